This is an optimization exercise on Yosys and OpenROAD, whose aim is small area, not a production implementation. Function was checked by simulation only, so behaviour that the tests miss may differ from the original. Runs are listed by start time; runs that overlapped did not see each other's results, and the first one shown may already differ from the original design. The series may have gaps, and a smaller design here may also do less where the tests do not look.

==> flow/design.v <==
module avst_pkt_gen #(
  parameter int          DATA_WIDTH  = 512,
  parameter int          EMPTY_WIDTH = 6,
  parameter int          LEN_WIDTH   = 16,
  parameter logic [31:0] SEED        = 32'h2022_0001
) (
  input  logic                 clk,
  input  logic                 rst_n,
  input  logic                 start_i,
  input  logic [15:0]          cfg_num_pkts_i,
  input  logic [LEN_WIDTH-1:0] cfg_len_i,
  input  logic                 cfg_rand_len_i,
  input  logic [7:0]           cfg_gap_i,
  output logic [DATA_WIDTH-1:0]  src_data,
  output logic                   src_valid,
  input  logic                   src_ready,
  output logic                   src_sop,
  output logic                   src_eop,
  output logic [EMPTY_WIDTH-1:0] src_empty,
  output logic                 busy_o,
  output logic                 done_o,
  output logic [15:0]          pkt_count_o
);
  localparam int BYTES = DATA_WIDTH / 8;
  localparam logic [31:0] LFSR_MASK = 32'h8020_0003;   
  logic        busy_q, valid_q, done_q;
  logic [31:0] lfsr_q;
  logic [15:0] num_pkts_q;
  logic [15:0] pkt_count_q;
  logic [15:0] lenm1_q;      
  logic        rand_q;
  logic [7:0]  gap_q;
  logic [9:0]  cnt_q;        
  logic [5:0]  lastb_q;      
  logic [1:0]  base_q;       
  logic        sop_q;
  logic [15:0] rem_d;        
  logic [15:0] m_d;          
  logic [15:0] pkt_inc_d;
  logic        cnt_zero, accept, last_pkt_d;
  function automatic logic [15:0] urem16(input logic [15:0] x, input logic [15:0] dm1);
    logic [16:0] r, v, t, msk;
    logic        big;
    r = '0;
    for (int w = 1; w <= 16; w++) begin
      msk = (17'd1 << w) - 17'd1;
      v   = ((r << 1) | 17'(x[16-w])) & msk;
      big = |(17'(dm1) & ~msk);
      t   = v + (17'(~dm1) & msk);
      r   = ((t[w] && !big) ? t : v) & msk;
    end
    urem16 = r[15:0];
  endfunction
  always_comb begin
    cnt_zero   = (cnt_q == '0);
    accept     = valid_q && src_ready;
    rem_d      = urem16(lfsr_q[15:0], lenm1_q);
    m_d        = rand_q ? rem_d : lenm1_q;
    pkt_inc_d  = pkt_count_q + 16'd1;
    last_pkt_d = (pkt_inc_d == num_pkts_q);
  end
  always_ff @(posedge clk or negedge rst_n) begin
    if (!rst_n) begin
      busy_q      <= 1'b0;
      valid_q     <= 1'b0;
      done_q      <= 1'b0;
      pkt_count_q <= '0;
      lfsr_q      <= SEED;
    end else begin
      if (!busy_q) begin
        if (start_i) begin
          busy_q      <= 1'b1;
          done_q      <= (cfg_num_pkts_i == '0);
          pkt_count_q <= '0;
        end
      end else if (done_q) begin
        busy_q <= 1'b0;
        done_q <= 1'b0;
      end else if (valid_q) begin
        if (accept && cnt_zero) begin
          valid_q     <= 1'b0;
          pkt_count_q <= pkt_inc_d;
          done_q      <= last_pkt_d;
        end
      end else if (cnt_zero) begin
        valid_q <= 1'b1;
        lfsr_q  <= {1'b0, lfsr_q[31:1]} ^ (lfsr_q[0] ? LFSR_MASK : 32'h0);
      end
    end
  end
  always_ff @(posedge clk) begin
    if (!busy_q) begin
      if (start_i) begin
        num_pkts_q <= cfg_num_pkts_i;
        lenm1_q    <= cfg_len_i - 16'(cfg_len_i != '0);
        rand_q     <= cfg_rand_len_i;
        gap_q      <= cfg_gap_i;
        cnt_q      <= '0;
      end
    end else if (valid_q) begin
      if (accept) begin
        if (cnt_zero) begin
          cnt_q <= 10'(gap_q);
        end else begin
          cnt_q  <= cnt_q - 10'd1;
          base_q <= base_q + 2'd1;
          sop_q  <= 1'b0;
        end
      end
    end else if (!done_q) begin
      if (cnt_zero) begin
        cnt_q   <= m_d[15:6];
        lastb_q <= m_d[5:0];
        base_q  <= pkt_count_q[7:6];
        sop_q   <= 1'b1;
      end else begin
        cnt_q <= cnt_q - 10'd1;
      end
    end
  end
  logic [7:0] base8;
  assign base8 = {base_q, pkt_count_q[5:0]};
  always_comb begin
    for (int i = 0; i < BYTES; i++) begin
      src_data[DATA_WIDTH-1-8*i -: 8] =
          (!cnt_zero || (6'(i) <= lastb_q)) ? base8 + 8'(i) : 8'h00;
    end
  end
  assign src_valid   = valid_q;
  assign src_sop     = sop_q;
  assign src_eop     = cnt_zero;
  assign src_empty   = cnt_zero ? ~lastb_q : '0;
  assign busy_o      = busy_q;
  assign done_o      = done_q;
  assign pkt_count_o = pkt_count_q;
endmodule
==> flow/run.sh <==
#!/bin/bash
# synth_recipe.tcl (not shown) runs the flow's synth.tcl, then flattens the netlist and writes it again
# the make line also repeats each setting of config.mk as NAME=value (left out here)
make -C /OpenROAD-flow-scripts/flow DESIGN_CONFIG=/design/flow/config.mk WORK_HOME=/design/flow/orfs CLKGATE_MAP_FILE= SYNTH_SCRIPT=/design/flow/synth_recipe.tcl finish
==> flow/config.mk <==
export PLATFORM = sky130hd
export DESIGN_NAME = avst_pkt_gen
export DESIGN_NICKNAME = avst_pkt_gen
export VERILOG_FILES = /design/flow/design.v
export SDC_FILE = /design/flow/constraint.sdc
export NUM_CORES = 4
export LEC_CHECK = 0
export CAP_MARGIN = 20
export CORE_MARGIN = 2
export CORE_UTILIZATION = 40
export SLEW_MARGIN = 20
==> flow/constraint.sdc <==
create_clock -name core_clock -period 28.0 [get_ports {clk}]
set_input_delay 5.6000 -clock core_clock [delete_from_list [all_inputs] [get_ports {clk}]]
set_output_delay 5.6000 -clock core_clock [all_outputs]
set_load 0.01 [all_outputs]
==> Implementation_results.wiki, run 1 <==
{| class="wikitable"
! Metric !! Value
|-
| Run status || no timing/DRC/antenna violations
|-
| Post-detailed-placement cell area || 28500 um2
|-
| CTS clock-pin slew for the worst setup and hold paths || 0.09 ns
|-
| Worst reg-to-reg setup slack || 1.79 ns
|-
| CTS root buf || clkbuf_16
|-
| Max-Slew Margin vs Limit || 0.0930
|-
| Final count of pins violating max slew || 0
|-
| Launching point of the worst reg2reg path || lenm1_q[14]$_DFFE_PP_
|-
| Number of nets still failing antenna checks after routing || 0
|-
| TritonCTS clock tree || built
|-
| Routed vias || 25600
|-
| Number of warnings reported in the yosys synthesis log || 1
|-
| Sum of overflow across all layers after global routing || 0
|-
| Mux contribution to synthesized area || 0.0362
|-
| Port Buf Inserts || 583
|-
| Number of storage elements in the synthesis netlist || 111
|-
| Final hold violation count || 0
|-
| Die Area || 49600 um2
|-
| Highest clock rate || 0.0382 GHz
|-
| Largest net degree at the start of global routing || between 60 and 70
|-
| Post-Syn Instances || 2696
|-
| Unrepaired setup endpoints after global routing || false
|-
| Overall global routing resource usage || 0.446
|-
| Shortest period the worst path allows || 26.21 ns
|-
| Most common cell in the synthesized netlist || nor2_1
|-
| Hold-fix buffer count after cts || 0
|-
| Top-Level Pins || a little under 600
|-
| Met2 track demand over resource in global routing || 0.658
|-
| Largest stage delay, worst path || 0.49 ns
|-
| Share of layout cells above drive strength 1 || 0.170
|-
| Worst slew pin tran || 1.36 ns
|-
| Mapped Nets || 2915
|-
| Number of synthesized flops with an enable pin || 60
|-
| Clock buffer depth || 2
|-
| Worst-path fanout max || 10
|-
| Post-route fraction of the period consumed by the critical path || 0.936
|-
| Sort of element at the start of the critical path || flip-flop
|-
| Area delta synth->final || 51.2%
|-
| Fraction of synthesized cell area taken by the top area cell type || 0.125
|-
| Global-route track usage on met3 || 0.177
|-
| Final RePlAce weighted congestion || 1.06
|-
| First-pass GRT wire length || roughly 160 mm
|-
| Antenna violations before repair || 9
|-
| Combined area of the multi-input logic cells || between 15000 and 20000 um2
|-
| H-tree level count || 3
|-
| Clock latency on the worst-skew pair || a little under 0.4 ns
|-
| Post-route design area || just under 30000 um2
|-
| Number of fill cells in the layout || 4399
|-
| Number of failing setup endpoints in the final timing report || 0
|-
| Total Nets Final || roughly 3800
|-
| WL per Instance || around 27 um
|-
| Largest cells by area after synthesis || nor2_1 12%, ha_1 10%, edfxtp_1 9.4%, xnor2_1 9.2%, dfrtp_1 6.1%
|-
| Basic-gate share of the synthesized area counting and, or, nand and nor cells || 0.268
|-
| Critical path class || reg2reg
|-
| M1 GR Usage || 0.548
|-
| Number of global-route vias before repair || 24000
|-
| Gr busiest metal || met2
|-
| Share of the synthesized area in compound gates (AO/OA/AOI/OAI) || 0.215
|-
| Storage cell area || 3090 um2
|-
| Die span in y || between 200 and 250 um
|-
| Post-Syn Area || around 19000 um2
|-
| Crit path max-delay family || compound AO/OA/AOI/OAI gates
|-
| FFs w/ async S/R, synth || 0.459
|-
| Post-synthesis share of cell area spent on full adders, half adders and majority gates || 0.120
|-
| Average via count per standard cell || 6.09
|-
| Sinks on Clock Net || 111
|-
| Placeable core area || between 40000 and 50000 um2
|-
| Number of max-capacitance violations reported || 0
|-
| Critical path capture point type || flip-flop
|-
| Final Routed Wirelength || 115 mm
|-
| Crit path buffers/inverters || 14
|-
| DRT iter0 DRCs || 2923
|-
| Share of the synthesized netlist area taken by xor and xnor gates || 0.149
|-
| Leading post-synthesis cells by instance count || 635 x nor2_1, 202 x xnor2_1, 197 x a21oi_1
|-
| Critical Path Start || lenm1_q[14]$_DFFE_PP_
|-
| Critical-path cell with the highest stage delay || a2111oi_1
|-
| Post-Syn Area per Cell || between 7 and 8 um2
|-
| Number of standard-cell rows in the floorplan || 80
|-
| Setup TNS Final || 0 ns
|-
| Area leader, netlist || nor2_1
|-
| CP Data Arrival Time || around 26 ns
|-
| Data required time at the worst endpoint || between 20 and 30 ns
|-
| Clock tree skew after final layout || ~0.014 ns
|-
| Hold path startpoint || lfsr_q[24]$_DFFE_PN0P_
|-
| Die width || 223 um
|-
| Most frequently used flop master after synthesis || edfxtp_1
|-
| Total clock buffers created by CTS || 9
|-
| Share of the yosys chip area belonging to registers || 0.161
|-
| Starting utilization of the core area || 0.403
|-
| Type of the worst min-delay path || reg2reg
|-
| Number of library cell types mapped by synthesis || 104
|-
| HPWL reported at the end of detailed placement || 92.5 mm
|-
| Core occupancy in the finished layout || 0.610
|-
| First-pass iteration count of the detailed router || 9
|-
| DRC violation count after routing || 0
|-
| Main combinational cell family by area after synthesis || simple AND/OR/NAND/NOR gates
|}
cells in the final DEF, fill, tap and decap left out, types with 18 or more instances in the layout:
cell type	n
nor2_1	630
clkdlybuf4s50_1	582
buf_4	441
xnor2_1	202
a21oi_1	190
nand2_1	185
ha_1	158
xor2_1	124
o21ai_0	116
inv_1	82
nor2b_1	72
edfxtp_1	60
a21o_1	49
nand3_1	48
mux2_2	47
nor3_1	45
dfrtp_1	41
a31oi_1	38
a211oi_1	31
o21a_1	29
nor4_1	21
nand2b_1	20
and3_1	20
and2_1	18
per-layer routing:
metal  up-vias  part of all wire  wire length [um]
li1      11100                 -                 -
met1     12200              0.38             43800
met2      1860              0.42             48200
met3       362              0.14             16100
met4         6             0.064              7390
met5         -           0.00029                34
flip-flops by register name, indices dropped and copies added (netlist names):
signal / cells
base_q: 2
busy_q: 1
cnt_q: 10
done_q: 1
gap_q: 8
lastb_q: 6
lenm1_q: 16
lfsr_q: 32
num_pkts_q: 16
pkt_count_q: 16
rand_q: 1
sop_q: 1
valid_q: 1
final cells by class:
class                           instances  area share
Multi-Input combinational cell       2340       0.526
Timing Repair Buffer                 1026       0.317
Sequential cell                       111       0.107
Tap cell                              615      0.0266
Inverter                               88      0.0114
Clock buffer                            9     0.00778
Clock inverter                          7     0.00324
Antenna cell                            4    0.000346
metrics by stage:
| stage | hold WS (ns) | std cells | worst slack [ns] |
|---|---|---|---|
| after global placement | 0.478 | 4177 | 1.95 |
| after CTS | 0.508 | 4193 | 1.30 |
| after global routing | 0.521 | 4196 | 0.0528 |
| final | 0.507 | 4200 | 1.79 |
| after detailed placement | 0.479 | 4177 | 1.43 |
| after floorplan | 0.446 | 2696 | 1.94 |
repair_timing:
action / 4_1_cts / 5_1_grt
setup buffers: 0 / 3
gates resized for setup: 0 / 15
endpoints found under the setup margin: 0 / 16
worst paths after layout:
kind | end | cells after the start
hold reg to reg | lfsr_q[23]$_DFFE_PN0P_ | 1
max in group asynchronous | pkt_count_q[2]$_DFFE_PN0P_ | 2
hold / removal | lfsr_q[23]$_DFFE_PN0P_ | 1
min in group asynchronous | lfsr_q[10]$_DFFE_PN0P_ | 2
setup reg to reg | lastb_q[4]$_DFFE_PP_ | 112
setup / recovery | lastb_q[4]$_DFFE_PP_ | 112
cell families (layout without fill, tap and decap cells):
family	after synthesis	count (layout)
mux	62	62
buf+inv	245	1130
flops	111	111
xor+xnor	326	326
simple gates	1148	1148
fa+ha+maj	174	174
compound gates	630	630
other cells	0	4
worst reg2reg max path: cells and delay by family (launching register included):
kind | cells | cell delay [ns]
buffers and inverters | 14 | 2.10
adders and majority gates | 15 | 5.15
AOI/OAI and AO/OA | 47 | 10.72
muxes | 6 | 1.98
DFF | 1 | 0.48
and+or+nand+nor | 30 | 5.50
Power of run 1 is not shown: the default activity estimate is doubtful for this run.
==> run 2, diff against run 1 <==
--- a/flow/design.v
+++ b/flow/design.v
@@ -34,27 +34,34 @@
   logic [5:0]  lastb_q;      
   logic [1:0]  base_q;       
   logic        sop_q;
+  logic [7:0]  prem_q;       
+  logic [15:0] lenm1_d;
   logic [15:0] rem_d;        
   logic [15:0] m_d;          
   logic [15:0] pkt_inc_d;
-  logic        cnt_zero, accept, last_pkt_d;
-  function automatic logic [15:0] urem16(input logic [15:0] x, input logic [15:0] dm1);
+  logic        cnt_zero, accept, load, last_pkt_d;
+  function automatic logic [15:0] urem_pass(input logic [7:0]  r0,
+                                            input logic [7:0]  x,
+                                            input logic [15:0] dm1);
     logic [16:0] r, v, t, msk;
     logic        big;
-    r = '0;
-    for (int w = 1; w <= 16; w++) begin
-      msk = (17'd1 << w) - 17'd1;
-      v   = ((r << 1) | 17'(x[16-w])) & msk;
+    r = 17'(r0);
+    for (int j = 1; j <= 8; j++) begin
+      msk = (17'd1 << (8 + j)) - 17'd1;
+      v   = ((r << 1) | 17'(x[8-j])) & msk;
       big = |(17'(dm1) & ~msk);
       t   = v + (17'(~dm1) & msk);
-      r   = ((t[w] && !big) ? t : v) & msk;
+      r   = ((t[8+j] && !big) ? t : v) & msk;
     end
-    urem16 = r[15:0];
+    urem_pass = r[15:0];
   endfunction
   always_comb begin
     cnt_zero   = (cnt_q == '0);
     accept     = valid_q && src_ready;
-    rem_d      = urem16(lfsr_q[15:0], lenm1_q);
+    load       = busy_q && !valid_q && !done_q && cnt_zero;
+    lenm1_d    = busy_q ? lenm1_q : cfg_len_i - 16'(cfg_len_i != '0);
+    rem_d      = urem_pass(load ? prem_q : 8'h00,
+                           load ? lfsr_q[7:0] : lfsr_q[15:8], lenm1_d);
     m_d        = rand_q ? rem_d : lenm1_q;
     pkt_inc_d  = pkt_count_q + 16'd1;
     last_pkt_d = (pkt_inc_d == num_pkts_q);
@@ -89,14 +96,13 @@
     end
   end
   always_ff @(posedge clk) begin
+    prem_q  <= rem_d[7:0];
+    lenm1_q <= lenm1_d;
     if (!busy_q) begin
-      if (start_i) begin
-        num_pkts_q <= cfg_num_pkts_i;
-        lenm1_q    <= cfg_len_i - 16'(cfg_len_i != '0);
-        rand_q     <= cfg_rand_len_i;
-        gap_q      <= cfg_gap_i;
-        cnt_q      <= '0;
-      end
+      num_pkts_q <= cfg_num_pkts_i;
+      rand_q     <= cfg_rand_len_i;
+      gap_q      <= cfg_gap_i;
+      cnt_q      <= '0;
     end else if (valid_q) begin
       if (accept) begin
         if (cnt_zero) begin
==> run 2 against run 1 <==
  * Via count down 18%
  * Sequential cell count is 8 higher
  * Maximum frequency barely moved
  * Area after synthesis fell by 10%
  * Largest cell class unchanged
  * Non-clock buffer count shrank 387
  * Setup slack got worse by 0.025 ns
  * Clock skew is essentially flat
  * Die area down 9.9%
  * Cell count shrank 15%
  * Still clean
==> Implementation_results.wiki, run 2 <==
{| class="wikitable"
! Metric !! Value
|-
| Post-route design area || around 24000 um2
|-
| Number of global-route vias before repair || 19900
|-
| Crit path max-delay family || compound AO/OA/AOI/OAI gates
|-
| Critical path capture point type || flip-flop
|-
| CP Data Arrival Time || around 26 ns
|-
| Number of failing setup endpoints in the final timing report || 0
|-
| Number of warnings reported in the yosys synthesis log || 1
|-
| Largest cells by area after synthesis || nor2_1 14%, xnor2_1 10%, ha_1 8.9%, dfrtp_1 6.8%, edfxtp_1 5.9%
|-
| Critical-path cell with the highest stage delay || or4_1
|-
| Basic-gate share of the synthesized area counting and, or, nand and nor cells || 0.282
|-
| Type of the worst min-delay path || reg2reg
|-
| Post-Syn Instances || between 2000 and 2500
|-
| Most common cell in the synthesized netlist || nor2_1
|-
| Clock buffer depth || 2
|-
| TritonCTS clock tree || built
|-
| Number of max-capacitance violations reported || 0
|-
| Sort of element at the start of the critical path || input port
|-
| Starting utilization of the core area || 0.407
|-
| Antenna violations before repair || 2
|-
| Max-Slew Margin vs Limit || 0.169
|-
| Cell depth of the worst flop-to-flop path || 85
|-
| Fraction of synthesized cell area taken by the top area cell type || 0.136
|-
| Total Nets Final || 3182
|-
| Launching point of the worst reg2reg path || cnt_q[0]$_SDFFE_PN0P_
|-
| Top-Level Pins || 584
|-
| Cell count along the critical path || 87
|-
| Worst slew pin tran || between 1 and 1.5 ns
|-
| Critical Path Start || cfg_len_i[8]
|-
| Leading post-synthesis cells by instance count || 624 x nor2_1, 245 x nand2_1, 201 x xnor2_1
|-
| DRC violation count after routing || 0
|-
| FFs w/ async S/R, synth || 0.429
|-
| Area leader, netlist || nor2_1
|-
| Sinks on Clock Net || 119
|-
| Post-detailed-placement cell area || 23600 um2
|-
| CTS clock-pin slew for the worst setup and hold paths || about 0.060 ns
|-
| Most used cells in the layout excluding fill and tap cells || 622 x nor2_1, 582 x clkdlybuf4s50_1, 242 x nand2_1, 200 x xnor2_1, 175 x a21oi_1
|-
| Hold path startpoint || lfsr_q[29]$_DFFE_PN1P_
|-
| Critical path class || in2reg
|-
| Shortest period the worst path allows || between 20 and 30 ns
|-
| Mux contribution to synthesized area || 0.0462
|-
| Worst-path fanout max || 23
|-
| Most frequently used flop master after synthesis || dfrtp_1
|-
| Unrepaired setup endpoints after global routing || false
|-
| Mapped Nets || around 2700
|-
| First-pass GRT wire length || approximately 130 mm
|-
| Number of storage elements in the synthesis netlist || around 120
|-
| Largest net degree at the start of global routing || 64
|-
| Clock tree skew after final layout || around 0.014 ns
|-
| Crit path buffers/inverters || 6
|-
| Post-Syn Area || roughly 17000 um2
|-
| Flip-flop count of the largest register, all copies and words added || 32
|-
| Sum of overflow across all layers after global routing || 0
|-
| CTS root buf || clkbuf_16
|-
| Placeable core area || between 40000 and 50000 um2
|-
| Cell occurring most often along the worst timing path || a21oi_1
|-
| Routed vias || between 20000 and 25000
|-
| Overall global routing resource usage || 0.410
|-
| Highest clock rate || around 0.038 GHz
|-
| Final Routed Wirelength || 95.3 mm
|-
| First-pass iteration count of the detailed router || 7
|-
| Most common cell after layout, fill and taps aside || nor2_1
|-
| Data required time at the worst endpoint || between 20 and 30 ns
|-
| Share of the synthesized netlist area taken by xor and xnor gates || 0.160
|-
| Average via count per standard cell || 5.90
|-
| Port Buf Inserts || 583
|-
| Final count of pins violating max slew || 0
|-
| Share of the synthesized area in compound gates (AO/OA/AOI/OAI) || 0.185
|-
| DRT iter0 DRCs || 2540
|-
| Number of synthesized flops with an enable pin || 34
|-
| Setup TNS Final || 0 ns
|-
| Clock latency on the worst-skew pair || 0.43 ns
|-
| Share of the yosys chip area belonging to registers || 0.173
|-
| Run status || no timing/DRC/antenna violations
|-
| Post-Syn Area per Cell || 6.89 um2
|-
| Core occupancy in the finished layout || 0.573
|-
| Final hold violation count || 0
|-
| Post-route fraction of the period consumed by the critical path || 0.937
|-
| Count of cells along the worst hold path || 2
|-
| Largest stage delay, worst path || 0.66 ns
|-
| Die span in y || 211 um
|-
| Main combinational cell family by area after synthesis || simple AND/OR/NAND/NOR gates
|-
| Final RePlAce weighted congestion || 0.996
|-
| HPWL reported at the end of detailed placement || around 76 mm
|-
| Register with the most flip-flops || lfsr_q
|-
| H-tree level count || 4
|-
| Number of standard-cell rows in the floorplan || 75
|-
| Number of nets still failing antenna checks after routing || 0
|-
| Share of layout cells above drive strength 1 || 0.0719
|-
| Area delta synth->final || 40.7%
|-
| Total clock buffers created by CTS || 17
|-
| Die Area || 44700 um2
|-
| Number of library cell types mapped by synthesis || 95
|-
| WL per Instance || around 27 um
|-
| Die width || 211 um
|-
| Post-synthesis share of cell area spent on full adders, half adders and majority gates || 0.100
|}
==> run 2: cell types whose count changed after synthesis, sizes merged, moves of 13 or more <==
cell,previous run,this run
nand2,185,247
ha,159,123
dfxtp,0,34
edfxtp,60,34
nor3,49,25
a211oi,37,15
a21oi,200,181
nand3,48,32
o21ai,126,113
==> run 2: area by class of cell <==
cell class	instances	area (um2)
Multi-Input combinational cell	2142	13400
Timing Repair Buffer	639	6250
Antenna cell	1	2.50
Inverter	87	327
Sequential cell	119	2990
Fill cell	4129	18000
Tap cell	539	674
Clock inverter	15	144
Clock buffer	17	425
==> run 2: final timing paths <==
| kind | to | slack (ns) |
|---|---|---|
| min in group asynchronous | pkt_count_q[12]$_DFFE_PN0P_ | 5.30 |
| min | lfsr_q[29]$_DFFE_PN1P_ | 0.45 |
| max in group asynchronous | pkt_count_q[4]$_DFFE_PN0P_ | 22.19 |
| max reg2reg | lastb_q[0]$_DFFE_PP_ | 7.52 |
| min reg2reg | lfsr_q[29]$_DFFE_PN1P_ | 0.45 |
| max | lastb_q[0]$_DFFE_PP_ | 1.77 |
==> run 2: what timing repair did <==
item / 4_1_cts / 5_1_grt
setup buffers: 0 / 1
endpoints found under the setup margin: 0 / 24
gates resized for setup: 0 / 7
hold buffers: 0 / 0
==> run 2: kinds of logic after synthesis <==
kind of cell               count (synthesis)
and+or+nand+nor                         1119
AOI/OAI and AO/OA                        505
xor gates and xnor gates                 315
buffers and inverters                    235
adders and majority gates                133
DFF                                      119
muxes                                     70
==> run 2: worst reg2reg max path, delay by kind of cell, from the launching register on <==
family | cells | cell delay [ns]
AO/OA/AOI/OAI | 43 | 8.71
adder cells (fa/ha/maj) | 9 | 3.17
buffers and inverters | 6 | 1.12
flip-flops | 1 | 0.35
multiplexers | 6 | 2.03
AND/OR/NAND/NOR | 21 | 4.82
==> run 2: metrics by stage <==
stage | hold WS [ns] | instances | setup WS (ns)
after floorplan | 0.435 | 2496 | 3.45
after global placement | 0.441 | 3524 | 1.40
after detailed placement | 0.445 | 3525 | 0.570
after CTS | 0.454 | 3557 | 0.920
after global routing | 0.480 | 3559 | 0.0485
final | 0.452 | 3559 | 1.77
==> run 2: layer usage <==
metal	track usage	wire length (um)	vias to the layer above
met2	0.633	41400	1258
met3	0.135	11400	268
met5	0	0	-
li1	-	-	9403
met4	0.224	5850	0
met1	0.504	36700	10100
Power of run 2 is not shown: the default activity estimate is doubtful for this run.
==> run 3, diff against run 2 <==
==> flow/flow/run.sh (new file) <==
#!/bin/bash
# Own layout flow: the standard ORFS flow (standard.sh, synthesis unchanged),
# with the port buffers that global placement inserts on every input and output
# made the platform's smallest buffer (buf_1) instead of the buffer ORFS picks.
set -euo pipefail
export BUFFER_PORTS_ARGS="-buffer_cell sky130_fd_sc_hd__buf_1"
bash standard.sh finish > standard_flow.log 2>&1
==> flow/standard.sh (new file) <==
#!/bin/bash
# synth_recipe.tcl (not shown) runs the flow's synth.tcl, then flattens the netlist and writes it again
# the make line also repeats each setting of config.mk as NAME=value (left out here)
make -C /OpenROAD-flow-scripts/flow DESIGN_CONFIG=/design/flow/config.mk WORK_HOME=/design/flow/orfs CLKGATE_MAP_FILE= SYNTH_SCRIPT=/design/flow/synth_recipe.tcl "${@:-finish}"
removed: flow/run.sh
==> run 3 against run 2 <==
  * Still clean on timing, DRC and antenna
  * Critical path depth shrank 2
  * Clock skew increased by 0.0038 ns
  * Global-route usage fell by 0.95 points
  * Critical endpoint unchanged
  * Setup slack better by 0.091 ns
  * Sequential share of layout area up 2.1 points
  * Non-clock buffer count up 1
  * Cell count about the same
  * Register-to-register slack worse by 0.37 ns
  * Utilization decreased by 8.5 points
  * Sequential cell count unchanged
  * Via count is 0.20% higher
  * Design area fell by 15%
==> Implementation_results.wiki, run 3 <==
{| class="wikitable"
! Metric !! Value
|-
| Number of gates resized after CTS || 0
|-
| Sinks on Clock Net || around 120
|-
| Setup TNS Final || 0 ns
|-
| Register with the most flip-flops || lfsr_q
|-
| Die Area || ~45000 um2
|-
| H-tree level count || 4
|-
| Type of the worst min-delay path || reg2reg
|-
| Clock latency on the worst-skew pair || 0.43 ns
|-
| Antenna violations before repair || 6
|-
| Critical path class || in2reg
|-
| Mapped Nets || between 2000 and 3000
|-
| Shortest period the worst path allows || 26.14 ns
|-
| Die width || 211 um
|-
| Clock tree skew after final layout || 0.0183 ns
|-
| CP Data Arrival Time || 26.31 ns
|-
| End of the worst hold path || lfsr_q[29]$_DFFE_PN1P_
|-
| Count of cells along the worst hold path || 2
|-
| Routed vias || 21000
|-
| Most frequently used flop master after synthesis || dfrtp_1
|-
| Total Nets Final || roughly 3200
|-
| Number of warnings reported in the yosys synthesis log || 1
|-
| Share of layout cells above drive strength 1 || 0.0709
|-
| First-pass GRT wire length || between 100 and 150 mm
|-
| Fraction of synthesized cell area taken by the top area cell type || 0.136
|-
| HPWL reported at the end of detailed placement || ~75 mm
|-
| Unrepaired setup endpoints after global routing || false
|-
| Final hold violation count || 0
|-
| Hold path startpoint || lfsr_q[29]$_DFFE_PN1P_
|-
| CTS clock-pin slew for the worst setup and hold paths || about 0.060 ns
|-
| Post-Syn Instances || 2496
|-
| Number of storage elements in the synthesis netlist || roughly 120
|-
| Leading post-synthesis cells by instance count || 624 x nor2_1, 245 x nand2_1, 201 x xnor2_1
|-
| Launching point of the worst reg2reg path || busy_q$_DFF_PN0_
|-
| Critical-path cell with the highest stage delay || or4_1
|-
| Area delta synth->final || 19.9%
|-
| Final RePlAce weighted congestion || 0.989
|-
| Number of global-route vias before repair || around 19000
|-
| Largest stage delay, worst path || 0.66 ns
|-
| Hold-fix buffer count after cts || 0
|-
| Highest clock rate || 0.0383 GHz
|-
| Run status || no timing/DRC/antenna violations
|-
| Clock buffer depth || 2
|-
| FFs w/ async S/R, synth || 0.429
|-
| Number of max-capacitance violations reported || 0
|-
| Sort of element at the start of the critical path || input port
|-
| Post-detailed-placement cell area || 19900 um2
|-
| Number of synthesized flops with an enable pin || 34
|-
| TritonCTS clock tree || built
|-
| RR Endpoint || lastb_q[0]$_DFFE_PP_
|-
| Worst slew pin tran || 1.29 ns
|-
| Placeable core area || approximately 42000 um2
|-
| Number of library cell types mapped by synthesis || 95
|-
| DRT iter0 DRCs || ~2800
|-
| DRC violation count after routing || 0
|-
| Largest net degree at the start of global routing || 64
|-
| Number of standard-cell rows in the floorplan || between 70 and 80
|-
| Most common cell after layout, fill and taps aside || nor2_1
|-
| Worst-path fanout max || 16
|-
| Area leader, netlist || nor2_1
|-
| Top-Level Pins || 584
|-
| Final count of pins violating max slew || 0
|-
| Max-Slew Margin vs Limit || 0.135
|-
| Largest cells by area after synthesis || nor2_1 14%, xnor2_1 10%, ha_1 8.9%, dfrtp_1 6.8%, edfxtp_1 5.9%
|-
| Worst reg-to-reg setup slack || 7.15 ns
|-
| Starting utilization of the core area || 0.407
|-
| Post-Syn Area per Cell || 6.89 um2
|-
| Average via count per standard cell || 5.90
|-
| Post-route design area || 20600 um2
|-
| Number of nets still failing antenna checks after routing || 0
|-
| Most used cells in the layout excluding fill and tap cells || 620 x nor2_1, 582 x buf_1, 242 x nand2_1, 200 x xnor2_1, 175 x a21oi_1
|-
| Post-Syn Area || 17200 um2
|-
| Port Buf Inserts || slightly below 600
|-
| Final Routed Wirelength || 93.8 mm
|-
| Number of fill cells in the layout || around 4400
|-
| Share of the yosys chip area belonging to registers || 0.173
|-
| Cell depth of the worst flop-to-flop path || 79
|-
| Buffers inserted during post-CTS setup optimization || 0
|-
| Sum of overflow across all layers after global routing || 0
|-
| Number of failing setup endpoints in the final timing report || 0
|-
| Most common cell in the synthesized netlist || nor2_1
|-
| CTS root buf || clkbuf_16
|-
| Data required time at the worst endpoint || around 28 ns
|-
| Overall global routing resource usage || 0.401
|-
| Post-route fraction of the period consumed by the critical path || 0.934
|-
| Total clock buffers created by CTS || 17
|-
| WL per Instance || 26.3 um
|-
| Die span in y || 211 um
|-
| Flip-flop count of the largest register, all copies and words added || 32
|-
| Critical path capture point type || flip-flop
|-
| First-pass iteration count of the detailed router || 9
|}
==> run 3: final cells by class <==
type | instances | area, um2 | share of cell area
clock inverter | 11 | 133 | 0.00643
tap | 539 | 674 | 0.0327
multi-input combinational | 2142 | 13400 | 0.648
timing repair buffer | 640 | 2630 | 0.127
antenna | 3 | 7.51 | 0.000364
clock buffer | 21 | 493 | 0.0239
sequential | 119 | 2990 | 0.145
inverter | 87 | 327 | 0.0158
==> run 3: metrics by stage <==
step | instances | worst slack, ns | util | hold slack [ns]
global placement | 3525 | 1.74 | 0.472 | 0.442
global route | 3561 | 0.118 | 0.489 | 0.467
detailed placement | 3527 | 1.13 | 0.472 | 0.445
CTS | 3559 | 1.48 | 0.487 | 0.457
floorplan | 2496 | 3.45 | - | 0.435
finish | 3562 | 1.86 | 0.489 | 0.455
==> run 3: kinds of logic after synthesis <==
| group | after synthesis | synth area share |
|---|---|---|
| xor gates and xnor gates | 315 | 0.160 |
| adders and majority gates | 133 | 0.100 |
| buffers and inverters | 235 | 0.0533 |
| muxes | 70 | 0.0462 |
| AOI/OAI and AO/OA | 505 | 0.185 |
| and+or+nand+nor | 1119 | 0.282 |
| DFF | 119 | 0.173 |
==> run 3: worst max-delay path by stage <==
stage / endpoint / cells past startpoint / start / slack (ns)
floorplan: lastb_q[1]$_DFFE_PP_ / 87 / cfg_len_i[8] / 3.45
global placement: lastb_q[1]$_DFFE_PP_ / 86 / cfg_len_i[8] / 1.74
detailed placement: lastb_q[0]$_DFFE_PP_ / 86 / cfg_len_i[8] / 1.13
CTS: lastb_q[0]$_DFFE_PP_ / 86 / cfg_len_i[8] / 1.48
global route: lastb_q[4]$_DFFE_PP_ / 85 / cfg_len_i[8] / 0.12
finish: lastb_q[0]$_DFFE_PP_ / 85 / cfg_len_i[8] / 1.86
==> run 3: layer usage <==
layer  share of wire  global-route usage
met5          0.0017                   0
met2            0.42               0.600
met1            0.40               0.525
met3            0.11               0.105
met4           0.060               0.218
==> run 3: worst max-delay path: cells and delay by family <==
kind | cells | cell delay (ns)
buffers and inverters | 6 | 0.91
AND/OR/NAND/NOR | 19 | 4.02
AO/OA/AOI/OAI | 43 | 10.07
XOR/XNOR | 1 | 0.13
adder cells (fa/ha/maj) | 10 | 3.44
multiplexers | 6 | 2.07
Power of run 3 is not shown: the default activity estimate is doubtful for this run.
==> run 4, diff against run 3 <==
==> flow/flow/run.sh (replaced) <==
#!/bin/bash
# Own layout flow: the standard ORFS flow (standard.sh) with these changes:
#  - ABC maps the logic with flow/abc.script (area-oriented mapping with a delay
#    target, then buffering/sizing) instead of ORFS's abc_speed.script; Yosys
#    keeps its own adder mapping (no Kogge-Stone $lcu map, no full/half adder
#    cell extraction). Everything before ABC, and so every register, is the
#    standard synthesis's.
#  - the port buffers that global placement puts on every input and output are
#    sky130_fd_sc_hd__buf_1.
# Each tool writes its full log under orfs/logs; make's output is in standard_flow.log.
set -euo pipefail
here=$(pwd)
rm -rf "$here/orfs_scripts"
cp -r "$FLOW_HOME/scripts" "$here/orfs_scripts"
cp "$here/flow/abc.script" "$here/orfs_scripts/abc_speed.script"
export SCRIPTS_DIR="$here/orfs_scripts"
export BUFFER_PORTS_ARGS="-buffer_cell sky130_fd_sc_hd__buf_1"
export SYNTH_OPERATIONS_ARGS="-nofsm"
export ADDER_MAP_FILE=""
bash standard.sh finish > standard_flow.log 2>&1
==> flow/flow/abc.script (new file) <==
strash
&get -n
&fraig -x
&put
scorr
dc2
strash
dch -f
map -D 17000
topo
buffer -c
upsize -D 17000
dnsize -D 17000
--- a/flow/config.mk
+++ b/flow/config.mk
@@ -8,4 +8,5 @@
 export CAP_MARGIN = 20
 export CORE_MARGIN = 2
 export CORE_UTILIZATION = 40
+export GPL_TIMING_DRIVEN = 0
 export SLEW_MARGIN = 20
==> run 4 against run 3 <==
  * Area after synthesis down 11%
  * Synthesized cell count up 5.7%
  * Non-clock buffer count up 49
  * Clock skew down 0.0082 ns
  * Maximum frequency up 0.85%
  * Setup slack better by 0.22 ns
  * Sequential share of layout area up 1.3 points
  * Global-route usage up 7.1 points
  * Via count up 3.0%
  * Still clean on timing, DRC and antenna
==> Implementation_results.wiki, run 4 <==
{| class="wikitable"
! Metric !! Value
|-
| Number of failing setup endpoints in the final timing report || 0
|-
| Critical Path Start || cfg_len_i[4]
|-
| Average via count per standard cell || 5.73
|-
| Sum of overflow across all layers after global routing || 0
|-
| Worst-path fanout max || 10
|-
| Count of cells along the worst hold path || 2
|-
| Endpoint of the worst setup timing path || lastb_q[0]$_DFFE_PP_
|-
| Run status || no timing/DRC/antenna violations
|-
| Critical path capture point type || flip-flop
|-
| Setup TNS Final || 0 ns
|-
| Cell depth of the worst flop-to-flop path || 181
|-
| Routed vias || 21700
|-
| Critical-path cell with the highest stage delay || nor3_1
|-
| Number of storage elements in the synthesis netlist || about 120
|-
| Largest net degree at the start of global routing || 35
|-
| Post-Syn Area || 15200 um2
|-
| Clock tree skew after final layout || roughly 0.01 ns
|-
| Post-route fraction of the period consumed by the critical path || 0.926
|-
| Worst slew pin tran || 1.24 ns
|-
| Antenna violations before repair || 8
|-
| Worst reg-to-reg setup slack || between 6 and 7 ns
|-
| Most used cells in the layout excluding fill and tap cells || 837 x nor2_1, 582 x buf_1, 481 x nand2_1, 263 x inv_1, 113 x xor2_1
|-
| Die width || 199 um
|-
| WL per Instance || approximately 25 um
|-
| Die Area || 39700 um2
|-
| Number of max-capacitance violations reported || 0
|-
| Most common cell in the synthesized netlist || nor2_1
|-
| Launching point of the worst reg2reg path || cnt_q[0]$_SDFFE_PN0P_
|-
| Area leader, netlist || nor2_1
|-
| Hold-fix buffer count after cts || 0
|-
| Clock buffer depth || 2
|-
| Share of layout cells above drive strength 1 || 0.0965
|-
| Final hold violation count || 0
|-
| DRT iter0 DRCs || 2450
|-
| Critical path class || in2reg
|-
| Post-Syn Instances || 2639
|-
| Number of library cell types mapped by synthesis || 79
|-
| FFs w/ async S/R, synth || 0.429
|-
| Total Nets Final || 3296
|-
| Final count of pins violating max slew || 0
|-
| Flip-flop count of the largest register, all copies and words added || 32
|-
| Post-Syn Area per Cell || 5.77 um2
|-
| Data required time at the worst endpoint || 28.18 ns
|-
| Number of nets still failing antenna checks after routing || 0
|-
| Placeable core area || 37600 um2
|-
| Max-Slew Margin vs Limit || 0.176
|-
| Die span in y || 199 um
|-
| Largest stage delay, worst path || 0.55 ns
|-
| Total clock buffers created by CTS || 17
|-
| CTS root buf || clkbuf_16
|-
| Register with the most flip-flops || lfsr_q
|-
| Sort of element at the start of the critical path || input port
|-
| First-pass GRT wire length || 133 mm
|-
| Clock latency on the worst-skew pair || 0.44 ns
|-
| Top-Level Pins || 584
|-
| First-pass iteration count of the detailed router || 6
|-
| Most frequently used flop master after synthesis || dfrtp_1
|-
| Share of the yosys chip area belonging to registers || 0.196
|-
| Most common cell after layout, fill and taps aside || nor2_1
|-
| Area delta synth->final || 24.0%
|-
| Highest clock rate || 0.0386 GHz
|-
| Number of fill cells in the layout || 4162
|-
| Final Routed Wirelength || about 96 mm
|-
| DRC violation count after routing || 0
|-
| HPWL reported at the end of detailed placement || 77.2 mm
|-
| Overall global routing resource usage || 0.472
|-
| Cell occurring most often along the worst timing path || nand2_2
|-
| H-tree level count || 4
|-
| Largest cells by area after synthesis || nor2_1 21%, nand2_1 12%, dfrtp_1 7.7%, edfxtp_1 6.7%, xor2_1 6.5%
|-
| Type of the worst min-delay path || reg2reg
|-
| Number of synthesized flops with an enable pin || 34
|-
| RR Endpoint || lastb_q[0]$_DFFE_PP_
|-
| Leading post-synthesis cells by instance count || 839 x nor2_1, 481 x nand2_1, 263 x inv_1
|-
| Fraction of synthesized cell area taken by the top area cell type || 0.207
|-
| Final RePlAce weighted congestion || 1.08
|-
| CTS clock-pin slew for the worst setup and hold paths || around 0.060 ns
|-
| Port Buf Inserts || 583
|-
| TritonCTS clock tree || built
|-
| Starting utilization of the core area || 0.405
|-
| Number of global-route vias before repair || 19300
|-
| Shortest period the worst path allows || roughly 26 ns
|-
| Number of standard-cell rows in the floorplan || 71
|-
| Sinks on Clock Net || 119
|-
| Mapped Nets || around 2700
|-
| Number of warnings reported in the yosys synthesis log || 1
|-
| CP Data Arrival Time || about 26 ns
|}
-- run 4: changes by cell type in the layout (fill, tap and decap cells not counted), sizes merged, moves of 53 or more --
cell	previous run	this run
nand2	247	532
xnor2	201	43
nor2	625	858
nor3	25	81
inv	86	295
clkbuf	22	80
nor2b	60	0
ha	123	0
mux2	54	1
-- run 4: cell families (layout without fill, tap and decap cells) --
| kind of cell | Yosys count | count (layout) | share of synthesized area |
|---|---|---|---|
| simple gates | 1565 | 1565 | 0.429 |
| buf+inv | 395 | 1020 | 0.114 |
| compound gates | 393 | 393 | 0.164 |
| xor+xnor | 156 | 156 | 0.0897 |
| flops | 119 | 119 | 0.196 |
| mux | 9 | 9 | 0.00599 |
| fa+ha+maj | 2 | 2 | 0.00148 |
| other cells | 0 | 4 | 0 |
-- run 4: repair_timing --
item / in CTS / in global routing
resized for setup: 0 / 4
endpoints found under the setup margin: 0 / 16
setup buffers: 0 / 4
-- run 4: stage by stage --
| stage | setup slack (ns) | hold slack, ns | area [um2] | std cells | util |
|---|---|---|---|---|---|
| floorplan | 5.40 | 0.442 | 15200 | 2639 | - |
| global placement | 2.15 | 0.453 | 18100 | 3733 | 0.481 |
| detailed placement | 1.67 | 0.454 | 18200 | 3738 | 0.485 |
| CTS | 2.00 | 0.471 | 18800 | 3770 | 0.501 |
| global route | -0.00287 | 0.483 | 18900 | 3778 | 0.503 |
| finish | 2.08 | 0.469 | 18900 | 3779 | 0.503 |
-- run 4: how the worst min path moves through the flow --
stage | end | slack (ns) | startpoint
after detailed placement | lfsr_q[7]$_DFFE_PN0P_ | 0.45 | lfsr_q[8]$_DFFE_PN0P_
after global routing | lfsr_q[29]$_DFFE_PN1P_ | 0.48 | lfsr_q[29]$_DFFE_PN1P_
final | lfsr_q[7]$_DFFE_PN0P_ | 0.47 | lfsr_q[8]$_DFFE_PN0P_
after CTS | lfsr_q[7]$_DFFE_PN0P_ | 0.47 | lfsr_q[8]$_DFFE_PN0P_
after floorplan | lfsr_q[18]$_DFFE_PN0P_ | 0.44 | lfsr_q[19]$_DFFE_PN0P_
after global placement | lfsr_q[18]$_DFFE_PN0P_ | 0.45 | lfsr_q[19]$_DFFE_PN0P_
-- run 4: layout make-up --
type / count / area (um2) / share of cell area
diodes: 4 / 10.0 / 0.000530
plain buffers: 96 / 603 / 0.0319
clock buffers: 18 / 450 / 0.0238
clock inverters: 14 / 126 / 0.00669
inverters: 299 / 1140 / 0.0605
multi-input cells: 2125 / 10700 / 0.564
flip-flops and latches: 119 / 2980 / 0.158
well taps: 511 / 639 / 0.0338
repair buffers: 593 / 2290 / 0.121
-- run 4: worst max-delay path: cells and delay by family --
kind / cells / cell delay, ns
simple gates: 104 / 10.03
compound gates: 53 / 7.87
buf+inv: 16 / 1.91
fa+ha+maj: 1 / 0.37
xor+xnor: 1 / 0.18
-- run 4: routing by layer --
layer | up-vias | part of all wire | track usage
li1 | 9571 | - | -
met1 | 10300 | 0.37 | 0.560
met2 | 1416 | 0.41 | 0.672
met3 | 390 | 0.13 | 0.190
met4 | 12 | 0.083 | 0.361
met5 | - | 0.0029 | 0.0600
Power of run 4 is not shown: the default activity estimate is doubtful for this run.
==> run 5, diff against run 4 <==
--- a/flow/design.v
+++ b/flow/design.v
@@ -27,7 +27,7 @@
   logic [31:0] lfsr_q;
   logic [15:0] num_pkts_q;
   logic [15:0] pkt_count_q;
-  logic [15:0] lenm1_q;      
+  logic [15:0] len_q;        
   logic        rand_q;
   logic [7:0]  gap_q;
   logic [9:0]  cnt_q;        
@@ -35,22 +35,23 @@
   logic [1:0]  base_q;       
   logic        sop_q;
   logic [7:0]  prem_q;       
-  logic [15:0] lenm1_d;
+  logic [15:0] len_d;
   logic [15:0] rem_d;        
+  logic [5:0]  lastb_eff;    
   logic [15:0] m_d;          
   logic [15:0] pkt_inc_d;
   logic        cnt_zero, accept, load, last_pkt_d;
   function automatic logic [15:0] urem_pass(input logic [7:0]  r0,
                                             input logic [7:0]  x,
-                                            input logic [15:0] dm1);
+                                            input logic [15:0] d);
     logic [16:0] r, v, t, msk;
     logic        big;
     r = 17'(r0);
     for (int j = 1; j <= 8; j++) begin
       msk = (17'd1 << (8 + j)) - 17'd1;
       v   = ((r << 1) | 17'(x[8-j])) & msk;
-      big = |(17'(dm1) & ~msk);
-      t   = v + (17'(~dm1) & msk);
+      big = |(17'(d) & ~msk);
+      t   = v + (17'(~d) & msk) + 17'd1;
       r   = ((t[8+j] && !big) ? t : v) & msk;
     end
     urem_pass = r[15:0];
@@ -59,10 +60,11 @@
     cnt_zero   = (cnt_q == '0);
     accept     = valid_q && src_ready;
     load       = busy_q && !valid_q && !done_q && cnt_zero;
-    lenm1_d    = busy_q ? lenm1_q : cfg_len_i - 16'(cfg_len_i != '0);
+    len_d      = busy_q ? len_q : {cfg_len_i[15:1], cfg_len_i[0] | (cfg_len_i == '0)};
     rem_d      = urem_pass(load ? prem_q : 8'h00,
-                           load ? lfsr_q[7:0] : lfsr_q[15:8], lenm1_d);
-    m_d        = rand_q ? rem_d : lenm1_q;
+                           load ? lfsr_q[7:0] : lfsr_q[15:8], len_d);
+    m_d        = rand_q ? rem_d : len_q - 16'd1;
+    lastb_eff  = lastb_q | {6{!cnt_zero}};
     pkt_inc_d  = pkt_count_q + 16'd1;
     last_pkt_d = (pkt_inc_d == num_pkts_q);
   end
@@ -97,7 +99,7 @@
   end
   always_ff @(posedge clk) begin
     prem_q  <= rem_d[7:0];
-    lenm1_q <= lenm1_d;
+    len_q   <= len_d;
     if (!busy_q) begin
       num_pkts_q <= cfg_num_pkts_i;
       rand_q     <= cfg_rand_len_i;
@@ -129,13 +131,13 @@
   always_comb begin
     for (int i = 0; i < BYTES; i++) begin
       src_data[DATA_WIDTH-1-8*i -: 8] =
-          (!cnt_zero || (6'(i) <= lastb_q)) ? base8 + 8'(i) : 8'h00;
+          (6'(i) <= lastb_eff) ? base8 + 8'(i) : 8'h00;
     end
   end
   assign src_valid   = valid_q;
   assign src_sop     = sop_q;
   assign src_eop     = cnt_zero;
-  assign src_empty   = cnt_zero ? ~lastb_q : '0;
+  assign src_empty   = ~lastb_eff;
   assign busy_o      = busy_q;
   assign done_o      = done_q;
   assign pkt_count_o = pkt_count_q;
==> flow/flow/abc.script (replaced) <==
strash
&get -n
&fraig -x
&put
scorr
dc2
strash
dch -f
map -D 20000
topo
buffer -c
upsize -D 20000
dnsize -D 20000
--- a/flow/config.mk
+++ b/flow/config.mk
@@ -8,5 +8,7 @@
 export CAP_MARGIN = 20
 export CORE_MARGIN = 2
 export CORE_UTILIZATION = 40
+export CTS_BUF_LIST = sky130_fd_sc_hd__clkbuf_8
 export GPL_TIMING_DRIVEN = 0
+export SETUP_SLACK_MARGIN = 0.6
 export SLEW_MARGIN = 20
==> run 5 against run 4 <==
  * Still clean on timing, DRC and antenna
  * Register-to-register slack got worse by 1.9 ns
  * Routed wire length decreased by 2.9%
  * Cell count increased by 0.26%
  * Non-clock buffer count increased by 58
  * Design area decreased by 0.33%
  * Critical path depth increased by 19
  * Via count increased by 0.44%
  * Area after synthesis decreased by 5.5%
  * Hold slack improved by 0.0017 ns
  * Setup slack got worse by 0.34 ns
  * Critical path type unchanged
==> Implementation_results.wiki, run 5 <==
{| class="wikitable"
! Metric !! Value
|-
| Most common cell after layout, fill and taps aside || nor2_1
|-
| Overall global routing resource usage || 0.470
|-
| Fraction of synthesized cell area taken by the top area cell type || 0.230
|-
| Cell depth of the worst flop-to-flop path || 208
|-
| Die span in y || 194 um
|-
| HPWL reported at the end of detailed placement || 74.8 mm
|-
| DRC violation count after routing || 0
|-
| Number of warnings reported in the yosys synthesis log || 1
|-
| Antenna violations before repair || 7
|-
| Number of nets still failing antenna checks after routing || 0
|-
| Sum of overflow across all layers after global routing || 0
|-
| Most used cells in the layout excluding fill and tap cells || 868 x nor2_1, 583 x buf_1, 454 x nand2_1, 282 x inv_1, 134 x a21oi_1
|-
| Highest clock rate || 0.0381 GHz
|-
| Port Buf Inserts || 583
|-
| Starting utilization of the core area || 0.406
|-
| Final RePlAce weighted congestion || 1.11
|-
| First-pass iteration count of the detailed router || 8
|-
| Shortest period the worst path allows || 26.26 ns
|-
| Post-Syn Area per Cell || 5.45 um2
|-
| Number of failing setup endpoints in the final timing report || 0
|-
| Number of standard-cell rows in the floorplan || 69
|-
| Placeable core area || about 35000 um2
|-
| Final Routed Wirelength || slightly above 90 mm
|-
| Hold-fix buffer count after cts || 0
|-
| Clock tree skew after final layout || 0.0253 ns
|-
| DRT iter0 DRCs || 2467
|-
| First-pass GRT wire length || 130 mm
|-
| Area leader, netlist || nor2_1
|-
| Largest net degree at the start of global routing || 32
|-
| Post-Syn Area || 14400 um2
|-
| Mapped Nets || roughly 2700
|-
| WL per Instance || 24.7 um
|-
| Worst-path fanout max || 8
|-
| TritonCTS clock tree || built
|-
| Sinks on Clock Net || 119
|-
| Max-Slew Margin vs Limit || 0.134
|-
| Clock latency on the worst-skew pair || approximately 0.46 ns
|-
| Top-Level Pins || between 500 and 600
|-
| Count of cells along the worst hold path || 2
|-
| Share of the yosys chip area belonging to registers || 0.207
|-
| Most frequently used flop master after synthesis || dfrtp_1
|-
| Area delta synth->final || 30.8%
|-
| Sort of element at the start of the critical path || input port
|-
| Run status || no timing/DRC/antenna violations
|-
| Routed vias || 21800
|-
| Largest stage delay, worst path || 0.41 ns
|-
| Data required time at the worst endpoint || 28.31 ns
|-
| Die width || 194 um
|-
| Type of the worst min-delay path || reg2reg
|-
| Number of max-capacitance violations reported || 0
|-
| FFs w/ async S/R, synth || 0.429
|-
| Die Area || 37500 um2
|-
| Critical path class || in2reg
|-
| Post-Syn Instances || 2643
|-
| Count of inserted antenna diode cells || 0
|-
| Average via count per standard cell || 5.74
|-
| Number of synthesized flops with an enable pin || 34
|-
| Total clock buffers created by CTS || 17
|-
| Leading post-synthesis cells by instance count || 881 x nor2_1, 504 x nand2_1, 283 x inv_1
|-
| Flip-flop count of the largest register, all copies and words added || 32
|-
| CTS root buf || clkbuf_8
|-
| Critical path capture point type || flip-flop
|-
| Critical-path cell with the highest stage delay || nor4_4
|-
| Total Nets Final || 3360
|-
| Final worst hold slack || 0.470 ns
|-
| Unrepaired setup endpoints after global routing || false
|-
| CTS clock-pin slew for the worst setup and hold paths || around 0.10 ns
|-
| Register with the most flip-flops || lfsr_q
|-
| Final count of pins violating max slew || 0
|-
| Number of library cell types mapped by synthesis || 60
|-
| Setup TNS Final || 0 ns
|-
| Number of storage elements in the synthesis netlist || about 120
|-
| Share of layout cells above drive strength 1 || 0.0986
|-
| Cell occurring most often along the worst timing path || nand2_2
|-
| Worst slew pin tran || 1.29 ns
|-
| CP Data Arrival Time || 26.58 ns
|-
| Number of global-route vias before repair || 19300
|-
| Clock buffer depth || 2
|-
| H-tree level count || 4
|-
| Most common cell in the synthesized netlist || nor2_1
|-
| Final hold violation count || 0
|-
| Post-route fraction of the period consumed by the critical path || 0.938
|-
| Largest cells by area after synthesis || nor2_1 23%, nand2_1 13%, dfrtp_1 8.2%, inv_1 7.4%, edfxtp_1 7.1%
|}
[run 5: cell types whose count changed after synthesis, moves of 16 or more]
cell	change
nor2_1	+42
nand2_2	-38
a21oi_1	+34
o21ai_0	+30
nand2_1	+23
inv_1	+20
o21ai_2	-19
o21ai_1	-16
[run 5: kinds of logic (layout without fill, tap and decap cells)]
| family | after synthesis | in the layout | synth area share |
|---|---|---|---|
| compound gates | 398 | 398 | 0.157 |
| xor+xnor | 149 | 149 | 0.0906 |
| fa+ha+maj | 3 | 3 | 0.00226 |
| buf+inv | 399 | 1084 | 0.108 |
| flops | 119 | 119 | 0.207 |
| mux | 3 | 3 | 0.00208 |
| simple gates | 1572 | 1572 | 0.433 |
[run 5: critical path: cells and delay by family]
family / cells / cell delay, ns
AND/OR/NAND/NOR: 122 / 11.65
AO/OA/AOI/OAI: 46 / 5.66
XOR/XNOR: 8 / 1.46
buffers and inverters: 15 / 1.32
adder cells (fa/ha/maj): 3 / 0.77
[run 5: worst paths after layout]
check | from | endpoint | slack, ns
min | lfsr_q[29]$_DFFE_PN1P_ | lfsr_q[29]$_DFFE_PN1P_ | 0.47
max reg2reg | cnt_q[1]$_SDFFE_PN0P_ | cnt_q[5]$_SDFFE_PN0P_ | 5.01
min reg2reg | lfsr_q[29]$_DFFE_PN1P_ | lfsr_q[29]$_DFFE_PN1P_ | 0.47
min in group asynchronous | rst_n | pkt_count_q[11]$_DFFE_PN0P_ | 4.95
max | cfg_len_i[4] | cnt_q[5]$_SDFFE_PN0P_ | 1.74
max in group asynchronous | rst_n | lfsr_q[17]$_DFFE_PN1P_ | 22.35
[run 5: repair_timing]
item                                    4_1_cts  5_1_grt
gates resized for setup                      28      135
setup buffers                                13       51
pin swaps                                    11       78
endpoints found under the setup margin       24       24
[run 5: through the flow]
step | std cells | utilization | worst slack, ns | instance area, um2
4_1_cts | 3737 | 0.505 | 0.630 | 17900
3_3_place_gp | 3687 | 0.484 | -1.51 | 17200
5_1_grt | 3789 | 0.531 | 0.0776 | 18800
6_report | 3789 | 0.531 | 1.74 | 18800
2_1_floorplan | 2643 | - | 3.11 | 14400
3_5_place_dp | 3692 | 0.487 | -2.00 | 17300
[run 5: layer usage]
layer / part of all wire / wire (um) / vias up / global-route usage
li1: - / - / 9670 / -
met1: 0.38 / 35300 / 10200 / 0.579
met2: 0.41 / 38500 / 1481 / 0.677
met3: 0.13 / 12600 / 360 / 0.189
met4: 0.075 / 7010 / 8 / 0.306
met5: 0.00052 / 49 / - / 0
[run 5: area by class of cell]
class                           count  area [um2]
Tap cell                          461         577
Clock buffer                       18         248
Multi-Input combinational cell   2125       10500
Fill cell                        3947       16600
Inverter                          305        1160
Timing Repair Buffer              653        2770
Buffer                             94         427
Sequential cell                   119        2980
Clock inverter                     14         173
Power of run 5 is not shown: the default activity estimate is doubtful for this run.
==> run 6, diff against run 5 <==
==> flow/flow/abc.script (replaced) <==
strash
&get -n
&fraig -x
&put
scorr
dc2
strash
dch -f
map -D 17000
topo
buffer -c
upsize -D 17000
dnsize -D 17000
--- a/flow/config.mk
+++ b/flow/config.mk
@@ -10,5 +10,4 @@
 export CORE_UTILIZATION = 40
 export CTS_BUF_LIST = sky130_fd_sc_hd__clkbuf_8
 export GPL_TIMING_DRIVEN = 0
-export SETUP_SLACK_MARGIN = 0.6
 export SLEW_MARGIN = 20
==> run 6 against run 5 <==
  * Hold slack better by 0.0030 ns
  * Still clean
  * Count of clock-buffer cells in the layout is the same
  * Area after synthesis grew 5.8%
  * Sequential share of layout area up 0.23 points
  * Routed wire length rose by 4.1%
  * Via count up 0.19%
  * Utilization fell by 3.7 points
  * Die area is 5.6% higher
==> Implementation_results.wiki, run 6 <==
{| class="wikitable"
! Metric !! Value
|-
| Run status || no timing/DRC/antenna violations
|-
| TritonCTS clock tree || built
|-
| Number of standard-cell rows in the floorplan || slightly above 70
|-
| Highest clock rate || 0.0387 GHz
|-
| Number of gates resized after CTS || 0
|-
| Final RePlAce weighted congestion || 1.08
|-
| Total Nets Final || 3306
|-
| Number of nets still failing antenna checks after routing || 0
|-
| Clock latency on the worst-skew pair || between 0.4 and 0.5 ns
|-
| Critical Path Start || cfg_len_i[4]
|-
| Pre-CTS WS || 2.00 ns
|-
| Sum of overflow across all layers after global routing || 0
|-
| Mapped Nets || between 2000 and 3000
|-
| Worst slew pin tran || 1.28 ns
|-
| Average via count per standard cell || approximately 5.8
|-
| Clock buffer depth || 2
|-
| Most used cells in the layout excluding fill and tap cells || 846 x nor2_1, 585 x buf_1, 458 x nand2_1, 276 x inv_1, 143 x a21oi_1
|-
| Die width || roughly 200 um
|-
| Final hold violation count || 0
|-
| Sort of element at the start of the critical path || input port
|-
| Final Routed Wirelength || 97.3 mm
|-
| Critical path class || in2reg
|-
| Critical-path cell with the highest stage delay || nor4_1
|-
| Most common cell in the synthesized netlist || nor2_1
|-
| Shortest period the worst path allows || 25.83 ns
|-
| Largest stage delay, worst path || 0.78 ns
|-
| Share of the yosys chip area belonging to registers || 0.196
|-
| Leading post-synthesis cells by instance count || 851 x nor2_1, 458 x nand2_1, 276 x inv_1
|-
| FFs w/ async S/R, synth || 0.429
|-
| Cell occurring most often along the worst timing path || nand2_2
|-
| Largest net degree at the start of global routing || 33
|-
| Post-Syn Area || 15200 um2
|-
| Total clock buffers created by CTS || 17
|-
| H-tree level count || 4
|-
| Worst-path fanout max || 10
|-
| Port Buf Inserts || 583
|-
| Die span in y || 199 um
|-
| Clock tree skew after final layout || 0.0271 ns
|-
| CTS clock-pin slew for the worst setup and hold paths || 0.08 ns
|-
| Starting utilization of the core area || 0.405
|-
| Number of max-capacitance violations reported || 0
|-
| Setup TNS Final || 0 ns
|-
| CP Data Arrival Time || 26.02 ns
|-
| Placeable core area || 37600 um2
|-
| Final count of pins violating max slew || 0
|-
| Critical path capture point type || flip-flop
|-
| CTS root buf || clkbuf_8
|-
| Largest cells by area after synthesis || nor2_1 21%, nand2_1 11%, dfrtp_1 7.7%, inv_1 6.8%, edfxtp_1 6.7%
|-
| Share of layout cells above drive strength 1 || 0.0843
|-
| Sinks on Clock Net || 119
|-
| Post-Syn Instances || between 2000 and 3000
|-
| Worst setup slack after layout || 2.17 ns
|-
| Fraction of synthesized cell area taken by the top area cell type || 0.210
|-
| Routed vias || 21800
|-
| Number of synthesized flops with an enable pin || 34
|-
| HPWL reported at the end of detailed placement || 78.1 mm
|-
| Most frequently used flop master after synthesis || dfrtp_1
|-
| Top-Level Pins || 584
|-
| Buffers inserted during post-CTS setup optimization || 0
|-
| Most common cell after layout, fill and taps aside || nor2_1
|-
| Register with the most flip-flops || lfsr_q
|-
| DRC violation count after routing || 0
|-
| Post-route fraction of the period consumed by the critical path || 0.922
|-
| Number of storage elements in the synthesis netlist || 119
|-
| WL per Instance || 25.7 um
|-
| Area delta synth->final || 21.9%
|-
| Data required time at the worst endpoint || 28.19 ns
|-
| Number of failing setup endpoints in the final timing report || 0
|-
| Type of the worst min-delay path || reg2reg
|-
| First-pass iteration count of the detailed router || 6
|-
| Overall global routing resource usage || 0.476
|-
| Hold-fix buffer count after cts || 0
|-
| Unrepaired setup endpoints after global routing || false
|-
| Flip-flop count of the largest register, all copies and words added || 32
|-
| DRT iter0 DRCs || around 2600
|-
| Number of global-route vias before repair || 18900
|-
| Antenna violations before repair || 9
|-
| Post-Syn Area per Cell || 5.73 um2
|-
| Max-Slew Margin vs Limit || 0.142
|-
| First-pass GRT wire length || 133 mm
|-
| Area leader, netlist || nor2_1
|-
| Number of warnings reported in the yosys synthesis log || 1
|-
| Hold path startpoint || lfsr_q[29]$_DFFE_PN1P_
|-
| Die Area || 39700 um2
|-
| Number of library cell types mapped by synthesis || 74
|-
| Launching point of the worst reg2reg path || busy_q$_DFF_PN0_
|}
-- run 6: metrics by stage --
step                hold slack (ns)  utilization  instance area, um2  cells
detailed placement            0.458        0.483               18100   3753
floorplan                     0.442            -               15200   2656
global placement              0.452        0.481               18100   3750
finish                        0.473        0.494               18600   3789
global route                  0.491        0.494               18600   3786
CTS                           0.471        0.493               18500   3785
-- run 6: area by class of cell --
| type | instances | area [um2] |
|---|---|---|
| clock inverters | 14 | 148 |
| plain buffers | 99 | 676 |
| diodes | 4 | 10.0 |
| clock buffers | 18 | 248 |
| flip-flops and latches | 119 | 2980 |
| multi-input cells | 2135 | 10500 |
| fillers | 4235 | 19000 |
| inverters | 303 | 1140 |
| well taps | 511 | 639 |
| repair buffers | 586 | 2230 |
-- run 6: worst paths after layout --
check / to / slack (ns) / cells past startpoint
worst max register to register: lastb_q[0]$_DFFE_PP_ / 6.86 / 173
max in group asynchronous: lfsr_q[21]$_DFFE_PN1P_ / 22.28 / 2
worst min-delay path: lfsr_q[29]$_DFFE_PN1P_ / 0.47 / 2
worst max-delay path: lastb_q[0]$_DFFE_PP_ / 2.17 / 171
min in group asynchronous: pkt_count_q[14]$_DFFE_PN0P_ / 5.09 / 1
worst min register to register: lfsr_q[29]$_DFFE_PN1P_ / 0.47 / 2
-- run 6: routing by layer --
metal  share of wire  up-vias  global-route usage
li1                -     9595                   -
met1            0.38    10200               0.574
met2            0.41     1551               0.674
met3            0.14      387               0.229
met4           0.068       16               0.289
met5          0.0037        -              0.0562
-- run 6: critical path: cells and delay by family --
| kind | cells | cell delay (ns) |
|---|---|---|
| XOR/XNOR | 8 | 1.70 |
| buffers and inverters | 6 | 0.67 |
| multiplexers | 1 | 0.16 |
| AO/OA/AOI/OAI | 42 | 6.78 |
| AND/OR/NAND/NOR | 114 | 11.00 |
-- run 6: kinds of logic after synthesis --
logic type | count (synthesis) | synth area share
and+or+nand+nor | 1575 | 0.433
muxes | 8 | 0.00542
AOI/OAI and AO/OA | 401 | 0.160
buffers and inverters | 402 | 0.119
xor gates and xnor gates | 151 | 0.0873
DFF | 119 | 0.196
Power of run 6 is not shown: the default activity estimate is doubtful for this run.
==> run 7, diff against run 6 <==
--- a/flow/design.v
+++ b/flow/design.v
@@ -41,28 +41,15 @@
   logic [15:0] m_d;          
   logic [15:0] pkt_inc_d;
   logic        cnt_zero, accept, load, last_pkt_d;
-  function automatic logic [15:0] urem_pass(input logic [7:0]  r0,
-                                            input logic [7:0]  x,
-                                            input logic [15:0] d);
-    logic [16:0] r, v, t, msk;
-    logic        big;
-    r = 17'(r0);
-    for (int j = 1; j <= 8; j++) begin
-      msk = (17'd1 << (8 + j)) - 17'd1;
-      v   = ((r << 1) | 17'(x[8-j])) & msk;
-      big = |(17'(d) & ~msk);
-      t   = v + (17'(~d) & msk) + 17'd1;
-      r   = ((t[8+j] && !big) ? t : v) & msk;
-    end
-    urem_pass = r[15:0];
-  endfunction
+  logic [7:0]  urem_r0, urem_x;
+  avst_pkt_gen_urem u_urem (.r0(urem_r0), .x(urem_x), .d(len_d), .r(rem_d));
   always_comb begin
     cnt_zero   = (cnt_q == '0);
     accept     = valid_q && src_ready;
     load       = busy_q && !valid_q && !done_q && cnt_zero;
     len_d      = busy_q ? len_q : {cfg_len_i[15:1], cfg_len_i[0] | (cfg_len_i == '0)};
-    rem_d      = urem_pass(load ? prem_q : 8'h00,
-                           load ? lfsr_q[7:0] : lfsr_q[15:8], len_d);
+    urem_r0    = load ? prem_q : 8'h00;
+    urem_x     = load ? lfsr_q[7:0] : lfsr_q[15:8];
     m_d        = rand_q ? rem_d : len_q - 16'd1;
     lastb_eff  = lastb_q | {6{!cnt_zero}};
     pkt_inc_d  = pkt_count_q + 16'd1;
@@ -142,3 +129,23 @@
   assign done_o      = done_q;
   assign pkt_count_o = pkt_count_q;
 endmodule
+module avst_pkt_gen_urem (
+  input  logic [7:0]  r0,
+  input  logic [7:0]  x,
+  input  logic [15:0] d,
+  output logic [15:0] r
+);
+  logic [16:0] rr, v, t, msk;
+  logic        big;
+  always_comb begin
+    rr = 17'(r0);
+    for (int j = 1; j <= 8; j++) begin
+      msk = (17'd1 << (8 + j)) - 17'd1;
+      v   = ((rr << 1) | 17'(x[8-j])) & msk;
+      big = |(17'(d) & ~msk);
+      t   = v + (17'(~d) & msk) + 17'd1;
+      rr  = ((t[8+j] && !big) ? t : v) & msk;
+    end
+    r = rr[15:0];
+  end
+endmodule
==> flow/flow/run.sh (replaced) <==
#!/bin/bash
# Own layout flow: the standard ORFS flow (standard.sh) with these changes:
#  - synthesis keeps the remainder array as its own module (SYNTH_HIERARCHICAL 1
#    in config.mk) and ABC maps it with flow/abc_speed.script (area mapping under
#    a delay target), and the rest of the design with flow/abc_area_top.script
#    (area mapping); see flow/abc_split.tcl. Yosys keeps its own adder mapping
#    (no Kogge-Stone $lcu map, no full/half adder cell extraction). Everything
#    before ABC, and so every register, is the standard synthesis's.
#  - the port buffers that global placement puts on every input and output are
#    sky130_fd_sc_hd__buf_1.
# Each tool writes its full log under orfs/logs; make's output is in standard_flow.log.
set -euo pipefail
here=$(pwd)
rm -rf "$here/orfs_scripts"
cp -r "$FLOW_HOME/scripts" "$here/orfs_scripts"
cp "$here/flow/abc_speed.script" "$here/flow/abc_area_top.script" "$here/flow/abc_split.tcl" "$here/orfs_scripts/"
grep -q '^  log_cmd abc {\*}\$abc_args$' "$here/orfs_scripts/synth.tcl"
sed -i 's|^  log_cmd abc {\*}\$abc_args$|  source $::env(SCRIPTS_DIR)/abc_split.tcl|' "$here/orfs_scripts/synth.tcl"
export SCRIPTS_DIR="$here/orfs_scripts"
export BUFFER_PORTS_ARGS="-buffer_cell sky130_fd_sc_hd__buf_1"
export SYNTH_OPERATIONS_ARGS="-nofsm"
export ADDER_MAP_FILE=""
bash standard.sh finish > standard_flow.log 2>&1
==> flow/flow/abc_area_top.script (new file) <==
strash
 &get -n
 &fraig -x
 &put
 scorr
 dc2
 strash
 dch -f
 amap
 topo
 buffer -c
 upsize -D 17000
 dnsize -D 17000
==> flow/flow/abc_speed.script (new file) <==
strash
 &get -n
 &fraig -x
 &put
 scorr
 dc2
 strash
 dch -f
 map -D 17000
 topo
 buffer -c
 upsize -D 17000
 dnsize -D 17000
==> flow/flow/abc_split.tcl (new file) <==
# Own flow: ABC maps the remainder array (module avst_pkt_gen_urem, kept apart by
# SYNTH_HIERARCHICAL 1) with a delay target (abc_speed.script), then the rest of
# the design for area (abc_area_top.script). Registers were mapped before this.
set abc_rest [lrange $abc_args 2 end]
log_cmd abc -script $::env(SCRIPTS_DIR)/abc_speed.script {*}$abc_rest avst_pkt_gen_urem
log_cmd abc -script $::env(SCRIPTS_DIR)/abc_area_top.script {*}$abc_rest
--- a/flow/config.mk
+++ b/flow/config.mk
@@ -11,3 +11,4 @@
 export CTS_BUF_LIST = sky130_fd_sc_hd__clkbuf_8
 export GPL_TIMING_DRIVEN = 0
 export SLEW_MARGIN = 20
+export SYNTH_HIERARCHICAL = 1
removed: flow/flow/abc.script
==> run 7 against run 6 <==
  * Count of clock-buffer cells in the layout increased by 1
  * Critical path depth decreased by 11
  * Maximum frequency decreased by 2.4%
  * Via count decreased by 6.1%
  * Utilization increased by 2.5 points
  * Critical endpoint is now cnt_q[8]$_SDFFE_PN0P_
  * Highest routed layer unchanged
==> Implementation_results.wiki, run 7 <==
{| class="wikitable"
! Metric !! Value
|-
| Critical path class || in2reg
|-
| Main combinational cell family by area after synthesis || simple AND/OR/NAND/NOR gates
|-
| H-tree level count || 4
|-
| Basic-gate share of the synthesized area counting and, or, nand and nor cells || 0.368
|-
| Post-Syn Area per Cell || 5.97 um2
|-
| Register with the most flip-flops || lfsr_q
|-
| Number of max-capacitance violations reported || 0
|-
| Mux contribution to synthesized area || 0.000709
|-
| Worst reg-to-reg setup slack || 3.34 ns
|-
| End of the worst hold path || lfsr_q[1]$_DFFE_PN0P_
|-
| Final RePlAce weighted congestion || 1.05
|-
| Number of synthesized flops with an enable pin || 34
|-
| Final hold violation count || 0
|-
| Max-Slew Margin vs Limit || 0.176
|-
| Most common cell after layout, fill and taps aside || nor2_1
|-
| Area delta synth->final || 27.3%
|-
| Cell depth of the worst flop-to-flop path || 180
|-
| Flip-flop count of the largest register, all copies and words added || 32
|-
| Sinks on Clock Net || 119
|-
| Cell count along the critical path || 160
|-
| Largest cells by area after synthesis || nor2_1 21%, dfrtp_1 8.3%, nand2_1 7.7%, edfxtp_1 7.2%, inv_1 6.2%
|-
| TritonCTS clock tree || built
|-
| Post-Syn Area || 14100 um2
|-
| Share of the synthesized area in compound gates (AO/OA/AOI/OAI) || 0.234
|-
| Post-Syn Instances || 2365
|-
| Data required time at the worst endpoint || 28.37 ns
|-
| Fraction of synthesized cell area taken by the top area cell type || 0.207
|-
| Top-Level Pins || a little under 600
|-
| Port Buf Inserts || 583
|-
| Routed wire length on met2 || 37.8 mm
|-
| First-pass iteration count of the detailed router || 9
|-
| CTS clock-pin slew for the worst setup and hold paths || 0.08 ns
|-
| Max layer used || met5
|-
| Met3 wirelength from detailed routing || approximately 13 mm
|-
| Largest stage delay, worst path || between 0.5 and 0.6 ns
|-
| Clock latency on the worst-skew pair || 0.48 ns
|-
| Run status || no timing/DRC/antenna violations
|-
| Mapped Nets || between 2000 and 2500
|-
| Total Nets Final || roughly 3100
|-
| Clock buffer depth || 2
|-
| Hold-fix buffer count after cts || 0
|-
| Crit path max-delay family || compound AO/OA/AOI/OAI gates
|-
| Post-route fraction of the period consumed by the critical path || 0.945
|-
| Number of storage elements in the synthesis netlist || 119
|-
| Worst setup slack after layout || 1.54 ns
|-
| Pre-CTS WS || -0.133 ns
|-
| Total clock buffers created by CTS || 17
|-
| Worst-path fanout max || 10
|-
| Type of the worst min-delay path || reg2reg
|-
| CP Data Arrival Time || 26.83 ns
|-
| Final Routed Wirelength || 92.1 mm
|-
| Number of failing setup endpoints in the final timing report || 0
|-
| Number of fill cells in the layout || between 3000 and 4000
|-
| Critical path capture point type || flip-flop
|-
| Most common cell in the synthesized netlist || nor2_1
|-
| Wire length on met1 || about 35 mm
|-
| First-pass GRT wire length || approximately 120 mm
|-
| Sort of element at the start of the critical path || input port
|-
| Hold path startpoint || lfsr_q[2]$_DFFE_PN0P_
|-
| Number of nets still failing antenna checks after routing || 0
|-
| Share of the yosys chip area belonging to registers || 0.211
|-
| Most used cells in the layout excluding fill and tap cells || 771 x nor2_1, 585 x buf_1, 288 x nand2_1, 233 x inv_1, 97 x o21ai_0
|-
| Die span in y || 192 um
|-
| HPWL reported at the end of detailed placement || 72.7 mm
|-
| Cell occurring most often along the worst timing path || nand2_2
|-
| Final count of pins violating max slew || 0
|-
| Number of global-route vias before repair || 17500
|-
| WL per Instance || about 26 um
|-
| Area leader, netlist || nor2_1
|-
| DRC violation count after routing || 0
|-
| Post-synthesis share of cell area spent on full adders, half adders and majority gates || 0.00319
|-
| Critical-path cell with the highest stage delay || or4_1
|-
| Die Area || 36800 um2
|-
| Antenna violations before repair || 6
|-
| Share of layout cells above drive strength 1 || 0.102
|-
| Clock tree skew after final layout || 0.0192 ns
|-
| Average via count per standard cell || approximately 5.9
|-
| Leading post-synthesis cells by instance count || 778 x nor2_1, 289 x nand2_1, 233 x inv_1
|-
| Number of standard-cell rows in the floorplan || 68
|-
| Share of the synthesized netlist area taken by xor and xnor gates || 0.0681
|-
| Crit path buffers/inverters || 10
|-
| Die width || 192 um
|-
| Sum of overflow across all layers after global routing || 0
|-
| Number of library cell types mapped by synthesis || 73
|-
| Highest clock rate || 0.0378 GHz
|-
| RR Endpoint || cnt_q[8]$_SDFFE_PN0P_
|-
| Starting utilization of the core area || 0.408
|-
| Most frequently used flop master after synthesis || dfrtp_1
|-
| Worst slew pin tran || 1.24 ns
|-
| CTS root buf || clkbuf_8
|-
| Largest net degree at the start of global routing || 30
|-
| Number of warnings reported in the yosys synthesis log || 8
|-
| Launching point of the worst reg2reg path || cnt_q[0]$_SDFFE_PN0P_
|-
| Routed vias || 20500
|-
| Count of cells along the worst hold path || 1
|-
| Overall global routing resource usage || 0.480
|-
| Final worst hold slack || 0.469 ns
|-
| Shortest period the worst path allows || 26.46 ns
|-
| FFs w/ async S/R, synth || 0.429
|-
| Placeable core area || 34600 um2
|-
| DRT iter0 DRCs || 2479
|}
[run 7: cell types whose count changed in the layout (fill, tap and decap cells not counted), moves of 31 or more]
cell,delta
o22ai_1,+35
a211oi_1,+46
nand2_1,-170
nor2_1,-75
xor2_1,-47
inv_1,-43
a21oi_1,-57
clkbuf_1,+31
[run 7: cells by family after synthesis]
family,after synthesis
adder cells (fa/ha/maj),4
AO/OA/AOI/OAI,494
XOR/XNOR,108
AND/OR/NAND/NOR,1265
flip-flops,119
multiplexers,1
buffers and inverters,374
[run 7: Yosys stat by module, one instance, submodules excluded]
module	cell area, um2	cells	times used	flip-flops and latches
avst_pkt_gen	9670	1610	1	119
avst_pkt_gen_urem	4450	755	1	0
[run 7: layout make-up]
| cell class | instances | area (um2) | area share |
|---|---|---|---|
| tap | 455 | 569 | 0.0317 |
| buffer | 118 | 656 | 0.0365 |
| multi-input combinational | 1872 | 9870 | 0.549 |
| antenna | 4 | 10.0 | 0.000557 |
| clock inverter | 13 | 134 | 0.00745 |
| sequential | 119 | 2980 | 0.166 |
| inverter | 256 | 968 | 0.0539 |
| timing repair buffer | 621 | 2520 | 0.140 |
| clock buffer | 19 | 262 | 0.0146 |
[run 7: worst max-delay path by stage]
stage,end,from,slack (ns)
2_1_floorplan,cnt_q[1]$_SDFFE_PN0P_,cfg_len_i[9],3.74
3_3_place_gp,cnt_q[1]$_SDFFE_PN0P_,cfg_len_i[13],0.35
3_5_place_dp,cnt_q[8]$_SDFFE_PN0P_,cfg_len_i[13],-0.13
4_1_cts,cnt_q[8]$_SDFFE_PN0P_,cfg_len_i[13],0.27
5_1_grt,cnt_q[8]$_SDFFE_PN0P_,cfg_len_i[13],-0.02
6_report,cnt_q[8]$_SDFFE_PN0P_,cfg_len_i[14],1.54
[run 7: repair_timing]
action / in CTS / in global routing
setup endpoints to repair: 0 / 24
setup buffers: 0 / 30
gates resized for setup: 0 / 49
[run 7: routing by layer]
layer  GRT usage  vias up
li1            -     9004
met3       0.225      383
met5      0.0275        -
met1       0.588     9588
met4       0.279        8
met2       0.681     1483
[run 7: stage by stage]
stage	TNS (ns)	util	std cells	instance area [um2]
4_1_cts	0	0.503	3442	17400
5_1_grt	-0.0516	0.519	3474	18000
3_5_place_dp	-0.235	0.492	3410	17000
2_1_floorplan	0	-	2365	14100
3_3_place_gp	0	0.487	3403	16900
6_report	0	0.519	3477	18000
Power of run 7 is not shown: the default activity estimate is doubtful for this run.
==> run 8, diff against run 7 <==
--- a/flow/design.v
+++ b/flow/design.v
@@ -38,19 +38,25 @@
   logic [15:0] len_d;
   logic [15:0] rem_d;        
   logic [5:0]  lastb_eff;    
-  logic [15:0] m_d;          
+  logic [15:0] lenm1_d;      
+  logic [9:0]  cnt_nl_d;     
   logic [15:0] pkt_inc_d;
   logic        cnt_zero, accept, load, last_pkt_d;
   logic [7:0]  urem_r0, urem_x;
-  avst_pkt_gen_urem u_urem (.r0(urem_r0), .x(urem_x), .d(len_d), .r(rem_d));
+  avst_pkt_gen_urem u_urem (.r0(urem_r0), .x(urem_x), .d(len_d), .nosub(load && !rand_q),
+                            .r(rem_d));
   always_comb begin
     cnt_zero   = (cnt_q == '0);
     accept     = valid_q && src_ready;
     load       = busy_q && !valid_q && !done_q && cnt_zero;
     len_d      = busy_q ? len_q : {cfg_len_i[15:1], cfg_len_i[0] | (cfg_len_i == '0)};
-    urem_r0    = load ? prem_q : 8'h00;
-    urem_x     = load ? lfsr_q[7:0] : lfsr_q[15:8];
-    m_d        = rand_q ? rem_d : len_q - 16'd1;
+    lenm1_d    = len_q - 16'd1;
+    urem_r0    = !load ? 8'h00        : rand_q ? prem_q      : lenm1_d[15:8];
+    urem_x     = !load ? lfsr_q[15:8] : rand_q ? lfsr_q[7:0] : lenm1_d[7:0];
+    if (!busy_q)                  cnt_nl_d = '0;
+    else if (valid_q && !accept)  cnt_nl_d = cnt_q;
+    else if (valid_q && cnt_zero) cnt_nl_d = 10'(gap_q);
+    else                          cnt_nl_d = cnt_q - 10'd1;
     lastb_eff  = lastb_q | {6{!cnt_zero}};
     pkt_inc_d  = pkt_count_q + 16'd1;
     last_pkt_d = (pkt_inc_d == num_pkts_q);
@@ -87,30 +93,19 @@
   always_ff @(posedge clk) begin
     prem_q  <= rem_d[7:0];
     len_q   <= len_d;
+    cnt_q   <= load ? rem_d[15:6] : cnt_nl_d;
     if (!busy_q) begin
       num_pkts_q <= cfg_num_pkts_i;
       rand_q     <= cfg_rand_len_i;
       gap_q      <= cfg_gap_i;
-      cnt_q      <= '0;
-    end else if (valid_q) begin
-      if (accept) begin
-        if (cnt_zero) begin
-          cnt_q <= 10'(gap_q);
-        end else begin
-          cnt_q  <= cnt_q - 10'd1;
-          base_q <= base_q + 2'd1;
-          sop_q  <= 1'b0;
-        end
-      end
-    end else if (!done_q) begin
-      if (cnt_zero) begin
-        cnt_q   <= m_d[15:6];
-        lastb_q <= m_d[5:0];
-        base_q  <= pkt_count_q[7:6];
-        sop_q   <= 1'b1;
-      end else begin
-        cnt_q <= cnt_q - 10'd1;
-      end
+    end
+    if (load) begin
+      lastb_q <= rem_d[5:0];
+      base_q  <= pkt_count_q[7:6];
+      sop_q   <= 1'b1;
+    end else if (accept && !cnt_zero) begin
+      base_q  <= base_q + 2'd1;
+      sop_q   <= 1'b0;
     end
   end
   logic [7:0] base8;
@@ -133,6 +128,7 @@
   input  logic [7:0]  r0,
   input  logic [7:0]  x,
   input  logic [15:0] d,
+  input  logic        nosub,
   output logic [15:0] r
 );
   logic [16:0] rr, v, t, msk;
@@ -142,7 +138,7 @@
     for (int j = 1; j <= 8; j++) begin
       msk = (17'd1 << (8 + j)) - 17'd1;
       v   = ((rr << 1) | 17'(x[8-j])) & msk;
-      big = |(17'(d) & ~msk);
+      big = (|(17'(d) & ~msk)) | nosub;
       t   = v + (17'(~d) & msk) + 17'd1;
       rr  = ((t[8+j] && !big) ? t : v) & msk;
     end
==> run 8 against run 7 <==
  * Still clean
  * Register-to-register slack barely moved
  * Cell count fell by 0.95%
  * Global-route usage fell by 1.4 points
  * Critical path type unchanged
  * Highest routed layer is now met4
==> Implementation_results.wiki, run 8 <==
{| class="wikitable"
! Metric !! Value
|-
| Run status || no timing/DRC/antenna violations
|-
| Clock buffer depth || 2
|-
| HPWL reported at the end of detailed placement || 70.3 mm
|-
| Most common cell in the synthesized netlist || nor2_1
|-
| Die Area || 36700 um2
|-
| Routed vias || 20400
|-
| Cell occurring most often along the worst timing path || nand3_2
|-
| Max-Slew Margin vs Limit || 0.168
|-
| Largest net degree at the start of global routing || 34
|-
| Sum of overflow across all layers after global routing || 0
|-
| Hold-fix buffer count after cts || 0
|-
| Largest stage delay, worst path || roughly 0.36 ns
|-
| Overall global routing resource usage || 0.466
|-
| Most frequently used flop master after synthesis || dfrtp_1
|-
| Critical Path Start || cfg_len_i[14]
|-
| Launching point of the worst reg2reg path || cnt_q[1]$_DFFE_PP_
|-
| Shortest period the worst path allows || 26.48 ns
|-
| Leading post-synthesis cells by instance count || 763 x nor2_1, 323 x nand2_1, 238 x inv_1
|-
| Share of the yosys chip area belonging to registers || 0.218
|-
| Highest clock rate || roughly 0.038 GHz
|-
| Number of storage elements in the synthesis netlist || 119
|-
| Post-Syn Area per Cell || 5.98 um2
|-
| Clock latency on the worst-skew pair || 0.47 ns
|-
| Post-route fraction of the period consumed by the critical path || 0.946
|-
| Largest cells by area after synthesis || nor2_1 20%, edfxtp_1 9.2%, nand2_1 8.6%, dfrtp_1 8.4%, inv_1 6.4%
|-
| Post-Syn Area || 14100 um2
|-
| Antenna violations before repair || 3
|-
| Most common cell after layout, fill and taps aside || nor2_1
|-
| Worst-path fanout max || 10
|-
| Critical path capture point type || flip-flop
|-
| Number of standard-cell rows in the floorplan || 68
|-
| H-tree level count || 4
|-
| Number of max-capacitance violations reported || 0
|-
| Worst slew pin tran || roughly 1.2 ns
|-
| Placed cell count || 3396
|-
| Die width || 192 um
|-
| Critical path class || in2reg
|-
| Final RePlAce weighted congestion || 1.04
|-
| Endpoint of the worst setup timing path || cnt_q[4]$_DFFE_PP_
|-
| Post-Syn Instances || 2353
|-
| Number of library cell types mapped by synthesis || 67
|-
| DRC violation count after routing || 0
|-
| Number of global-route vias before repair || 17600
|-
| CTS clock-pin slew for the worst setup and hold paths || 0.08 ns
|-
| Area leader, netlist || nor2_1
|-
| Final hold violation count || 0
|-
| Worst reg-to-reg setup slack || 3.33 ns
|-
| Number of nets still failing antenna checks after routing || 0
|-
| TritonCTS clock tree || built
|-
| Area delta synth->final || 25.7%
|-
| Port Buf Inserts || 583
|-
| Number of fill cells in the layout || 3819
|-
| CTS root buf || clkbuf_8
|-
| Data required time at the worst endpoint || 28.20 ns
|-
| Total Nets Final || 3020
|-
| Critical-path cell with the highest stage delay || maj3_2
|-
| Flip-flop count of the largest register, all copies and words added || 32
|-
| Clock tree skew after final layout || 0.0246 ns
|-
| Placeable core area || 34600 um2
|-
| CP Data Arrival Time || around 27 ns
|-
| Total clock buffers created by CTS || 17
|-
| Non-Filler Instances || 3444
|-
| Starting utilization of the core area || 0.406
|-
| Average via count per standard cell || 5.93
|-
| Fraction of synthesized cell area taken by the top area cell type || 0.204
|-
| First-pass iteration count of the detailed router || 6
|-
| Mapped Nets || 2398
|-
| Number of warnings reported in the yosys synthesis log || 8
|-
| Most used cells in the layout excluding fill and tap cells || 752 x nor2_1, 583 x buf_1, 321 x nand2_1, 238 x inv_1, 120 x o21ai_0
|-
| First-pass GRT wire length || 122 mm
|-
| Sinks on Clock Net || 119
|-
| WL per Instance || 26.0 um
|-
| DRT iter0 DRCs || 2392
|-
| Sort of element at the start of the critical path || input port
|-
| Final Routed Wirelength || 89.4 mm
|-
| Register with the most flip-flops || lfsr_q
|-
| Cell depth of the worst flop-to-flop path || 179
|-
| Share of layout cells above drive strength 1 || 0.0870
|-
| Number of synthesized flops with an enable pin || 43
|-
| Final count of pins violating max slew || 0
|-
| RR Endpoint || cnt_q[4]$_DFFE_PP_
|-
| Top-Level Pins || 584
|-
| Number of failing setup endpoints in the final timing report || 0
|-
| Type of the worst min-delay path || reg2reg
|-
| FFs w/ async S/R, synth || 0.429
|-
| Die span in y || 192 um
|}
[run 8: changes by cell type after synthesis, sizes merged, moves of 7 or more]
cell	before	now
a211oi	61	72
a21oi	114	95
dfxtp	34	25
edfxtp	34	43
nand2	316	339
nand3	25	42
nand3b	10	19
nor2	786	767
nor2b	16	8
o21ai	143	155
xnor2	42	35
[run 8: cell families after synthesis]
group / count (synthesis) / synth area share
compound gates: 485 / 0.225
xor+xnor: 97 / 0.0609
fa+ha+maj: 5 / 0.00382
buf+inv: 372 / 0.116
flops: 119 / 0.218
simple gates: 1275 / 0.376
[run 8: critical path, delay by kind of cell]
kind	cells	cell delay, ns
AOI/OAI and AO/OA	53	7.91
xor gates and xnor gates	2	0.42
adders and majority gates	5	1.51
buffers and inverters	18	1.86
and+or+nand+nor	91	9.30
[run 8: area by class of cell]
type                            instances  area, um2  share of cell area
Inverter                              256        977              0.0553
Tap cell                              455        569              0.0322
Multi-Input combinational cell       1862       9620               0.544
Buffer                                116        662              0.0374
Antenna cell                            1       2.50            0.000142
Clock buffer                           17        234              0.0132
Clock inverter                         15        168             0.00948
Timing Repair Buffer                  603       2380               0.134
Sequential cell                       119       3070               0.174
[run 8: stage by stage]
stage	setup TNS, ns	util	cell area, um2	hold WS [ns]	worst slack [ns]
floorplan	0	-	14100	0.450	4.16
global placement	0	0.486	16800	0.477	0.518
detailed placement	-0.194	0.489	17000	0.479	-0.0826
CTS	0	0.501	17400	0.503	0.291
global route	-1.11	0.510	17700	0.521	-0.177
finish	0	0.511	17700	0.503	1.52
[run 8: per-layer routing]
| layer | up-vias | share of wire | global-route usage |
|---|---|---|---|
| li1 | 8927 | - | - |
| met1 | 9764 | 0.39 | 0.593 |
| met2 | 1441 | 0.41 | 0.658 |
| met3 | 296 | 0.13 | 0.191 |
| met4 | 0 | 0.065 | 0.269 |
| met5 | - | 0 | 0 |
[run 8: timing repair]
item,CTS,global route
resized for setup,0,40
setup buffers,0,14
setup endpoints to repair,0,24
[run 8: how the worst min path moves through the flow]
| stage | start | end | slack [ns] | cells past startpoint |
|---|---|---|---|---|
| 2_1_floorplan | lfsr_q[11]$_DFFE_PN0P_ | lfsr_q[10]$_DFFE_PN0P_ | 0.45 | 2 |
| 3_3_place_gp | lfsr_q[8]$_DFFE_PN0P_ | lfsr_q[7]$_DFFE_PN0P_ | 0.48 | 2 |
| 3_5_place_dp | sop_q$_SDFFE_PP1P_ | sop_q$_SDFFE_PP1P_ | 0.48 | 2 |
| 4_1_cts | lfsr_q[29]$_DFFE_PN1P_ | lfsr_q[29]$_DFFE_PN1P_ | 0.50 | 2 |
| 5_1_grt | sop_q$_SDFFE_PP1P_ | sop_q$_SDFFE_PP1P_ | 0.52 | 2 |
| 6_report | lfsr_q[29]$_DFFE_PN1P_ | lfsr_q[29]$_DFFE_PN1P_ | 0.50 | 2 |
[run 8: modules after synthesis, one instance, submodules excluded]
module,times used,flip-flops and latches
avst_pkt_gen,1,119
avst_pkt_gen_urem,1,0
Power of run 8 is not shown: the default activity estimate is doubtful for this run.
==> run 9, diff against run 8 <==
==> flow/flow/abc_speed.script (replaced) <==
strash
 &get -n
 &fraig -x
 &put
 scorr
 dc2
 strash
 dch -f
 map -D 18000
 topo
 buffer -c
 upsize -D 18000
 dnsize -D 18000
==> run 9 against run 8 <==
  * Non-clock buffer count rose by 11
  * Critical path type unchanged
  * Maximum frequency rose by 0.44%
  * Cell count rose by 0.93%
  * Largest cell class unchanged
  * Design area fell by 1.5%
  * Routed wire length fell by 1.4%
  * Utilization rose by 1.1 points
==> Implementation_results.wiki, run 9 <==
{| class="wikitable"
! Metric !! Value
|-
| Port Buf Inserts || 583
|-
| Wire length on met1 || 33.9 mm
|-
| Total Nets Final || a little over 3000
|-
| Share of the synthesized netlist area taken by xor and xnor gates || 0.0577
|-
| Mux contribution to synthesized area || 0.000741
|-
| Max-Slew Margin vs Limit || 0.0760
|-
| Most used cells in the layout excluding fill and tap cells || 752 x nor2_1, 585 x buf_1, 344 x nand2_1, 249 x inv_1, 120 x o21ai_0
|-
| TritonCTS clock tree || built
|-
| Sinks on Clock Net || 119
|-
| DRT iter0 DRCs || 2904
|-
| Placeable core area || 33400 um2
|-
| Sort of element at the start of the critical path || input port
|-
| Crit path buffers/inverters || 21
|-
| Number of global-route vias before repair || 17900
|-
| Total clock buffers created by CTS || 17
|-
| Number of failing setup endpoints in the final timing report || 0
|-
| Flip-flop count of the largest register, all copies and words added || 32
|-
| Run status || no timing/DRC/antenna violations
|-
| Starting utilization of the core area || 0.405
|-
| Main combinational cell family by area after synthesis || simple AND/OR/NAND/NOR gates
|-
| CTS clock-pin slew for the worst setup and hold paths || 0.10 ns
|-
| Largest net degree at the start of global routing || 32
|-
| Routed wire length on met2 || 35.7 mm
|-
| Basic-gate share of the synthesized area counting and, or, nand and nor cells || 0.391
|-
| Most frequently used flop master after synthesis || dfrtp_1
|-
| Number of fill cells in the layout || 3627
|-
| HPWL reported at the end of detailed placement || approximately 71 mm
|-
| Post-synthesis share of cell area spent on full adders, half adders and majority gates || 0.00370
|-
| Routed vias || 20500
|-
| CP Data Arrival Time || 26.54 ns
|-
| First-pass iteration count of the detailed router || 8
|-
| Final count of pins violating max slew || 0
|-
| Post-route fraction of the period consumed by the critical path || 0.941
|-
| Critical path class || in2reg
|-
| Number of library cell types mapped by synthesis || 47
|-
| Die span in y || 188 um
|-
| Cell count along the critical path || 175
|-
| Number of warnings reported in the yosys synthesis log || 8
|-
| Met3 wirelength from detailed routing || 12.7 mm
|-
| First-pass GRT wire length || 121 mm
|-
| Number of storage elements in the synthesis netlist || 119
|-
| Share of the yosys chip area belonging to registers || 0.227
|-
| Critical-path cell with the highest stage delay || o21ai_0
|-
| Die width || 188 um
|-
| Number of max-capacitance violations reported || 0
|-
| Most common cell in the synthesized netlist || nor2_1
|-
| Shortest period the worst path allows || approximately 26 ns
|-
| Top-Level Pins || about 600
|-
| Number of synthesized flops with an enable pin || 43
|-
| Type of the worst min-delay path || reg2reg
|-
| Share of layout cells above drive strength 1 || 0.0681
|-
| Overall global routing resource usage || 0.472
|-
| Highest clock rate || 0.0379 GHz
|-
| H-tree level count || 4
|-
| Share of the synthesized area in compound gates (AO/OA/AOI/OAI) || 0.212
|-
| Worst-path fanout max || 10
|-
| Post-Syn Instances || 2375
|-
| Area leader, netlist || nor2_1
|-
| Antenna violations before repair || 4
|-
| Combined area of the multi-input logic cells || 9400 um2
|-
| Data required time at the worst endpoint || 28.18 ns
|-
| Mapped Nets || 2420
|-
| Most common cell after layout, fill and taps aside || nor2_1
|-
| Largest cells by area after synthesis || nor2_1 21%, nand2_1 9.9%, edfxtp_1 9.6%, dfrtp_1 8.7%, inv_1 7.0%
|-
| Register with the most flip-flops || lfsr_q
|-
| Final RePlAce weighted congestion || approximately 1.0
|-
| Final hold violation count || 0
|-
| Area delta synth->final || 28.9%
|-
| Die Area || between 30000 and 40000 um2
|-
| Core occupancy in the finished layout || 0.522
|-
| Clock tree skew after final layout || 0.0262 ns
|-
| Average via count per standard cell || about 5.9
|-
| Number of standard-cell rows in the floorplan || 67
|-
| Critical Path Start || cfg_len_i[12]
|-
| Post-Syn Area || 13500 um2
|-
| Critical path capture point type || flip-flop
|-
| Number of nets still failing antenna checks after routing || 0
|-
| Clock buffer depth || 2
|-
| Largest stage delay, worst path || 0.57 ns
|-
| Cell occurring most often along the worst timing path || nand2_1
|-
| Leading post-synthesis cells by instance count || 762 x nor2_1, 355 x nand2_1, 252 x inv_1
|-
| Fraction of synthesized cell area taken by the top area cell type || 0.212
|-
| Sum of overflow across all layers after global routing || 0
|-
| Max layer used || met5
|-
| WL per Instance || 25.4 um
|-
| Final Routed Wirelength || just under 90 mm
|-
| Worst slew pin tran || 1.38 ns
|-
| Launching point of the worst reg2reg path || cnt_q[0]$_DFFE_PP_
|-
| CTS root buf || clkbuf_8
|-
| DRC violation count after routing || 0
|-
| Cell depth of the worst flop-to-flop path || 188
|-
| FFs w/ async S/R, synth || 0.429
|-
| Endpoint of the worst setup timing path || cnt_q[0]$_DFFE_PP_
|-
| RR Endpoint || cnt_q[0]$_DFFE_PP_
|-
| Hold-fix buffer count after cts || 0
|-
| Storage cell area || ~3100 um2
|-
| Crit path max-delay family || simple AND/OR/NAND/NOR gates
|-
| Worst reg-to-reg setup slack || 3.57 ns
|-
| Post-Syn Area per Cell || ~5.7 um2
|-
| Clock latency on the worst-skew pair || about 0.46 ns
|}
## run 9: cell types whose count changed after synthesis, sizes merged, moves of 5 or more
cell	previous run	this run
a21boi	6	0
a21oi	95	100
a31oi	23	16
buf	20	11
clkbuf	96	101
inv	245	256
nand2	339	355
nand3	42	62
nor2	767	762
xnor2	35	30
## run 9: area by class of cell
class | instances | area share
diodes | 3 | 0.000431
plain buffers | 112 | 0.0267
clock buffers | 17 | 0.0134
clock inverters | 15 | 0.00984
inverters | 266 | 0.0579
multi-input cells | 1878 | 0.540
flip-flops and latches | 119 | 0.176
well taps | 448 | 0.0322
repair buffers | 618 | 0.143
## run 9: timing repair
item                                    CTS  global route
hold endpoints to repair                  0             0
gates resized for setup                  18            89
pin swaps                                 0            22
setup buffers                             1            29
endpoints found under the setup margin   24            24
## run 9: how the worst min path moves through the flow
| stage | startpoint | end | slack, ns | depth (start not counted) |
|---|---|---|---|---|
| CTS | lfsr_q[8]$_DFFE_PN0P_ | lfsr_q[7]$_DFFE_PN0P_ | 0.48 | 2 |
| detailed placement | lfsr_q[8]$_DFFE_PN0P_ | lfsr_q[7]$_DFFE_PN0P_ | 0.47 | 2 |
| global route | lfsr_q[17]$_DFFE_PN1P_ | lfsr_q[17]$_DFFE_PN1P_ | 0.52 | 2 |
| finish | lfsr_q[8]$_DFFE_PN0P_ | lfsr_q[7]$_DFFE_PN0P_ | 0.48 | 2 |
| floorplan | lfsr_q[11]$_DFFE_PN0P_ | lfsr_q[10]$_DFFE_PN0P_ | 0.45 | 2 |
| global placement | sop_q$_SDFFE_PP1P_ | sop_q$_SDFFE_PP1P_ | 0.46 | 2 |
## run 9: worst min-delay path: stages (launching register included)
cell     delay, ns
dfrtp_1       0.35
nand2_1       0.05
o21ai_0       0.06
## run 9: per-stage QoR
stage               worst slack (ns)  std cells  setup TNS [ns]  cell area, um2  hold WS [ns]
finish                          1.64       3476               0           17400         0.481
global route                  -0.189       3474           -1.89           17400         0.522
CTS                           0.0185       3444               0           16800         0.479
detailed placement             -1.99       3411          -42.16           16400         0.472
global placement               -1.22       3406          -23.98           16300         0.461
floorplan                       3.39       2375               0           13500         0.450
## run 9: cell families (layout without fill, tap and decap cells)
family | after synthesis | after routing
flip-flops | 119 | 119
AND/OR/NAND/NOR | 1312 | 1312
XOR/XNOR | 89 | 89
AO/OA/AOI/OAI | 471 | 471
multiplexers | 1 | 1
adder cells (fa/ha/maj) | 5 | 5
other | 0 | 3
buffers and inverters | 378 | 1028
## run 9: Yosys stat by module, one instance, submodules excluded
module,times used,cells inside,cell area [um2]
avst_pkt_gen,1,1587,9630
avst_pkt_gen_urem,1,788,3880
## run 9: routing by layer
metal | vias up | track usage
met5 | - | 0
met4 | 2 | 0.267
met3 | 325 | 0.159
met2 | 1610 | 0.675
met1 | 9578 | 0.618
li1 | 9021 | -
Power of run 9 is not shown: the default activity estimate is doubtful for this run.
==> run 10, diff against run 9 <==
--- a/flow/design.v
+++ b/flow/design.v
@@ -36,6 +36,8 @@
   logic        sop_q;
   logic [7:0]  prem_q;       
   logic [15:0] len_d;
+  logic [15:0] div_d;        
+  logic        lenm1_ld;     
   logic [15:0] rem_d;        
   logic [5:0]  lastb_eff;    
   logic [15:0] lenm1_d;      
@@ -43,16 +45,18 @@
   logic [15:0] pkt_inc_d;
   logic        cnt_zero, accept, load, last_pkt_d;
   logic [7:0]  urem_r0, urem_x;
-  avst_pkt_gen_urem u_urem (.r0(urem_r0), .x(urem_x), .d(len_d), .nosub(load && !rand_q),
+  avst_pkt_gen_urem u_urem (.r0(urem_r0), .x(urem_x), .d(div_d), .nosub(load && lenm1_ld),
                             .r(rem_d));
   always_comb begin
     cnt_zero   = (cnt_q == '0);
     accept     = valid_q && src_ready;
     load       = busy_q && !valid_q && !done_q && cnt_zero;
     len_d      = busy_q ? len_q : {cfg_len_i[15:1], cfg_len_i[0] | (cfg_len_i == '0)};
+    div_d      = busy_q ? len_q : cfg_len_i;
     lenm1_d    = len_q - 16'd1;
-    urem_r0    = !load ? 8'h00        : rand_q ? prem_q      : lenm1_d[15:8];
-    urem_x     = !load ? lfsr_q[15:8] : rand_q ? lfsr_q[7:0] : lenm1_d[7:0];
+    lenm1_ld   = !rand_q || (len_q[15:1] == '0);
+    urem_r0    = !load ? 8'h00        : lenm1_ld ? lenm1_d[15:8] : prem_q;
+    urem_x     = !load ? lfsr_q[15:8] : lenm1_ld ? lenm1_d[7:0]  : lfsr_q[7:0];
     if (!busy_q)                  cnt_nl_d = '0;
     else if (valid_q && !accept)  cnt_nl_d = cnt_q;
     else if (valid_q && cnt_zero) cnt_nl_d = 10'(gap_q);
==> flow/flow/abc_speed.script (replaced) <==
strash
 &get -n
 &fraig -x
 &put
 scorr
 dc2
 strash
 dch -f
 map -D 17000
 topo
 buffer -c
 upsize -D 17000
 dnsize -D 17000
==> run 10 against run 9 <==
  * Maximum frequency rose by 1.9%
  * First-iteration DRC count fell by 21%
  * Synthesized cell count fell by 0.84%
  * Sequential cell count did not move
  * Register-to-register slack got worse by 0.68 ns
  * Non-clock buffer count fell by 28
  * Hold slack got worse by 0.0078 ns
  * Via count rose by 0.46%
  * Largest cell class unchanged
  * Highest routed layer unchanged
==> Implementation_results.wiki, run 10 <==
{| class="wikitable"
! Metric !! Value
|-
| Largest cells by area after synthesis || nor2_1 19%, edfxtp_1 12%, nand2_1 8.7%, dfrtp_1 8.2%, inv_1 6.4%
|-
| Post-detailed-placement cell area || 17100 um2
|-
| TritonCTS clock tree || built
|-
| Number of global-route vias before repair || about 18000
|-
| RR Endpoint || lastb_q[4]$_DFFE_PP_
|-
| CTS clock-pin slew for the worst setup and hold paths || ~0.08 ns
|-
| Clock tree skew after final layout || 0.0230 ns
|-
| Type of the worst min-delay path || reg2reg
|-
| Sinks on Clock Net || 119
|-
| Number of nets still failing antenna checks after routing || 0
|-
| Number of library cell types mapped by synthesis || 76
|-
| Largest net degree at the start of global routing || 30
|-
| Worst-path fanout max || 10
|-
| Max-Slew Margin vs Limit || 0.0913
|-
| First-pass GRT wire length || 126 mm
|-
| Shortest period the worst path allows || between 20 and 30 ns
|-
| Placeable core area || 35400 um2
|-
| Most frequently used flop master after synthesis || edfxtp_1
|-
| Share of layout cells above drive strength 1 || 0.0760
|-
| Post-Syn Area || around 14000 um2
|-
| First-pass iteration count of the detailed router || 7
|-
| Unrepaired setup endpoints after global routing || false
|-
| Cell depth of the worst flop-to-flop path || approximately 170
|-
| Routed vias || ~21000
|-
| Number of warnings reported in the yosys synthesis log || 8
|-
| Top-Level Pins || 584
|-
| Area leader, netlist || nor2_1
|-
| Post-route fraction of the period consumed by the critical path || 0.924
|-
| Number of failing setup endpoints in the final timing report || 0
|-
| Port Buf Inserts || 583
|-
| Final RePlAce weighted congestion || 1.10
|-
| Final Routed Wirelength || 93.9 mm
|-
| Overall global routing resource usage || 0.483
|-
| Antenna violations before repair || 10
|-
| DRT iter0 DRCs || 2304
|-
| Mapped Nets || 2400
|-
| Share of the yosys chip area belonging to registers || 0.226
|-
| Sort of element at the start of the critical path || input port
|-
| Most common cell in the synthesized netlist || nor2_1
|-
| Setup TNS Final || 0 ns
|-
| End of the worst hold path || sop_q$_SDFFE_PP1P_
|-
| Final count of pins violating max slew || 0
|-
| Run status || no timing/DRC/antenna violations
|-
| Average via count per standard cell || 6.00
|-
| HPWL reported at the end of detailed placement || 73.4 mm
|-
| DRC violation count after routing || 0
|-
| Number of synthesized flops with an enable pin || 59
|-
| Worst setup slack after layout || 2.13 ns
|-
| Total Nets Final || 3006
|-
| CTS root buf || clkbuf_8
|-
| Total clock buffers created by CTS || 17
|-
| Most used cells in the layout excluding fill and tap cells || 734 x nor2_1, 583 x buf_1, 332 x nand2_1, 243 x inv_1, 139 x o21ai_0
|-
| Number of storage elements in the synthesis netlist || about 120
|-
| Critical path class || in2reg
|-
| CP Data Arrival Time || 26.04 ns
|-
| Final hold violation count || 0
|-
| WL per Instance || roughly 27 um
|-
| Fraction of synthesized cell area taken by the top area cell type || 0.194
|-
| Data required time at the worst endpoint || roughly 28 ns
|-
| Post-route design area || 17600 um2
|-
| Hold-fix buffer count after cts || 0
|-
| Die Area || 37200 um2
|-
| Pre-CTS WS || 1.21 ns
|-
| Flip-flop count of the largest register, all copies and words added || 32
|-
| Post-Syn Instances || 2355
|-
| Register with the most flip-flops || lfsr_q
|-
| Worst reg-to-reg setup slack || just under 3 ns
|-
| FFs w/ async S/R, synth || 0.429
|-
| Largest stage delay, worst path || 0.52 ns
|-
| Die width || 193 um
|-
| Critical path capture point type || flip-flop
|-
| Post-Syn Area per Cell || 6.06 um2
|-
| Leading post-synthesis cells by instance count || 738 x nor2_1, 332 x nand2_1, 244 x inv_1
|-
| Number of max-capacitance violations reported || 0
|-
| H-tree level count || 4
|-
| Die span in y || 193 um
|-
| Most common cell after layout, fill and taps aside || nor2_1
|-
| Sum of overflow across all layers after global routing || 0
|-
| Critical-path cell with the highest stage delay || o21ai_0
|-
| Count of cells along the worst hold path || 2
|-
| Number of standard-cell rows in the floorplan || 69
|-
| Launching point of the worst reg2reg path || cnt_q[0]$_DFFE_PP_
|-
| Area delta synth->final || 23.2%
|-
| Clock latency on the worst-skew pair || 0.46 ns
|-
| Clock buffer depth || 2
|-
| Starting utilization of the core area || 0.403
|-
| Highest clock rate || 0.0386 GHz
|-
| Hold path startpoint || sop_q$_SDFFE_PP1P_
|-
| Worst slew pin tran || 1.36 ns
|}
## run 10: how the worst max path moves through the flow
| stage | start | endpoint | slack [ns] | depth (start not counted) |
|---|---|---|---|---|
| floorplan | cfg_len_i[0] | cnt_q[9]$_DFFE_PP_ | 4.68 | 165 |
| global placement | cfg_len_i[0] | cnt_q[0]$_DFFE_PP_ | 1.90 | 165 |
| detailed placement | cfg_len_i[0] | cnt_q[0]$_DFFE_PP_ | 1.21 | 165 |
| CTS | cfg_len_i[0] | cnt_q[0]$_DFFE_PP_ | 1.63 | 165 |
| global route | cfg_len_i[0] | cnt_q[0]$_DFFE_PP_ | 0.03 | 165 |
| finish | cfg_len_i[0] | lastb_q[4]$_DFFE_PP_ | 2.13 | 163 |
## run 10: cell type report
cell class,count,area (um2)
Fill cell,3906,17800
Multi-Input combinational cell,1857,9450
Sequential cell,119,3230
Timing Repair Buffer,587,2260
Inverter,264,1010
Buffer,115,661
Tap cell,461,577
Clock buffer,17,234
Clock inverter,15,166
Antenna cell,4,10.0
## run 10: worst max-delay path, delay by kind of cell
family / cells / cell delay [ns]
adder cells (fa/ha/maj): 4 / 1.35
buffers and inverters: 15 / 1.44
XOR/XNOR: 4 / 0.78
AO/OA/AOI/OAI: 51 / 8.35
AND/OR/NAND/NOR: 89 / 8.47
## run 10: timing repair
| action | 4_1_cts | 5_1_grt |
|---|---|---|
| gates resized for setup | 0 | 9 |
| setup buffers | 0 | 1 |
| setup endpoints to repair | 0 | 24 |
## run 10: per-layer routing
layer  vias up  track usage  routed length, um
li1       8964            -                  -
met1      9686        0.580              34800
met2      1553        0.682              38200
met3       420        0.245              14100
met4         8        0.293               6660
met5         -       0.0265                192
## run 10: kinds of logic after synthesis
group | synth area share
AO/OA/AOI/OAI | 0.223
XOR/XNOR | 0.0600
adder cells (fa/ha/maj) | 0.00377
buffers and inverters | 0.116
flip-flops | 0.226
AND/OR/NAND/NOR | 0.370
## run 10: stage by stage
step / hold WS [ns] / utilization / cells
floorplan: 0.450 / - / 2355
global placement: 0.454 / 0.482 / 3399
detailed placement: 0.457 / 0.484 / 3402
CTS: 0.474 / 0.496 / 3434
global route: 0.487 / 0.497 / 3436
finish: 0.473 / 0.497 / 3439
## run 10: Yosys stat by module (local to each module, per instance)
module / flip-flops and latches / copies in the design / cells inside
avst_pkt_gen_urem: 0 / 1 / 766
avst_pkt_gen: 119 / 1 / 1589
Power of run 10 is not shown: the default activity estimate is doubtful for this run.
==> run 11, diff against run 10 <==
==> flow/flow/abc_speed.script (replaced) <==
strash
 &get -n
 &fraig -x
 &put
 scorr
 dc2
 strash
 dch -f
 map -D 18000
 topo
 buffer -c
 upsize -D 18000
 dnsize -D 18000
==> run 11 against run 10 <==
  * Via count increased by 0.91%
  * Still clean
  * First-iteration DRC count increased by 32%
  * Utilization increased by 2.5 points
  * Critical path type unchanged
  * Die area decreased by 3.8%
  * Global-route usage decreased by 0.089 points
  * Hold slack improved by 0.0055 ns
==> Implementation_results.wiki, run 11 <==
{| class="wikitable"
! Metric !! Value
|-
| Run status || no timing/DRC/antenna violations
|-
| Post-Syn Instances || 2377
|-
| Leading post-synthesis cells by instance count || 737 x nor2_1, 364 x nand2_1, 258 x inv_1
|-
| Number of synthesized flops with an enable pin || 59
|-
| CTS root buf || clkbuf_8
|-
| Most common cell after layout, fill and taps aside || nor2_1
|-
| Total clock buffers created by CTS || 17
|-
| First-pass GRT wire length || ~120 mm
|-
| Number of global-route vias before repair || 18100
|-
| CP Data Arrival Time || 26.22 ns
|-
| Number of fill cells in the layout || 3709
|-
| Share of the synthesized area in compound gates (AO/OA/AOI/OAI) || 0.211
|-
| Largest cells by area after synthesis || nor2_1 20%, edfxtp_1 13%, nand2_1 10%, dfrtp_1 8.6%, inv_1 7.1%
|-
| Worst-path fanout max || 10
|-
| Sum of overflow across all layers after global routing || 0
|-
| Post-Syn Area per Cell || 5.77 um2
|-
| Clock buffer depth || 2
|-
| Port Buf Inserts || 583
|-
| TritonCTS clock tree || built
|-
| Clock tree skew after final layout || 0.0192 ns
|-
| Final Routed Wirelength || 91.3 mm
|-
| Most used cells in the layout excluding fill and tap cells || 724 x nor2_1, 584 x buf_1, 353 x nand2_1, 254 x inv_1, 137 x o21ai_0
|-
| Type of the worst min-delay path || reg2reg
|-
| Final hold violation count || 0
|-
| First-pass iteration count of the detailed router || 7
|-
| Number of library cell types mapped by synthesis || 55
|-
| Average via count per standard cell || 6.00
|-
| Final count of pins violating max slew || 0
|-
| Mapped Nets || approximately 2400
|-
| Setup TNS Final || 0 ns
|-
| Share of the yosys chip area belonging to registers || 0.236
|-
| Sinks on Clock Net || approximately 120
|-
| Shortest period the worst path allows || 26.02 ns
|-
| Storage cell area || 3230 um2
|-
| DRT iter0 DRCs || 3033
|-
| Register with the most flip-flops || lfsr_q
|-
| DRC violation count after routing || 0
|-
| Sort of element at the start of the critical path || input port
|-
| Hold-fix buffer count after cts || 0
|-
| H-tree level count || 4
|-
| Die Area || 35800 um2
|-
| Cell depth of the worst flop-to-flop path || between 150 and 200
|-
| Critical path capture point type || flip-flop
|-
| WL per Instance || roughly 26 um
|-
| Number of warnings reported in the yosys synthesis log || 8
|-
| Number of storage elements in the synthesis netlist || around 120
|-
| Critical path class || in2reg
|-
| Post-route fraction of the period consumed by the critical path || 0.929
|-
| Fraction of synthesized cell area taken by the top area cell type || 0.202
|-
| Overall global routing resource usage || 0.482
|-
| CTS clock-pin slew for the worst setup and hold paths || 0.08 ns
|-
| Total Nets Final || ~3100
|-
| Area delta synth->final || 27.8%
|-
| Count of cells along the worst hold path || 2
|-
| Basic-gate share of the synthesized area counting and, or, nand and nor cells || 0.385
|-
| Placed cell count || ~3400
|-
| Placeable core area || around 34000 um2
|-
| Top-Level Pins || 584
|-
| Antenna violations before repair || 6
|-
| Share of the synthesized netlist area taken by xor and xnor gates || 0.0568
|-
| Critical-path cell with the highest stage delay || maj3_2
|-
| Post-Syn Area || 13700 um2
|-
| Number of max-capacitance violations reported || 0
|-
| Most common cell in the synthesized netlist || nor2_1
|-
| Clock latency on the worst-skew pair || 0.46 ns
|-
| Combined area of the multi-input logic cells || 9390 um2
|-
| Flip-flop count of the largest register, all copies and words added || 32
|-
| Post-synthesis share of cell area spent on full adders, half adders and majority gates || 0.00365
|-
| Mux contribution to synthesized area || 0.000729
|-
| Number of failing setup endpoints in the final timing report || 0
|-
| Final RePlAce weighted congestion || 1.10
|-
| Share of layout cells above drive strength 1 || 0.0675
|-
| Data required time at the worst endpoint || ~28 ns
|-
| Largest stage delay, worst path || 0.38 ns
|-
| Die width || 189 um
|-
| Number of nets still failing antenna checks after routing || 0
|-
| Routed vias || 20800
|-
| Worst slew pin tran || ~1.3 ns
|-
| Cell occurring most often along the worst timing path || nand2_1
|-
| HPWL reported at the end of detailed placement || 71.5 mm
|-
| Most frequently used flop master after synthesis || edfxtp_1
|-
| Number of standard-cell rows in the floorplan || between 60 and 70
|-
| Non-Filler Instances || 3469
|-
| Largest net degree at the start of global routing || 33
|-
| Max-Slew Margin vs Limit || 0.109
|-
| Starting utilization of the core area || 0.408
|-
| FFs w/ async S/R, synth || 0.429
|-
| Die span in y || 189 um
|-
| Area leader, netlist || nor2_1
|-
| Post-route design area || 17500 um2
|-
| Highest clock rate || roughly 0.038 GHz
|-
| Main combinational cell family by area after synthesis || simple AND/OR/NAND/NOR gates
|-
| Post-detailed-placement cell area || 16600 um2
|}
-- run 11: worst paths after layout --
| path | start | to | slack [ns] |
|---|---|---|---|
| worst min-delay path | sop_q$_SDFFE_PP1P_ | sop_q$_SDFFE_PP1P_ | 0.48 |
| worst max register to register | cnt_q[0]$_DFFE_PP_ | cnt_q[8]$_DFFE_PP_ | 2.43 |
| worst max-delay path | cfg_len_i[2] | cnt_q[8]$_DFFE_PP_ | 1.98 |
| worst min register to register | sop_q$_SDFFE_PP1P_ | sop_q$_SDFFE_PP1P_ | 0.48 |
| min in group asynchronous | rst_n | done_q$_DFFE_PN0P_ | 5.14 |
| max in group asynchronous | rst_n | lfsr_q[29]$_DFFE_PN1P_ | 22.18 |
-- run 11: cell type report --
class	count	area share
clock inverter	13	0.00670
multi-input combinational	1873	0.535
inverter	274	0.0593
clock buffer	19	0.0149
buffer	111	0.0269
antenna	1	0.000143
timing repair buffer	611	0.141
tap	448	0.0320
sequential	119	0.184
-- run 11: modules after synthesis, one instance, submodules excluded --
module | area [um2] | cells | copies in the design | flops+latches
avst_pkt_gen_urem | 3880 | 788 | 1 | 0
avst_pkt_gen | 9840 | 1589 | 1 | 119
-- run 11: timing repair --
item / 4_1_cts / 5_1_grt
endpoints found under the hold margin: 0 / 0
gates resized for setup: 10 / 105
setup buffers: 0 / 21
pin swaps: 0 / 18
endpoints found under the setup margin: 24 / 24
-- run 11: logic make-up after synthesis --
kind of cell | after synthesis
AO/OA/AOI/OAI | 472
XOR/XNOR | 89
adder cells (fa/ha/maj) | 5
buffers and inverters | 385
flip-flops | 119
multiplexers | 1
AND/OR/NAND/NOR | 1306
-- run 11: worst max-delay path, delay by kind of cell --
family	cells	cell delay (ns)
xor+xnor	4	0.72
compound gates	36	4.95
buf+inv	22	2.23
simple gates	109	10.88
fa+ha+maj	5	1.68
-- run 11: stage by stage --
step	util	hold slack, ns	setup slack (ns)
6_report	0.522	0.479	1.98
5_1_grt	0.522	0.503	-0.290
4_1_cts	0.506	0.483	0.110
3_5_place_dp	0.494	0.461	-1.58
3_3_place_gp	0.490	0.459	-0.827
2_1_floorplan	-	0.450	3.92
-- run 11: routing by layer --
layer  vias up  global-route usage  wire, um
met1      9795               0.622     34800
li1       9046                   -         -
met5         -              0.0151       136
met4        12               0.227      5720
met3       356               0.213     14100
met2      1610               0.684     36600
Power of run 11 is not shown: the default activity estimate is doubtful for this run.
==> run 12, diff against run 11 <==
--- a/flow/flow/run.sh
+++ b/flow/flow/run.sh
@@ -8,6 +8,8 @@
 #    before ABC, and so every register, is the standard synthesis's.
 #  - the port buffers that global placement puts on every input and output are
 #    sky130_fd_sc_hd__buf_1.
+#  - clock tree synthesis runs with ORFS's arguments (clkbuf_8 from config.mk)
+#    but inserts no dummy loads to balance the tree.
 # Each tool writes its full log under orfs/logs; make's output is in standard_flow.log.
 set -euo pipefail
 here=$(pwd)
@@ -20,4 +22,5 @@
 export BUFFER_PORTS_ARGS="-buffer_cell sky130_fd_sc_hd__buf_1"
 export SYNTH_OPERATIONS_ARGS="-nofsm"
 export ADDER_MAP_FILE=""
+export CTS_ARGS="-sink_clustering_enable -repair_clock_nets -buf_list sky130_fd_sc_hd__clkbuf_8 -dont_use_dummy_load"
 bash standard.sh finish > standard_flow.log 2>&1
==> run 12 against run 11 <==
  * Still clean on timing, DRC and antenna
  * Sequential share of layout area is 0.16 points higher
  * Sequential cell count stayed put
  * Setup slack worse by 0.17 ns
  * Register-to-register slack worse by 0.18 ns
  * Area after synthesis stayed put
  * Critical path depth is 1 higher
  * Via count hardly changed
  * Maximum frequency is 0.63% lower
  * Global-route usage hardly changed
  * Die area stayed put
  * Synthesized cell count stayed put
  * Count of clock-buffer cells in the layout is 2 lower
  * Critical path type unchanged
==> Implementation_results.wiki, run 12 <==
{| class="wikitable"
! Metric !! Value
|-
| Run status || no timing/DRC/antenna violations
|-
| Post-route design area || 17400 um2
|-
| Share of the synthesized netlist area taken by xor and xnor gates || 0.0568
|-
| HPWL reported at the end of detailed placement || 71.5 mm
|-
| Largest stage delay, worst path || 0.38 ns
|-
| Sinks on Clock Net || 119
|-
| Clock latency on the worst-skew pair || approximately 0.45 ns
|-
| Sort of element at the start of the critical path || input port
|-
| Clock buffer depth || 2
|-
| Top-Level Pins || 584
|-
| Average via count per standard cell || ~6
|-
| Final Routed Wirelength || between 90 and 100 mm
|-
| WL per Instance || 26.4 um
|-
| CTS root buf || clkbuf_8
|-
| Highest clock rate || 0.0382 GHz
|-
| Area delta synth->final || 26.7%
|-
| Die Area || roughly 36000 um2
|-
| Mapped Nets || 2422
|-
| Placeable core area || 33600 um2
|-
| H-tree level count || 4
|-
| Main combinational cell family by area after synthesis || simple AND/OR/NAND/NOR gates
|-
| Register with the most flip-flops || lfsr_q
|-
| Core occupancy in the finished layout || 0.517
|-
| Max-Slew Margin vs Limit || 0.0244
|-
| TritonCTS clock tree || built
|-
| Launching point of the worst reg2reg path || cnt_q[0]$_DFFE_PP_
|-
| Most common cell in the synthesized netlist || nor2_1
|-
| Shortest period the worst path allows || around 26 ns
|-
| Flip-flop count of the largest register, all copies and words added || 32
|-
| Port Buf Inserts || 583
|-
| Share of the yosys chip area belonging to registers || 0.236
|-
| End of the worst hold path || sop_q$_SDFFE_PP1P_
|-
| Most used cells in the layout excluding fill and tap cells || 724 x nor2_1, 584 x buf_1, 353 x nand2_1, 253 x inv_1, 136 x o21ai_0
|-
| DRC violation count after routing || 0
|-
| Total Nets Final || 3051
|-
| Most frequently used flop master after synthesis || edfxtp_1
|-
| Post-route fraction of the period consumed by the critical path || 0.935
|-
| Die width || between 150 and 200 um
|-
| Final count of pins violating max slew || 0
|-
| Clock tree skew after final layout || approximately 0.037 ns
|-
| Worst slew pin tran || 1.46 ns
|-
| DRT iter0 DRCs || between 2000 and 3000
|-
| Leading post-synthesis cells by instance count || 737 x nor2_1, 364 x nand2_1, 258 x inv_1
|-
| Number of failing setup endpoints in the final timing report || 0
|-
| Cell depth of the worst flop-to-flop path || around 190
|-
| First-pass GRT wire length || around 120 mm
|-
| Data required time at the worst endpoint || 28.28 ns
|-
| Type of the worst min-delay path || reg2reg
|-
| Post-Syn Area per Cell || 5.77 um2
|-
| Number of nets still failing antenna checks after routing || 0
|-
| Total clock buffers created by CTS || 17
|-
| Final RePlAce weighted congestion || 1.10
|-
| Starting utilization of the core area || 0.408
|-
| Critical-path cell with the highest stage delay || maj3_2
|-
| Hold path startpoint || sop_q$_SDFFE_PP1P_
|-
| Number of standard-cell rows in the floorplan || 67
|-
| First-pass iteration count of the detailed router || 6
|-
| Post-Syn Instances || ~2400
|-
| Post-synthesis share of cell area spent on full adders, half adders and majority gates || 0.00365
|-
| Count of cells along the worst hold path || 2
|-
| Area leader, netlist || nor2_1
|-
| Critical path class || in2reg
|-
| Number of library cell types mapped by synthesis || 55
|-
| CTS clock-pin slew for the worst setup and hold paths || 0.07 ns
|-
| Number of synthesized flops with an enable pin || 59
|-
| Post-Syn Area || ~14000 um2
|-
| Post-detailed-placement cell area || 16600 um2
|-
| Overall global routing resource usage || 0.482
|-
| Most common cell after layout, fill and taps aside || nor2_1
|-
| Share of the synthesized area in compound gates (AO/OA/AOI/OAI) || 0.211
|-
| Largest cells by area after synthesis || nor2_1 20%, edfxtp_1 13%, nand2_1 10%, dfrtp_1 8.6%, inv_1 7.1%
|-
| CP Data Arrival Time || 26.46 ns
|-
| Antenna violations before repair || 8
|-
| Worst reg-to-reg setup slack || 2.25 ns
|-
| Final hold violation count || 0
|-
| Number of max-capacitance violations reported || 0
|-
| Basic-gate share of the synthesized area counting and, or, nand and nor cells || 0.385
|-
| Hold-fix buffer count after cts || 0
|-
| FFs w/ async S/R, synth || 0.429
|-
| Critical path capture point type || flip-flop
|-
| Mux contribution to synthesized area || 0.000729
|-
| Cell occurring most often along the worst timing path || nand2_1
|-
| Sum of overflow across all layers after global routing || 0
|-
| Routed vias || 20800
|-
| RR Endpoint || cnt_q[3]$_DFFE_PP_
|-
| Number of warnings reported in the yosys synthesis log || 8
|-
| Die span in y || 189 um
|-
| Worst-path fanout max || 10
|-
| Number of global-route vias before repair || between 15000 and 20000
|-
| Fraction of synthesized cell area taken by the top area cell type || 0.202
|-
| Largest net degree at the start of global routing || 33
|-
| Share of layout cells above drive strength 1 || 0.0629
|-
| Number of storage elements in the synthesis netlist || around 120
|}
run 12: cell counts after synthesis:
No cell type changed its count.
run 12: through the flow:
| stage | setup WS [ns] | hold WS (ns) | cells | TNS (ns) |
|---|---|---|---|---|
| final | 1.82 | 0.488 | 3454 | 0 |
| after global routing | -0.328 | 0.497 | 3452 | -4.35 |
| after detailed placement | -1.58 | 0.461 | 3414 | -30.78 |
| after global placement | -0.827 | 0.459 | 3408 | -12.24 |
| after floorplan | 3.92 | 0.450 | 2377 | 0 |
| after CTS | 0.0841 | 0.479 | 3431 | 0 |
run 12: how the worst max path moves through the flow:
stage | cells past startpoint | end | from
2_1_floorplan | 174 | cnt_q[9]$_DFFE_PP_ | cfg_len_i[0]
3_3_place_gp | 175 | cnt_q[0]$_DFFE_PP_ | cfg_len_i[0]
3_5_place_dp | 176 | cnt_q[0]$_DFFE_PP_ | cfg_len_i[0]
4_1_cts | 174 | cnt_q[0]$_DFFE_PP_ | cfg_len_i[0]
5_1_grt | 182 | cnt_q[0]$_DFFE_PP_ | cfg_len_i[15]
6_report | 177 | cnt_q[3]$_DFFE_PP_ | cfg_len_i[0]
run 12: critical path, delay by kind of cell:
family | cells | cell delay (ns)
simple gates | 109 | 11.03
buf+inv | 24 | 2.35
xor+xnor | 3 | 0.57
compound gates | 36 | 5.11
fa+ha+maj | 5 | 1.68
run 12: cells by family after synthesis:
family,after synthesis
flops,119
simple gates,1306
xor+xnor,89
fa+ha+maj,5
compound gates,472
mux,1
buf+inv,385
run 12: final cells by class:
class | count | area, um2
flip-flops and latches | 119 | 3230
diodes | 2 | 5.00
well taps | 448 | 561
repair buffers | 610 | 2460
fillers | 3717 | 16200
multi-input cells | 1873 | 9390
clock buffers | 17 | 234
plain buffers | 111 | 472
inverters | 274 | 1040
run 12: per-layer routing:
layer	vias up	global-route usage	part of all wire
met5	-	0.0151	0.0016
met4	14	0.229	0.063
met3	364	0.219	0.16
met2	1660	0.682	0.40
met1	9781	0.619	0.38
li1	9015	-	-
run 12: Yosys stat by module (local to each module, per instance):
module / cells / flops+latches / cell area, um2
avst_pkt_gen: 1589 / 119 / 9840
avst_pkt_gen_urem: 788 / 0 / 3880
run 12: timing repair:
item | in CTS | in global routing
gates resized for setup | 10 | 106
pin swaps | 0 | 19
endpoints found under the setup margin | 24 | 24
cloned | 0 | 0
setup buffers | 0 | 21
Power of run 12 is not shown: the default activity estimate is doubtful for this run.
==> run 13, diff against run 12 <==
--- a/flow/config.mk
+++ b/flow/config.mk
@@ -10,5 +10,6 @@
 export CORE_UTILIZATION = 40
 export CTS_BUF_LIST = sky130_fd_sc_hd__clkbuf_8
 export GPL_TIMING_DRIVEN = 0
+export SETUP_SLACK_MARGIN = -0.5
 export SLEW_MARGIN = 20
 export SYNTH_HIERARCHICAL = 1
==> run 13 against run 12 <==
  * Still clean
  * Sequential cell count stayed put
  * Setup slack lost 0.17 ns
  * Count of clock-buffer cells in the layout did not move
  * Cell count about the same
  * Routed wire length about the same
  * Register-to-register slack worse by 0.24 ns
  * Non-clock buffer count unchanged
  * First-iteration DRC count is 2.6% higher
  * Utilization fell by 0.17 points
  * Hold slack worse by 0.0016 ns
  * Global-route usage is essentially flat
  * Die area unchanged
  * Highest routed layer unchanged
==> Implementation_results.wiki, run 13 <==
{| class="wikitable"
! Metric !! Value
|-
| Run status || no timing/DRC/antenna violations
|-
| Critical path class || in2reg
|-
| Critical-path cell with the highest stage delay || maj3_1
|-
| TritonCTS clock tree || built
|-
| Crit path max-delay family || simple AND/OR/NAND/NOR gates
|-
| Total clock buffers created by CTS || 17
|-
| Data required time at the worst endpoint || 28.27 ns
|-
| Average via count per standard cell || approximately 6.0
|-
| Final Routed Wirelength || 91.3 mm
|-
| Number of failing setup endpoints in the final timing report || 0
|-
| Number of warnings reported in the yosys synthesis log || 8
|-
| First-pass iteration count of the detailed router || 8
|-
| Number of library cell types mapped by synthesis || 55
|-
| Post-Syn Instances || 2377
|-
| Clock buffer depth || 2
|-
| Sum of overflow across all layers after global routing || 0
|-
| Cell occurring most often along the worst timing path || nand2_1
|-
| First-pass GRT wire length || 125 mm
|-
| Clock latency on the worst-skew pair || between 0.4 and 0.5 ns
|-
| Number of storage elements in the synthesis netlist || between 100 and 150
|-
| Largest cells by area after synthesis || nor2_1 20%, edfxtp_1 13%, nand2_1 10%, dfrtp_1 8.6%, inv_1 7.1%
|-
| Top-Level Pins || 584
|-
| Number of fill cells in the layout || between 3000 and 4000
|-
| Crit path buffers/inverters || 26
|-
| Critical path capture point type || flip-flop
|-
| H-tree level count || 4
|-
| Post-detailed-placement cell area || ~17000 um2
|-
| DRC violation count after routing || 0
|-
| Port Buf Inserts || 583
|-
| Type of the worst min-delay path || reg2reg
|-
| Final hold violation count || 0
|-
| Post-route design area || 17300 um2
|-
| Most used cells in the layout excluding fill and tap cells || 726 x nor2_1, 584 x buf_1, 356 x nand2_1, 253 x inv_1, 138 x o21ai_0
|-
| Die span in y || 189 um
|-
| Most common cell after layout, fill and taps aside || nor2_1
|-
| Register with the most flip-flops || lfsr_q
|-
| Sort of element at the start of the critical path || input port
|-
| Final worst hold slack || 0.486 ns
|-
| Most common cell in the synthesized netlist || nor2_1
|-
| Number of max-capacitance violations reported || 0
|-
| DRT iter0 DRCs || 3040
|-
| HPWL reported at the end of detailed placement || between 70 and 80 mm
|-
| Number of nets still failing antenna checks after routing || 0
|-
| Post-Syn Area || around 14000 um2
|-
| CTS clock-pin slew for the worst setup and hold paths || 0.07 ns
|-
| Worst slew pin tran || 1.33 ns
|-
| FFs w/ async S/R, synth || 0.429
|-
| Max-Slew Margin vs Limit || 0.108
|-
| Number of synthesized flops with an enable pin || 59
|-
| Most frequently used flop master after synthesis || edfxtp_1
|-
| CTS root buf || clkbuf_8
|-
| Highest clock rate || 0.0379 GHz
|-
| Antenna violations before repair || 8
|-
| Flip-flop count of the largest register, all copies and words added || 32
|-
| Die Area || 35800 um2
|-
| Mapped Nets || ~2400
|-
| Placeable core area || 33600 um2
|-
| Final RePlAce weighted congestion || 1.10
|-
| Number of standard-cell rows in the floorplan || 67
|-
| Largest stage delay, worst path || 0.37 ns
|-
| Largest net degree at the start of global routing || 33
|-
| Leading post-synthesis cells by instance count || 737 x nor2_1, 364 x nand2_1, 258 x inv_1
|-
| Post-route fraction of the period consumed by the critical path || 0.941
|-
| Worst setup slack after layout || 1.64 ns
|-
| Shortest period the worst path allows || 26.36 ns
|-
| Share of the yosys chip area belonging to registers || 0.236
|-
| Clock tree skew after final layout || roughly 0.036 ns
|-
| Sinks on Clock Net || approximately 120
|-
| Starting utilization of the core area || 0.408
|-
| Overall global routing resource usage || 0.482
|-
| Share of layout cells above drive strength 1 || 0.0579
|-
| Worst-path fanout max || 10
|-
| Area leader, netlist || nor2_1
|-
| CP Data Arrival Time || 26.63 ns
|-
| Final count of pins violating max slew || 0
|-
| WL per Instance || approximately 26 um
|-
| Routed vias || roughly 21000
|-
| Fraction of synthesized cell area taken by the top area cell type || 0.202
|-
| Number of global-route vias before repair || ~18000
|-
| Die width || 189 um
|-
| Post-Syn Area per Cell || approximately 5.8 um2
|-
| Area delta synth->final || 26.3%
|-
| Total Nets Final || 3051
|-
| Pre-CTS WS || -1.58 ns
|}
[run 13: cell types whose count changed in the layout (fill, tap and decap cells not counted), moves of 2 or more]
| cell | delta |
|---|---|
| o21ai_0 | +2 |
| a21oi_2 | -2 |
| a21oi_1 | +2 |
| nor2_1 | +2 |
| nand2_1 | +3 |
| nand3_1 | +6 |
| nand2_2 | -3 |
| nand3_2 | -6 |
[run 13: final timing paths]
kind | startpoint | endpoint | slack (ns) | cells after the start
worst min register to register | sop_q$_SDFFE_PP1P_ | sop_q$_SDFFE_PP1P_ | 0.49 | 2
worst max register to register | cnt_q[0]$_DFFE_PP_ | cnt_q[3]$_DFFE_PP_ | 2.01 | 193
max in group asynchronous | rst_n | lfsr_q[0]$_DFFE_PN1P_ | 22.15 | 2
worst max-delay path | cfg_len_i[1] | cnt_q[3]$_DFFE_PP_ | 1.64 | 180
min in group asynchronous | rst_n | done_q$_DFFE_PN0P_ | 5.17 | 1
worst min-delay path | sop_q$_SDFFE_PP1P_ | sop_q$_SDFFE_PP1P_ | 0.49 | 2
[run 13: cell type report]
cell class	count	area [um2]	area share
flip-flops and latches	119	3230	0.187
multi-input cells	1873	9330	0.538
plain buffers	111	472	0.0272
clock buffers	17	234	0.0135
inverters	274	1040	0.0600
repair buffers	610	2460	0.142
diodes	3	7.51	0.000433
well taps	448	561	0.0323
[run 13: cell families after synthesis]
logic type / after synthesis / share of synthesized area
DFF: 119 / 0.236
xor gates and xnor gates: 89 / 0.0568
muxes: 1 / 0.000729
buffers and inverters: 385 / 0.107
AOI/OAI and AO/OA: 472 / 0.211
adders and majority gates: 5 / 0.00365
and+or+nand+nor: 1306 / 0.385
[run 13: timing repair]
action,CTS,global route
endpoints found under the setup margin,24,24
setup buffers,0,21
hold buffers,0,0
resized for setup,6,93
pin swaps,0,18
[run 13: per-module statistics from Yosys, one instance, submodules excluded]
| module | area, um2 | copies in the design | cells |
|---|---|---|---|
| avst_pkt_gen | 9840 | 1 | 1589 |
| avst_pkt_gen_urem | 3880 | 1 | 788 |
[run 13: worst reg2reg max path: cells and delay by family (launching register included)]
| family | cells | cell delay, ns |
|---|---|---|
| fa+ha+maj | 4 | 1.11 |
| xor+xnor | 3 | 0.60 |
| buf+inv | 28 | 3.07 |
| flops | 1 | 0.41 |
| simple gates | 122 | 15.26 |
| compound gates | 36 | 5.39 |
[run 13: layer usage]
metal	vias to the layer above	track usage	part of all wire
li1	9011	-	-
met5	-	0.0151	0.0014
met1	9777	0.619	0.38
met3	392	0.219	0.16
met2	1664	0.682	0.40
met4	14	0.229	0.061
[run 13: through the flow]
| stage | std cells | util | setup TNS, ns |
|---|---|---|---|
| finish | 3455 | 0.516 | 0 |
| global route | 3452 | 0.515 | -13.25 |
| CTS | 3431 | 0.502 | -6.15 |
| detailed placement | 3414 | 0.494 | -30.78 |
| global placement | 3408 | 0.490 | -12.24 |
| floorplan | 2377 | - | 0 |
Power of run 13 is not shown: the default activity estimate is doubtful for this run.
==> run 14, diff against run 13 <==
--- a/flow/design.v
+++ b/flow/design.v
@@ -36,8 +36,6 @@
   logic        sop_q;
   logic [7:0]  prem_q;       
   logic [15:0] len_d;
-  logic [15:0] div_d;        
-  logic        lenm1_ld;     
   logic [15:0] rem_d;        
   logic [5:0]  lastb_eff;    
   logic [15:0] lenm1_d;      
@@ -45,18 +43,16 @@
   logic [15:0] pkt_inc_d;
   logic        cnt_zero, accept, load, last_pkt_d;
   logic [7:0]  urem_r0, urem_x;
-  avst_pkt_gen_urem u_urem (.r0(urem_r0), .x(urem_x), .d(div_d), .nosub(load && lenm1_ld),
+  avst_pkt_gen_urem u_urem (.r0(urem_r0), .x(urem_x), .d(len_d), .nosub(load && !rand_q),
                             .r(rem_d));
   always_comb begin
     cnt_zero   = (cnt_q == '0);
     accept     = valid_q && src_ready;
     load       = busy_q && !valid_q && !done_q && cnt_zero;
     len_d      = busy_q ? len_q : {cfg_len_i[15:1], cfg_len_i[0] | (cfg_len_i == '0)};
-    div_d      = busy_q ? len_q : cfg_len_i;
     lenm1_d    = len_q - 16'd1;
-    lenm1_ld   = !rand_q || (len_q[15:1] == '0);
-    urem_r0    = !load ? 8'h00        : lenm1_ld ? lenm1_d[15:8] : prem_q;
-    urem_x     = !load ? lfsr_q[15:8] : lenm1_ld ? lenm1_d[7:0]  : lfsr_q[7:0];
+    urem_r0    = !load ? 8'h00        : rand_q ? prem_q      : lenm1_d[15:8];
+    urem_x     = !load ? lfsr_q[15:8] : rand_q ? lfsr_q[7:0] : lenm1_d[7:0];
     if (!busy_q)                  cnt_nl_d = '0;
     else if (valid_q && !accept)  cnt_nl_d = cnt_q;
     else if (valid_q && cnt_zero) cnt_nl_d = 10'(gap_q);
--- a/flow/config.mk
+++ b/flow/config.mk
@@ -10,6 +10,5 @@
 export CORE_UTILIZATION = 40
 export CTS_BUF_LIST = sky130_fd_sc_hd__clkbuf_8
 export GPL_TIMING_DRIVEN = 0
-export SETUP_SLACK_MARGIN = -0.5
 export SLEW_MARGIN = 20
 export SYNTH_HIERARCHICAL = 1
==> run 14 against run 13 <==
  * Still clean
  * First-iteration DRC count is 4.3% lower
  * Register-to-register slack better by 1.5 ns
  * Routed wire length is 3.5% lower
  * Count of clock-buffer cells in the layout stayed put
  * Utilization is 0.077 points higher
  * Largest cell class unchanged
  * Highest routed layer unchanged
==> Implementation_results.wiki, run 14 <==
{| class="wikitable"
! Metric !! Value
|-
| Run status || no timing/DRC/antenna violations
|-
| Die width || 188 um
|-
| Mapped Nets || about 2400
|-
| Highest clock rate || 0.0378 GHz
|-
| Final hold violation count || 0
|-
| Combined area of the multi-input logic cells || 9410 um2
|-
| H-tree level count || 4
|-
| Port Buf Inserts || about 580
|-
| CTS clock-pin slew for the worst setup and hold paths || 0.08 ns
|-
| Number of standard-cell rows in the floorplan || 67
|-
| Basic-gate share of the synthesized area counting and, or, nand and nor cells || 0.391
|-
| Number of fill cells in the layout || 3646
|-
| Pre-CTS WS || -1.99 ns
|-
| Shortest period the worst path allows || 26.47 ns
|-
| First-pass iteration count of the detailed router || 6
|-
| Most common cell in the synthesized netlist || nor2_1
|-
| Number of library cell types mapped by synthesis || 47
|-
| Sum of overflow across all layers after global routing || 0
|-
| Clock buffer depth || 2
|-
| Starting utilization of the core area || 0.405
|-
| Max-Slew Margin vs Limit || 0.0991
|-
| Share of layout cells above drive strength 1 || 0.0632
|-
| Total clock buffers created by CTS || 17
|-
| Data required time at the worst endpoint || around 28 ns
|-
| Area delta synth->final || 27.5%
|-
| Die span in y || between 150 and 200 um
|-
| Largest stage delay, worst path || 0.61 ns
|-
| Clock tree skew after final layout || 0.0450 ns
|-
| Top-Level Pins || 584
|-
| Share of the synthesized netlist area taken by xor and xnor gates || 0.0577
|-
| Antenna violations before repair || 3
|-
| Share of the synthesized area in compound gates (AO/OA/AOI/OAI) || 0.212
|-
| Most common cell after layout, fill and taps aside || nor2_1
|-
| Post-Syn Instances || 2375
|-
| Sinks on Clock Net || approximately 120
|-
| Share of the yosys chip area belonging to registers || 0.227
|-
| Clock latency on the worst-skew pair || 0.46 ns
|-
| Number of nets still failing antenna checks after routing || 0
|-
| DRT iter0 DRCs || a little under 3000
|-
| Worst setup slack after layout || 1.53 ns
|-
| Final worst hold slack || 0.465 ns
|-
| Cell occurring most often along the worst timing path || nand2_1
|-
| Leading post-synthesis cells by instance count || 762 x nor2_1, 355 x nand2_1, 252 x inv_1
|-
| TritonCTS clock tree || built
|-
| Final RePlAce weighted congestion || 1.05
|-
| Number of failing setup endpoints in the final timing report || 0
|-
| Number of storage elements in the synthesis netlist || 119
|-
| Fraction of synthesized cell area taken by the top area cell type || 0.212
|-
| Most frequently used flop master after synthesis || dfrtp_1
|-
| Largest net degree at the start of global routing || 32
|-
| Post-Syn Area || roughly 14000 um2
|-
| Post-Syn Area per Cell || 5.69 um2
|-
| CP Data Arrival Time || 26.63 ns
|-
| First-pass GRT wire length || between 100 and 150 mm
|-
| Number of global-route vias before repair || 17900
|-
| Critical path class || in2reg
|-
| CTS root buf || clkbuf_8
|-
| Worst-path fanout max || 10
|-
| Critical path capture point type || flip-flop
|-
| Sort of element at the start of the critical path || input port
|-
| Average via count per standard cell || 5.89
|-
| Die Area || 35300 um2
|-
| Routed vias || 20400
|-
| Worst slew pin tran || 1.35 ns
|-
| Largest cells by area after synthesis || nor2_1 21%, nand2_1 9.9%, edfxtp_1 9.6%, dfrtp_1 8.7%, inv_1 7.0%
|-
| Type of the worst min-delay path || reg2reg
|-
| Setup TNS Final || 0 ns
|-
| Number of max-capacitance violations reported || 0
|-
| Post-route fraction of the period consumed by the critical path || 0.945
|-
| Register with the most flip-flops || lfsr_q
|-
| HPWL reported at the end of detailed placement || roughly 70 mm
|-
| Mux contribution to synthesized area || 0.000741
|-
| Core occupancy in the finished layout || 0.516
|-
| Number of warnings reported in the yosys synthesis log || 8
|-
| Most used cells in the layout excluding fill and tap cells || 752 x nor2_1, 585 x buf_1, 344 x nand2_1, 249 x inv_1, 120 x o21ai_0
|-
| Post-synthesis share of cell area spent on full adders, half adders and majority gates || 0.00370
|-
| Overall global routing resource usage || 0.472
|-
| Number of synthesized flops with an enable pin || 43
|-
| Hold-fix buffer count after cts || 0
|-
| WL per Instance || 25.5 um
|-
| Main combinational cell family by area after synthesis || simple AND/OR/NAND/NOR gates
|-
| Total Nets Final || ~3100
|-
| Flip-flop count of the largest register, all copies and words added || 32
|-
| Critical-path cell with the highest stage delay || o21ai_0
|-
| Final Routed Wirelength || slightly below 90 mm
|-
| Final count of pins violating max slew || 0
|-
| Placeable core area || approximately 33000 um2
|-
| Storage cell area || 3070 um2
|-
| Area leader, netlist || nor2_1
|-
| FFs w/ async S/R, synth || 0.429
|-
| DRC violation count after routing || 0
|}
run 14: cell types whose count changed in the layout (fill, tap and decap cells not counted), sizes merged, moves of 15 or more:
cell	change
nor2	+25
dfxtp	+16
edfxtp	-16
o21ai	-15
a21oi	+15
run 14: cell type report:
cell class              count  area share
diodes                      2    0.000290
plain buffers             112      0.0269
clock buffers              17      0.0136
inverters                 266      0.0585
multi-input cells        1878       0.546
flip-flops and latches    119       0.178
well taps                 448      0.0325
repair buffers            616       0.144
run 14: logic make-up (layout without fill, tap and decap cells):
group / after synthesis / count (layout)
simple gates: 1312 / 1312
compound gates: 471 / 471
buf+inv: 378 / 1011
flops: 119 / 119
xor+xnor: 89 / 89
fa+ha+maj: 5 / 5
mux: 1 / 1
other cells: 0 / 2
run 14: path summary, 6_finish.rpt:
| kind | from | endpoint | slack, ns | depth (start not counted) |
|---|---|---|---|---|
| worst max-delay path | cfg_len_i[11] | cnt_q[0]$_DFFE_PP_ | 1.53 | 175 |
| worst min-delay path | lfsr_q[8]$_DFFE_PN0P_ | lfsr_q[7]$_DFFE_PN0P_ | 0.47 | 2 |
| worst max register to register | cnt_q[0]$_DFFE_PP_ | cnt_q[0]$_DFFE_PP_ | 3.55 | 188 |
| worst min register to register | lfsr_q[8]$_DFFE_PN0P_ | lfsr_q[7]$_DFFE_PN0P_ | 0.47 | 2 |
| max in group asynchronous | rst_n | lfsr_q[21]$_DFFE_PN1P_ | 22.22 | 2 |
| min in group asynchronous | rst_n | pkt_count_q[11]$_DFFE_PN0P_ | 5.13 | 1 |
run 14: worst max-delay path, delay by kind of cell:
kind | cells | cell delay, ns
and+or+nand+nor | 112 | 11.73
AOI/OAI and AO/OA | 34 | 5.10
buffers and inverters | 21 | 2.11
adders and majority gates | 4 | 1.26
xor gates and xnor gates | 4 | 0.80
run 14: timing repair:
action / CTS / global route
pin swaps: 0 / 23
setup endpoints to repair: 24 / 24
setup buffers: 1 / 27
resized for setup: 19 / 89
run 14: Yosys stat by module (local to each module, per instance):
module / cells / copies in the design
avst_pkt_gen_urem: 788 / 1
avst_pkt_gen: 1587 / 1
run 14: layer usage:
| metal | up-vias | global-route usage | share of wire |
|---|---|---|---|
| li1 | 9005 | - | - |
| met1 | 9490 | 0.618 | 0.38 |
| met2 | 1577 | 0.680 | 0.41 |
| met3 | 294 | 0.158 | 0.15 |
| met4 | 2 | 0.259 | 0.062 |
| met5 | - | 0 | 0.00020 |
run 14: per-stage QoR:
step | cells | instance area, um2
after global placement | 3406 | 16300
final | 3458 | 17200
after CTS | 3429 | 16700
after detailed placement | 3411 | 16400
after global routing | 3457 | 17200
after floorplan | 2375 | 13500
Power of run 14 is not shown: the default activity estimate is doubtful for this run.
==> run 15, diff against run 14 <==
--- a/flow/design.v
+++ b/flow/design.v
@@ -36,6 +36,8 @@
   logic        sop_q;
   logic [7:0]  prem_q;       
   logic [15:0] len_d;
+  logic [15:0] div_d;        
+  logic        lenm1_ld;     
   logic [15:0] rem_d;        
   logic [5:0]  lastb_eff;    
   logic [15:0] lenm1_d;      
@@ -43,16 +45,18 @@
   logic [15:0] pkt_inc_d;
   logic        cnt_zero, accept, load, last_pkt_d;
   logic [7:0]  urem_r0, urem_x;
-  avst_pkt_gen_urem u_urem (.r0(urem_r0), .x(urem_x), .d(len_d), .nosub(load && !rand_q),
+  avst_pkt_gen_urem u_urem (.r0(urem_r0), .x(urem_x), .d(div_d), .nosub(load && lenm1_ld),
                             .r(rem_d));
   always_comb begin
     cnt_zero   = (cnt_q == '0);
     accept     = valid_q && src_ready;
     load       = busy_q && !valid_q && !done_q && cnt_zero;
     len_d      = busy_q ? len_q : {cfg_len_i[15:1], cfg_len_i[0] | (cfg_len_i == '0)};
+    div_d      = busy_q ? len_q : cfg_len_i;
     lenm1_d    = len_q - 16'd1;
-    urem_r0    = !load ? 8'h00        : rand_q ? prem_q      : lenm1_d[15:8];
-    urem_x     = !load ? lfsr_q[15:8] : rand_q ? lfsr_q[7:0] : lenm1_d[7:0];
+    lenm1_ld   = !rand_q || (len_q[15:1] == '0);
+    urem_r0    = !load ? 8'h00        : lenm1_ld ? lenm1_d[15:8] : prem_q;
+    urem_x     = !load ? lfsr_q[15:8] : lenm1_ld ? lenm1_d[7:0]  : lfsr_q[7:0];
     if (!busy_q)                  cnt_nl_d = '0;
     else if (valid_q && !accept)  cnt_nl_d = cnt_q;
     else if (valid_q && cnt_zero) cnt_nl_d = 10'(gap_q);
--- a/flow/config.mk
+++ b/flow/config.mk
@@ -9,6 +9,7 @@
 export CORE_MARGIN = 2
 export CORE_UTILIZATION = 40
 export CTS_BUF_LIST = sky130_fd_sc_hd__clkbuf_8
-export GPL_TIMING_DRIVEN = 0
+export GPL_TIMING_DRIVEN = 1
+export SETUP_SLACK_MARGIN = -0.5
 export SLEW_MARGIN = 20
 export SYNTH_HIERARCHICAL = 1
==> run 15 against run 14 <==
  * Sequential cell count stayed put
  * First-iteration DRC count down 11%
  * Die area rose by 1.5%
  * Largest cell class unchanged
  * Still clean on timing, DRC and antenna
  * Utilization is 1.4 points lower
  * Sequential share of layout area increased by 1.3 points
  * Synthesized cell count hardly changed
==> Implementation_results.wiki, run 15 <==
{| class="wikitable"
! Metric !! Value
|-
| Share of the yosys chip area belonging to registers || 0.236
|-
| Antenna violations before repair || 5
|-
| Die span in y || 189 um
|-
| Routed vias || 19800
|-
| Flip-flop count of the largest register, all copies and words added || 32
|-
| Register with the most flip-flops || lfsr_q
|-
| CTS clock-pin slew for the worst setup and hold paths || 0.07 ns
|-
| DRT iter0 DRCs || 2580
|-
| Worst-path fanout max || 22
|-
| Run status || no timing/DRC/antenna violations
|-
| Highest clock rate || 0.0385 GHz
|-
| Max-Slew Margin vs Limit || 0.150
|-
| FFs w/ async S/R, synth || 0.429
|-
| First-pass iteration count of the detailed router || 8
|-
| Number of global-route vias before repair || 17000
|-
| Area leader, netlist || nor2_1
|-
| Final worst hold slack || about 0.47 ns
|-
| Worst slew pin tran || 1.27 ns
|-
| Most used cells in the layout excluding fill and tap cells || 732 x nor2_1, 582 x buf_1, 362 x nand2_1, 255 x inv_1, 142 x o21ai_0
|-
| Worst setup slack after layout || ~2.1 ns
|-
| Leading post-synthesis cells by instance count || 737 x nor2_1, 364 x nand2_1, 258 x inv_1
|-
| Routed wire length on met2 || approximately 33 mm
|-
| TritonCTS clock tree || built
|-
| DRC violation count after routing || 0
|-
| Most common cell after layout, fill and taps aside || nor2_1
|-
| Critical path class || in2reg
|-
| CP Data Arrival Time || 26.11 ns
|-
| Cell occurring most often along the worst timing path || nand2_1
|-
| Met3 wirelength from detailed routing || roughly 11 mm
|-
| Average via count per standard cell || 5.86
|-
| Data required time at the worst endpoint || 28.17 ns
|-
| Critical-path cell with the highest stage delay || o21ai_0
|-
| Number of standard-cell rows in the floorplan || 67
|-
| WL per Instance || 23.9 um
|-
| Type of the worst min-delay path || reg2reg
|-
| Post-Syn Area || between 10000 and 15000 um2
|-
| Number of synthesized flops with an enable pin || a little under 60
|-
| Placeable core area || 33600 um2
|-
| Overall global routing resource usage || 0.425
|-
| First-pass GRT wire length || about 110 mm
|-
| Post-route fraction of the period consumed by the critical path || 0.927
|-
| Number of fill cells in the layout || 3726
|-
| Final hold violation count || 0
|-
| Most common cell in the synthesized netlist || nor2_1
|-
| Critical path capture point type || flip-flop
|-
| Sort of element at the start of the critical path || input port
|-
| CTS root buf || clkbuf_8
|-
| Post-Syn Instances || 2377
|-
| Starting utilization of the core area || 0.408
|-
| Die width || 189 um
|-
| HPWL reported at the end of detailed placement || 64.6 mm
|-
| Total Nets Final || 2977
|-
| Wire length on met1 || 32.8 mm
|-
| Fraction of synthesized cell area taken by the top area cell type || 0.202
|-
| Area delta synth->final || 23.1%
|-
| Final RePlAce weighted congestion || 1.03
|-
| Top-Level Pins || 584
|-
| Post-Syn Area per Cell || 5.77 um2
|-
| Port Buf Inserts || roughly 580
|-
| Most frequently used flop master after synthesis || edfxtp_1
|-
| Clock tree skew after final layout || 0.0270 ns
|-
| Largest cells by area after synthesis || nor2_1 20%, edfxtp_1 13%, nand2_1 10%, dfrtp_1 8.6%, inv_1 7.1%
|-
| Sum of overflow across all layers after global routing || 0
|-
| Sinks on Clock Net || 119
|-
| Max layer used || met5
|-
| Number of max-capacitance violations reported || 0
|-
| Pre-CTS WS || 0.822 ns
|-
| Die Area || 35800 um2
|-
| Mapped Nets || 2422
|-
| Number of library cell types mapped by synthesis || 55
|-
| Post-route design area || 16900 um2
|-
| Post-detailed-placement cell area || between 15000 and 20000 um2
|-
| Shortest period the worst path allows || 25.95 ns
|-
| Total clock buffers created by CTS || 17
|-
| Final Routed Wirelength || ~80 mm
|-
| Number of nets still failing antenna checks after routing || 0
|-
| Number of warnings reported in the yosys synthesis log || 8
|-
| Share of layout cells above drive strength 1 || 0.0519
|-
| H-tree level count || 4
|-
| Final count of pins violating max slew || 0
|-
| Clock buffer depth || 2
|-
| Clock latency on the worst-skew pair || 0.44 ns
|-
| Largest net degree at the start of global routing || 72
|-
| Placed cell count || 3356
|-
| Largest stage delay, worst path || 0.45 ns
|-
| Number of failing setup endpoints in the final timing report || 0
|-
| Non-Filler Instances || 3380
|-
| Number of storage elements in the synthesis netlist || between 100 and 150
|}
## run 15: cell types whose count changed after synthesis, sizes merged, moves of 9 or more
cell and delta:
nand2 +9, edfxtp +16, o21ai +15, nor2 -25
a21oi -15, a211oi +9, dfxtp -16
## run 15: layout make-up
class	count	area, um2	area share
clock buffers	17	234	0.0139
repair buffers	647	2700	0.160
well taps	448	561	0.0332
multi-input cells	1873	9130	0.541
diodes	2	5.00	0.000296
flip-flops and latches	119	3230	0.191
inverters	274	1030	0.0609
## run 15: worst paths after layout
path | to | from | cells past startpoint | slack, ns
hold reg to reg | sop_q$_SDFFE_PP1P_ | sop_q$_SDFFE_PP1P_ | 2 | 0.47
min in group asynchronous | valid_q$_DFFE_PN0P_ | rst_n | 2 | 5.28
setup / recovery | lastb_q[3]$_DFFE_PP_ | cfg_len_i[0] | 170 | 2.05
max in group asynchronous | pkt_count_q[0]$_DFFE_PN0P_ | rst_n | 2 | 22.15
setup reg to reg | lastb_q[3]$_DFFE_PP_ | cnt_q[0]$_DFFE_PP_ | 181 | 3.58
hold / removal | sop_q$_SDFFE_PP1P_ | sop_q$_SDFFE_PP1P_ | 2 | 0.47
## run 15: worst max-delay path, delay by kind of cell
family	cells	cell delay, ns
xor+xnor	4	0.89
buf+inv	20	2.06
fa+ha+maj	5	1.74
simple gates	109	10.70
compound gates	32	4.99
## run 15: Yosys stat by module (local to each module, per instance)
module	copies in the design	cells	flops+latches	area [um2]
avst_pkt_gen	1	1589	119	9840
avst_pkt_gen_urem	1	788	0	3880
## run 15: what timing repair did
item / CTS / global route
endpoints found under the setup margin: 0 / 24
hold buffers: 0 / 0
setup buffers: 0 / 5
resized for setup: 0 / 23
## run 15: cells by family (layout without fill, tap and decap cells)
logic type      Yosys count  after routing  synth area share
compound gates          472            472             0.211
buf+inv                 385            938             0.107
other cells               0              2                 0
simple gates           1306           1306             0.385
xor+xnor                 89             89            0.0568
flops                   119            119             0.236
fa+ha+maj                 5              5           0.00365
mux                       1              1          0.000729
## run 15: through the flow
| step | utilization | TNS (ns) |
|---|---|---|
| 3_3_place_gp | 0.491 | 0 |
| 4_1_cts | 0.498 | 0 |
| 6_report | 0.502 | 0 |
| 3_5_place_dp | 0.491 | 0 |
| 5_1_grt | 0.502 | -9.25 |
| 2_1_floorplan | - | 0 |
## run 15: metal layers
metal	vias up	global-route usage
met5	-	0
met4	8	0.169
met3	223	0.156
met2	1380	0.601
met1	9306	0.583
li1	8896	-
Power of run 15 is not shown: the default activity estimate is doubtful for this run.
==> run 16, diff against run 15 <==
--- a/flow/config.mk
+++ b/flow/config.mk
@@ -10,6 +10,5 @@
 export CORE_UTILIZATION = 40
 export CTS_BUF_LIST = sky130_fd_sc_hd__clkbuf_8
 export GPL_TIMING_DRIVEN = 1
-export SETUP_SLACK_MARGIN = -0.5
 export SLEW_MARGIN = 20
 export SYNTH_HIERARCHICAL = 1
==> run 16 against run 15 <==
  * Still clean on timing, DRC and antenna
  * Design area rose by 0.38%
  * Setup slack better by 0.39 ns
  * First-iteration DRC count fell by 0.35%
  * Maximum frequency grew 1.5%
  * Via count is 0.20% higher
  * Hold slack got worse by 0.0013 ns
  * Critical path type unchanged
  * Highest routed layer unchanged
==> Implementation_results.wiki, run 16 <==
{| class="wikitable"
! Metric !! Value
|-
| Die Area || 35800 um2
|-
| Register with the most flip-flops || lfsr_q
|-
| Number of warnings reported in the yosys synthesis log || 8
|-
| Post-Syn Area || 13700 um2
|-
| Shortest period the worst path allows || 25.55 ns
|-
| Main combinational cell family by area after synthesis || simple AND/OR/NAND/NOR gates
|-
| H-tree level count || 4
|-
| Routed vias || 19900
|-
| Total clock buffers created by CTS || 17
|-
| Crit path max-delay family || simple AND/OR/NAND/NOR gates
|-
| FFs w/ async S/R, synth || 0.429
|-
| Max-Slew Margin vs Limit || 0.164
|-
| Share of the synthesized netlist area taken by xor and xnor gates || 0.0568
|-
| Overall global routing resource usage || 0.425
|-
| DRC violation count after routing || 0
|-
| Number of max-capacitance violations reported || 0
|-
| Cell occurring most often along the worst timing path || nand2_1
|-
| Sort of element at the start of the critical path || input port
|-
| Starting utilization of the core area || 0.408
|-
| Hold-fix buffer count after cts || 0
|-
| Top-Level Pins || 584
|-
| Area delta synth->final || 23.6%
|-
| Post-Syn Area per Cell || approximately 5.8 um2
|-
| Sinks on Clock Net || ~120
|-
| Share of the synthesized area in compound gates (AO/OA/AOI/OAI) || 0.211
|-
| Worst-path fanout max || 22
|-
| Most common cell after layout, fill and taps aside || nor2_1
|-
| Largest cells by area after synthesis || nor2_1 20%, edfxtp_1 13%, nand2_1 10%, dfrtp_1 8.6%, inv_1 7.1%
|-
| CP Data Arrival Time || 25.72 ns
|-
| Data required time at the worst endpoint || 28.17 ns
|-
| Share of layout cells above drive strength 1 || 0.0565
|-
| Final RePlAce weighted congestion || 1.03
|-
| Port Buf Inserts || 583
|-
| Final count of pins violating max slew || 0
|-
| Worst reg-to-reg setup slack || 4.00 ns
|-
| Area leader, netlist || nor2_1
|-
| Type of the worst min-delay path || reg2reg
|-
| Fraction of synthesized cell area taken by the top area cell type || 0.202
|-
| Final hold violation count || 0
|-
| Largest net degree at the start of global routing || 72
|-
| TritonCTS clock tree || built
|-
| Leading post-synthesis cells by instance count || 737 x nor2_1, 364 x nand2_1, 258 x inv_1
|-
| Sum of overflow across all layers after global routing || 0
|-
| Number of storage elements in the synthesis netlist || 119
|-
| Number of standard-cell rows in the floorplan || 67
|-
| First-pass GRT wire length || around 110 mm
|-
| Total Nets Final || 2983
|-
| Setup TNS Final || 0 ns
|-
| Critical-path cell with the highest stage delay || o21ai_0
|-
| Highest clock rate || 0.0391 GHz
|-
| Average via count per standard cell || 5.87
|-
| Number of synthesized flops with an enable pin || 59
|-
| Post-Syn Instances || 2377
|-
| Worst slew pin tran || 1.25 ns
|-
| DRT iter0 DRCs || ~2600
|-
| Pre-CTS WS || between 0.8 and 0.9 ns
|-
| Mapped Nets || 2422
|-
| CTS clock-pin slew for the worst setup and hold paths || ~0.07 ns
|-
| Post-synthesis share of cell area spent on full adders, half adders and majority gates || 0.00365
|-
| Die span in y || 189 um
|-
| Flip-flop count of the largest register, all copies and words added || 32
|-
| Most common cell in the synthesized netlist || nor2_1
|-
| Clock tree skew after final layout || 0.0278 ns
|-
| Mux contribution to synthesized area || 0.000729
|-
| WL per Instance || 23.9 um
|-
| Most frequently used flop master after synthesis || edfxtp_1
|-
| Placed cell count || 3356
|-
| Post-route fraction of the period consumed by the critical path || 0.913
|-
| Count of inserted antenna diode cells || 0
|-
| Number of fill cells in the layout || 3720
|-
| Final worst hold slack || between 0.4 and 0.5 ns
|-
| Run status || no timing/DRC/antenna violations
|-
| CTS root buf || clkbuf_8
|-
| Number of failing setup endpoints in the final timing report || 0
|-
| Worst setup slack after layout || about 2.4 ns
|-
| Critical path capture point type || flip-flop
|-
| Share of the yosys chip area belonging to registers || 0.236
|-
| Die width || 189 um
|-
| Final Routed Wirelength || slightly above 80 mm
|-
| Critical path class || in2reg
|-
| Clock buffer depth || 2
|-
| HPWL reported at the end of detailed placement || 64.6 mm
|-
| Non-Filler Instances || 3384
|-
| Antenna violations before repair || 5
|-
| Number of global-route vias before repair || 17000
|-
| Most used cells in the layout excluding fill and tap cells || 730 x nor2_1, 582 x buf_1, 362 x nand2_1, 254 x inv_1, 141 x o21ai_0
|-
| Largest stage delay, worst path || 0.52 ns
|-
| Basic-gate share of the synthesized area counting and, or, nand and nor cells || 0.385
|-
| Number of nets still failing antenna checks after routing || 0
|-
| Clock latency on the worst-skew pair || 0.44 ns
|-
| Crit path buffers/inverters || 21
|-
| First-pass iteration count of the detailed router || 8
|-
| Placeable core area || around 34000 um2
|-
| Number of library cell types mapped by synthesis || 55
|}
-- run 16: cell count changes in the layout (fill, tap and decap cells not counted), sizes merged --
| cell | previous run | this run |
|---|---|---|
| buf | 646 | 652 |
| diode | 2 | 0 |
-- run 16: layer usage --
layer,up-vias,track usage,routed length [um]
met3,205,0.156,11500
met1,9385,0.583,32700
li1,8907,-,-
met4,8,0.169,3700
met2,1348,0.601,32900
met5,-,0,38
-- run 16: area by class of cell --
type | instances | area (um2) | area share
multi-input combinational | 1873 | 9160 | 0.540
tap | 448 | 561 | 0.0331
sequential | 119 | 3230 | 0.191
clock buffer | 17 | 234 | 0.0138
timing repair buffer | 653 | 2740 | 0.162
inverter | 274 | 1030 | 0.0607
-- run 16: worst reg2reg max path: cells and delay by family (launching register included) --
kind,cells,cell delay (ns)
AO/OA/AOI/OAI,32,5.16
buffers and inverters,23,2.70
flip-flops,1,0.41
XOR/XNOR,4,0.91
adder cells (fa/ha/maj),5,1.74
AND/OR/NAND/NOR,112,12.83
-- run 16: per-module statistics from Yosys, one instance, submodules excluded --
module             cells  flops+latches  copies in the design  area (um2)
avst_pkt_gen        1589            119                     1        9840
avst_pkt_gen_urem    788              0                     1        3880
-- run 16: timing repair --
item	in CTS	in global routing
setup endpoints to repair	0	24
setup buffers	0	11
gates resized for setup	0	32
-- run 16: worst paths after layout --
check,startpoint,to,cells after the start
worst max-delay path,cfg_len_i[0],lastb_q[3]$_DFFE_PP_,165
worst min register to register,sop_q$_SDFFE_PP1P_,sop_q$_SDFFE_PP1P_,2
worst min-delay path,sop_q$_SDFFE_PP1P_,sop_q$_SDFFE_PP1P_,2
min in group asynchronous,rst_n,valid_q$_DFFE_PN0P_,2
worst max register to register,cnt_q[0]$_DFFE_PP_,lastb_q[3]$_DFFE_PP_,176
max in group asynchronous,rst_n,pkt_count_q[0]$_DFFE_PN0P_,2
-- run 16: kinds of logic after synthesis --
| logic type | Yosys count |
|---|---|
| simple gates | 1306 |
| fa+ha+maj | 5 |
| buf+inv | 385 |
| mux | 1 |
| xor+xnor | 89 |
| flops | 119 |
| compound gates | 472 |
-- run 16: metrics by stage --
step / utilization / area, um2
final: 0.504 / 17000
after floorplan: - / 13700
after global placement: 0.491 / 16500
after CTS: 0.498 / 16700
after global routing: 0.504 / 17000
after detailed placement: 0.491 / 16500
Power of run 16 is not shown: the default activity estimate is doubtful for this run.
==> run 17, diff against run 16 <==
--- a/flow/design.v
+++ b/flow/design.v
@@ -36,8 +36,6 @@
   logic        sop_q;
   logic [7:0]  prem_q;       
   logic [15:0] len_d;
-  logic [15:0] div_d;        
-  logic        lenm1_ld;     
   logic [15:0] rem_d;        
   logic [5:0]  lastb_eff;    
   logic [15:0] lenm1_d;      
@@ -45,18 +43,16 @@
   logic [15:0] pkt_inc_d;
   logic        cnt_zero, accept, load, last_pkt_d;
   logic [7:0]  urem_r0, urem_x;
-  avst_pkt_gen_urem u_urem (.r0(urem_r0), .x(urem_x), .d(div_d), .nosub(load && lenm1_ld),
+  avst_pkt_gen_urem u_urem (.r0(urem_r0), .x(urem_x), .d(len_d), .nosub(load && !rand_q),
                             .r(rem_d));
   always_comb begin
     cnt_zero   = (cnt_q == '0);
     accept     = valid_q && src_ready;
     load       = busy_q && !valid_q && !done_q && cnt_zero;
     len_d      = busy_q ? len_q : {cfg_len_i[15:1], cfg_len_i[0] | (cfg_len_i == '0)};
-    div_d      = busy_q ? len_q : cfg_len_i;
     lenm1_d    = len_q - 16'd1;
-    lenm1_ld   = !rand_q || (len_q[15:1] == '0);
-    urem_r0    = !load ? 8'h00        : lenm1_ld ? lenm1_d[15:8] : prem_q;
-    urem_x     = !load ? lfsr_q[15:8] : lenm1_ld ? lenm1_d[7:0]  : lfsr_q[7:0];
+    urem_r0    = !load ? 8'h00        : rand_q ? prem_q      : lenm1_d[15:8];
+    urem_x     = !load ? lfsr_q[15:8] : rand_q ? lfsr_q[7:0] : lenm1_d[7:0];
     if (!busy_q)                  cnt_nl_d = '0;
     else if (valid_q && !accept)  cnt_nl_d = cnt_q;
     else if (valid_q && cnt_zero) cnt_nl_d = 10'(gap_q);
--- a/flow/flow/run.sh
+++ b/flow/flow/run.sh
@@ -3,7 +3,7 @@
 #  - synthesis keeps the remainder array as its own module (SYNTH_HIERARCHICAL 1
 #    in config.mk) and ABC maps it with flow/abc_speed.script (area mapping under
 #    a delay target), and the rest of the design with flow/abc_area_top.script
-#    (area mapping); see flow/abc_split.tcl. Yosys keeps its own adder mapping
+#    (AIG size reduction with &deepsyn, then area mapping); see flow/abc_split.tcl. Yosys keeps its own adder mapping
 #    (no Kogge-Stone $lcu map, no full/half adder cell extraction). Everything
 #    before ABC, and so every register, is the standard synthesis's.
 #  - the port buffers that global placement puts on every input and output are
==> flow/flow/abc_area_top.script (replaced) <==
strash
dc2
strash
&get -n
&deepsyn -T 20
&put
dch -f
amap
topo
--- a/flow/config.mk
+++ b/flow/config.mk
@@ -10,5 +10,6 @@
 export CORE_UTILIZATION = 40
 export CTS_BUF_LIST = sky130_fd_sc_hd__clkbuf_8
 export GPL_TIMING_DRIVEN = 1
+export SETUP_SLACK_MARGIN = -0.5
 export SLEW_MARGIN = 20
 export SYNTH_HIERARCHICAL = 1
==> run 17 against run 16 <==
  * Sequential cell count unchanged
  * Setup slack worse by 0.47 ns
  * Still clean on timing, DRC and antenna
  * Clock skew down 0.0075 ns
  * Critical path depth up 11
  * Sequential share of layout area down 0.49 points
==> Implementation_results.wiki, run 17 <==
{| class="wikitable"
! Metric !! Value
|-
| Run status || no timing/DRC/antenna violations
|-
| Mapped Nets || 2257
|-
| H-tree level count || 4
|-
| Share of layout cells above drive strength 1 || 0.0589
|-
| Fraction of synthesized cell area taken by the top area cell type || 0.219
|-
| Register with the most flip-flops || lfsr_q
|-
| Clock buffer depth || 2
|-
| DRC violation count after routing || 0
|-
| Number of nets still failing antenna checks after routing || 0
|-
| Most used cells in the layout excluding fill and tap cells || 752 x nor2_1, 582 x buf_1, 338 x nand2_1, 153 x clkinv_1, 123 x o21ai_0
|-
| Critical-path cell with the highest stage delay || or4_1
|-
| Area leader, netlist || nor2_1
|-
| Post-Syn Instances || 2212
|-
| FFs w/ async S/R, synth || 0.429
|-
| CTS root buf || clkbuf_8
|-
| Final Routed Wirelength || between 80 and 90 mm
|-
| Antenna violations before repair || 5
|-
| TritonCTS clock tree || built
|-
| Post-Syn Area || about 13000 um2
|-
| Largest cells by area after synthesis || nor2_1 22%, edfxtp_1 9.9%, nand2_1 9.9%, dfrtp_1 9.1%, o21ai_0 5.0%
|-
| Number of global-route vias before repair || 16800
|-
| Type of the worst min-delay path || reg2reg
|-
| First-pass iteration count of the detailed router || 7
|-
| Area delta synth->final || 27.5%
|-
| Final hold violation count || 0
|-
| Worst slew pin tran || roughly 1.2 ns
|-
| CTS clock-pin slew for the worst setup and hold paths || 0.07 ns
|-
| Number of warnings reported in the yosys synthesis log || 8
|-
| Most common cell after layout, fill and taps aside || nor2_1
|-
| Number of library cell types mapped by synthesis || 54
|-
| Die Area || approximately 34000 um2
|-
| Number of max-capacitance violations reported || 0
|-
| Die width || 184 um
|-
| Largest net degree at the start of global routing || 60
|-
| Data required time at the worst endpoint || 28.33 ns
|-
| Crit path buffers/inverters || 21
|-
| Max-Slew Margin vs Limit || 0.191
|-
| Critical path class || in2reg
|-
| Most common cell in the synthesized netlist || nor2_1
|-
| Hold-fix buffer count after cts || 0
|-
| Clock tree skew after final layout || approximately 0.020 ns
|-
| Number of storage elements in the synthesis netlist || ~120
|-
| Number of synthesized flops with an enable pin || 43
|-
| Share of the yosys chip area belonging to registers || 0.237
|-
| Placeable core area || 31700 um2
|-
| Port Buf Inserts || 583
|-
| DRT iter0 DRCs || 2812
|-
| Number of failing setup endpoints in the final timing report || 0
|-
| Starting utilization of the core area || 0.409
|-
| Most frequently used flop master after synthesis || dfrtp_1
|-
| Sinks on Clock Net || 119
|-
| HPWL reported at the end of detailed placement || 65.9 mm
|-
| Die span in y || about 180 um
|-
| Post-route fraction of the period consumed by the critical path || 0.929
|-
| Largest stage delay, worst path || roughly 0.56 ns
|-
| Leading post-synthesis cells by instance count || 757 x nor2_1, 341 x nand2_1, 155 x clkinv_1
|-
| Final count of pins violating max slew || 0
|-
| Post-Syn Area per Cell || 5.87 um2
|-
| Sum of overflow across all layers after global routing || 0
|-
| Flip-flop count of the largest register, all copies and words added || 32
|-
| Overall global routing resource usage || 0.470
|-
| Sort of element at the start of the critical path || input port
|-
| Crit path max-delay family || simple AND/OR/NAND/NOR gates
|-
| Critical path capture point type || flip-flop
|-
| WL per Instance || about 25 um
|-
| First-pass GRT wire length || 115 mm
|-
| Total Nets Final || 2917
|-
| Shortest period the worst path allows || 26.02 ns
|-
| Average via count per standard cell || 6.05
|-
| Number of standard-cell rows in the floorplan || 65
|-
| Total clock buffers created by CTS || 17
|-
| Final RePlAce weighted congestion || 1.04
|-
| Worst-path fanout max || 19
|-
| Routed vias || a little under 20000
|-
| Highest clock rate || 0.0384 GHz
|-
| CP Data Arrival Time || 26.35 ns
|-
| Clock latency on the worst-skew pair || 0.46 ns
|-
| Core occupancy in the finished layout || 0.522
|-
| Top-Level Pins || 584
|-
| Cell occurring most often along the worst timing path || nand2_1
|}
## run 17: worst paths after layout
path | cells past startpoint | slack [ns] | endpoint | startpoint
max in group asynchronous | 2 | 22.14 | pkt_count_q[5]$_DFFE_PN0P_ | rst_n
worst min-delay path | 2 | 0.48 | lfsr_q[11]$_DFFE_PN0P_ | lfsr_q[12]$_DFFE_PN0P_
worst max-delay path | 176 | 1.98 | lastb_q[5]$_DFFE_PP_ | cfg_len_i[9]
worst max register to register | 187 | 3.28 | lastb_q[5]$_DFFE_PP_ | cnt_q[0]$_DFFE_PP_
worst min register to register | 2 | 0.48 | lfsr_q[11]$_DFFE_PN0P_ | lfsr_q[12]$_DFFE_PN0P_
min in group asynchronous | 2 | 5.30 | pkt_count_q[3]$_DFFE_PN0P_ | rst_n
## run 17: Yosys stat by module (local to each module, per instance)
module | times used | cells | area, um2 | flops+latches
avst_pkt_gen | 1 | 1424 | 9100 | 119
avst_pkt_gen_urem | 1 | 788 | 3880 | 0
## run 17: worst reg2reg max path, delay by kind of cell (launching register included)
family | cells | cell delay (ns)
fa+ha+maj | 5 | 1.42
flops | 1 | 0.41
simple gates | 120 | 13.58
xor+xnor | 3 | 0.59
buf+inv | 25 | 3.57
compound gates | 34 | 4.96
## run 17: cell families (layout without fill, tap and decap cells)
kind of cell,Yosys count,in the layout,share of synthesized area
adders and majority gates,5,5,0.00386
muxes,1,1,0.000771
xor gates and xnor gates,90,90,0.0607
other,0,3,0
and+or+nand+nor,1282,1282,0.398
buffers and inverters,261,919,0.0774
AOI/OAI and AO/OA,454,454,0.223
DFF,119,119,0.237
## run 17: final cells by class
type | count | area, um2
fill | 3509 | 15200
multi-input combinational | 1832 | 9030
sequential | 119 | 3080
timing repair buffer | 665 | 2800
inverter | 235 | 888
tap | 402 | 503
clock buffer | 17 | 234
timing repair inverter | 2 | 10.0
antenna | 3 | 7.51
## run 17: repair_timing
item	in CTS	in global routing
endpoints found under the setup margin	0	24
gates resized for setup	0	25
setup buffers	0	6
## run 17: per-layer routing
layer | GRT usage | share of wire
met1 | 0.634 | 0.40
met2 | 0.650 | 0.39
met3 | 0.180 | 0.15
met4 | 0.228 | 0.058
met5 | 0.0296 | 0.0018
## run 17: per-stage QoR
stage	TNS, ns	area (um2)	worst slack, ns	hold WS [ns]	instances
floorplan	0	13000	1.35	0.450	2212
global placement	0	16100	1.63	0.463	3243
detailed placement	0	16100	0.860	0.470	3244
CTS	0	16400	1.26	0.484	3261
global route	-10.28	16500	-0.541	0.524	3273
finish	0	16500	1.98	0.484	3275
Power of run 17 is not shown: the default activity estimate is doubtful for this run.
==> run 18, diff against run 17 <==
--- a/flow/config.mk
+++ b/flow/config.mk
@@ -10,6 +10,6 @@
 export CORE_UTILIZATION = 40
 export CTS_BUF_LIST = sky130_fd_sc_hd__clkbuf_8
 export GPL_TIMING_DRIVEN = 1
-export SETUP_SLACK_MARGIN = -0.5
+export SETUP_SLACK_MARGIN = -1.0
 export SLEW_MARGIN = 20
 export SYNTH_HIERARCHICAL = 1
==> run 18 against run 17 <==
  * Routed wire length rose by 0.10%
  * Hold slack got worse by 0.00079 ns
  * Non-clock buffer count fell by 5
  * Critical path depth rose by 1
  * Design area fell by 0.53%
  * Maximum frequency fell by 1.2%
  * Clock skew rose by 0.00087 ns
  * Sequential share of layout area rose by 0.099 points
  * Cell count fell by 0.18%
==> Implementation_results.wiki, run 18 <==
{| class="wikitable"
! Metric !! Value
|-
| Final count of pins violating max slew || 0
|-
| Fraction of synthesized cell area taken by the top area cell type || 0.219
|-
| FFs w/ async S/R, synth || 0.429
|-
| Most common cell in the synthesized netlist || nor2_1
|-
| Placeable core area || 31700 um2
|-
| Type of the worst min-delay path || reg2reg
|-
| Critical path class || in2reg
|-
| Critical path capture point type || flip-flop
|-
| Critical-path cell with the highest stage delay || or4_1
|-
| Antenna violations before repair || 5
|-
| Basic-gate share of the synthesized area counting and, or, nand and nor cells || 0.398
|-
| Starting utilization of the core area || 0.409
|-
| Number of standard-cell rows in the floorplan || 65
|-
| Number of fill cells in the layout || 3513
|-
| Area delta synth->final || 26.8%
|-
| Main combinational cell family by area after synthesis || simple AND/OR/NAND/NOR gates
|-
| Overall global routing resource usage || 0.470
|-
| CTS clock-pin slew for the worst setup and hold paths || roughly 0.07 ns
|-
| WL per Instance || between 20 and 30 um
|-
| Number of warnings reported in the yosys synthesis log || 8
|-
| Number of global-route vias before repair || ~17000
|-
| CTS root buf || clkbuf_8
|-
| Flip-flop count of the largest register, all copies and words added || 32
|-
| Sum of overflow across all layers after global routing || 0
|-
| Share of the yosys chip area belonging to registers || 0.237
|-
| Share of the synthesized area in compound gates (AO/OA/AOI/OAI) || 0.223
|-
| Count of cells along the worst hold path || 2
|-
| Number of nets still failing antenna checks after routing || 0
|-
| First-pass GRT wire length || 115 mm
|-
| Sort of element at the start of the critical path || input port
|-
| TritonCTS clock tree || built
|-
| DRT iter0 DRCs || 2737
|-
| Number of synthesized flops with an enable pin || 43
|-
| Leading post-synthesis cells by instance count || 757 x nor2_1, 341 x nand2_1, 155 x clkinv_1
|-
| Final worst hold slack || 0.483 ns
|-
| Die Area || 33900 um2
|-
| M1 GR Usage || 0.634
|-
| Number of max-capacitance violations reported || 0
|-
| Setup TNS Final || 0 ns
|-
| Worst-path fanout max || 19
|-
| Global-route track usage on met3 || 0.180
|-
| Mux contribution to synthesized area || 0.000771
|-
| Number of storage elements in the synthesis netlist || 119
|-
| Clock latency on the worst-skew pair || 0.47 ns
|-
| Post-synthesis share of cell area spent on full adders, half adders and majority gates || 0.00386
|-
| Highest clock rate || 0.0380 GHz
|-
| Share of the synthesized netlist area taken by xor and xnor gates || 0.0607
|-
| Mapped Nets || ~2300
|-
| Routed vias || 19800
|-
| Total Nets Final || 2912
|-
| Total clock buffers created by CTS || 17
|-
| H-tree level count || 4
|-
| Worst slew pin tran || about 1.2 ns
|-
| Average via count per standard cell || 6.05
|-
| Run status || no timing/DRC/antenna violations
|-
| Die span in y || roughly 180 um
|-
| Hold path startpoint || lfsr_q[12]$_DFFE_PN0P_
|-
| Shortest period the worst path allows || between 20 and 30 ns
|-
| Post-Syn Instances || approximately 2200
|-
| Largest stage delay, worst path || 0.56 ns
|-
| Number of failing setup endpoints in the final timing report || 0
|-
| Final RePlAce weighted congestion || 1.04
|-
| DRC violation count after routing || 0
|-
| Most frequently used flop master after synthesis || dfrtp_1
|-
| HPWL reported at the end of detailed placement || 65.9 mm
|-
| Post-route fraction of the period consumed by the critical path || 0.941
|-
| Data required time at the worst endpoint || 28.29 ns
|-
| Sinks on Clock Net || 119
|-
| Die width || 184 um
|-
| Final Routed Wirelength || 83.1 mm
|-
| Max-Slew Margin vs Limit || 0.186
|-
| Most used cells in the layout excluding fill and tap cells || 752 x nor2_1, 582 x buf_1, 339 x nand2_1, 153 x clkinv_1, 124 x o21ai_0
|-
| Gr busiest metal || met2
|-
| Cell depth of the worst flop-to-flop path || 188
|-
| Launching point of the worst reg2reg path || cnt_q[0]$_DFFE_PP_
|-
| Largest cells by area after synthesis || nor2_1 22%, edfxtp_1 9.9%, nand2_1 9.9%, dfrtp_1 9.1%, o21ai_0 5.0%
|-
| Storage cell area || 3080 um2
|-
| Worst reg-to-reg setup slack || roughly 2.8 ns
|-
| Top-Level Pins || 584
|-
| Clock tree skew after final layout || 0.0211 ns
|-
| Most common cell after layout, fill and taps aside || nor2_1
|-
| Share of layout cells above drive strength 1 || 0.0545
|-
| CP Data Arrival Time || 26.64 ns
|-
| Combined area of the multi-input logic cells || 8980 um2
|-
| Largest net degree at the start of global routing || 60
|-
| Post-Syn Area || between 10000 and 15000 um2
|-
| First-pass iteration count of the detailed router || 6
|-
| Met2 track demand over resource in global routing || 0.650
|-
| Cell occurring most often along the worst timing path || nand2_1
|-
| Port Buf Inserts || between 500 and 600
|-
| Post-Syn Area per Cell || slightly below 6 um2
|-
| RR Endpoint || cnt_q[0]$_DFFE_PP_
|-
| Clock buffer depth || 2
|-
| Number of library cell types mapped by synthesis || 54
|-
| Area leader, netlist || nor2_1
|-
| Register with the most flip-flops || lfsr_q
|-
| Final hold violation count || 0
|-
| End of the worst hold path || lfsr_q[11]$_DFFE_PN0P_
|}
-- run 18: how the worst max path moves through the flow --
| stage | from | endpoint | cells past startpoint |
|---|---|---|---|
| final | cfg_len_i[9] | cnt_q[0]$_DFFE_PP_ | 177 |
| after global routing | cfg_len_i[8] | cnt_q[0]$_DFFE_PP_ | 177 |
| after CTS | cfg_len_i[13] | cnt_q[0]$_DFFE_PP_ | 174 |
| after detailed placement | cfg_len_i[13] | cnt_q[0]$_DFFE_PP_ | 174 |
| after global placement | cfg_len_i[13] | cnt_q[9]$_DFFE_PP_ | 175 |
| after floorplan | cnt_q[0]$_DFFE_PP_ | cnt_q[0]$_DFFE_PP_ | 183 |
-- run 18: cell families after synthesis --
family          Yosys count
simple gates           1282
compound gates          454
buf+inv                 261
flops                   119
xor+xnor                 90
fa+ha+maj                 5
mux                       1
-- run 18: critical path: cells and delay by family --
family	cells	cell delay, ns
simple gates	114	11.86
compound gates	35	4.91
buf+inv	20	1.88
fa+ha+maj	5	1.72
xor+xnor	3	0.59
-- run 18: metrics by stage --
step / cell area (um2) / utilization / setup slack, ns / cells
after floorplan: 13000 / - / 1.35 / 2212
after global placement: 16100 / 0.508 / 1.63 / 3243
after detailed placement: 16100 / 0.508 / 0.860 / 3244
after CTS: 16400 / 0.516 / 1.26 / 3261
after global routing: 16500 / 0.519 / -0.964 / 3268
final: 16500 / 0.519 / 1.65 / 3269
-- run 18: timing repair --
item                                   4_1_cts  5_1_grt
setup buffers                                0        1
setup endpoints to repair                    0       24
endpoints found under the hold margin        0        0
resized for setup                            0       13
hold buffers                                 0        0
-- run 18: area by class of cell --
type                    instances  share of cell area
diodes                          2            0.000304
clock buffers                  17              0.0142
inverters                     235              0.0540
multi-input cells            1832               0.546
flip-flops and latches        119               0.187
well taps                     402              0.0306
repair buffers                660               0.168
repair inverters                2            0.000608
-- run 18: per-layer routing --
metal | share of wire | vias to the layer above | wire (um)
met2 | 0.40 | 1535 | 32900
met4 | 0.058 | 4 | 4830
li1 | - | 8734 | -
met5 | 0.0018 | - | 147
met1 | 0.39 | 9203 | 32700
met3 | 0.15 | 312 | 12600
-- run 18: modules after synthesis (local to each module, per instance) --
module,copies in the design,flops+latches
avst_pkt_gen_urem,1,0
avst_pkt_gen,1,119
Power of run 18 is not shown: the default activity estimate is doubtful for this run.
==> run 19, diff against run 18 <==
==> flow/flow/abc_speed.script (replaced) <==
strash
dc2
strash
&get -n
&deepsyn -T 20
&put
dch -f
map -D 18000
topo
buffer -c
upsize -D 18000
dnsize -D 18000
--- a/flow/config.mk
+++ b/flow/config.mk
@@ -10,6 +10,6 @@
 export CORE_UTILIZATION = 40
 export CTS_BUF_LIST = sky130_fd_sc_hd__clkbuf_8
 export GPL_TIMING_DRIVEN = 1
-export SETUP_SLACK_MARGIN = -1.0
+export SETUP_SLACK_MARGIN = -0.5
 export SLEW_MARGIN = 20
 export SYNTH_HIERARCHICAL = 1
==> run 19 against run 18 <==
  * Sequential cell count unchanged
  * The layout now fails its checks (setup timing)
  * Register-to-register slack got worse by 1.5 ns
  * Critical path type unchanged
  * Area after synthesis down 1.7%
  * Count of clock-buffer cells in the layout is the same
  * Synthesized cell count down 4.9%
==> Implementation_results.wiki, run 19 <==
{| class="wikitable"
! Metric !! Value
|-
| Non-Filler Instances || 3343
|-
| H-tree level count || 4
|-
| Clock buffer depth || 2
|-
| Total Nets Final || roughly 3000
|-
| Number of max-capacitance violations reported || 0
|-
| Cell occurring most often along the worst timing path || nand2_2
|-
| Number of failing setup endpoints in the final timing report || 24
|-
| Critical path capture point type || flip-flop
|-
| Run status || finished with violations
|-
| Hold-fix buffer count after cts || 0
|-
| First-pass iteration count of the detailed router || 8
|-
| CTS clock-pin slew for the worst setup and hold paths || 0.06 ns
|-
| DRT iter0 DRCs || 2730
|-
| Final Routed Wirelength || between 80 and 90 mm
|-
| Share of the yosys chip area belonging to registers || 0.241
|-
| Max-Slew Margin vs Limit || 0.158
|-
| Top-Level Pins || around 600
|-
| Post-Syn Area per Cell || 6.07 um2
|-
| Worst slew pin tran || ~1.3 ns
|-
| DRC violation count after routing || 0
|-
| Sum of overflow across all layers after global routing || 0
|-
| Die Area || 33300 um2
|-
| Area leader, netlist || nor2_1
|-
| Number of library cell types mapped by synthesis || 67
|-
| CTS root buf || clkbuf_8
|-
| Antenna violations before repair || 3
|-
| Routed vias || just over 20000
|-
| Clock tree skew after final layout || about 0.043 ns
|-
| Post-Syn Instances || about 2100
|-
| Type of the worst min-delay path || reg2reg
|-
| Highest clock rate || about 0.035 GHz
|-
| Placeable core area || 31500 um2
|-
| Number of standard-cell rows in the floorplan || 65
|-
| Number of synthesized flops with an enable pin || 43
|-
| Most frequently used flop master after synthesis || dfrtp_1
|-
| Sinks on Clock Net || 119
|-
| Final count of pins violating max slew || 0
|-
| Largest net degree at the start of global routing || 70
|-
| Leading post-synthesis cells by instance count || 742 x nor2_1, 268 x nand2_1, 154 x clkinv_1
|-
| Critical-path cell with the highest stage delay || or4_4
|-
| Post-route design area || 18400 um2
|-
| Number of global-route vias before repair || 17000
|-
| TritonCTS clock tree || built
|-
| Port Buf Inserts || 583
|-
| Post-route fraction of the period consumed by the critical path || 1.02
|-
| Number of nets still failing antenna checks after routing || 0
|-
| Largest cells by area after synthesis || nor2_1 22%, edfxtp_1 10%, dfrtp_1 9.2%, nand2_1 7.9%, a211oi_1 5.0%
|-
| SO Faults || setup timing
|-
| Worst setup slack after layout || -0.678 ns
|-
| CP Data Arrival Time || about 29 ns
|-
| Most used cells in the layout excluding fill and tap cells || 734 x nor2_1, 579 x buf_1, 255 x buf_4, 187 x nand2_1, 152 x clkinv_1
|-
| FFs w/ async S/R, synth || 0.429
|-
| Final hold violation count || 0
|-
| Fraction of synthesized cell area taken by the top area cell type || 0.218
|-
| Die span in y || between 150 and 200 um
|-
| Register with the most flip-flops || lfsr_q
|-
| Area delta synth->final || 44.1%
|-
| First-pass GRT wire length || about 120 mm
|-
| Overall global routing resource usage || 0.486
|-
| Largest stage delay, worst path || 0.53 ns
|-
| Shortest period the worst path allows || 28.68 ns
|-
| Most common cell in the synthesized netlist || nor2_1
|-
| Die width || 183 um
|-
| Data required time at the worst endpoint || 28.18 ns
|-
| Final RePlAce weighted congestion || 1.08
|-
| WL per Instance || 26.1 um
|-
| Worst-path fanout max || 8
|-
| Share of layout cells above drive strength 1 || 0.176
|-
| Placed cell count || around 3300
|-
| Starting utilization of the core area || 0.405
|-
| Average via count per standard cell || roughly 6.1
|-
| Sort of element at the start of the critical path || input port
|-
| Number of storage elements in the synthesis netlist || around 120
|-
| HPWL reported at the end of detailed placement || 67.5 mm
|-
| Unrepaired setup endpoints after global routing || true
|-
| Post-detailed-placement cell area || 16900 um2
|-
| Post-Syn Area || 12800 um2
|-
| Mapped Nets || ~2100
|-
| Number of warnings reported in the yosys synthesis log || 8
|-
| Flip-flop count of the largest register, all copies and words added || 32
|-
| Critical path class || in2reg
|-
| Total clock buffers created by CTS || 17
|-
| Clock latency on the worst-skew pair || 0.47 ns
|-
| Most common cell after layout, fill and taps aside || nor2_1
|}
-- run 19: cell types whose count changed in the layout (fill, tap and decap cells not counted), moves of 17 or more --
cell and delta:
inv_1 -17, nand3_2 +43, xor2_1 -33, o21ai_0 -52, buf_4 +180, a21oi_1 -30, nand2_2 +75, nand2_1 -152
a21oi_2 +33, or2_2 -24, nor2_1 -18, nand4_1 +18
-- run 19: cell families (layout without fill, tap and decap cells) --
family,Yosys count,in the layout,synth area share
buf+inv,242,1076,0.0762
compound gates,411,411,0.224
xor+xnor,73,73,0.0501
flops,119,119,0.241
other cells,0,4,0
simple gates,1258,1258,0.409
-- run 19: worst max-delay path: cells and delay by family --
kind / cells / cell delay (ns)
xor+xnor: 2 / 0.32
simple gates: 130 / 12.79
buf+inv: 8 / 1.11
compound gates: 57 / 8.97
-- run 19: stage by stage --
step	TNS (ns)	utilization	worst slack, ns	hold WS (ns)
global route	-58.48	0.584	-2.54	0.519
floorplan	-6.46	-	-0.437	0.450
global placement	-0.625	0.536	-0.107	0.464
finish	-13.81	0.584	-0.678	0.481
CTS	-5.33	0.544	-0.358	0.479
detailed placement	-13.12	0.536	-0.679	0.464
-- run 19: final cells by class --
| class | instances | area [um2] |
|---|---|---|
| timing repair buffer | 843 | 4170 |
| inverter | 216 | 811 |
| antenna | 4 | 10.0 |
| sequential | 119 | 3080 |
| multi-input combinational | 1742 | 9590 |
| tap | 402 | 503 |
| fill | 3306 | 13100 |
| clock buffer | 17 | 234 |
-- run 19: timing repair --
| action | 4_1_cts | 5_1_grt |
|---|---|---|
| gates resized for setup | 0 | 224 |
| setup buffers | 0 | 51 |
| endpoints found under the setup margin | 0 | 24 |
-- run 19: worst paths after layout --
check	start	to	slack, ns	depth (start not counted)
hold / removal	lfsr_q[12]$_DFFE_PN0P_	lfsr_q[11]$_DFFE_PN0P_	0.48	2
setup / recovery	cfg_len_i[11]	cnt_q[1]$_DFFE_PP_	-0.68	197
hold reg to reg	lfsr_q[12]$_DFFE_PN0P_	lfsr_q[11]$_DFFE_PN0P_	0.48	2
setup reg to reg	cnt_q[0]$_DFFE_PP_	cnt_q[1]$_DFFE_PP_	1.28	203
max in group asynchronous	rst_n	pkt_count_q[0]$_DFFE_PN0P_	22.17	2
min in group asynchronous	rst_n	pkt_count_q[15]$_DFFE_PN0P_	5.24	2
-- run 19: metal layers --
metal | vias up | part of all wire | GRT usage
met1 | 9550 | 0.37 | 0.616
li1 | 8829 | - | -
met2 | 1663 | 0.40 | 0.667
met5 | - | 0.0032 | 0.0593
met4 | 8 | 0.064 | 0.271
met3 | 348 | 0.16 | 0.229
-- run 19: per-module statistics from Yosys (local to each module, per instance) --
module,flip-flops and latches,times used
avst_pkt_gen,119,1
avst_pkt_gen_urem,0,1
Power of run 19 is not shown: the default activity estimate is doubtful for this run.
==> run 20, diff against run 19 <==
==> flow/flow/run.sh (replaced) <==
#!/bin/bash
# Own layout flow: the standard ORFS flow (standard.sh), with these changes.
#  - Synthesis keeps the remainder array as its own module (SYNTH_HIERARCHICAL 1
#    in config.mk). ABC maps that module with flow/abc_speed.script (area mapping
#    under a delay target) and the rest of the design with
#    flow/abc_area_top.script (AIG size reduction with &deepsyn, then area
#    mapping); see flow/abc_split.tcl. Yosys keeps its own adder mapping (no
#    Kogge-Stone $lcu map, no full/half adder cell extraction). Everything before
#    ABC, and so every register, is the standard synthesis's.
#  - The port buffers that global placement puts on every input and output are
#    sky130_fd_sc_hd__buf_1.
set -euo pipefail
here=$(pwd)
rm -rf "$here/orfs_scripts"
cp -r "$FLOW_HOME/scripts" "$here/orfs_scripts"
cp "$here/flow/abc_speed.script" "$here/flow/abc_area_top.script" "$here/flow/abc_split.tcl" "$here/orfs_scripts/"
grep -q '^  log_cmd abc {\*}\$abc_args$' "$here/orfs_scripts/synth.tcl"
sed -i 's|^  log_cmd abc {\*}\$abc_args$|  source $::env(SCRIPTS_DIR)/abc_split.tcl|' "$here/orfs_scripts/synth.tcl"
export SCRIPTS_DIR="$here/orfs_scripts"
export BUFFER_PORTS_ARGS="-buffer_cell sky130_fd_sc_hd__buf_1"
export SYNTH_OPERATIONS_ARGS="-nofsm"
export ADDER_MAP_FILE=""
export CTS_ARGS="-sink_clustering_enable -repair_clock_nets -buf_list sky130_fd_sc_hd__clkbuf_8 -dont_use_dummy_load"
bash standard.sh finish > standard_flow.log 2>&1
==> flow/flow/abc_speed.script (replaced) <==
strash
 &get -n
 &fraig -x
 &put
 scorr
 dc2
 strash
 dch -f
 map -D 18000
 topo
 buffer -c
 upsize -D 18000
 dnsize -D 18000
--- a/flow/config.mk
+++ b/flow/config.mk
@@ -10,6 +10,6 @@
 export CORE_UTILIZATION = 40
 export CTS_BUF_LIST = sky130_fd_sc_hd__clkbuf_8
 export GPL_TIMING_DRIVEN = 1
-export SETUP_SLACK_MARGIN = -0.5
+export SETUP_SLACK_MARGIN = -1.0
 export SLEW_MARGIN = 20
 export SYNTH_HIERARCHICAL = 1
==> run 20 against run 19 <==
  * The run now finishes clean
  * Area after synthesis is 1.7% higher
  * Cell count shrank 2.2%
  * Register-to-register slack improved by 1.5 ns
  * Setup slack improved by 2.3 ns
  * Non-clock buffer count decreased by 183
  * Critical endpoint is now cnt_q[0]$_DFFE_PP_
==> Implementation_results.wiki, run 20 <==
{| class="wikitable"
! Metric !! Value
|-
| CTS clock-pin slew for the worst setup and hold paths || ~0.07 ns
|-
| Number of storage elements in the synthesis netlist || 119
|-
| Critical path class || in2reg
|-
| Post-Syn Instances || 2212
|-
| Routed vias || 19800
|-
| Most used cells in the layout excluding fill and tap cells || 752 x nor2_1, 582 x buf_1, 339 x nand2_1, 153 x clkinv_1, 124 x o21ai_0
|-
| Die width || 184 um
|-
| Worst-path fanout max || 19
|-
| RR Endpoint || cnt_q[0]$_DFFE_PP_
|-
| Critical Path Start || cfg_len_i[9]
|-
| Number of library cell types mapped by synthesis || 54
|-
| Critical-path cell with the highest stage delay || or4_1
|-
| Endpoint of the worst setup timing path || cnt_q[0]$_DFFE_PP_
|-
| Total clock buffers created by CTS || 17
|-
| Final RePlAce weighted congestion || 1.04
|-
| Cell depth of the worst flop-to-flop path || 188
|-
| Flip-flop count of the largest register, all copies and words added || 32
|-
| DRT iter0 DRCs || 2737
|-
| DRC violation count after routing || 0
|-
| Worst reg-to-reg setup slack || 2.76 ns
|-
| Run status || no timing/DRC/antenna violations
|-
| Overall global routing resource usage || 0.470
|-
| Most common cell after layout, fill and taps aside || nor2_1
|-
| HPWL reported at the end of detailed placement || 65.9 mm
|-
| Sinks on Clock Net || 119
|-
| Antenna violations before repair || 5
|-
| Final count of pins violating max slew || 0
|-
| Largest cells by area after synthesis || nor2_1 22%, edfxtp_1 9.9%, nand2_1 9.9%, dfrtp_1 9.1%, o21ai_0 5.0%
|-
| Port Buf Inserts || 583
|-
| Largest stage delay, worst path || 0.56 ns
|-
| Number of nets still failing antenna checks after routing || 0
|-
| Max-Slew Margin vs Limit || 0.186
|-
| Top-Level Pins || 584
|-
| Sort of element at the start of the critical path || input port
|-
| Fraction of synthesized cell area taken by the top area cell type || 0.219
|-
| CP Data Arrival Time || 26.64 ns
|-
| Number of warnings reported in the yosys synthesis log || 8
|-
| Post-Syn Area per Cell || 5.87 um2
|-
| Cell occurring most often along the worst timing path || nand2_1
|-
| Type of the worst min-delay path || reg2reg
|-
| Most common cell in the synthesized netlist || nor2_1
|-
| Launching point of the worst reg2reg path || cnt_q[0]$_DFFE_PP_
|-
| Post-detailed-placement cell area || 16100 um2
|-
| Critical path capture point type || flip-flop
|-
| Number of failing setup endpoints in the final timing report || 0
|-
| Clock buffer depth || 2
|-
| Die Area || approximately 34000 um2
|-
| Die span in y || 184 um
|-
| Area leader, netlist || nor2_1
|-
| Starting utilization of the core area || 0.409
|-
| Hold-fix buffer count after cts || 0
|-
| H-tree level count || 4
|-
| First-pass GRT wire length || 115 mm
|-
| Share of layout cells above drive strength 1 || 0.0545
|-
| Placeable core area || roughly 32000 um2
|-
| Clock latency on the worst-skew pair || 0.47 ns
|-
| Post-route design area || 16500 um2
|-
| Number of standard-cell rows in the floorplan || 65
|-
| Area delta synth->final || 26.8%
|-
| Setup TNS Final || 0 ns
|-
| Number of synthesized flops with an enable pin || 43
|-
| WL per Instance || 25.4 um
|-
| FFs w/ async S/R, synth || 0.429
|-
| Post-route fraction of the period consumed by the critical path || 0.941
|-
| Worst slew pin tran || 1.22 ns
|-
| Number of fill cells in the layout || between 3000 and 4000
|-
| Final hold violation count || 0
|-
| Number of max-capacitance violations reported || 0
|-
| Core occupancy in the finished layout || 0.519
|-
| Highest clock rate || 0.0380 GHz
|-
| Data required time at the worst endpoint || about 28 ns
|-
| Largest net degree at the start of global routing || 60
|-
| Mapped Nets || 2257
|-
| First-pass iteration count of the detailed router || 6
|-
| Shortest period the worst path allows || 26.35 ns
|-
| Clock tree skew after final layout || 0.0211 ns
|-
| Most frequently used flop master after synthesis || dfrtp_1
|-
| Share of the yosys chip area belonging to registers || 0.237
|-
| Post-Syn Area || about 13000 um2
|-
| Total Nets Final || 2912
|-
| Final Routed Wirelength || 83.1 mm
|-
| CTS root buf || clkbuf_8
|-
| Number of global-route vias before repair || 16800
|-
| Average via count per standard cell || 6.05
|-
| Hold path startpoint || lfsr_q[12]$_DFFE_PN0P_
|-
| Leading post-synthesis cells by instance count || 757 x nor2_1, 341 x nand2_1, 155 x clkinv_1
|-
| Sum of overflow across all layers after global routing || 0
|-
| TritonCTS clock tree || built
|-
| Register with the most flip-flops || lfsr_q
|}
[run 20: changes by cell type after synthesis, sizes merged, moves of 10 or more]
cell / delta
or2: +23
buf: -13
xnor2: -12
nor2: +14
xor2: +29
nand3: -46
inv: +18
nand2: +70
and2: -10
nand4: -18
o21ai: +62
clkbuf: +13
[run 20: modules after synthesis (local to each module, per instance)]
module	copies in the design	cell area, um2	cells
avst_pkt_gen_urem	1	3880	788
avst_pkt_gen	1	9100	1424
[run 20: routing by layer]
metal	global-route usage	routed length, um
met5	0.0296	147
met4	0.228	4830
met3	0.180	12600
met2	0.650	32900
met1	0.634	32700
[run 20: worst min path at each step]
stage,end,slack [ns],cells after the start
global route,lfsr_q[30]$_DFFE_PN0P_,0.52,1
finish,lfsr_q[11]$_DFFE_PN0P_,0.48,2
detailed placement,lfsr_q[9]$_DFFE_PN0P_,0.47,2
floorplan,lfsr_q[11]$_DFFE_PN0P_,0.45,2
CTS,lfsr_q[9]$_DFFE_PN0P_,0.48,2
global placement,lfsr_q[9]$_DFFE_PN0P_,0.46,2
[run 20: cells by family (layout without fill, tap and decap cells)]
logic type,count (synthesis),count (layout),synth area share
simple gates,1282,1282,0.398
xor+xnor,90,90,0.0607
buf+inv,261,914,0.0774
other cells,0,2,0
mux,1,1,0.000771
compound gates,454,454,0.223
flops,119,119,0.237
fa+ha+maj,5,5,0.00386
[run 20: cell type report]
type                    count  area (um2)  area share
repair buffers            660        2760       0.168
inverters                 235         888      0.0540
multi-input cells        1832        8980       0.546
clock buffers              17         234      0.0142
diodes                      2        5.00    0.000304
well taps                 402         503      0.0306
flip-flops and latches    119        3080       0.187
repair inverters            2        10.0    0.000608
[run 20: metrics by stage]
step | hold slack [ns] | cells | worst slack (ns)
CTS | 0.484 | 3261 | 1.26
global placement | 0.463 | 3243 | 1.63
finish | 0.483 | 3269 | 1.65
global route | 0.524 | 3268 | -0.964
floorplan | 0.450 | 2212 | 1.35
detailed placement | 0.470 | 3244 | 0.860
[run 20: timing repair]
action                                  4_1_cts  5_1_grt
endpoints found under the setup margin        0       24
resized for setup                             0       13
setup buffers                                 0        1
[run 20: critical path, delay by kind of cell]
kind | cells | cell delay [ns]
simple gates | 114 | 11.86
xor+xnor | 3 | 0.59
buf+inv | 20 | 1.88
compound gates | 35 | 4.91
fa+ha+maj | 5 | 1.72
Power of run 20 is not shown: the default activity estimate is doubtful for this run.
==> run 21, diff against run 20 <==
--- a/flow/flow/run.sh
+++ b/flow/flow/run.sh
@@ -2,7 +2,7 @@
 # Own layout flow: the standard ORFS flow (standard.sh), with these changes.
 #  - Synthesis keeps the remainder array as its own module (SYNTH_HIERARCHICAL 1
 #    in config.mk). ABC maps that module with flow/abc_speed.script (area mapping
-#    under a delay target) and the rest of the design with
+#    with a small delay weight, then gate sizing to a delay target) and the rest of the design with
 #    flow/abc_area_top.script (AIG size reduction with &deepsyn, then area
 #    mapping); see flow/abc_split.tcl. Yosys keeps its own adder mapping (no
 #    Kogge-Stone $lcu map, no full/half adder cell extraction). Everything before
==> flow/flow/abc_speed.script (replaced) <==
strash
&get -n
&fraig -x
&put
scorr
dc2
strash
dch -f
amap -Q 0.3
topo
buffer -c
upsize -D 18000
dnsize -D 18000
==> run 21 against run 20 <==
  * Still clean on timing, DRC and antenna
  * Area after synthesis fell by 0.49%
  * Die area fell by 0.48%
  * Count of clock-buffer cells in the layout did not move
  * Hold slack got worse by 0.029 ns
  * First-iteration DRC count fell by 17%
  * Register-to-register slack got worse by 0.41 ns
  * Maximum frequency fell by 2.7%
  * Utilization fell by 0.56 points
  * Clock skew rose by 0.016 ns
  * Largest cell class unchanged
==> Implementation_results.wiki, run 21 <==
{| class="wikitable"
! Metric !! Value
|-
| Hold path startpoint || lfsr_q[10]$_DFFE_PN0P_
|-
| H-tree level count || 4
|-
| Final hold violation count || 0
|-
| Fraction of synthesized cell area taken by the top area cell type || 0.224
|-
| Final count of pins violating max slew || 0
|-
| Worst setup slack after layout || 0.931 ns
|-
| Count of cells along the worst hold path || 2
|-
| CP Data Arrival Time || 27.24 ns
|-
| Non-Filler Instances || 3067
|-
| Share of the yosys chip area belonging to registers || 0.238
|-
| Number of max-capacitance violations reported || 0
|-
| HPWL reported at the end of detailed placement || 63.3 mm
|-
| Final RePlAce weighted congestion || 1.10
|-
| Number of synthesized flops with an enable pin || 43
|-
| Type of the worst min-delay path || reg2reg
|-
| Max-Slew Margin vs Limit || 0.183
|-
| Cell occurring most often along the worst timing path || a21oi_2
|-
| Critical path capture point type || flip-flop
|-
| Post-Syn Instances || just over 2000
|-
| Post-Syn Area || 12900 um2
|-
| Area leader, netlist || nor2_1
|-
| Launching point of the worst reg2reg path || cnt_q[0]$_DFFE_PP_
|-
| Antenna violations before repair || 1
|-
| End of the worst hold path || lfsr_q[9]$_DFFE_PN0P_
|-
| Leading post-synthesis cells by instance count || 772 x nor2_1, 153 x clkinv_1, 122 x nand2_1
|-
| First-pass iteration count of the detailed router || 6
|-
| Register with the most flip-flops || lfsr_q
|-
| Routed vias || about 19000
|-
| Number of standard-cell rows in the floorplan || 65
|-
| Number of library cell types mapped by synthesis || 73
|-
| Run status || no timing/DRC/antenna violations
|-
| CTS clock-pin slew for the worst setup and hold paths || 0.09 ns
|-
| Final Routed Wirelength || 79.6 mm
|-
| Critical-path cell with the highest stage delay || or4_1
|-
| Port Buf Inserts || between 500 and 600
|-
| Top-Level Pins || 584
|-
| Sort of element at the start of the critical path || input port
|-
| Die span in y || 184 um
|-
| Die Area || 33700 um2
|-
| Post-route design area || 16300 um2
|-
| Flip-flop count of the largest register, all copies and words added || 32
|-
| Worst reg-to-reg setup slack || roughly 2.4 ns
|-
| Area delta synth->final || 26.1%
|-
| Placed cell count || slightly above 3000
|-
| Cell depth of the worst flop-to-flop path || 153
|-
| First-pass GRT wire length || 110 mm
|-
| Most frequently used flop master after synthesis || dfrtp_1
|-
| Worst slew pin tran || between 1 and 1.5 ns
|-
| Post-route fraction of the period consumed by the critical path || 0.967
|-
| Max layer used || met5
|-
| Sum of overflow across all layers after global routing || 0
|-
| Sinks on Clock Net || 119
|-
| Post-Syn Area per Cell || 6.41 um2
|-
| Number of failing setup endpoints in the final timing report || 0
|-
| Number of nets still failing antenna checks after routing || 0
|-
| Core occupancy in the finished layout || 0.513
|-
| Largest stage delay, worst path || 0.64 ns
|-
| RR Endpoint || cnt_q[3]$_DFFE_PP_
|-
| Most common cell after layout, fill and taps aside || nor2_1
|-
| Die width || 184 um
|-
| DRT iter0 DRCs || 2278
|-
| DRC violation count after routing || 0
|-
| FFs w/ async S/R, synth || 0.429
|-
| Data required time at the worst endpoint || 28.17 ns
|-
| Average via count per standard cell || approximately 6.1
|-
| Clock buffer depth || 2
|-
| Placeable core area || about 32000 um2
|-
| Shortest period the worst path allows || 27.07 ns
|-
| Met3 wirelength from detailed routing || 11.3 mm
|-
| Total Nets Final || 2710
|-
| Pre-CTS WS || 0.180 ns
|-
| Most common cell in the synthesized netlist || nor2_1
|-
| Worst-path fanout max || 11
|-
| Overall global routing resource usage || 0.451
|-
| Number of global-route vias before repair || 16200
|-
| Number of warnings reported in the yosys synthesis log || 8
|-
| Post-detailed-placement cell area || ~16000 um2
|-
| Largest net degree at the start of global routing || 69
|-
| WL per Instance || 25.9 um
|-
| CTS root buf || clkbuf_8
|-
| Wire length on met1 || around 32 mm
|-
| Critical path class || in2reg
|-
| Routed wire length on met2 || 32.1 mm
|-
| Total clock buffers created by CTS || 17
|-
| Share of layout cells above drive strength 1 || 0.0807
|-
| Largest cells by area after synthesis || nor2_1 22%, edfxtp_1 10%, dfrtp_1 9.1%, o22ai_1 5.1%, a211oi_1 4.9%
|-
| Clock latency on the worst-skew pair || 0.46 ns
|-
| Clock tree skew after final layout || 0.0371 ns
|-
| TritonCTS clock tree || built
|-
| Starting utilization of the core area || 0.407
|-
| Mapped Nets || roughly 2100
|-
| Most used cells in the layout excluding fill and tap cells || 768 x nor2_1, 582 x buf_1, 151 x clkinv_1, 122 x nand2_1, 101 x o22ai_1
|-
| Number of storage elements in the synthesis netlist || 119
|-
| Highest clock rate || between 0.03 and 0.04 GHz
|}
-- run 21: final cells by class --
type | count | area [um2]
tap | 402 | 503
multi-input combinational | 1661 | 8910
timing repair buffer | 660 | 2770
inverter | 205 | 777
timing repair inverter | 1 | 5.00
clock buffer | 17 | 234
sequential | 119 | 3080
fill | 3474 | 15400
antenna | 2 | 5.00
-- run 21: worst max-delay path by stage --
| stage | from | to | cells past startpoint |
|---|---|---|---|
| after global placement | cfg_len_i[13] | cnt_q[1]$_DFFE_PP_ | 145 |
| after detailed placement | cfg_len_i[13] | cnt_q[0]$_DFFE_PP_ | 145 |
| after global routing | cfg_len_i[13] | cnt_q[5]$_DFFE_PP_ | 146 |
| final | cfg_len_i[13] | cnt_q[3]$_DFFE_PP_ | 142 |
| after floorplan | cnt_q[0]$_DFFE_PP_ | cnt_q[0]$_DFFE_PP_ | 154 |
| after CTS | cfg_len_i[13] | cnt_q[0]$_DFFE_PP_ | 145 |
-- run 21: cells by family (layout without fill, tap and decap cells) --
family                    after synthesis  after routing  synth area share
xor gates and xnor gates               53             53            0.0359
buffers and inverters                 236            883            0.0801
DFF                                   119            119             0.238
and+or+nand+nor                       977            977             0.297
AOI/OAI and AO/OA                     630            631             0.349
other                                   0              2                 0
-- run 21: critical path: cells and delay by family --
kind                   cells  cell delay [ns]
AO/OA/AOI/OAI            104            16.30
buffers and inverters      9             1.33
AND/OR/NAND/NOR           29             3.99
-- run 21: layer usage --
layer | GRT usage | vias to the layer above
li1 | - | 8383
met2 | 0.636 | 1274
met4 | 0.182 | 4
met5 | 0.0237 | -
met3 | 0.181 | 230
met1 | 0.606 | 8952
-- run 21: modules after synthesis, one instance, submodules excluded --
| module | times used | flops+latches |
|---|---|---|
| avst_pkt_gen | 1 | 119 |
| avst_pkt_gen_urem | 1 | 0 |
-- run 21: repair_timing --
action,CTS,global route
hold buffers,0,0
endpoints found under the setup margin,0,24
setup buffers,0,13
resized for setup,0,13
-- run 21: through the flow --
step                      hold slack [ns]  TNS, ns
after floorplan                     0.450        0
after global placement              0.457        0
after detailed placement            0.471        0
after CTS                           0.453        0
after global routing                0.480   -21.83
final                               0.454        0
Power of run 21 is not shown: the default activity estimate is doubtful for this run.
==> run 22, diff against run 21 <==
--- a/flow/config.mk
+++ b/flow/config.mk
@@ -10,6 +10,6 @@
 export CORE_UTILIZATION = 40
 export CTS_BUF_LIST = sky130_fd_sc_hd__clkbuf_8
 export GPL_TIMING_DRIVEN = 1
-export SETUP_SLACK_MARGIN = -1.0
+export SETUP_SLACK_MARGIN = -0.5
 export SLEW_MARGIN = 20
 export SYNTH_HIERARCHICAL = 1
==> run 22 against run 21 <==
  * Hold slack worse by 0.0016 ns
  * Largest cell class unchanged
  * Sequential cell count did not move
  * Via count is 0.46% lower
  * Area after synthesis unchanged
  * Critical path depth is 1 higher
  * Synthesized cell count unchanged
  * Die area did not move
  * First-iteration DRC count is 4.3% higher
==> Implementation_results.wiki, run 22 <==
{| class="wikitable"
! Metric !! Value
|-
| Critical path capture point type || flip-flop
|-
| Final worst hold slack || 0.452 ns
|-
| First-pass GRT wire length || 110 mm
|-
| Run status || no timing/DRC/antenna violations
|-
| Most used cells in the layout excluding fill and tap cells || 764 x nor2_1, 582 x buf_1, 151 x clkinv_1, 122 x nand2_1, 97 x o22ai_1
|-
| Number of global-route vias before repair || between 15000 and 20000
|-
| Share of layout cells above drive strength 1 || 0.0892
|-
| H-tree level count || 4
|-
| Final hold violation count || 0
|-
| Port Buf Inserts || 583
|-
| WL per Instance || 26.0 um
|-
| Share of the synthesized netlist area taken by xor and xnor gates || 0.0359
|-
| Data required time at the worst endpoint || around 28 ns
|-
| Post-synthesis share of cell area spent on full adders, half adders and majority gates || 0
|-
| Share of the synthesized area in compound gates (AO/OA/AOI/OAI) || 0.349
|-
| Total Nets Final || approximately 2700
|-
| CTS root buf || clkbuf_8
|-
| Post-Syn Area per Cell || 6.41 um2
|-
| Cell occurring most often along the worst timing path || a21oi_2
|-
| Main combinational cell family by area after synthesis || compound AO/OA/AOI/OAI gates
|-
| Clock latency on the worst-skew pair || 0.46 ns
|-
| Antenna violations before repair || 1
|-
| Largest cells by area after synthesis || nor2_1 22%, edfxtp_1 10%, dfrtp_1 9.1%, o22ai_1 5.1%, a211oi_1 4.9%
|-
| Count of inserted antenna diode cells || 0
|-
| Number of warnings reported in the yosys synthesis log || 8
|-
| Starting utilization of the core area || 0.407
|-
| CTS clock-pin slew for the worst setup and hold paths || 0.09 ns
|-
| Number of synthesized flops with an enable pin || 43
|-
| Flip-flop count of the largest register, all copies and words added || 32
|-
| Share of the yosys chip area belonging to registers || 0.238
|-
| Area leader, netlist || nor2_1
|-
| DRC violation count after routing || 0
|-
| Largest stage delay, worst path || 0.35 ns
|-
| Leading post-synthesis cells by instance count || 772 x nor2_1, 153 x clkinv_1, 122 x nand2_1
|-
| Sort of element at the start of the critical path || input port
|-
| Most common cell after layout, fill and taps aside || nor2_1
|-
| Clock tree skew after final layout || 0.0390 ns
|-
| Number of storage elements in the synthesis netlist || 119
|-
| Most frequently used flop master after synthesis || dfrtp_1
|-
| Number of failing setup endpoints in the final timing report || 0
|-
| Post-Syn Instances || between 2000 and 2500
|-
| Number of library cell types mapped by synthesis || 73
|-
| Critical path class || in2reg
|-
| HPWL reported at the end of detailed placement || 63.3 mm
|-
| Combined area of the multi-input logic cells || about 9000 um2
|-
| Max-Slew Margin vs Limit || 0.167
|-
| Final RePlAce weighted congestion || about 1.1
|-
| Type of the worst min-delay path || reg2reg
|-
| Mapped Nets || 2060
|-
| First-pass iteration count of the detailed router || 6
|-
| Critical-path cell with the highest stage delay || nor2_1
|-
| Number of standard-cell rows in the floorplan || 65
|-
| Total clock buffers created by CTS || 17
|-
| Placeable core area || around 32000 um2
|-
| Shortest period the worst path allows || roughly 27 ns
|-
| Sinks on Clock Net || ~120
|-
| Final Routed Wirelength || 79.8 mm
|-
| Average via count per standard cell || 6.11
|-
| Clock buffer depth || 2
|-
| Storage cell area || 3080 um2
|-
| Largest net degree at the start of global routing || 69
|-
| Highest clock rate || between 0.03 and 0.04 GHz
|-
| Worst slew pin tran || 1.24 ns
|-
| FFs w/ async S/R, synth || 0.429
|-
| Fraction of synthesized cell area taken by the top area cell type || 0.224
|-
| Die width || approximately 180 um
|-
| Post-route fraction of the period consumed by the critical path || 0.955
|-
| Overall global routing resource usage || 0.451
|-
| Sum of overflow across all layers after global routing || 0
|-
| Die span in y || between 150 and 200 um
|-
| Worst-path fanout max || 11
|-
| TritonCTS clock tree || built
|-
| DRT iter0 DRCs || 2376
|-
| Most common cell in the synthesized netlist || nor2_1
|-
| Area delta synth->final || 27.2%
|-
| Top-Level Pins || 584
|-
| Number of fill cells in the layout || 3458
|-
| Number of nets still failing antenna checks after routing || 0
|-
| Register with the most flip-flops || lfsr_q
|-
| Mux contribution to synthesized area || 0
|-
| Final count of pins violating max slew || 0
|-
| Post-Syn Area || around 13000 um2
|-
| Routed vias || 18800
|-
| Die Area || 33700 um2
|-
| Number of max-capacitance violations reported || 0
|-
| Basic-gate share of the synthesized area counting and, or, nand and nor cells || 0.297
|-
| CP Data Arrival Time || around 27 ns
|}
-- run 22: critical path, delay by kind of cell --
family	cells	cell delay, ns
buffers and inverters	15	2.08
and+or+nand+nor	29	4.30
AOI/OAI and AO/OA	99	14.87
-- run 22: path summary, 6_finish.rpt --
path | to | from | cells after the start | slack (ns)
min in group asynchronous | pkt_count_q[10]$_DFFE_PN0P_ | rst_n | 2 | 5.26
setup / recovery | cnt_q[3]$_DFFE_PP_ | cfg_len_i[15] | 143 | 1.26
max in group asynchronous | pkt_count_q[0]$_DFFE_PN0P_ | rst_n | 2 | 22.21
hold / removal | lfsr_q[9]$_DFFE_PN0P_ | lfsr_q[10]$_DFFE_PN0P_ | 2 | 0.45
hold reg to reg | lfsr_q[9]$_DFFE_PN0P_ | lfsr_q[10]$_DFFE_PN0P_ | 2 | 0.45
setup reg to reg | cnt_q[3]$_DFFE_PP_ | cnt_q[0]$_DFFE_PP_ | 157 | 2.64
-- run 22: layer usage --
metal	part of all wire	track usage	routed length (um)
met1	0.41	0.606	32800
met5	0.0015	0.0237	119
met4	0.044	0.182	3530
met2	0.40	0.636	32300
met3	0.14	0.181	11100
-- run 22: layout make-up --
| type | count | share of cell area |
|---|---|---|
| timing repair buffer | 665 | 0.172 |
| tap | 402 | 0.0306 |
| sequential | 119 | 0.187 |
| inverter | 205 | 0.0474 |
| timing repair inverter | 2 | 0.000761 |
| clock buffer | 17 | 0.0142 |
| multi-input combinational | 1661 | 0.548 |
-- run 22: modules after synthesis, one instance, submodules excluded --
module | times used | flip-flops and latches | cells inside
avst_pkt_gen | 1 | 119 | 1424
avst_pkt_gen_urem | 1 | 0 | 591
-- run 22: what timing repair did --
item | 4_1_cts | 5_1_grt
resized for setup | 0 | 37
setup buffers | 0 | 18
setup endpoints to repair | 0 | 24
endpoints found under the hold margin | 0 | 0
hold buffers | 0 | 0
-- run 22: stage by stage --
step / cell area, um2 / util / worst slack (ns) / TNS (ns) / std cells
final: 16400 / 0.518 / 1.26 / 0 / 3071
after global placement: 15800 / 0.499 / 0.970 / 0 / 3028
after floorplan: 12900 / - / 0.772 / 0 / 2015
after CTS: 16100 / 0.506 / 0.572 / 0 / 3047
after global routing: 16400 / 0.518 / -0.579 / -9.92 / 3071
after detailed placement: 15800 / 0.499 / 0.180 / 0 / 3030
-- run 22: cell families (layout without fill, tap and decap cells) --
family / Yosys count / in the layout
simple gates: 977 / 977
compound gates: 630 / 631
buf+inv: 236 / 889
flops: 119 / 119
xor+xnor: 53 / 53
Power of run 22 is not shown: the default activity estimate is doubtful for this run.
==> run 23, diff against run 22 <==
==> flow/run.sh (new file) <==
#!/bin/bash
# synth_recipe.tcl (not shown) runs the flow's synth.tcl, then flattens the netlist and writes it again
# the make line also repeats each setting of config.mk as NAME=value (left out here)
make -C /OpenROAD-flow-scripts/flow DESIGN_CONFIG=/design/flow/config.mk WORK_HOME=/design/flow/orfs CLKGATE_MAP_FILE= SYNTH_SCRIPT=/design/flow/synth_recipe.tcl finish
--- a/flow/config.mk
+++ b/flow/config.mk
@@ -8,8 +8,4 @@
 export CAP_MARGIN = 20
 export CORE_MARGIN = 2
 export CORE_UTILIZATION = 40
-export CTS_BUF_LIST = sky130_fd_sc_hd__clkbuf_8
-export GPL_TIMING_DRIVEN = 1
-export SETUP_SLACK_MARGIN = -0.5
 export SLEW_MARGIN = 20
-export SYNTH_HIERARCHICAL = 1
removed: flow/flow/run.sh
removed: flow/flow/abc_area_top.script
removed: flow/flow/abc_speed.script
removed: flow/flow/abc_split.tcl
removed: flow/standard.sh
==> run 23 against run 22 <==
  * Hold slack better by 0.0078 ns
  * Critical endpoint is now cnt_q[9]$_DFFE_PP_
  * Sequential share of layout area down 6.1 points
  * Highest routed layer unchanged
  * Sequential cell count stayed put
==> Implementation_results.wiki, run 23 <==
{| class="wikitable"
! Metric !! Value
|-
| Largest stage delay, worst path || 0.78 ns
|-
| Most common cell in the synthesized netlist || nor2_1
|-
| Port Buf Inserts || 583
|-
| Sort of element at the start of the critical path || input port
|-
| Area leader, netlist || nor2_1
|-
| Most used cells in the layout excluding fill and tap cells || 582 x nor2_1, 582 x clkdlybuf4s50_1, 255 x nand2_1, 191 x xnor2_1, 133 x a21oi_1
|-
| Placeable core area || 42800 um2
|-
| DRC violation count after routing || 0
|-
| Worst-path fanout max || 19
|-
| Worst slew pin tran || about 1.2 ns
|-
| FFs w/ async S/R, synth || 0.429
|-
| First-pass iteration count of the detailed router || 8
|-
| Final RePlAce weighted congestion || 1.03
|-
| Number of max-capacitance violations reported || 0
|-
| Shortest period the worst path allows || 25.33 ns
|-
| Hold-fix buffer count after cts || 0
|-
| Worst reg-to-reg setup slack || 6.33 ns
|-
| Die Area || 44800 um2
|-
| First-pass GRT wire length || 140 mm
|-
| Clock tree skew after final layout || 0.0127 ns
|-
| Most frequently used flop master after synthesis || dfrtp_1
|-
| Average via count per standard cell || between 6 and 7
|-
| Critical path class || in2reg
|-
| Unrepaired setup endpoints after global routing || false
|-
| Routed vias || 21900
|-
| Number of failing setup endpoints in the final timing report || 0
|-
| DRT iter0 DRCs || 3110
|-
| Post-route fraction of the period consumed by the critical path || 0.905
|-
| Run status || no timing/DRC/antenna violations
|-
| Overall global routing resource usage || 0.433
|-
| Clock latency on the worst-skew pair || approximately 0.43 ns
|-
| Post-route design area || 24400 um2
|-
| Final count of pins violating max slew || 0
|-
| Share of the yosys chip area belonging to registers || 0.178
|-
| Final hold violation count || 0
|-
| Number of global-route vias before repair || between 20000 and 25000
|-
| HPWL reported at the end of detailed placement || 79.7 mm
|-
| Crit path max-delay family || compound AO/OA/AOI/OAI gates
|-
| Number of gates resized after CTS || 0
|-
| Fraction of synthesized cell area taken by the top area cell type || 0.127
|-
| WL per Instance || 28.4 um
|-
| Post-detailed-placement cell area || 23800 um2
|-
| Number of nets still failing antenna checks after routing || 0
|-
| Area delta synth->final || 41.3%
|-
| Max-Slew Margin vs Limit || 0.169
|-
| Number of warnings reported in the yosys synthesis log || 2
|-
| Cell occurring most often along the worst timing path || ha_1
|-
| Largest cells by area after synthesis || nor2_1 13%, xnor2_1 9.8%, ha_1 9.0%, edfxtp_1 7.5%, dfrtp_1 6.8%
|-
| Critical-path cell with the highest stage delay || a211oi_2
|-
| Total Nets Final || 3183
|-
| Post-Syn Area || roughly 17000 um2
|-
| Sinks on Clock Net || 119
|-
| H-tree level count || 4
|-
| Leading post-synthesis cells by instance count || 583 x nor2_1, 255 x nand2_1, 192 x xnor2_1
|-
| Register with the most flip-flops || lfsr_q
|-
| Setup TNS Final || 0 ns
|-
| TritonCTS clock tree || built
|-
| Critical path capture point type || flip-flop
|-
| Total clock buffers created by CTS || 17
|-
| Data required time at the worst endpoint || 28.18 ns
|-
| Starting utilization of the core area || 0.403
|-
| Share of layout cells above drive strength 1 || 0.0646
|-
| Die span in y || 212 um
|-
| Number of library cell types mapped by synthesis || 98
|-
| Clock buffer depth || 2
|-
| Final Routed Wirelength || 101 mm
|-
| Number of standard-cell rows in the floorplan || 76
|-
| Crit path buffers/inverters || 7
|-
| Antenna violations before repair || 8
|-
| Mapped Nets || 2660
|-
| Sum of overflow across all layers after global routing || 0
|-
| Buffers inserted during post-CTS setup optimization || 0
|-
| CP Data Arrival Time || 25.51 ns
|-
| Largest net degree at the start of global routing || 52
|-
| Top-Level Pins || 584
|-
| Number of fill cells in the layout || 4051
|-
| Type of the worst min-delay path || reg2reg
|-
| Post-Syn Area per Cell || 6.94 um2
|-
| CTS clock-pin slew for the worst setup and hold paths || 0.06 ns
|-
| Die width || 212 um
|-
| Post-Syn Instances || 2483
|-
| CTS root buf || clkbuf_16
|-
| Number of storage elements in the synthesis netlist || ~120
|-
| Flip-flop count of the largest register, all copies and words added || 32
|-
| Number of synthesized flops with an enable pin || 43
|-
| Highest clock rate || 0.0395 GHz
|}
run 23: changes by cell type in the layout (fill, tap and decap cells not counted), moves of 133 or more:
cell             change
buf_1              -582
clkdlybuf4s50_1    +582
xnor2_1            +185
nor2_1             -182
clkinv_1           -144
nand2_1            +133
run 23: area by class of cell:
type,count,area [um2],share of cell area
inverter,77,289,0.0119
tap,546,683,0.0280
clock buffer,17,425,0.0175
sequential,119,3080,0.126
antenna,1,2.50,0.000103
timing repair buffer,653,6360,0.261
multi-input combinational,2138,13400,0.549
clock inverter,15,154,0.00632
run 23: through the flow:
stage / hold WS (ns) / utilization / setup WS, ns / cells
after floorplan: 0.439 / - / 5.88 / 2483
after global placement: 0.447 / 0.555 / 2.91 / 3531
after detailed placement: 0.451 / 0.555 / 2.52 / 3533
after CTS: 0.461 / 0.569 / 2.94 / 3565
after global routing: 0.500 / 0.569 / 0.921 / 3565
final: 0.460 / 0.569 / 2.67 / 3566
run 23: cell families (layout without fill, tap and decap cells):
kind of cell | Yosys count | count (layout) | synth area share
simple gates | 1132 | 1132 | 0.286
other cells | 0 | 1 | 0
flops | 119 | 119 | 0.178
xor+xnor | 305 | 305 | 0.155
fa+ha+maj | 132 | 132 | 0.0993
buf+inv | 226 | 762 | 0.0523
compound gates | 513 | 513 | 0.194
mux | 56 | 56 | 0.0351
run 23: path summary, 6_finish.rpt:
check                                        from                    endpoint  depth (start not counted)
setup reg to reg                 busy_q$_DFF_PN0_          cnt_q[9]$_DFFE_PP_                         74
max in group asynchronous                   rst_n  pkt_count_q[5]$_DFFE_PN0P_                          2
hold / removal             lfsr_q[29]$_DFFE_PN1P_      lfsr_q[29]$_DFFE_PN1P_                          2
min in group asynchronous                   rst_n          done_q$_DFFE_PN0P_                          2
setup / recovery                     cfg_len_i[1]          cnt_q[9]$_DFFE_PP_                         74
hold reg to reg            lfsr_q[29]$_DFFE_PN1P_      lfsr_q[29]$_DFFE_PN1P_                          2
run 23: worst register-to-register path: cells and delay by family (launching register included):
| kind | cells | cell delay (ns) |
|---|---|---|
| AOI/OAI and AO/OA | 36 | 10.22 |
| xor gates and xnor gates | 1 | 0.17 |
| adders and majority gates | 9 | 3.11 |
| buffers and inverters | 7 | 1.80 |
| DFF | 1 | 0.32 |
| muxes | 3 | 1.20 |
| and+or+nand+nor | 18 | 4.61 |
run 23: layer usage:
layer  part of all wire  vias to the layer above  GRT usage
li1                   -                     9502          -
met1               0.39                    10400      0.543
met2               0.42                     1613      0.642
met3               0.14                      317      0.177
met4              0.051                       11      0.200
met5             0.0021                        -     0.0267
Power of run 23 is not shown: the default activity estimate is doubtful for this run.
==> run 24, diff against run 23 <==
--- a/flow/config.mk
+++ b/flow/config.mk
@@ -8,4 +8,6 @@
 export CAP_MARGIN = 20
 export CORE_MARGIN = 2
 export CORE_UTILIZATION = 40
+export CTS_BUF_LIST = sky130_fd_sc_hd__clkbuf_8
+export SETUP_SLACK_MARGIN = -0.5
 export SLEW_MARGIN = 20
==> run 24 against run 23 <==
  * Count of clock-buffer cells in the layout stayed put
  * Sequential cell count stayed put
  * Sequential share of layout area is 0.086 points higher
  * Routed wire length is 0.21% lower
  * Critical path depth stayed put
  * Setup slack worse by 0.068 ns
  * Utilization is 0.39 points lower
  * Critical endpoint unchanged
==> Implementation_results.wiki, run 24 <==
{| class="wikitable"
! Metric !! Value
|-
| Buffers inserted during post-CTS setup optimization || 0
|-
| Area leader, netlist || nor2_1
|-
| Final worst hold slack || 0.462 ns
|-
| Number of gates resized after CTS || 0
|-
| Worst-path fanout max || 19
|-
| Type of the worst min-delay path || reg2reg
|-
| Worst reg-to-reg setup slack || roughly 6.3 ns
|-
| Most common cell after layout, fill and taps aside || nor2_1
|-
| Largest stage delay, worst path || 0.80 ns
|-
| Routed vias || 21900
|-
| Wire length on met1 || 38.9 mm
|-
| Cell depth of the worst flop-to-flop path || 74
|-
| Area delta synth->final || 40.4%
|-
| Final count of pins violating max slew || 0
|-
| Register with the most flip-flops || lfsr_q
|-
| Share of layout cells above drive strength 1 || 0.0649
|-
| Routed wire length on met2 || 43.1 mm
|-
| Die Area || 44800 um2
|-
| DRC violation count after routing || 0
|-
| Number of max-capacitance violations reported || 0
|-
| Starting utilization of the core area || 0.403
|-
| Die span in y || ~210 um
|-
| Share of the yosys chip area belonging to registers || 0.178
|-
| Met3 wirelength from detailed routing || around 14 mm
|-
| Number of storage elements in the synthesis netlist || 119
|-
| Post-Syn Area || 17200 um2
|-
| Port Buf Inserts || 583
|-
| CP Data Arrival Time || 25.61 ns
|-
| H-tree level count || 4
|-
| Number of nets still failing antenna checks after routing || 0
|-
| Antenna violations before repair || 6
|-
| Final Routed Wirelength || 101 mm
|-
| Data required time at the worst endpoint || 28.21 ns
|-
| Unrepaired setup endpoints after global routing || false
|-
| Run status || no timing/DRC/antenna violations
|-
| Max-Slew Margin vs Limit || 0.168
|-
| Hold-fix buffer count after cts || 0
|-
| Setup TNS Final || 0 ns
|-
| Critical-path cell with the highest stage delay || a211oi_2
|-
| Total clock buffers created by CTS || 17
|-
| Number of failing setup endpoints in the final timing report || 0
|-
| Max layer used || met4
|-
| Placeable core area || 42800 um2
|-
| Post-route fraction of the period consumed by the critical path || 0.907
|-
| Count of cells along the worst hold path || 2
|-
| Hold path startpoint || lfsr_q[29]$_DFFE_PN1P_
|-
| CTS root buf || clkbuf_8
|-
| Number of fill cells in the layout || 4079
|-
| WL per Instance || about 28 um
|-
| First-pass iteration count of the detailed router || 7
|-
| Top-Level Pins || a little under 600
|-
| Critical path capture point type || flip-flop
|-
| Largest net degree at the start of global routing || 52
|-
| Leading post-synthesis cells by instance count || 583 x nor2_1, 255 x nand2_1, 192 x xnor2_1
|-
| Clock buffer depth || 2
|-
| Number of standard-cell rows in the floorplan || 76
|-
| HPWL reported at the end of detailed placement || 79.7 mm
|-
| Shortest period the worst path allows || 25.40 ns
|-
| Post-Syn Area per Cell || 6.94 um2
|-
| Critical path class || in2reg
|-
| Final hold violation count || 0
|-
| RR Endpoint || cnt_q[9]$_DFFE_PP_
|-
| End of the worst hold path || lfsr_q[29]$_DFFE_PN1P_
|-
| First-pass GRT wire length || 140 mm
|-
| Fraction of synthesized cell area taken by the top area cell type || 0.127
|-
| Clock tree skew after final layout || 0.0210 ns
|-
| Worst slew pin tran || around 1.2 ns
|-
| Sort of element at the start of the critical path || input port
|-
| Cell occurring most often along the worst timing path || ha_1
|-
| Average via count per standard cell || 6.12
|-
| Mapped Nets || approximately 2700
|-
| Number of warnings reported in the yosys synthesis log || 2
|-
| Largest cells by area after synthesis || nor2_1 13%, xnor2_1 9.8%, ha_1 9.0%, edfxtp_1 7.5%, dfrtp_1 6.8%
|-
| Crit path buffers/inverters || 7
|-
| DRT iter0 DRCs || roughly 3000
|-
| Most used cells in the layout excluding fill and tap cells || 583 x nor2_1, 582 x clkdlybuf4s50_1, 255 x nand2_1, 191 x xnor2_1, 133 x a21oi_1
|-
| Final RePlAce weighted congestion || 1.03
|-
| TritonCTS clock tree || built
|-
| Highest clock rate || between 0.03 and 0.04 GHz
|-
| Sum of overflow across all layers after global routing || 0
|-
| Number of global-route vias before repair || 20000
|-
| Number of synthesized flops with an enable pin || 43
|-
| Sinks on Clock Net || 119
|-
| Die width || 212 um
|-
| Launching point of the worst reg2reg path || busy_q$_DFF_PN0_
|-
| Post-Syn Instances || 2483
|-
| Core occupancy in the finished layout || 0.565
|-
| Crit path max-delay family || compound AO/OA/AOI/OAI gates
|-
| CTS clock-pin slew for the worst setup and hold paths || 0.08 ns
|-
| Flip-flop count of the largest register, all copies and words added || 32
|-
| Most frequently used flop master after synthesis || dfrtp_1
|-
| Overall global routing resource usage || 0.432
|-
| Most common cell in the synthesized netlist || nor2_1
|-
| Clock latency on the worst-skew pair || 0.46 ns
|-
| Number of library cell types mapped by synthesis || a little under 100
|-
| FFs w/ async S/R, synth || 0.429
|-
| Total Nets Final || 3185
|}
-- run 24: cell counts after synthesis --
No cell type changed its count.
-- run 24: area by class of cell --
type                            count  area (um2)  area share
Antenna cell                        5        12.5    0.000517
Clock buffer                       17         234     0.00967
Clock inverter                     15         154     0.00636
Tap cell                          546         683      0.0282
Multi-Input combinational cell   2138       13400       0.553
Timing Repair Buffer              655        6370       0.263
Sequential cell                   119        3080       0.127
Inverter                           77         289      0.0119
-- run 24: worst max-delay path by stage --
stage,start,end,cells after the start,slack [ns]
after CTS,cfg_len_i[1],cnt_q[9]$_DFFE_PP_,74,2.98
after global routing,cfg_len_i[1],cnt_q[9]$_DFFE_PP_,74,0.96
after detailed placement,cfg_len_i[1],cnt_q[5]$_DFFE_PP_,72,2.52
final,cfg_len_i[1],cnt_q[9]$_DFFE_PP_,74,2.60
after global placement,cfg_len_i[1],cnt_q[1]$_DFFE_PP_,71,2.91
after floorplan,cfg_len_i[1],cnt_q[4]$_DFFE_PP_,70,5.88
-- run 24: through the flow --
| stage | instance area, um2 | cells | setup slack, ns |
|---|---|---|---|
| final | 24200 | 3572 | 2.60 |
| after global routing | 24200 | 3567 | 0.963 |
| after CTS | 24100 | 3565 | 2.98 |
| after detailed placement | 23800 | 3533 | 2.52 |
| after global placement | 23700 | 3531 | 2.91 |
| after floorplan | 17200 | 2483 | 5.88 |
-- run 24: cell families after synthesis --
group | synth area share
AOI/OAI and AO/OA | 0.194
and+or+nand+nor | 0.286
xor gates and xnor gates | 0.155
muxes | 0.0351
buffers and inverters | 0.0523
adders and majority gates | 0.0993
DFF | 0.178
-- run 24: worst register-to-register path: cells and delay by family, from the launching register on --
family	cells	cell delay, ns
AO/OA/AOI/OAI	36	10.32
AND/OR/NAND/NOR	18	4.61
adder cells (fa/ha/maj)	9	3.12
buffers and inverters	7	1.79
multiplexers	3	1.20
flip-flops	1	0.33
XOR/XNOR	1	0.17
-- run 24: per-layer routing --
metal / global-route usage / vias to the layer above
li1: - / 9520
met1: 0.541 / 10400
met2: 0.646 / 1663
met3: 0.183 / 255
met4: 0.190 / 0
met5: 0 / -
Power of run 24 is not shown: the default activity estimate is doubtful for this run.
==> run 25, diff against run 24 <==
==> flow/flow/run.sh (new file) <==
#!/bin/bash
# Own layout flow: the standard ORFS flow (standard.sh), with these changes.
#  - Synthesis keeps the remainder array as its own module (SYNTH_HIERARCHICAL 1
#    in config.mk). ABC maps that module with flow/abc_speed.script (area mapping
#    with a small delay weight, then gate sizing to a delay target) and the rest of the design with
#    flow/abc_area_top.script (AIG size reduction with &deepsyn, then area
#    mapping); see flow/abc_split.tcl. Yosys keeps its own adder mapping (no
#    Kogge-Stone $lcu map, no full/half adder cell extraction). Everything before
#    ABC, and so every register, is the standard synthesis's.
set -euo pipefail
here=$(pwd)
rm -rf "$here/orfs_scripts"
cp -r "$FLOW_HOME/scripts" "$here/orfs_scripts"
cp "$here/flow/abc_speed.script" "$here/flow/abc_area_top.script" "$here/flow/abc_split.tcl" "$here/orfs_scripts/"
grep -q '^  log_cmd abc {\*}\$abc_args$' "$here/orfs_scripts/synth.tcl"
sed -i 's|^  log_cmd abc {\*}\$abc_args$|  source $::env(SCRIPTS_DIR)/abc_split.tcl|' "$here/orfs_scripts/synth.tcl"
export SCRIPTS_DIR="$here/orfs_scripts"
export SYNTH_OPERATIONS_ARGS="-nofsm"
export ADDER_MAP_FILE=""
export CTS_ARGS="-sink_clustering_enable -repair_clock_nets -buf_list sky130_fd_sc_hd__clkbuf_8 -dont_use_dummy_load"
bash standard.sh finish > standard_flow.log 2>&1
==> flow/flow/abc_area_top.script (new file) <==
strash
dc2
strash
&get -n
&deepsyn -T 20
&put
dch -f
amap
topo
==> flow/flow/abc_speed.script (new file) <==
strash
&get -n
&fraig -x
&put
scorr
dc2
strash
dch -f
amap -Q 0.3
topo
buffer -c
upsize -D 18000
dnsize -D 18000
==> flow/flow/abc_split.tcl (new file) <==
# Own flow: ABC maps the remainder array (module avst_pkt_gen_urem, kept apart by
# SYNTH_HIERARCHICAL 1) with a delay target (abc_speed.script), then the rest of
# the design for area (abc_area_top.script). Registers were mapped before this.
set abc_rest [lrange $abc_args 2 end]
log_cmd abc -script $::env(SCRIPTS_DIR)/abc_speed.script {*}$abc_rest avst_pkt_gen_urem
log_cmd abc -script $::env(SCRIPTS_DIR)/abc_area_top.script {*}$abc_rest
==> flow/standard.sh (new file) <==
#!/bin/bash
# synth_recipe.tcl (not shown) runs the flow's synth.tcl, then flattens the netlist and writes it again
# the make line also repeats each setting of config.mk as NAME=value (left out here)
make -C /OpenROAD-flow-scripts/flow DESIGN_CONFIG=/design/flow/config.mk WORK_HOME=/design/flow/orfs CLKGATE_MAP_FILE= SYNTH_SCRIPT=/design/flow/synth_recipe.tcl "${@:-finish}"
--- a/flow/config.mk
+++ b/flow/config.mk
@@ -9,5 +9,7 @@
 export CORE_MARGIN = 2
 export CORE_UTILIZATION = 40
 export CTS_BUF_LIST = sky130_fd_sc_hd__clkbuf_8
-export SETUP_SLACK_MARGIN = -0.5
+export GPL_TIMING_DRIVEN = 1
+export SETUP_SLACK_MARGIN = -1.0
 export SLEW_MARGIN = 20
+export SYNTH_HIERARCHICAL = 1
removed: flow/run.sh
==> run 25 against run 24 <==
  * Global-route usage rose by 3.6 points
  * Cell count fell by 14%
  * Register-to-register slack got worse by 3.5 ns
  * Count of clock-buffer cells in the layout did not move
  * Routed wire length fell by 19%
  * Via count fell by 12%
  * Design area fell by 17%
  * Still clean on timing, DRC and antenna
  * Hold slack improved by 0.0096 ns
  * Critical path type unchanged
  * Largest cell class unchanged
==> Implementation_results.wiki, run 25 <==
{| class="wikitable"
! Metric !! Value
|-
| Run status || no timing/DRC/antenna violations
|-
| Number of storage elements in the synthesis netlist || 119
|-
| Critical-path cell with the highest stage delay || or4_1
|-
| Flip-flop count of the largest register, all copies and words added || 32
|-
| First-pass GRT wire length || 115 mm
|-
| HPWL reported at the end of detailed placement || 65.0 mm
|-
| Max-Slew Margin vs Limit || 0.193
|-
| Sort of element at the start of the critical path || input port
|-
| First-pass iteration count of the detailed router || 8
|-
| DRC violation count after routing || 0
|-
| Sinks on Clock Net || 119
|-
| Starting utilization of the core area || 0.407
|-
| DRT iter0 DRCs || 2720
|-
| Largest cells by area after synthesis || nor2_1 22%, edfxtp_1 10%, dfrtp_1 9.1%, o22ai_1 5.1%, a211oi_1 4.9%
|-
| CP Data Arrival Time || 27.44 ns
|-
| Critical path class || in2reg
|-
| Count of inserted antenna diode cells || 0
|-
| Area leader, netlist || nor2_1
|-
| Final hold violation count || 0
|-
| Crit path buffers/inverters || 10
|-
| Highest clock rate || 0.0367 GHz
|-
| Final Routed Wirelength || roughly 82 mm
|-
| Total Nets Final || 2715
|-
| Clock latency on the worst-skew pair || around 0.45 ns
|-
| Die width || 184 um
|-
| Largest net degree at the start of global routing || between 60 and 70
|-
| Die span in y || 184 um
|-
| Register with the most flip-flops || lfsr_q
|-
| FFs w/ async S/R, synth || 0.429
|-
| CTS clock-pin slew for the worst setup and hold paths || 0.08 ns
|-
| Post-route design area || 20000 um2
|-
| Post-Syn Area per Cell || 6.41 um2
|-
| Clock buffer depth || 2
|-
| Crit path max-delay family || compound AO/OA/AOI/OAI gates
|-
| Type of the worst min-delay path || reg2reg
|-
| Number of failing setup endpoints in the final timing report || 0
|-
| Share of the yosys chip area belonging to registers || 0.238
|-
| Post-detailed-placement cell area || 19600 um2
|-
| Number of warnings reported in the yosys synthesis log || 8
|-
| Average via count per standard cell || 6.25
|-
| Most common cell in the synthesized netlist || nor2_1
|-
| Fraction of synthesized cell area taken by the top area cell type || 0.224
|-
| TritonCTS clock tree || built
|-
| Clock tree skew after final layout || 0.0273 ns
|-
| Hold-fix buffer count after cts || 0
|-
| Number of library cell types mapped by synthesis || 73
|-
| Port Buf Inserts || between 500 and 600
|-
| Shortest period the worst path allows || ~27 ns
|-
| Placeable core area || 31700 um2
|-
| Post-Syn Area || 12900 um2
|-
| Post-Syn Instances || 2015
|-
| Top-Level Pins || 584
|-
| Most used cells in the layout excluding fill and tap cells || 770 x nor2_1, 582 x clkdlybuf4s50_1, 151 x clkinv_1, 122 x nand2_1, 98 x o22ai_1
|-
| Final count of pins violating max slew || 0
|-
| CTS root buf || clkbuf_8
|-
| Antenna violations before repair || 5
|-
| Mapped Nets || 2060
|-
| Cell occurring most often along the worst timing path || a21oi_2
|-
| Total clock buffers created by CTS || 17
|-
| WL per Instance || 26.7 um
|-
| Largest stage delay, worst path || 0.62 ns
|-
| Number of nets still failing antenna checks after routing || 0
|-
| Number of global-route vias before repair || 16900
|-
| Die Area || roughly 34000 um2
|-
| Critical path capture point type || flip-flop
|-
| Worst-path fanout max || 9
|-
| Number of max-capacitance violations reported || 0
|-
| Number of standard-cell rows in the floorplan || 65
|-
| Area delta synth->final || 54.9%
|-
| Post-route fraction of the period consumed by the critical path || 0.973
|-
| Worst slew pin tran || ~1.2 ns
|-
| Overall global routing resource usage || 0.469
|-
| Sum of overflow across all layers after global routing || 0
|-
| Most common cell after layout, fill and taps aside || nor2_1
|-
| Number of synthesized flops with an enable pin || 43
|-
| H-tree level count || 4
|-
| Final RePlAce weighted congestion || 1.06
|-
| Data required time at the worst endpoint || 28.20 ns
|-
| Most frequently used flop master after synthesis || dfrtp_1
|-
| Routed vias || around 19000
|-
| Leading post-synthesis cells by instance count || 772 x nor2_1, 153 x clkinv_1, 122 x nand2_1
|-
| Share of layout cells above drive strength 1 || 0.0855
|}
[run 25: changes by cell type after synthesis, sizes merged, moves of 32 or more]
cell,change
a211oi,+76
ha,-124
clkbuf,-112
xnor2,-186
clkinv,+147
xor2,-66
o22ai,+117
nand3,-45
nor2b,-65
nor2,+189
a2bb2oi,+37
a21o,-32
nand2,-132
[run 25: final cells by class]
type / instances / area (um2)
Timing Repair Buffer: 666 / 6450
Clock buffer: 17 / 234
Sequential cell: 119 / 3080
Tap cell: 402 / 503
Multi-Input combinational cell: 1660 / 8960
Inverter: 205 / 777
Timing Repair inverter: 1 / 5.00
Fill cell: 2892 / 11700
[run 25: worst paths after layout]
path	to	from	cells after the start	slack (ns)
max reg2reg	cnt_q[5]$_DFFE_PP_	cnt_q[0]$_DFFE_PP_	152	2.72
min in group asynchronous	pkt_count_q[11]$_DFFE_PN0P_	rst_n	2	5.27
max in group asynchronous	pkt_count_q[5]$_DFFE_PN0P_	rst_n	2	22.19
min	lfsr_q[9]$_DFFE_PN0P_	lfsr_q[10]$_DFFE_PN0P_	2	0.47
min reg2reg	lfsr_q[9]$_DFFE_PN0P_	lfsr_q[10]$_DFFE_PN0P_	2	0.47
max	cnt_q[5]$_DFFE_PP_	cfg_len_i[9]	143	0.76
[run 25: logic make-up after synthesis]
kind of cell,Yosys count,share of synthesized area
DFF,119,0.238
and+or+nand+nor,977,0.297
AOI/OAI and AO/OA,630,0.349
buffers and inverters,236,0.0801
xor gates and xnor gates,53,0.0359
[run 25: stage by stage]
stage	utilization	setup TNS (ns)	cells	setup slack, ns	hold WS [ns]
5_1_grt	0.631	-20.76	3070	-1.00	0.492
4_1_cts	0.625	0	3061	0.600	0.463
2_1_floorplan	-	0	2015	0.772	0.450
6_report	0.631	0	3070	0.761	0.472
3_3_place_gp	0.617	0	3043	1.19	0.457
3_5_place_dp	0.617	0	3044	0.182	0.480
[run 25: metal layers]
| metal | global-route usage | vias up | routed length (um) |
|---|---|---|---|
| met5 | 0 | - | 93 |
| met4 | 0.235 | 10 | 4710 |
| met3 | 0.207 | 318 | 13000 |
| met2 | 0.644 | 1573 | 32500 |
| met1 | 0.617 | 8868 | 31600 |
| li1 | - | 8412 | - |
[run 25: modules after synthesis, one instance, submodules excluded]
module	cell area, um2	copies in the design
avst_pkt_gen	9100	1
avst_pkt_gen_urem	3810	1
[run 25: worst reg2reg max path, delay by kind of cell, from the launching register on]
kind	cells	cell delay, ns
compound gates	108	16.84
buf+inv	12	2.34
simple gates	32	5.41
flops	1	0.42
[run 25: what timing repair did]
item | in CTS | in global routing
endpoints found under the hold margin | 0 | 0
setup endpoints to repair | 0 | 24
gates resized for setup | 0 | 22
setup buffers | 0 | 5
Power of run 25 is not shown: the default activity estimate is doubtful for this run.
==> run 26, diff against run 25 <==
==> flow/run.sh (new file) <==
#!/bin/bash
# synth_recipe.tcl (not shown) runs the flow's synth.tcl, then flattens the netlist and writes it again
# the make line also repeats each setting of config.mk as NAME=value (left out here)
make -C /OpenROAD-flow-scripts/flow DESIGN_CONFIG=/design/flow/config.mk WORK_HOME=/design/flow/orfs CLKGATE_MAP_FILE= SYNTH_SCRIPT=/design/flow/synth_recipe.tcl finish
--- a/flow/config.mk
+++ b/flow/config.mk
@@ -9,7 +9,6 @@
 export CORE_MARGIN = 2
 export CORE_UTILIZATION = 40
 export CTS_BUF_LIST = sky130_fd_sc_hd__clkbuf_8
-export GPL_TIMING_DRIVEN = 1
-export SETUP_SLACK_MARGIN = -1.0
+export SETUP_SLACK_MARGIN = -0.5
 export SLEW_MARGIN = 20
 export SYNTH_HIERARCHICAL = 1
removed: flow/flow/run.sh
removed: flow/flow/abc_area_top.script
removed: flow/flow/abc_speed.script
removed: flow/flow/abc_split.tcl
removed: flow/standard.sh
==> run 26 against run 25 <==
  * Critical path depth shrank 69
  * Design area grew 22%
  * Hold slack worse by 0.017 ns
  * Setup slack better by 1.3 ns
  * Via count rose by 16%
  * Routed wire length up 26%
  * Register-to-register slack better by 3.2 ns
  * Count of clock-buffer cells in the layout unchanged
  * Utilization shrank 7.3 points
  * Largest cell class unchanged
  * Sequential share of layout area shrank 2.8 points
  * Area after synthesis rose by 37%
==> Implementation_results.wiki, run 26 <==
{| class="wikitable"
! Metric !! Value
|-
| Shortest period the worst path allows || about 26 ns
|-
| WL per Instance || 28.1 um
|-
| Fraction of synthesized cell area taken by the top area cell type || 0.129
|-
| Clock tree skew after final layout || 0.0189 ns
|-
| Max-Slew Margin vs Limit || 0.122
|-
| Post-Syn Area || 17700 um2
|-
| Worst slew pin tran || 1.32 ns
|-
| Critical path capture point type || flip-flop
|-
| Number of synthesized flops with an enable pin || 43
|-
| Area leader, netlist || nor2_1
|-
| Most used cells in the layout excluding fill and tap cells || 606 x nor2_1, 582 x clkdlybuf4s50_1, 268 x nand2_1, 192 x xnor2_1, 140 x a21oi_1
|-
| Number of max-capacitance violations reported || 0
|-
| Sort of element at the start of the critical path || input port
|-
| Post-Syn Area per Cell || 6.89 um2
|-
| Sum of overflow across all layers after global routing || 0
|-
| Average via count per standard cell || 6.04
|-
| Most common cell after layout, fill and taps aside || nor2_1
|-
| Storage cell area || 3080 um2
|-
| Overall global routing resource usage || 0.428
|-
| Most common cell in the synthesized netlist || nor2_1
|-
| Die span in y || 214 um
|-
| DRC violation count after routing || 0
|-
| FFs w/ async S/R, synth || 0.429
|-
| CTS root buf || clkbuf_8
|-
| Post-Syn Instances || 2566
|-
| Total Nets Final || 3258
|-
| Largest cells by area after synthesis || nor2_1 13%, xnor2_1 9.6%, ha_1 9.1%, edfxtp_1 7.3%, dfrtp_1 6.7%
|-
| Antenna violations before repair || 5
|-
| Sinks on Clock Net || roughly 120
|-
| Final RePlAce weighted congestion || around 1.0
|-
| Clock latency on the worst-skew pair || 0.48 ns
|-
| Worst-path fanout max || 19
|-
| Mapped Nets || 2747
|-
| Placeable core area || 43900 um2
|-
| Leading post-synthesis cells by instance count || 607 x nor2_1, 268 x nand2_1, 194 x xnor2_1
|-
| Cell occurring most often along the worst timing path || ha_1
|-
| First-pass GRT wire length || 145 mm
|-
| Area delta synth->final || 38.6%
|-
| CP Data Arrival Time || 26.12 ns
|-
| Type of the worst min-delay path || reg2reg
|-
| Data required time at the worst endpoint || 28.18 ns
|-
| Combined area of the multi-input logic cells || 13700 um2
|-
| Number of nets still failing antenna checks after routing || 0
|-
| Number of global-route vias before repair || 20400
|-
| Starting utilization of the core area || 0.402
|-
| Unrepaired setup endpoints after global routing || false
|-
| TritonCTS clock tree || built
|-
| Share of layout cells above drive strength 1 || 0.0663
|-
| Number of storage elements in the synthesis netlist || roughly 120
|-
| Number of fill cells in the layout || around 4400
|-
| Clock buffer depth || 2
|-
| Run status || no timing/DRC/antenna violations
|-
| Critical-path cell with the highest stage delay || a211oi_2
|-
| Highest clock rate || between 0.03 and 0.04 GHz
|-
| Largest net degree at the start of global routing || 53
|-
| Port Buf Inserts || slightly below 600
|-
| First-pass iteration count of the detailed router || 6
|-
| HPWL reported at the end of detailed placement || roughly 82 mm
|-
| Buffers inserted during post-CTS setup optimization || 0
|-
| Total clock buffers created by CTS || 17
|-
| Post-route fraction of the period consumed by the critical path || 0.927
|-
| Number of standard-cell rows in the floorplan || 77
|-
| H-tree level count || 4
|-
| Number of failing setup endpoints in the final timing report || 0
|-
| Share of the yosys chip area belonging to registers || 0.174
|-
| CTS clock-pin slew for the worst setup and hold paths || 0.08 ns
|-
| Largest stage delay, worst path || 0.70 ns
|-
| Final Routed Wirelength || 103 mm
|-
| Critical path class || in2reg
|-
| Final hold violation count || 0
|-
| Final count of pins violating max slew || 0
|-
| Most frequently used flop master after synthesis || dfrtp_1
|-
| Number of library cell types mapped by synthesis || 96
|-
| Die Area || 45900 um2
|-
| Setup TNS Final || 0 ns
|-
| DRT iter0 DRCs || 2449
|-
| Number of gates resized after CTS || 0
|-
| Number of warnings reported in the yosys synthesis log || 8
|-
| Register with the most flip-flops || lfsr_q
|-
| Routed vias || between 20000 and 25000
|-
| Top-Level Pins || 584
|-
| Hold-fix buffer count after cts || 0
|-
| Flip-flop count of the largest register, all copies and words added || 32
|-
| Die width || 214 um
|}
-- run 26: routing by layer --
layer | GRT usage | routed length, um
met3 | 0.173 | 14400
met4 | 0.180 | 4930
met5 | 0 | 7
met1 | 0.550 | 41200
met2 | 0.634 | 42900
-- run 26: metrics by stage --
| step | hold slack (ns) | cell area (um2) | worst slack [ns] | util | instances |
|---|---|---|---|---|---|
| floorplan | 0.435 | 17700 | 5.69 | - | 2566 |
| global placement | 0.441 | 24000 | 2.51 | 0.547 | 3648 |
| detailed placement | 0.447 | 24100 | 2.01 | 0.548 | 3648 |
| CTS | 0.457 | 24400 | 2.40 | 0.556 | 3680 |
| global route | 0.475 | 24500 | 0.584 | 0.557 | 3683 |
| finish | 0.455 | 24500 | 2.06 | 0.558 | 3685 |
-- run 26: kinds of logic (layout without fill, tap and decap cells) --
group                    count (synthesis)  after routing  share of synthesized area
adder cells (fa/ha/maj)                136            136                     0.0997
AO/OA/AOI/OAI                          530            530                      0.193
XOR/XNOR                               301            301                      0.149
flip-flops                             119            119                      0.174
multiplexers                            48             48                     0.0297
buffers and inverters                  228            752                     0.0530
other                                    0              3                          0
AND/OR/NAND/NOR                       1204           1204                      0.302
-- run 26: cell type report --
class,count,area share
timing repair buffer,641,0.256
antenna,3,0.000306
inverter,79,0.0121
tap,592,0.0302
clock inverter,15,0.00603
clock buffer,17,0.00955
multi-input combinational,2219,0.560
sequential,119,0.126
-- run 26: modules after synthesis (local to each module, per instance) --
module             cells  area, um2  flip-flops and latches  times used
avst_pkt_gen        1708      11700                     119           1
avst_pkt_gen_urem    858       6000                       0           1
-- run 26: worst paths after layout --
path | start | cells after the start | end | slack [ns]
setup / recovery | cfg_len_i[7] | 74 | cnt_q[8]$_DFFE_PP_ | 2.06
hold / removal | lfsr_q[17]$_DFFE_PN1P_ | 2 | lfsr_q[17]$_DFFE_PN1P_ | 0.45
setup reg to reg | cnt_q[5]$_DFFE_PP_ | 73 | cnt_q[8]$_DFFE_PP_ | 5.92
hold reg to reg | lfsr_q[17]$_DFFE_PN1P_ | 2 | lfsr_q[17]$_DFFE_PN1P_ | 0.45
max in group asynchronous | rst_n | 2 | pkt_count_q[3]$_DFFE_PN0P_ | 22.23
min in group asynchronous | rst_n | 2 | pkt_count_q[8]$_DFFE_PN0P_ | 5.24
-- run 26: critical path, delay by kind of cell --
kind,cells,cell delay [ns]
adder cells (fa/ha/maj),8,2.42
multiplexers,3,1.10
AND/OR/NAND/NOR,15,3.49
AO/OA/AOI/OAI,42,11.84
buffers and inverters,6,1.57
Power of run 26 is not shown: the default activity estimate is doubtful for this run.
==> run 27, diff against run 26 <==
--- a/flow/config.mk
+++ b/flow/config.mk
@@ -5,6 +5,7 @@
 export SDC_FILE = /design/flow/constraint.sdc
 export NUM_CORES = 4
 export LEC_CHECK = 0
+export ABC_AREA = 1
 export CAP_MARGIN = 20
 export CORE_MARGIN = 2
 export CORE_UTILIZATION = 40
==> run 27 against run 26 <==
  * Hold slack gained 0.011 ns
  * Via count grew 6.5%
  * Sequential cell count is the same
  * Largest cell class unchanged
  * Highest routed layer unchanged
==> Implementation_results.wiki, run 27 <==
{| class="wikitable"
! Metric !! Value
|-
| Number of storage elements in the synthesis netlist || ~120
|-
| Data required time at the worst endpoint || around 28 ns
|-
| Hold path startpoint || sop_q$_SDFFE_PP1P_
|-
| Number of synthesized flops with an enable pin || 43
|-
| Area leader, netlist || nand2_1
|-
| Buffers inserted during post-CTS setup optimization || 0
|-
| Number of warnings reported in the yosys synthesis log || 8
|-
| CTS clock-pin slew for the worst setup and hold paths || about 0.080 ns
|-
| Die span in y || 215 um
|-
| Run status || no timing/DRC/antenna violations
|-
| Critical Path Start || cfg_len_i[8]
|-
| Overall global routing resource usage || 0.440
|-
| Sinks on Clock Net || approximately 120
|-
| HPWL reported at the end of detailed placement || 84.2 mm
|-
| Clock tree skew after final layout || 0.0100 ns
|-
| Share of the synthesized area in compound gates (AO/OA/AOI/OAI) || 0.150
|-
| Cell occurring most often along the worst timing path || nand2_1
|-
| Post-detailed-placement cell area || 24200 um2
|-
| Mux contribution to synthesized area || 0.00112
|-
| WL per Instance || ~26 um
|-
| Shortest period the worst path allows || 22.18 ns
|-
| Number of fill cells in the layout || 4575
|-
| Total Nets Final || 3670
|-
| Critical-path cell with the highest stage delay || ha_1
|-
| Mapped Nets || 3148
|-
| Non-Filler Instances || 4098
|-
| DRC violation count after routing || 0
|-
| Max-Slew Margin vs Limit || 0.198
|-
| Type of the worst min-delay path || reg2reg
|-
| Largest net degree at the start of global routing || 57
|-
| DRT iter0 DRCs || between 3000 and 4000
|-
| Post-Syn Area per Cell || 6.02 um2
|-
| Die width || around 220 um
|-
| Number of gates resized after CTS || 0
|-
| Placeable core area || 44100 um2
|-
| Sum of overflow across all layers after global routing || 0
|-
| First-pass iteration count of the detailed router || 6
|-
| Number of failing setup endpoints in the final timing report || 0
|-
| Unrepaired setup endpoints after global routing || false
|-
| Number of nets still failing antenna checks after routing || 0
|-
| Final hold violation count || 0
|-
| Main combinational cell family by area after synthesis || simple AND/OR/NAND/NOR gates
|-
| Routed vias || 23700
|-
| Area delta synth->final || 37.7%
|-
| Average via count per standard cell || 5.78
|-
| Post-Syn Area || 17900 um2
|-
| Final RePlAce weighted congestion || about 1.1
|-
| Post-synthesis share of cell area spent on full adders, half adders and majority gates || 0.0986
|-
| Placed cell count || 4062
|-
| Flip-flop count of the largest register, all copies and words added || 32
|-
| Final Routed Wirelength || around 110 mm
|-
| Number of max-capacitance violations reported || 0
|-
| Largest cells by area after synthesis || nand2_1 14%, nor2_1 12%, ha_1 9.0%, xor2_1 8.4%, edfxtp_1 7.2%
|-
| Worst slew pin tran || 1.20 ns
|-
| Highest clock rate || 0.0451 GHz
|-
| Most common cell in the synthesized netlist || nand2_1
|-
| Post-route fraction of the period consumed by the critical path || 0.792
|-
| Sort of element at the start of the critical path || input port
|-
| Clock buffer depth || 2
|-
| Worst-path fanout max || 20
|-
| Post-Syn Instances || 2967
|-
| Port Buf Inserts || ~600
|-
| Most frequently used flop master after synthesis || dfrtp_1
|-
| Launching point of the worst reg2reg path || busy_q$_DFF_PN0_
|-
| Number of library cell types mapped by synthesis || 62
|-
| Setup TNS Final || 0 ns
|-
| FFs w/ async S/R, synth || 0.429
|-
| Number of global-route vias before repair || approximately 22000
|-
| First-pass GRT wire length || 150 mm
|-
| Final count of pins violating max slew || 0
|-
| H-tree level count || 4
|-
| CP Data Arrival Time || ~22 ns
|-
| Critical path capture point type || flip-flop
|-
| Total clock buffers created by CTS || 17
|-
| Fraction of synthesized cell area taken by the top area cell type || 0.141
|-
| Most common cell after layout, fill and taps aside || nand2_1
|-
| Largest stage delay, worst path || roughly 0.54 ns
|-
| Hold-fix buffer count after cts || 0
|-
| Leading post-synthesis cells by instance count || 672 x nand2_1, 566 x nor2_1, 330 x inv_1
|-
| Die Area || between 40000 and 50000 um2
|-
| TritonCTS clock tree || built
|-
| Clock latency on the worst-skew pair || 0.46 ns
|-
| Pre-CTS WS || between 5 and 6 ns
|-
| Register with the most flip-flops || lfsr_q
|-
| Top-Level Pins || 584
|-
| CTS root buf || clkbuf_8
|-
| Share of the synthesized netlist area taken by xor and xnor gates || 0.102
|-
| Number of standard-cell rows in the floorplan || 77
|-
| Critical path class || in2reg
|-
| Share of layout cells above drive strength 1 || 0.0585
|-
| Post-route design area || 24600 um2
|-
| Most used cells in the layout excluding fill and tap cells || 672 x nand2_1, 582 x clkdlybuf4s50_1, 566 x nor2_1, 329 x inv_1, 179 x nand3_1
|-
| Worst setup slack after layout || between 5 and 6 ns
|-
| Basic-gate share of the synthesized area counting and, or, nand and nor cells || 0.373
|-
| Starting utilization of the core area || 0.405
|-
| Share of the yosys chip area belonging to registers || 0.172
|-
| Antenna violations before repair || 3
|}
==> run 27: changes by cell type in the layout (fill, tap and decap cells not counted), moves of 40 or more <==
cell	previous run	this run
inv_1	71	329
xor2_1	106	171
o21ai_0	131	171
nand2_1	268	672
nor2b_1	80	0
xnor2_1	192	36
nor2_1	606	566
nand3_1	55	179
==> run 27: path summary, 6_finish.rpt <==
kind	to	slack, ns	cells after the start
min in group asynchronous	done_q$_DFFE_PN0P_	5.28	2
worst min register to register	sop_q$_SDFFE_PP1P_	0.47	2
worst max register to register	cnt_q[9]$_DFFE_PP_	8.83	99
worst min-delay path	sop_q$_SDFFE_PP1P_	0.47	2
worst max-delay path	cnt_q[9]$_DFFE_PP_	5.82	91
max in group asynchronous	pkt_count_q[1]$_DFFE_PN0P_	22.20	2
==> run 27: stage by stage <==
step                      hold slack [ns]   util
after floorplan                     0.442      -
after global placement              0.454  0.548
final                               0.465  0.558
after global routing                0.482  0.557
after CTS                           0.470  0.557
after detailed placement            0.455  0.548
==> run 27: layout make-up <==
| cell class | count | area, um2 | area share |
|---|---|---|---|
| clock inverter | 14 | 164 | 0.00666 |
| timing repair buffer | 615 | 6070 | 0.247 |
| inverter | 357 | 1340 | 0.0546 |
| sequential | 119 | 3080 | 0.125 |
| clock buffer | 18 | 248 | 0.0101 |
| antenna | 4 | 10.0 | 0.000407 |
| tap | 592 | 741 | 0.0301 |
| multi-input combinational | 2379 | 12900 | 0.526 |
==> run 27: per-layer routing <==
metal / share of wire / vias up / GRT usage
met5: 0.00010 / - / 0
met4: 0.063 / 2 / 0.246
met3: 0.14 / 355 / 0.184
met2: 0.42 / 1711 / 0.656
met1: 0.38 / 11100 / 0.532
li1: - / 10500 / -
==> run 27: worst max-delay path: cells and delay by family <==
family,cells,cell delay [ns]
AOI/OAI and AO/OA,17,2.84
and+or+nand+nor,51,7.25
adders and majority gates,8,2.96
buffers and inverters,15,3.76
==> run 27: cell families after synthesis <==
group           Yosys count
buf+inv                 469
compound gates          451
fa+ha+maj               136
simple gates           1582
mux                       2
flops                   119
xor+xnor                208
==> run 27: Yosys stat by module (local to each module, per instance) <==
| module | flops+latches | cell area, um2 | cells inside |
|---|---|---|---|
| avst_pkt_gen | 119 | 11800 | 1910 |
| avst_pkt_gen_urem | 0 | 6040 | 1057 |
Power of run 27 is not shown: the default activity estimate is doubtful for this run.

static timing again, ports no longer ideal:
The flow's constraints put no driver on any port. The routed layouts listed below were extracted and timed again, unchanged, in two steps. Step 1: set_driving_cell puts a clkbuf_16 on clk and a buf_2 on each other input, an assumption about the parent block. Step 2 adds t to the input delays and takes it off the output delays; t is the mean of the earliest and latest rising clock arrival at the registers after step 1. Input paths then give back, and output paths get back, about the clock's delay inside the block. Slacks: ideal ports / drivers / drivers and shift; pairs: ideal ports / drivers.
| run | t (ns) | setup WS [ns] | worst setup path at the end | worst register clock-pin slew, ns | cell pins on the clock port's net |
|---|---|---|---|---|---|
| run 1 | 0.443 | 1.791 / 1.791 / 1.791 | register to register | 0.10 / 0.10 | 1 |
| run 2 | 0.470 | 1.766 / 1.792 / 1.322 | input to register | 0.06 / 0.06 | 1 |
| run 3 | 0.473 | 1.856 / 1.887 / 1.414 | input to register | 0.07 / 0.07 | 1 |
| run 4 | 0.486 | 2.076 / 2.080 / 1.594 | input to register | 0.06 / 0.06 | 1 |
| run 5 | 0.503 | 1.737 / 1.761 / 1.258 | input to register | 0.10 / 0.10 | 1 |
| run 6 | 0.516 | 2.170 / 2.196 / 1.680 | input to register | 0.10 / 0.10 | 1 |
| run 7 | 0.516 | 1.542 / 1.559 / 1.042 | input to register | 0.09 / 0.09 | 1 |
| run 8 | 0.506 | 1.524 / 1.551 / 1.045 | input to register | 0.10 / 0.10 | 1 |
| run 9 | 0.489 | 1.640 / 1.657 / 1.168 | input to register | 0.10 / 0.10 | 1 |
| run 10 | 0.494 | 2.126 / 2.145 / 1.651 | input to register | 0.10 / 0.10 | 1 |
| run 11 | 0.493 | 1.984 / 2.002 / 1.509 | input to register | 0.10 / 0.10 | 1 |
| run 12 | 0.480 | 1.819 / 1.836 / 1.357 | input to register | 0.09 / 0.09 | 1 |
| run 13 | 0.475 | 1.644 / 1.663 / 1.188 | input to register | 0.09 / 0.09 | 1 |
| run 14 | 0.485 | 1.527 / 1.545 / 1.061 | input to register | 0.10 / 0.10 | 1 |
| run 15 | 0.469 | 2.055 / 2.074 / 1.605 | input to register | 0.08 / 0.08 | 1 |
| run 16 | 0.464 | 2.448 / 2.466 / 2.002 | input to register | 0.08 / 0.08 | 1 |
| run 17 | 0.502 | 1.977 / 2.004 / 1.502 | input to register | 0.08 / 0.08 | 1 |
| run 18 | 0.504 | 1.650 / 1.677 / 1.172 | input to register | 0.08 / 0.08 | 1 |
| run 19 | 0.492 | -0.678 / -0.670 / -1.163 | input to register | 0.09 / 0.09 | 1 |
| run 20 | 0.504 | 1.650 / 1.677 / 1.172 | input to register | 0.08 / 0.08 | 1 |
| run 21 | 0.484 | 0.931 / 0.958 / 0.474 | input to register | 0.09 / 0.09 | 1 |
| run 22 | 0.490 | 1.265 / 1.292 / 0.802 | input to register | 0.09 / 0.09 | 1 |
| run 23 | 0.473 | 2.669 / 2.693 / 2.220 | input to register | 0.06 / 0.06 | 1 |
| run 24 | 0.495 | 2.600 / 2.619 / 2.124 | input to register | 0.09 / 0.09 | 1 |
| run 25 | 0.486 | 0.761 / 0.785 / 0.299 | input to register | 0.08 / 0.08 | 1 |
| run 26 | 0.528 | 2.056 / 2.089 / 1.561 | input to register | 0.10 / 0.10 | 1 |
| run 27 | 0.506 | 5.818 / 5.839 / 5.333 | input to register | 0.09 / 0.09 | 1 |
For run 7, which loses most, drivers alone change the setup slack by +0.017 ns; drivers and shift together by -0.500 ns.
